Context: an optimization exercise on an open-source flow, tuned for a short achievable clock period and few clock cycles. The choices shown serve that exercise and are no tape-out recipe.
Where RTL was checked, it was by simulation tests only, not by an equivalence proof against the original.
Runs are listed by start time; runs that overlapped did not see each other's results, and the first one shown may already differ from the original design.
The series may have gaps, and a smaller design here may also do less where the tests do not look.
Only the layout flow was run in runs 2, 3, 5, 6 and 10; the RTL was not checked for function there.
The flow treats the clock pin as an ideal source, which a real chip does not have.
Power and IR drop assume default switching activity.

===== design/flow/run.sh =====
#!/bin/bash
# synth_recipe.tcl (not shown) runs the flow's synth.tcl, then flattens the netlist and writes it again
# the make line also repeats each setting of config.mk as NAME=value (left out here)
make -C /OpenROAD-flow-scripts/flow DESIGN_CONFIG=/design/flow/config.mk WORK_HOME=/design/flow/orfs CLKGATE_MAP_FILE= SYNTH_SCRIPT=/design/flow/synth_recipe.tcl finish

===== design/flow/config.mk =====
export PLATFORM = sky130hd
export DESIGN_NAME = mips
export DESIGN_NICKNAME = mips
export VERILOG_FILES = /design/flow/design.v
export SDC_FILE = /design/flow/constraint.sdc
export NUM_CORES = 8
export LEC_CHECK = 0
export CAP_MARGIN = 20
export CORE_MARGIN = 2
export CORE_UTILIZATION = 40
export SLEW_MARGIN = 20

===== design/flow/constraint.sdc =====
create_clock -name core_clock -period 8.0 [get_ports {clk}]
set_input_delay 1.6000 -clock core_clock [delete_from_list [all_inputs] [get_ports {clk}]]
set_output_delay 1.6000 -clock core_clock [all_outputs]
set_load 0.01 [all_outputs]

===== design/flow/design.v =====
`default_nettype none
package mipsIsaPkg;
    typedef logic [32-1:0] wordT;
    typedef logic [5-1:0] regAddrT;
    typedef enum logic [5:0] {
        opSpecial = 6'h00,   
        opBeq     = 6'h04,
        opOri     = 6'h0d,
        opLui     = 6'h0f,
        opLw      = 6'h23,
        opSw      = 6'h2b
    } opcodeT;
    typedef enum logic [5:0] {
        fnAddu = 6'h21,
        fnSubu = 6'h23,
        fnAnd  = 6'h24,
        fnOr   = 6'h25,
        fnSlt  = 6'h2a
    } functT;
    typedef enum logic [2:0] {
        aluAdd,
        aluSub,
        aluAnd,
        aluOr,
        aluSlt,    
        aluPassB   
    } aluOpT;
endpackage
`default_nettype wire
`default_nettype none
package pipePkg;
    typedef enum logic [1:0] {
        wdNone = 2'd0,
        wdAlu  = 2'd1,
        wdMem  = 2'd2,
        wdExt  = 2'd3    
    } wdSrcT;
    typedef enum logic [1:0] {
        fwdReg   = 2'd0,   
        fwdFromE = 2'd1,
        fwdFromM = 2'd2,
        fwdFromW = 2'd3
    } fwdSelT;
    typedef logic [1:0] hazTimeT;
    localparam hazTimeT tUseBranch = 2'd0;
    localparam hazTimeT tUseAlu    = 2'd1;
    localparam hazTimeT tUseStore  = 2'd2;
    localparam hazTimeT tUseNone   = 2'd3;   
    localparam hazTimeT tNewNow  = 2'd0;
    localparam hazTimeT tNewAlu  = 2'd1;
    localparam hazTimeT tNewLoad = 2'd2;
endpackage
`default_nettype wire
`timescale 1ns/1ps
`default_nettype none
module fetchStage (
    input  logic clk,
    input  logic rstN,
    input  logic stall,
    input  logic branchTaken,
    input  mipsIsaPkg::wordT branchTarget,
    input  mipsIsaPkg::wordT instrData,
    output mipsIsaPkg::wordT instrAddr,
    output mipsIsaPkg::wordT dInstr,
    output mipsIsaPkg::wordT dPc
);
    mipsIsaPkg::wordT pc;
    mipsIsaPkg::wordT nextPc;
    assign nextPc = branchTaken ? branchTarget : pc + 32'd4;
    assign instrAddr = pc;
    always_ff @(posedge clk or negedge rstN) begin
        if (!rstN) begin
            pc <= 32'h0000_3000;
        end else if (!stall) begin
            pc <= nextPc;
        end
    end
    always_ff @(posedge clk or negedge rstN) begin
        if (!rstN) begin
            dInstr <= 32'h0000_0000;
            dPc    <= '0;
        end else if (!stall) begin
            dInstr <= instrData;   
            dPc    <= pc;
        end
    end
endmodule
`default_nettype wire
`timescale 1ns/1ps
`default_nettype none
module instrDecoder (
    input  mipsIsaPkg::wordT        instr,
    output mipsIsaPkg::regAddrT     rs,
    output mipsIsaPkg::regAddrT     rt,
    output mipsIsaPkg::regAddrT     dest,
    output logic [15:0] imm,
    output mipsIsaPkg::aluOpT       aluOp,
    output logic        useImm,
    output pipePkg::wdSrcT       wdSrc,
    output logic        isBeq,
    output logic        isStore,
    output pipePkg::hazTimeT     useRs,
    output pipePkg::hazTimeT     useRt,
    output pipePkg::hazTimeT     newTime
);
    mipsIsaPkg::opcodeT  op;
    mipsIsaPkg::functT   fn;
    mipsIsaPkg::regAddrT rd;
    mipsIsaPkg::aluOpT   rAluOp;
    logic    fnKnown;
    assign op  = mipsIsaPkg::opcodeT'(instr[31:26]);
    assign fn  = mipsIsaPkg::functT'(instr[5:0]);
    assign rs  = instr[25:21];
    assign rt  = instr[20:16];
    assign rd  = instr[15:11];
    assign imm = instr[15:0];
    always_comb begin
        fnKnown = 1'b1;
        case (fn)
            mipsIsaPkg::fnAddu:  rAluOp = mipsIsaPkg::aluAdd;
            mipsIsaPkg::fnSubu:  rAluOp = mipsIsaPkg::aluSub;
            mipsIsaPkg::fnAnd:   rAluOp = mipsIsaPkg::aluAnd;
            mipsIsaPkg::fnOr:    rAluOp = mipsIsaPkg::aluOr;
            mipsIsaPkg::fnSlt:   rAluOp = mipsIsaPkg::aluSlt;
            default: begin
                rAluOp  = mipsIsaPkg::aluAdd;
                fnKnown = 1'b0;   
            end
        endcase
    end
    always_comb begin
        dest    = '0;
        aluOp   = mipsIsaPkg::aluAdd;
        useImm  = 1'b0;
        wdSrc   = pipePkg::wdNone;
        isBeq   = 1'b0;
        isStore = 1'b0;
        useRs   = pipePkg::tUseNone;
        useRt   = pipePkg::tUseNone;
        newTime = pipePkg::tNewNow;
        case (op)
            mipsIsaPkg::opSpecial: begin
                if (fnKnown) begin
                    dest    = rd;
                    aluOp   = rAluOp;
                    wdSrc   = pipePkg::wdAlu;
                    useRs   = pipePkg::tUseAlu;
                    useRt   = pipePkg::tUseAlu;
                    newTime = pipePkg::tNewAlu;
                end
            end
            mipsIsaPkg::opOri: begin
                dest    = rt;
                aluOp   = mipsIsaPkg::aluOr;
                useImm  = 1'b1;
                wdSrc   = pipePkg::wdAlu;
                useRs   = pipePkg::tUseAlu;
                newTime = pipePkg::tNewAlu;
            end
            mipsIsaPkg::opLui: begin
                dest   = rt;
                aluOp  = mipsIsaPkg::aluPassB;
                useImm = 1'b1;
                wdSrc  = pipePkg::wdExt;   
            end
            mipsIsaPkg::opLw: begin
                dest    = rt;
                useImm  = 1'b1;
                wdSrc   = pipePkg::wdMem;
                useRs   = pipePkg::tUseAlu;
                newTime = pipePkg::tNewLoad;
            end
            mipsIsaPkg::opSw: begin
                useImm  = 1'b1;
                isStore = 1'b1;
                useRs   = pipePkg::tUseAlu;
                useRt   = pipePkg::tUseStore;   
            end
            mipsIsaPkg::opBeq: begin
                isBeq = 1'b1;
                useRs = pipePkg::tUseBranch;
                useRt = pipePkg::tUseBranch;
            end
            default: ;
        endcase
    end
endmodule
`default_nettype wire
`timescale 1ns/1ps
`default_nettype none
module regFile (
    input  logic    clk,
    input  logic    rstN,
    input  mipsIsaPkg::regAddrT rdAddrA,
    input  mipsIsaPkg::regAddrT rdAddrB,
    input  mipsIsaPkg::regAddrT wrAddr,
    input  logic    wrEn,
    input  mipsIsaPkg::wordT    wrData,
    output mipsIsaPkg::wordT    rdDataA,
    output mipsIsaPkg::wordT    rdDataB
);
    localparam int NumRegs = 1 << 5;
    mipsIsaPkg::wordT regs [1:NumRegs-1];   
    always_ff @(posedge clk or negedge rstN) begin
        if (!rstN) begin
            for (int i = 1; i < NumRegs; i++) begin
                regs[i] <= '0;
            end
        end else if (wrEn && wrAddr != '0) begin
            regs[wrAddr] <= wrData;
        end
    end
    always_comb begin
        if (rdAddrA == '0)                     rdDataA = '0;
        else if (wrEn && wrAddr == rdAddrA)    rdDataA = wrData;
        else                                   rdDataA = regs[rdAddrA];
        if (rdAddrB == '0)                     rdDataB = '0;
        else if (wrEn && wrAddr == rdAddrB)    rdDataB = wrData;
        else                                   rdDataB = regs[rdAddrB];
    end
endmodule
`default_nettype wire
`timescale 1ns/1ps
`default_nettype none
module hazardUnit (
    input  mipsIsaPkg::regAddrT dRs,
    input  mipsIsaPkg::regAddrT dRt,
    input  pipePkg::hazTimeT dUseRs,
    input  pipePkg::hazTimeT dUseRt,
    input  mipsIsaPkg::regAddrT eDest,
    input  mipsIsaPkg::regAddrT mDest,
    input  mipsIsaPkg::regAddrT wDest,
    input  pipePkg::hazTimeT eNew,
    input  pipePkg::hazTimeT mNew,
    input  mipsIsaPkg::regAddrT eRs,
    input  mipsIsaPkg::regAddrT eRt,
    output logic    stall,
    output pipePkg::fwdSelT  dFwdRs,
    output pipePkg::fwdSelT  dFwdRt,
    output pipePkg::fwdSelT  eFwdRs,
    output pipePkg::fwdSelT  eFwdRt
);
    function automatic logic srcStall(input mipsIsaPkg::regAddrT src, input pipePkg::hazTimeT useT);
        if (src == '0)        srcStall = 1'b0;
        else if (src == eDest) srcStall = useT < eNew;
        else if (src == mDest) srcStall = useT < mNew;
        else                   srcStall = 1'b0;
    endfunction
    function automatic pipePkg::fwdSelT dSel(input mipsIsaPkg::regAddrT src);
        if (src == '0)         dSel = pipePkg::fwdReg;
        else if (src == eDest) dSel = pipePkg::fwdFromE;
        else if (src == mDest) dSel = pipePkg::fwdFromM;
        else                   dSel = pipePkg::fwdReg;   
    endfunction
    function automatic pipePkg::fwdSelT eSel(input mipsIsaPkg::regAddrT src);
        if (src == '0)         eSel = pipePkg::fwdReg;
        else if (src == mDest) eSel = pipePkg::fwdFromM;
        else if (src == wDest) eSel = pipePkg::fwdFromW;
        else                   eSel = pipePkg::fwdReg;
    endfunction
    assign stall  = srcStall(dRs, dUseRs) | srcStall(dRt, dUseRt);
    assign dFwdRs = dSel(dRs);
    assign dFwdRt = dSel(dRt);
    assign eFwdRs = eSel(eRs);
    assign eFwdRt = eSel(eRt);
endmodule
`default_nettype wire
`timescale 1ns/1ps
`default_nettype none
module executeStage (
    input  logic    clk,
    input  logic    rstN,
    input  logic    stall,
    input  mipsIsaPkg::wordT    dInstr,
    input  mipsIsaPkg::wordT    dPc,
    input  mipsIsaPkg::wordT    rdDataA,
    input  mipsIsaPkg::wordT    rdDataB,
    input  pipePkg::fwdSelT  dFwdRs,
    input  pipePkg::fwdSelT  dFwdRt,
    input  pipePkg::fwdSelT  eFwdRs,
    input  pipePkg::fwdSelT  eFwdRt,
    input  mipsIsaPkg::wordT    mFwdData,
    input  mipsIsaPkg::wordT    wFwdData,
    output logic    branchTaken,
    output mipsIsaPkg::wordT    branchTarget,
    output mipsIsaPkg::regAddrT dRs,
    output mipsIsaPkg::regAddrT dRt,
    output mipsIsaPkg::regAddrT eRs,
    output mipsIsaPkg::regAddrT eRt,
    output mipsIsaPkg::regAddrT eDest,
    output pipePkg::hazTimeT dUseRs,
    output pipePkg::hazTimeT dUseRt,
    output pipePkg::hazTimeT eNew,
    output mipsIsaPkg::wordT    mInstr,
    output mipsIsaPkg::wordT    mPc,
    output mipsIsaPkg::wordT    mAlu,
    output mipsIsaPkg::wordT    mStoreData
);
    logic [15:0] dImm, eImm;
    logic        dIsBeq, eUseImm;
    mipsIsaPkg::wordT        dRsVal, dRtVal, eInstr, ePc, eRsReg, eRtReg;
    mipsIsaPkg::wordT        eRsVal, eRtVal, eExt, eFwdData, aluB, aluOut;
    mipsIsaPkg::aluOpT       eAluOp;
    pipePkg::wdSrcT       eWdSrc;
    function automatic mipsIsaPkg::wordT pickOperand(input pipePkg::fwdSelT sel, input mipsIsaPkg::wordT regVal,
                                         input mipsIsaPkg::wordT eVal, input mipsIsaPkg::wordT mVal,
                                         input mipsIsaPkg::wordT wVal);
        case (sel)
            pipePkg::fwdFromE: pickOperand = eVal;
            pipePkg::fwdFromM: pickOperand = mVal;
            pipePkg::fwdFromW: pickOperand = wVal;
            default:  pickOperand = regVal;
        endcase
    endfunction
    instrDecoder dDec (
        .instr(dInstr), .rs(dRs), .rt(dRt), .dest(), .imm(dImm), .aluOp(),
        .useImm(), .wdSrc(), .isBeq(dIsBeq), .isStore(), .useRs(dUseRs),
        .useRt(dUseRt), .newTime()
    );
    assign dRsVal = pickOperand(dFwdRs, rdDataA, eFwdData, mFwdData, wFwdData);
    assign dRtVal = pickOperand(dFwdRt, rdDataB, eFwdData, mFwdData, wFwdData);
    assign branchTaken  = dIsBeq && (dRsVal == dRtVal);
    assign branchTarget = dPc + 32'd4 + {{14{dImm[15]}}, dImm, 2'b00};
    always_ff @(posedge clk or negedge rstN) begin
        if (!rstN) begin
            eInstr <= 32'h0000_0000;
            ePc    <= '0;
        end else begin
            eInstr <= stall ? 32'h0000_0000 : dInstr;
            ePc    <= stall ? '0 : dPc;
        end
    end
    always_ff @(posedge clk) begin
        eRsReg <= dRsVal;
        eRtReg <= dRtVal;
    end
    instrDecoder eDec (
        .instr(eInstr), .rs(eRs), .rt(eRt), .dest(eDest), .imm(eImm), .aluOp(eAluOp),
        .useImm(eUseImm), .wdSrc(eWdSrc), .isBeq(), .isStore(), .useRs(),
        .useRt(), .newTime(eNew)
    );
    assign eExt = (eAluOp == mipsIsaPkg::aluPassB) ? {eImm, 16'h0000} :
                  (eAluOp == mipsIsaPkg::aluOr)    ? {16'h0000, eImm} :
                                         {{16{eImm[15]}}, eImm};
    assign eFwdData = (eWdSrc == pipePkg::wdExt) ? eExt : '0;   
    assign eRsVal = pickOperand(eFwdRs, eRsReg, eFwdData, mFwdData, wFwdData);
    assign eRtVal = pickOperand(eFwdRt, eRtReg, eFwdData, mFwdData, wFwdData);
    assign aluB   = eUseImm ? eExt : eRtVal;
    always_comb begin
        case (eAluOp)
            mipsIsaPkg::aluSub:   aluOut = eRsVal - aluB;
            mipsIsaPkg::aluAnd:   aluOut = eRsVal & aluB;
            mipsIsaPkg::aluOr:    aluOut = eRsVal | aluB;
            mipsIsaPkg::aluSlt:   aluOut = {31'd0, $signed(eRsVal) < $signed(aluB)};
            mipsIsaPkg::aluPassB: aluOut = aluB;
            default:  aluOut = eRsVal + aluB;
        endcase
    end
    always_ff @(posedge clk or negedge rstN) begin
        if (!rstN) begin
            mInstr <= 32'h0000_0000;
            mPc    <= '0;
        end else begin
            mInstr <= eInstr;
            mPc    <= ePc;
        end
    end
    always_ff @(posedge clk) begin
        mAlu       <= aluOut;
        mStoreData <= eRtVal;   
    end
endmodule
`default_nettype wire
`timescale 1ns/1ps
`default_nettype none
module memWriteback (
    input  logic    clk,
    input  logic    rstN,
    input  mipsIsaPkg::wordT    mInstr,
    input  mipsIsaPkg::wordT    mPc,
    input  mipsIsaPkg::wordT    mAlu,
    input  mipsIsaPkg::wordT    mStoreData,
    input  mipsIsaPkg::wordT    dataRdata,
    output mipsIsaPkg::wordT    dataAddr,
    output mipsIsaPkg::wordT    dataWdata,
    output logic    dataWe,
    output mipsIsaPkg::regAddrT mDest,
    output pipePkg::hazTimeT mNew,
    output mipsIsaPkg::wordT    mFwdData,
    output logic    wbWe,
    output mipsIsaPkg::regAddrT wbAddr,
    output mipsIsaPkg::wordT    wbData,
    output mipsIsaPkg::wordT    wbPc
);
    mipsIsaPkg::regAddrT mRt;
    logic    mIsStore;
    pipePkg::hazTimeT mNewTime;
    mipsIsaPkg::wordT    wInstr, wAlu, wMem;
    pipePkg::wdSrcT   wWdSrc;
    instrDecoder mDec (
        .instr(mInstr), .rs(), .rt(mRt), .dest(mDest), .imm(), .aluOp(),
        .useImm(), .wdSrc(), .isBeq(), .isStore(mIsStore), .useRs(),
        .useRt(), .newTime(mNewTime)
    );
    assign mNew     = (mNewTime == 2'd0) ? 2'd0 : mNewTime - 2'd1;
    assign mFwdData = mAlu;   
    assign dataAddr  = mAlu;
    assign dataWe    = mIsStore;
    assign dataWdata = (wbWe && mRt != '0 && mRt == wbAddr) ? wbData : mStoreData;
    always_ff @(posedge clk or negedge rstN) begin
        if (!rstN) begin
            wInstr <= 32'h0000_0000;
            wbPc   <= '0;
        end else begin
            wInstr <= mInstr;
            wbPc   <= mPc;
        end
    end
    always_ff @(posedge clk) begin
        wAlu <= mAlu;
        wMem <= dataRdata;
    end
    instrDecoder wDec (
        .instr(wInstr), .rs(), .rt(), .dest(wbAddr), .imm(), .aluOp(),
        .useImm(), .wdSrc(wWdSrc), .isBeq(), .isStore(), .useRs(),
        .useRt(), .newTime()
    );
    assign wbWe   = (wWdSrc != pipePkg::wdNone);
    assign wbData = (wWdSrc == pipePkg::wdMem) ? wMem : wAlu;
endmodule
`default_nettype wire
`timescale 1ns/1ps
`default_nettype none
module mips (
    input  logic    clk,
    input  logic    rstN,
    output mipsIsaPkg::wordT    instrAddr,
    input  mipsIsaPkg::wordT    instrData,
    output mipsIsaPkg::wordT    dataAddr,
    output mipsIsaPkg::wordT    dataWdata,
    output logic    dataWe,
    input  mipsIsaPkg::wordT    dataRdata,
    output logic    wbWe,
    output mipsIsaPkg::regAddrT wbAddr,
    output mipsIsaPkg::wordT    wbData,
    output mipsIsaPkg::wordT    wbPc
);
    logic    stall, branchTaken;
    mipsIsaPkg::wordT    branchTarget, dInstr, dPc, rdDataA, rdDataB;
    mipsIsaPkg::wordT    mInstr, mPc, mAlu, mStoreData, mFwdData, wFwdData;
    mipsIsaPkg::regAddrT dRs, dRt, eRs, eRt, eDest, mDest;
    pipePkg::hazTimeT dUseRs, dUseRt, eNew, mNew;
    pipePkg::fwdSelT  dFwdRs, dFwdRt, eFwdRs, eFwdRt;
    assign wFwdData = wbData;   
    fetchStage fetch (.*);
    regFile grf (
        .clk(clk), .rstN(rstN), .rdAddrA(dRs), .rdAddrB(dRt),
        .wrAddr(wbAddr), .wrEn(wbWe), .wrData(wbData),
        .rdDataA(rdDataA), .rdDataB(rdDataB)
    );
    hazardUnit hazard (.wDest(wbAddr), .*);
    executeStage exec (.*);
    memWriteback memWb (.*);
endmodule
`default_nettype wire

==> flow_summary.yaml, run 1 <==
critical_path:
  worst_r2r_path_depth: 30
  crit_fanout: 26
  required_ns: 8.75
  path_buf_inv: 6
  start_kind: "flip-flop"
  slowest_stage: "a211oi_1"
  critPathMaxStageDelay_ns: 0.50
  cp_top_family: "compound AO/OA/AOI/OAI gates"
  critical_path_cell_count: 30
  crit_top_cell: "buf_4"
  criticalPathCategory: "reg2reg"
  arrival_ns: 8.29
  crit_path_end_kind: "flip-flop"
run:
  cap_violations: 0
status:
  outcome: "finished clean"
route:
  antenna_left: 0
  vias: 73600
  first_pass_iters: 13
  drc: 0
  viasPerCell: 6.81
  drt_iter0_markers: 12600
  avgRoutedWirePerCell_um: 33.9
  wl_um: 366000
finish:
  layout_common_cells: "dfrtp_1, nand2_1, o21ai_0"
  regArea_um2: 35400
  area_growth_pct: 16.0
  fillerInstances: 17400
  drive_above_1_share: 0.0898
  final_common_cell: "dfrtp_1"
  fin_util: 0.466
  final_net_count: 8507
  multi_input_comb_area_um2: 35600
pwr:
  ir_worst_vdd_v: 0.000223
  leakagePower_uw: 0.0373
  power.density_nw_per_um2: 227
sta:
  period_share: 0.942
  finalSetupViolCount: 0
  max_freq_mhz: 133
  drv_slew: 0
  hold_violations: 0
  worstMarginPinSlew_ns: 1.34
  skew_ns: 0.0600
  setup_ws_ns: 0.466
  max_slew_margin: 0.103
  fin_setup_tns_ns: 0
  whs_ns: 0.344
  fin_crit_ns: 7.53
clocking:
  cts_made_buffers: 163
  clock-sinks: 1452
  root_buffer: "clkbuf_16"
  cts_tree: "done"
  clk_pin_slew_ns: 0.06
  ctsHtreeMaxLevel: 4
  cts_hold_buf: 0
  clock_path_buffers: 3
  insertion_delay_ns: 0.88
min_path:
  hold_path_class: "reg2reg"
  whs_path_depth: 0
synth:
  synth_warnings: 7
  ys.flop_type: "dfrtp_1"
  syn_area_um2: 73300
  synth_top_cell_area_share: 0.430
  ys_ff_latch: 1452
  synth-edff-count: 0
  synth-seq-area-share: 0.483
  ys_types: 94
  synthCells: 8310
  ys_async_sr_fraction: 0.868
  yosysTopAreaCell: "dfrtp_1"
  avgSynthCellArea_um2: 8.82
  synth.top_cells.by_area: "dfrtp_1, a22oi_1, dfxtp_1, nand2_1, o21ai_0"
floorplanning:
  rows: 157
  core-area_um2: 182000
  die_x_um: 432
  dieArea_um2: 187000
  start_util: 0.401
  fp.dieH_um: 432
  num_io_pins: 233
placed_design:
  hpwl_um: 230000
  port_buffers: 232
  dp_slack_ns: 0.434
  place_congestion: 1.00
global_routing:
  grt_pass1_wl_um: 516000
  grt_max_degree: 180
  overflow: 0
  grt_pass1_vias: 68800
  track_usage: 0.385
  antenna_found_initial: 26
## metal layers
layer  wire length (µm)  up-vias  GRT usage
li1                   -    30100          -
met1             132000    35500      0.479
met2             148000     6174      0.538
met3              55800     1794      0.168
met4              30400       30      0.250
met5                295        -    0.00156
## metrics by stage
step	area, µm²	power (µW)	instances
3_5_place_dp	79300	11400	10500
2_1_floorplan	73300	9690	8311
6_report	85000	19300	10800
5_1_grt	84900	19800	10800
3_3_place_gp	79200	11300	10500
4_1_cts	84700	19100	10800
## cells in the mapped netlist, types with 20 or more instances
library cell and count:
ha_1 158, a22oi_1 557, or4_1 46, o21ai_1 20
or2_2 24, dfrtp_1 1258, o21bai_1 22, inv_1 181
nor2_1 695, o21a_1 21, a221o_1 40, buf_1 51
o211ai_1 25, xnor2_1 76, a22o_1 66, a31oi_1 44
a222oi_1 45, nand4_1 226, nor4_1 45, and2_1 110
nor2b_1 22, buf_2 21, or3_1 23, nor3_1 85
a21oi_1 612, clkbuf_1 637, xor2_1 23, a211oi_1 29
mux2i_1 85, a221oi_1 29, dfxtp_1 192, nand2b_1 31
and3_1 123, nand3_1 635, nand2_1 988, o32ai_1 21
a2111oi_0 37, o32a_1 29, o21ai_0 694
## sequential cells by signal (all words and copies together) (netlist names)
| signal | flops |
|---|---|
| exec.eRsReg | 32 |
| memWb.wbPc | 32 |
| fetch.dInstr | 32 |
| exec.mPc | 32 |
| grf.regs | 992 |
| fetch.dPc | 32 |
| fetch.pc | 32 |
| exec.eRtReg | 32 |
| exec.mAlu | 32 |
| memWb.wAlu | 32 |
| exec.ePc | 32 |
| exec.eInstr | 32 |
| exec.mStoreData | 32 |
| exec.mInstr | 22 |
| memWb.wMem | 32 |
| memWb.wInstr | 22 |
## power by group
group          internal (µW)  total [µW]  switching, µW
registers               7730        8210            482
clock network           4530        7870           3340
logic                   1020        3170           2160
total                  13300       19300           5980
## final timing paths
check	start	to	slack, ns
setup / recovery	memWb.wInstr[30]	exec.mAlu[31]	0.47
max in group asynchronous	rstN	grf.regs[23][30]	5.50
setup reg to reg	memWb.wInstr[30]	exec.mAlu[31]	0.47
hold reg to reg	exec.mPc[5]	memWb.wbPc[5]	0.34
min in group asynchronous	rstN	exec.eInstr[7]	0.63
hold / removal	exec.mPc[5]	memWb.wbPc[5]	0.34
## layout make-up
| cell class | count | share of cell area |
|---|---|---|
| multi-input combinational | 5963 | 0.419 |
| sequential | 1452 | 0.416 |
| timing repair buffer | 516 | 0.0562 |
| clock buffer | 226 | 0.0542 |
| tap | 2385 | 0.0351 |
| clock inverter | 66 | 0.0105 |
| inverter | 184 | 0.00813 |
| antenna | 22 | 0.000648 |
## worst register-to-register path, delay by kind of cell, from the launching register on
kind,cells,cell delay [ns]
compound gates,14,3.54
simple gates,7,1.48
buf+inv,6,1.25
flops,1,0.38
fa+ha+maj,1,0.36
mux,1,0.28
xor+xnor,1,0.14
## repair_timing
item,4_1_cts,5_1_grt
setup endpoints to repair,0,3
setup buffers,0,0
resized for setup,0,5
## logic make-up after synthesis
family | Yosys count | share of synthesized area
simple gates | 3126 | 0.200
flops | 1452 | 0.483
compound gates | 2486 | 0.218
other cells | 1 | 0.0000512
buf+inv | 896 | 0.0465
mux | 89 | 0.0122
fa+ha+maj | 161 | 0.0278
xor+xnor | 99 | 0.0118
Testbench counts, summed over its fixed seeds: cycles 23,111.
==> run 2: changes to the inputs <==
==> design/flow/design.v (replaced) <==
`default_nettype none
package mipsIsaPkg;
    typedef logic [32-1:0] wordT;
    typedef logic [5-1:0] regAddrT;
    typedef enum logic [5:0] {
        opSpecial = 6'h00,   
        opBeq     = 6'h04,
        opOri     = 6'h0d,
        opLui     = 6'h0f,
        opLw      = 6'h23,
        opSw      = 6'h2b
    } opcodeT;
    typedef enum logic [5:0] {
        fnAddu = 6'h21,
        fnSubu = 6'h23,
        fnAnd  = 6'h24,
        fnOr   = 6'h25,
        fnSlt  = 6'h2a
    } functT;
    typedef enum logic [2:0] {
        aluAdd,
        aluSub,
        aluAnd,
        aluOr,
        aluSlt,    
        aluPassB   
    } aluOpT;
endpackage
`default_nettype wire
`default_nettype none
package pipePkg;
    typedef enum logic [1:0] {
        wdNone = 2'd0,
        wdAlu  = 2'd1,
        wdMem  = 2'd2,
        wdExt  = 2'd3    
    } wdSrcT;
    typedef enum logic [1:0] {
        fwdReg   = 2'd0,   
        fwdFromE = 2'd1,
        fwdFromM = 2'd2,
        fwdFromW = 2'd3
    } fwdSelT;
    typedef logic [1:0] hazTimeT;
    localparam hazTimeT tUseBranch = 2'd0;
    localparam hazTimeT tUseAlu    = 2'd1;
    localparam hazTimeT tUseStore  = 2'd2;
    localparam hazTimeT tUseNone   = 2'd3;   
    localparam hazTimeT tNewNow  = 2'd0;
    localparam hazTimeT tNewAlu  = 2'd1;
    localparam hazTimeT tNewLoad = 2'd2;
endpackage
`default_nettype wire
`timescale 1ns/1ps
`default_nettype none
module mips (
    input  logic        clk,
    input  logic        rstN,
    output logic [31:0] instrAddr,
    input  logic [31:0] instrData,
    output logic [31:0] dataAddr,
    output logic [31:0] dataWdata,
    output logic        dataWe,
    input  logic [31:0] dataRdata,
    output logic        wbWe,
    output logic [4:0]  wbAddr,
    output logic [31:0] wbData,
    output logic [31:0] wbPc
);
    function automatic logic [31:0] ksAdd(input logic [31:0] x, input logic [31:0] y,
                                          input logic cin);
        logic [31:0] g, p, gg, pp, ng, np;
        g = x & y;
        p = x ^ y;
        gg = g;
        gg[0] = g[0] | (p[0] & cin);
        pp = p;
        for (int s = 1; s < 32; s = s * 2) begin
            ng = gg;
            np = pp;
            for (int i = s; i < 32; i++) begin
                ng[i] = gg[i] | (pp[i] & gg[i-s]);
                np[i] = pp[i] & pp[i-s];
            end
            gg = ng;
            pp = np;
        end
        ksAdd = p ^ {gg[30:0], cin};
    endfunction
    logic [31:0] pc;
    logic        dValid;
    logic [31:0] dInstr, dPc;
    logic [31:0] dRsOh, dRtOh;           
    logic        eValid, eWr, eIsLw, eIsSw, eIsBeq, ePredT;
    logic        eSelAdd, eSelSub, eSelAnd, eSelOr, eSelSlt;
    logic [4:0]  eDest;
    logic [31:0] eA, eB, eSd, ePc, eAlt;
    logic        mValid, mWr, mIsLw, mStore;
    logic [4:0]  mDest;
    logic [31:0] mRes, mAddr, mSd, mPc;
    logic        wWe;
    logic [4:0]  wDest;
    logic [31:0] wData, wPc;
    logic [31:1] rfValid;                
    logic [31:0] regs [1:31];
    logic [5:0]  dOp, dFn;
    logic [4:0]  dRs, dRt, dRd, dDest;
    logic [15:0] dImm;
    logic        dIsR, dIsOri, dIsLui, dIsLw, dIsSw, dIsBeq, dWr;
    logic        dUseRs, dUseRt, dPredT;
    logic [31:0] dSext, dTarget, dSeq8;
    assign dOp  = dInstr[31:26];
    assign dFn  = dInstr[5:0];
    assign dRs  = dInstr[25:21];
    assign dRt  = dInstr[20:16];
    assign dRd  = dInstr[15:11];
    assign dImm = dInstr[15:0];
    assign dIsR   = (dOp == 6'h00) && (dFn == 6'h21 || dFn == 6'h23 || dFn == 6'h24 ||
                                       dFn == 6'h25 || dFn == 6'h2a);
    assign dIsOri = (dOp == 6'h0d);
    assign dIsLui = (dOp == 6'h0f);
    assign dIsLw  = (dOp == 6'h23);
    assign dIsSw  = (dOp == 6'h2b);
    assign dIsBeq = (dOp == 6'h04);
    assign dWr    = dIsR | dIsOri | dIsLui | dIsLw;
    assign dDest  = dIsR ? dRd : dRt;
    assign dUseRs = dIsR | dIsOri | dIsLw | dIsSw | dIsBeq;
    assign dUseRt = dIsR | dIsSw | dIsBeq;
    assign dSext   = {{16{dImm[15]}}, dImm};
    assign dTarget = dPc + 32'd4 + {dSext[29:0], 2'b00};
    assign dSeq8   = dPc + 32'd8;
    assign dPredT  = dImm[15] || (dRs == dRt);
    logic [31:0] rfA, rfB, mVal, dAv, dBv;
    logic        hitEA, hitEB, hitMA, hitMB, hitWA, hitWB;
    always_comb begin
        rfA = 32'd0;
        rfB = 32'd0;
        for (int i = 1; i < 32; i++) begin
            rfA = rfA | ({32{dRsOh[i] & rfValid[i]}} & regs[i]);
            rfB = rfB | ({32{dRtOh[i] & rfValid[i]}} & regs[i]);
        end
    end
    assign hitEA = eValid && eWr && (eDest != 5'd0) && (eDest == dRs);
    assign hitEB = eValid && eWr && (eDest != 5'd0) && (eDest == dRt);
    assign hitMA = mValid && mWr && (mDest != 5'd0) && (mDest == dRs);
    assign hitMB = mValid && mWr && (mDest != 5'd0) && (mDest == dRt);
    assign hitWA = wWe && (wDest != 5'd0) && (wDest == dRs);
    assign hitWB = wWe && (wDest != 5'd0) && (wDest == dRt);
    assign mVal = mIsLw ? dataRdata : mRes;
    assign dAv  = hitMA ? mVal : hitWA ? wData : rfA;
    assign dBv  = hitMB ? mVal : hitWB ? wData : rfB;
    logic stall;
    assign stall = dValid && eValid && eIsLw && ((hitEA && dUseRs) || (hitEB && dUseRt));
    logic [31:0] sum, diff, aluOut;
    logic        slt, eq, mispredict;
    assign sum  = ksAdd(eA, eB, 1'b0);
    assign diff = ksAdd(eA, ~eB, 1'b1);
    assign slt  = (eA[31] ^ eB[31]) ? eA[31] : diff[31];
    assign aluOut = ({32{eSelAdd}} & sum) | ({32{eSelSub}} & diff) |
                    ({32{eSelAnd}} & (eA & eB)) | ({32{eSelOr}} & (eA | eB)) |
                    {31'd0, eSelSlt & slt};
    assign eq   = (eA == eB);
    assign mispredict = eValid && eIsBeq && (eq != ePredT);
    assign instrAddr = pc;
    always_ff @(posedge clk or negedge rstN) begin
        if (!rstN) begin
            pc <= 32'h0000_3000;
        end else if (mispredict) begin
            pc <= eAlt;
        end else if (!stall) begin
            pc <= (dValid && dIsBeq && dPredT) ? dTarget : pc + 32'd4;
        end
    end
    always_ff @(posedge clk or negedge rstN) begin
        if (!rstN) begin
            dValid <= 1'b0;
        end else if (mispredict) begin
            dValid <= 1'b0;
        end else if (!stall) begin
            dValid <= 1'b1;
        end
    end
    always_ff @(posedge clk) begin
        if (!stall) begin
            dInstr <= instrData;
            dPc    <= pc;
            for (int i = 0; i < 32; i++) begin
                dRsOh[i] <= (instrData[25:21] == 5'(i));
                dRtOh[i] <= (instrData[20:16] == 5'(i));
            end
        end
    end
    always_ff @(posedge clk or negedge rstN) begin
        if (!rstN) begin
            eValid <= 1'b0;
        end else begin
            eValid <= dValid && !stall;
        end
    end
    always_ff @(posedge clk) begin
        eWr     <= dWr;
        eIsLw   <= dIsLw;
        eIsSw   <= dIsSw;
        eIsBeq  <= dIsBeq;
        ePredT  <= dPredT;
        eDest   <= dDest;
        eSelAdd <= (dIsR && dFn == 6'h21) || dIsLw || dIsSw;
        eSelSub <= dIsR && dFn == 6'h23;
        eSelAnd <= dIsR && dFn == 6'h24;
        eSelOr  <= (dIsR && dFn == 6'h25) || dIsOri || dIsLui;
        eSelSlt <= dIsR && dFn == 6'h2a;
        eA      <= dIsLui ? 32'd0 : hitEA ? aluOut : dAv;
        eB      <= dIsLui ? {dImm, 16'h0000} :
                   dIsOri ? {16'h0000, dImm} :
                   (dIsLw || dIsSw) ? dSext :
                   hitEB ? aluOut : dBv;
        eSd     <= hitEB ? aluOut : dBv;
        ePc     <= dPc;
        eAlt    <= dPredT ? dSeq8 : dTarget;
    end
    always_ff @(posedge clk or negedge rstN) begin
        if (!rstN) begin
            mValid <= 1'b0;
            mStore <= 1'b0;
        end else begin
            mValid <= eValid;
            mStore <= eValid && eIsSw;
        end
    end
    always_ff @(posedge clk) begin
        mWr   <= eWr;
        mIsLw <= eIsLw;
        mDest <= eDest;
        mRes  <= aluOut;
        mAddr <= aluOut;
        mSd   <= eSd;
        mPc   <= ePc;
    end
    assign dataAddr  = mAddr;
    assign dataWdata = mSd;
    assign dataWe    = mStore;
    always_ff @(posedge clk or negedge rstN) begin
        if (!rstN) begin
            wWe <= 1'b0;
        end else begin
            wWe <= mValid && mWr;
        end
    end
    always_ff @(posedge clk) begin
        wDest <= mDest;
        wData <= mVal;
        wPc   <= mPc;
    end
    assign wbWe   = wWe;
    assign wbAddr = wDest;
    assign wbData = wData;
    assign wbPc   = wPc;
    always_ff @(posedge clk or negedge rstN) begin
        if (!rstN) begin
            rfValid <= '0;
        end else if (wWe && wDest != 5'd0) begin
            rfValid[wDest] <= 1'b1;
        end
    end
    always_ff @(posedge clk) begin
        if (wWe && wDest != 5'd0) begin
            regs[wDest] <= wData;
        end
    end
endmodule
`default_nettype wire
--- a/design/flow/config.mk
+++ b/design/flow/config.mk
@@ -5,7 +5,9 @@
 export SDC_FILE = /design/flow/constraint.sdc
 export NUM_CORES = 8
 export LEC_CHECK = 0
+export ABC_CLOCK_PERIOD_IN_PS = 2000
 export CAP_MARGIN = 20
 export CORE_MARGIN = 2
 export CORE_UTILIZATION = 40
+export SETUP_SLACK_MARGIN = 5
 export SLEW_MARGIN = 20
==> flow_summary.yaml, run 2 <==
route:
  vias: 59300
  wl_met3_um: 57300
  m1WireLength_um: 110000
  first_pass_iters: 11
  antenna_left: 0
  drc: 0
  viasPerCell: 7.16
  highest_layer: "met5"
  drt_iter0_markers: 13100
  wl_um: 327000
  met2WireLength_um: 130000
  avgRoutedWirePerCell_um: 39.5
synth:
  synthXorXnorAreaFrac: 0.0156
  synth_most_common_cell: "edfxtp_1"
  ys_async_sr_fraction: 0.0444
  synth_top_cell_area_share: 0.499
  synthCells: 5391
  ys_types: 95
  synth_common_cells: "edfxtp_1, a22oi_1, dfxtp_1, clkbuf_1, nand2_1"
  avgSynthCellArea_um2: 12.5
  synth_fa_ha_area_frac: 0.0321
  synth-seq-area-share: 0.627
  syn_area_um2: 67300
  synth_compound_area_frac: 0.188
  synth.top_cells.by_area: "edfxtp_1, dfxtp_1, a22oi_1, ha_1, dfrtp_1"
  synth-simple-area-share: 0.0968
  yosysTopAreaCell: "edfxtp_1"
  synth_comb_area_leader: "compound AO/OA/AOI/OAI gates"
  synth_warnings: 1
  synth.area.mux_share: 0.0119
  ys.flop_type: "edfxtp_1"
  synth-edff-count: 1118
  ys_ff_latch: 1531
critical_path:
  start_kind: "flip-flop"
  criticalPathCategory: "reg2reg"
  crit_fanout: 3
  required_ns: 8.70
  arrival_ns: 4.28
  crit_path_end_kind: "flip-flop"
sta:
  grt_setup_unrepaired: "yes"
  fin_setup_tns_ns: 0
  period_share: 0.447
  hold_violations: 0
  fin_crit_ns: 3.58
  drv_slew: 0
  worstMarginPinSlew_ns: 1.21
  skew_ns: 0.0591
  max_freq_mhz: 280
  max_slew_margin: 0.196
  finalSetupViolCount: 0
finish:
  fillerInstances: 14200
  final_net_count: 6171
  layout_common_cells: "edfxtp_1, a22oi_1, buf_4"
  stdcell_area_um2: 85100
  multi_input_comb_area_um2: 26300
  area_growth_pct: 26.5
  regMostFlops: "regs"
  drive_above_1_share: 0.259
  final_common_cell: "edfxtp_1"
  regArea_um2: 42400
  largest_reg_flops: 992
run:
  cap_violations: 0
floorplanning:
  dieArea_um2: 171000
  start_util: 0.403
  die_x_um: 414
  core-area_um2: 167000
  fp.dieH_um: 414
  num_io_pins: 233
  rows: 150
min_path:
  hold_path_class: "reg2reg"
global_routing:
  grt_pass1_wl_um: 435000
  antenna_found_initial: 25
  overflow: 0
  track_usage: 0.361
  grt_pass1_vias: 54400
  grt_max_degree: 73
clocking:
  clk_pin_slew_ns: 0.06
  cts_made_buffers: 159
  insertion_delay_ns: 0.85
  clock-sinks: 1531
  clock_path_buffers: 3
  ctsHtreeMaxLevel: 4
  root_buffer: "clkbuf_16"
  cts_tree: "done"
placed_design:
  dpl_cell_area_um2: 72600
  port_buffers: 232
  place_congestion: 0.979
  hpwl_um: 177000
pwr:
  power.density_nw_per_um2: 242
  leakagePower_uw: 0.0305
  ir_worst_vdd_v: 0.000237
status:
  outcome: "finished clean"
[run 2: changes by cell type after synthesis, moves of 424 or more]
cell	previous run	this run
o21ai_0	694	144
nand3_1	635	210
nor2_1	695	249
edfxtp_1	0	1118
a21oi_1	612	188
nand2_1	988	275
dfrtp_1	1258	66
[run 2: path summary, 6_finish.rpt]
check                         from          to  slack [ns]  depth (start not counted)
min in group asynchronous     rstN      pc[22]        0.60                          1
max                          eB[3]      eB[31]        4.42                         15
min reg2reg                mPc[31]     wPc[31]        0.32                          0
max in group asynchronous     rstN  rfValid[7]        6.14                          2
min                        mPc[31]     wPc[31]        0.32                          0
max reg2reg                  eB[3]      eB[31]        4.42                         15
[run 2: routing by layer]
layer / vias up / GRT usage
met3: 1828 / 0.181
met5: - / 0.0106
met1: 28700 / 0.434
met2: 6261 / 0.505
met4: 42 / 0.241
li1: 22500 / -
[run 2: through the flow]
step	utilization	total power [µW]	hold WS, ns	worst slack [ns]	instances
3_5_place_dp	0.435	12000	0.312	3.41	7624
6_report	0.509	20600	0.321	4.42	8287
2_1_floorplan	-	11000	0.310	4.66	5391
4_1_cts	0.496	20100	0.321	4.41	8175
5_1_grt	0.509	21100	0.321	4.37	8275
3_3_place_gp	0.435	12000	0.310	3.48	7624
[run 2: layout make-up]
cell class                      count  share of cell area
Timing Repair Buffer              746              0.0913
Tap cell                         2204              0.0324
Clock inverter                    105              0.0122
Antenna cell                       16            0.000471
Timing Repair inverter              1            0.000103
Multi-Input combinational cell   3349               0.309
Inverter                          147             0.00694
Sequential cell                  1531               0.499
Clock buffer                      188              0.0494
[run 2: report_power, final]
part	leakage [µW]	switching [µW]	internal, µW	total [µW]
combinational	0.0142	1940	1740	3680
clock	0.00252	3370	4190	7560
sequential	0.0137	335	9010	9350
[run 2: cell families after synthesis]
family                     after synthesis
and+or+nand+nor                       1295
AOI/OAI and AO/OA                     1690
xor gates and xnor gates               120
buffers and inverters                  511
adders and majority gates              170
muxes                                   74
DFF                                   1531
[run 2: worst max-delay path, cell delays in order (launching register included)]
cell	delay [ns]
dfxtp_2	0.32
inv_2	0.09
ha_4	0.21
or4_4	0.56
o211ai_4	0.26
a2111oi_4	0.10
buf_4	0.18
nor4_4	0.20
a211oi_4	0.10
o31ai_2	0.24
a21oi_2	0.10
fa_2	0.54
o22ai_2	0.07
a21oi_2	0.16
and4b_1	0.25
o31ai_1	0.08
[run 2: timing repair]
action                                   CTS  global route
hold buffers                               0             0
cloned                                    33             4
setup buffers                            225            92
pin swaps                                103           115
endpoints found under the setup margin   523           316
resized for setup                       1320           336
==> run 3: changes to the inputs <==
--- a/design/flow/design.v
+++ b/design/flow/design.v
@@ -88,9 +88,13 @@
         ksAdd = p ^ {gg[30:0], cin};
     endfunction
     logic [31:0] pc;
-    logic        dValid;
+    logic        dValid, stall;
     logic [31:0] dInstr, dPc;
-    logic [31:0] dRsOh, dRtOh;           
+    logic [31:0] dRsOh, dRtOh;
+    logic        dIsR, dIsOri, dIsLui, dIsLw, dIsSw, dIsBeq, dWr, dPredT;
+    logic        dSelAdd, dSelSub, dSelAnd, dSelOr, dSelSlt;
+    logic [4:0]  dDest;
+    logic [3:0]  dSa, dSb, dSs;
     logic        eValid, eWr, eIsLw, eIsSw, eIsBeq, ePredT;
     logic        eSelAdd, eSelSub, eSelAnd, eSelOr, eSelSlt;
     logic [4:0]  eDest;
@@ -100,38 +104,62 @@
     logic [31:0] mRes, mAddr, mSd, mPc;
     logic        wWe;
     logic [4:0]  wDest;
-    logic [31:0] wData, wPc;
+    logic [31:0] wData, wOut, wPc;
+    logic [31:1] wWeOh;
     logic [31:1] rfValid;                
     logic [31:0] regs [1:31];
-    logic [5:0]  dOp, dFn;
-    logic [4:0]  dRs, dRt, dRd, dDest;
+    logic [5:0]  fOp, fFn;
+    logic [4:0]  fRs, fRt, fRd, fDest;
+    logic        fIsR, fIsOri, fIsLui, fIsLw, fIsSw, fIsBeq, fWr, fUseRs, fUseRt;
+    assign fOp = instrData[31:26];
+    assign fFn = instrData[5:0];
+    assign fRs = instrData[25:21];
+    assign fRt = instrData[20:16];
+    assign fRd = instrData[15:11];
+    assign fIsR   = (fOp == 6'h00) && (fFn == 6'h21 || fFn == 6'h23 || fFn == 6'h24 ||
+                                       fFn == 6'h25 || fFn == 6'h2a);
+    assign fIsOri = (fOp == 6'h0d);
+    assign fIsLui = (fOp == 6'h0f);
+    assign fIsLw  = (fOp == 6'h23);
+    assign fIsSw  = (fOp == 6'h2b);
+    assign fIsBeq = (fOp == 6'h04);
+    assign fWr    = fIsR | fIsOri | fIsLui | fIsLw;
+    assign fDest  = fIsR ? fRd : fRt;
+    assign fUseRs = fIsR | fIsOri | fIsLw | fIsSw | fIsBeq;
+    assign fUseRt = fIsR | fIsSw | fIsBeq;
+    logic [4:0] nRs, nRt;
+    logic       nLui, nImmB;
+    logic       eHitRs, eHitRt, mHitRs, mHitRt, wHitRs, wHitRt;
+    logic       dWrNz, eWrNz, mWrNz;
+    assign nRs  = stall ? dInstr[25:21] : fRs;
+    assign nRt  = stall ? dInstr[20:16] : fRt;
+    assign nLui = stall ? dIsLui : fIsLui;
+    assign nImmB = stall ? !(dIsR || dIsBeq) : !(fIsR || fIsBeq);
+    assign dWrNz = dValid && dWr && (dDest != 5'd0);
+    assign eWrNz = eValid && eWr && (eDest != 5'd0);
+    assign mWrNz = mValid && mWr && (mDest != 5'd0);
+    assign eHitRs = !stall && dWrNz && (dDest == fRs);
+    assign eHitRt = !stall && dWrNz && (dDest == fRt);
+    assign mHitRs = eWrNz && (eDest == nRs);
+    assign mHitRt = eWrNz && (eDest == nRt);
+    assign wHitRs = mWrNz && (mDest == nRs);
+    assign wHitRt = mWrNz && (mDest == nRt);
+    logic [3:0] nSa, nSb, nSs;
+    assign nSs = eHitRt ? 4'b0001 : mHitRt ? 4'b0010 : wHitRt ? 4'b0100 : 4'b1000;
+    assign nSa = nLui ? 4'b0000 : eHitRs ? 4'b0001 : mHitRs ? 4'b0010 : wHitRs ? 4'b0100 : 4'b1000;
+    assign nSb = nImmB ? 4'b0000 : nSs;
+    logic mispredict;
+    logic nStall;
+    assign nStall = !stall && !mispredict && dValid && dIsLw && (dDest != 5'd0) &&
+                    ((fUseRs && fRs == dDest) || (fUseRt && fRt == dDest));
     logic [15:0] dImm;
-    logic        dIsR, dIsOri, dIsLui, dIsLw, dIsSw, dIsBeq, dWr;
-    logic        dUseRs, dUseRt, dPredT;
-    logic [31:0] dSext, dTarget, dSeq8;
-    assign dOp  = dInstr[31:26];
-    assign dFn  = dInstr[5:0];
-    assign dRs  = dInstr[25:21];
-    assign dRt  = dInstr[20:16];
-    assign dRd  = dInstr[15:11];
-    assign dImm = dInstr[15:0];
-    assign dIsR   = (dOp == 6'h00) && (dFn == 6'h21 || dFn == 6'h23 || dFn == 6'h24 ||
-                                       dFn == 6'h25 || dFn == 6'h2a);
-    assign dIsOri = (dOp == 6'h0d);
-    assign dIsLui = (dOp == 6'h0f);
-    assign dIsLw  = (dOp == 6'h23);
-    assign dIsSw  = (dOp == 6'h2b);
-    assign dIsBeq = (dOp == 6'h04);
-    assign dWr    = dIsR | dIsOri | dIsLui | dIsLw;
-    assign dDest  = dIsR ? dRd : dRt;
-    assign dUseRs = dIsR | dIsOri | dIsLw | dIsSw | dIsBeq;
-    assign dUseRt = dIsR | dIsSw | dIsBeq;
+    logic [31:0] dSext, dTarget, dSeq8, dImmVal;
+    logic [31:0] rfA, rfB, mVal;
+    assign dImm    = dInstr[15:0];
     assign dSext   = {{16{dImm[15]}}, dImm};
     assign dTarget = dPc + 32'd4 + {dSext[29:0], 2'b00};
     assign dSeq8   = dPc + 32'd8;
-    assign dPredT  = dImm[15] || (dRs == dRt);
-    logic [31:0] rfA, rfB, mVal, dAv, dBv;
-    logic        hitEA, hitEB, hitMA, hitMB, hitWA, hitWB;
+    assign dImmVal = dIsLui ? {dImm, 16'h0000} : dIsOri ? {16'h0000, dImm} : dSext;
     always_comb begin
         rfA = 32'd0;
         rfB = 32'd0;
@@ -140,19 +168,9 @@
             rfB = rfB | ({32{dRtOh[i] & rfValid[i]}} & regs[i]);
         end
     end
-    assign hitEA = eValid && eWr && (eDest != 5'd0) && (eDest == dRs);
-    assign hitEB = eValid && eWr && (eDest != 5'd0) && (eDest == dRt);
-    assign hitMA = mValid && mWr && (mDest != 5'd0) && (mDest == dRs);
-    assign hitMB = mValid && mWr && (mDest != 5'd0) && (mDest == dRt);
-    assign hitWA = wWe && (wDest != 5'd0) && (wDest == dRs);
-    assign hitWB = wWe && (wDest != 5'd0) && (wDest == dRt);
     assign mVal = mIsLw ? dataRdata : mRes;
-    assign dAv  = hitMA ? mVal : hitWA ? wData : rfA;
-    assign dBv  = hitMB ? mVal : hitWB ? wData : rfB;
-    logic stall;
-    assign stall = dValid && eValid && eIsLw && ((hitEA && dUseRs) || (hitEB && dUseRt));
     logic [31:0] sum, diff, aluOut;
-    logic        slt, eq, mispredict;
+    logic        slt, eq;
     assign sum  = ksAdd(eA, eB, 1'b0);
     assign diff = ksAdd(eA, ~eB, 1'b1);
     assign slt  = (eA[31] ^ eB[31]) ? eA[31] : diff[31];
@@ -174,19 +192,43 @@
     always_ff @(posedge clk or negedge rstN) begin
         if (!rstN) begin
             dValid <= 1'b0;
-        end else if (mispredict) begin
-            dValid <= 1'b0;
-        end else if (!stall) begin
-            dValid <= 1'b1;
+            stall  <= 1'b0;
+            dSa    <= 4'b0000;
+            dSb    <= 4'b0000;
+            dSs    <= 4'b0000;
+        end else begin
+            if (mispredict) begin
+                dValid <= 1'b0;
+            end else if (!stall) begin
+                dValid <= 1'b1;
+            end
+            stall <= nStall;
+            dSa   <= nSa;
+            dSb   <= nSb;
+            dSs   <= nSs;
         end
     end
     always_ff @(posedge clk) begin
         if (!stall) begin
-            dInstr <= instrData;
-            dPc    <= pc;
+            dInstr  <= instrData;
+            dPc     <= pc;
+            dIsR    <= fIsR;
+            dIsOri  <= fIsOri;
+            dIsLui  <= fIsLui;
+            dIsLw   <= fIsLw;
+            dIsSw   <= fIsSw;
+            dIsBeq  <= fIsBeq;
+            dWr     <= fWr;
+            dDest   <= fDest;
+            dPredT  <= instrData[15] || (fRs == fRt);
+            dSelAdd <= (fIsR && fFn == 6'h21) || fIsLw || fIsSw;
+            dSelSub <= fIsR && fFn == 6'h23;
+            dSelAnd <= fIsR && fFn == 6'h24;
+            dSelOr  <= (fIsR && fFn == 6'h25) || fIsOri || fIsLui;
+            dSelSlt <= fIsR && fFn == 6'h2a;
             for (int i = 0; i < 32; i++) begin
-                dRsOh[i] <= (instrData[25:21] == 5'(i));
-                dRtOh[i] <= (instrData[20:16] == 5'(i));
+                dRsOh[i] <= (fRs == 5'(i));
+                dRtOh[i] <= (fRt == 5'(i));
             end
         end
     end
@@ -204,17 +246,18 @@
         eIsBeq  <= dIsBeq;
         ePredT  <= dPredT;
         eDest   <= dDest;
-        eSelAdd <= (dIsR && dFn == 6'h21) || dIsLw || dIsSw;
-        eSelSub <= dIsR && dFn == 6'h23;
-        eSelAnd <= dIsR && dFn == 6'h24;
-        eSelOr  <= (dIsR && dFn == 6'h25) || dIsOri || dIsLui;
-        eSelSlt <= dIsR && dFn == 6'h2a;
-        eA      <= dIsLui ? 32'd0 : hitEA ? aluOut : dAv;
-        eB      <= dIsLui ? {dImm, 16'h0000} :
-                   dIsOri ? {16'h0000, dImm} :
-                   (dIsLw || dIsSw) ? dSext :
-                   hitEB ? aluOut : dBv;
-        eSd     <= hitEB ? aluOut : dBv;
+        eSelAdd <= dSelAdd;
+        eSelSub <= dSelSub;
+        eSelAnd <= dSelAnd;
+        eSelOr  <= dSelOr;
+        eSelSlt <= dSelSlt;
+        eA      <= ({32{dSa[0]}} & aluOut) | ({32{dSa[1]}} & mVal) |
+                   ({32{dSa[2]}} & wData)  | ({32{dSa[3]}} & rfA);
+        eB      <= ({32{dSb[0]}} & aluOut) | ({32{dSb[1]}} & mVal) |
+                   ({32{dSb[2]}} & wData)  | ({32{dSb[3]}} & rfB) |
+                   ({32{!(dIsR || dIsBeq)}} & dImmVal);
+        eSd     <= ({32{dSs[0]}} & aluOut) | ({32{dSs[1]}} & mVal) |
+                   ({32{dSs[2]}} & wData)  | ({32{dSs[3]}} & rfB);
         ePc     <= dPc;
         eAlt    <= dPredT ? dSeq8 : dTarget;
     end
@@ -232,39 +275,44 @@
         mIsLw <= eIsLw;
         mDest <= eDest;
         mRes  <= aluOut;
-        mAddr <= aluOut;
-        mSd   <= eSd;
         mPc   <= ePc;
+        if (eIsLw || eIsSw) mAddr <= aluOut;
+        if (eIsSw)          mSd   <= eSd;
     end
     assign dataAddr  = mAddr;
     assign dataWdata = mSd;
     assign dataWe    = mStore;
     always_ff @(posedge clk or negedge rstN) begin
         if (!rstN) begin
-            wWe <= 1'b0;
+            wWe   <= 1'b0;
+            wWeOh <= '0;
         end else begin
             wWe <= mValid && mWr;
+            for (int i = 1; i < 32; i++) wWeOh[i] <= mWrNz && (mDest == 5'(i));
         end
     end
     always_ff @(posedge clk) begin
         wDest <= mDest;
         wData <= mVal;
-        wPc   <= mPc;
+        if (mWr) begin
+            wOut <= mVal;
+            wPc  <= mPc;
+        end
     end
     assign wbWe   = wWe;
     assign wbAddr = wDest;
-    assign wbData = wData;
+    assign wbData = wOut;
     assign wbPc   = wPc;
     always_ff @(posedge clk or negedge rstN) begin
         if (!rstN) begin
             rfValid <= '0;
-        end else if (wWe && wDest != 5'd0) begin
-            rfValid[wDest] <= 1'b1;
-        end
-    end
-    always_ff @(posedge clk) begin
-        if (wWe && wDest != 5'd0) begin
-            regs[wDest] <= wData;
+        end else begin
+            rfValid <= rfValid | wWeOh;
+        end
+    end
+    always_ff @(posedge clk) begin
+        for (int i = 1; i < 32; i++) begin
+            if (wWeOh[i]) regs[i] <= wData;
         end
     end
 endmodule
==> design/flow/flow/run.sh (new file) <==
#!/bin/bash
# The standard layout (standard.sh), with two changes to synthesis only:
# Yosys's full/half-adder extraction is off, and ABC maps the logic with the
# delay-oriented script flow/fast.abc instead of ORFS's abc_speed.script.
# Flip-flops are mapped before ABC runs, so registers, their names and their
# cells are those of the standard synthesis.
set -euo pipefail
W=$PWD
sed 's#^  log_cmd abc {\*}\$abc_args#  set abc_args [lreplace $abc_args 1 1 '"$W"'/flow/fast.abc]\n&#' \
    "$FLOW_HOME/scripts/synth.tcl" > "$W/synth_core.tcl"
grep -q "flow/fast.abc" "$W/synth_core.tcl"
sed "s#\$::env(SCRIPTS_DIR)/synth.tcl#$W/synth_core.tcl#" "$W/synth_recipe.tcl" > "$W/synth_fast.tcl"
sed "s#SYNTH_SCRIPT=[^ ]*#SYNTH_SCRIPT=$W/synth_fast.tcl#" "$W/standard.sh" > "$W/standard_fast.sh"
grep -q "synth_fast.tcl" "$W/standard_fast.sh"
export ADDER_MAP_FILE=
bash "$W/standard_fast.sh" finish > "$W/flow.log" 2>&1
==> design/flow/flow/fast.abc (new file) <==
strash
&get -n
&st
&synch2
&if -g
&st
&dch -f
&nf -p {D}
&put
buffer -p
upsize {D}
dnsize {D}
==> design/flow/standard.sh (new file) <==
#!/bin/bash
# synth_recipe.tcl (not shown) runs the flow's synth.tcl, then flattens the netlist and writes it again
# the make line also repeats each setting of config.mk as NAME=value (left out here)
make -C /OpenROAD-flow-scripts/flow DESIGN_CONFIG=/design/flow/config.mk WORK_HOME=/design/flow/orfs CLKGATE_MAP_FILE= SYNTH_SCRIPT=/design/flow/synth_recipe.tcl "${@:-finish}"
removed: design/flow/run.sh
==> flow_summary.yaml, run 3 <==
finish:
  multi_input_comb_area_um2: 23600
  largest_reg_flops: 992
  fin_cells: 8129
  regArea_um2: 46300
  final_common_cell: "edfxtp_1"
  final_net_count: 5742
  regMostFlops: "regs"
  area_growth_pct: 19.6
  drive_above_1_share: 0.201
  fillerInstances: 14900
  fin_util: 0.482
  layout_common_cells: "edfxtp_1, nand2_1, a22oi_1"
clocking:
  insertion_delay_ns: 0.82
  ctsHtreeMaxLevel: 4
  clock_path_buffers: 3
  root_buffer: "clkbuf_16"
  cts_made_buffers: 168
  clk_pin_slew_ns: 0.06
  clock-sinks: 1651
  cts_hold_buf: 0
  cts_tree: "done"
floorplanning:
  start_util: 0.403
  num_io_pins: 233
  core-area_um2: 172000
  fp.dieH_um: 421
  rows: 152
  die_x_um: 421
  dieArea_um2: 177000
critical_path:
  arrival_ns: 3.99
  start_kind: "flip-flop"
  r2r_slack_ns: 4.70
  required_ns: 8.68
  worst_r2r_path_depth: 12
  slowest_stage: "a2111oi_4"
  critical_path_cell_count: 12
  criticalPathCategory: "reg2reg"
  crit_path_end_kind: "flip-flop"
  reg2reg_from: "rfValid[16]"
  crit_path_start: "rfValid[16]"
  critPathMaxStageDelay_ns: 0.48
  timing.rr.end: "eA[5]"
  cp-endpoint: "eA[5]"
  crit_fanout: 7
  crit_chain: "and2_4 > buf_12 > buf_12 > buf_4 > buf_4 > a22o_1 > a21oi_1 > nand4_1 > a2111oi_4 > nand4_1 > a222oi_1 > nand2_1"
  path_buf_inv: 4
  cp_top_family: "compound AO/OA/AOI/OAI gates"
synth:
  synth-edff-count: 1257
  synth_common_cells: "edfxtp_1, nand2_1, a22oi_1, a222oi_1, dfxtp_1"
  avgSynthCellArea_um2: 13.1
  synth_top_cell_area_share: 0.544
  ys_async_sr_fraction: 0.0678
  ys.flop_type: "edfxtp_1"
  synthCells: 5290
  yosysTopAreaCell: "edfxtp_1"
  ys_types: 107
  ys_ff_latch: 1651
  synth_most_common_cell: "edfxtp_1"
  synth-seq-area-share: 0.665
  synth.top_cells.by_area: "edfxtp_1, dfxtp_1, a222oi_1, dfrtp_1, a22oi_1"
  synth_warnings: 2
  syn_area_um2: 69400
sta:
  hold_violations: 0
  skew_ns: 0.0387
  finalSetupViolCount: 0
  period_share: 0.413
  fin_crit_ns: 3.30
  max_freq_mhz: 303
  drv_slew: 0
  max_slew_margin: 0.182
  grt_setup_unrepaired: "yes"
  fin_setup_tns_ns: 0
  whs_ns: 0.327
  worstMarginPinSlew_ns: 1.23
route:
  viasPerCell: 6.56
  vias: 53300
  drt_iter0_markers: 10100
  first_pass_iters: 14
  drc: 0
  wl_um: 262000
  avgRoutedWirePerCell_um: 32.3
  antenna_left: 0
pwr:
  ir_worst_vdd_v: 0.000196
  p_int_uw: 15000
  p_sw_frac: 0.254
  clockPowerShare: 0.393
  power.density_nw_per_um2: 243
  seqPwrFrac: 0.497
  combPwrFrac: 0.110
  leakagePower_uw: 0.0290
  power.switching_uw: 5120
global_routing:
  overflow: 0
  grt_max_degree: 72
  grt_pass1_vias: 50000
  antenna_found_initial: 5
  track_usage: 0.284
  grt_pass1_wl_um: 362000
min_path:
  whs_path_depth: 0
  hold_path_class: "reg2reg"
placed_design:
  place_congestion: 0.966
  placedCellCount: 7649
  port_buffers: 232
  hpwl_um: 163000
status:
  outcome: "finished clean"
run:
  cap_violations: 0
==> run 3: cell count changes after synthesis, moves of 51 or more <==
cell	previous run	this run
edfxtp_1	1118	1257
and3_1	95	17
nand2_1	275	462
a211oi_1	86	17
ha_1	166	0
a222oi_1	42	333
dfxtp_1	345	282
xnor2_1	69	120
a22oi_1	529	354
inv_1	144	22
a22o_1	179	119
a221oi_1	181	95
==> run 3: cell type report <==
class / count / area share
inverter: 22 / 0.00104
timing repair buffer: 538 / 0.0558
clock buffer: 205 / 0.0539
tap: 2310 / 0.0348
multi-input combinational: 3295 / 0.284
clock inverter: 107 / 0.0126
sequential: 1651 / 0.558
antenna: 1 / 0.0000301
==> run 3: worst min path at each step <==
stage                       start  endpoint  slack (ns)
after global placement    ePc[18]   mPc[18]        0.31
after global routing      ePc[17]   mPc[17]        0.33
after CTS                 ePc[18]   mPc[18]        0.33
after detailed placement  ePc[22]   mPc[22]        0.31
final                     ePc[18]   mPc[18]        0.33
after floorplan           ePc[10]   mPc[10]        0.31
==> run 3: power by group through the flow <==
stage	sequential (µW)	combinational [µW]	clock (µW)
floorplan	10000	1170	0
global placement	10200	1750	0
detailed placement	10200	1760	0
CTS	10000	2020	7990
global route	10100	2370	8340
finish	10000	2210	7930
==> run 3: logic make-up after synthesis <==
kind of cell | after synthesis | synth area share
buffers and inverters | 346 | 0.0198
DFF | 1651 | 0.665
AOI/OAI and AO/OA | 1521 | 0.171
and+or+nand+nor | 1494 | 0.106
xor gates and xnor gates | 223 | 0.0290
muxes | 54 | 0.00851
adders and majority gates | 1 | 0.000162
==> run 3: worst register-to-register path: cells and delay by family, from the launching register on <==
family	cells	cell delay, ns
AOI/OAI and AO/OA	4	1.27
DFF	1	0.38
and+or+nand+nor	4	0.96
buffers and inverters	4	0.57
==> run 3: per-layer routing <==
metal  vias to the layer above  routed length, µm  global-route usage
met5                         -                  7                   0
met4                         2              14300               0.137
met3                       588              32100              0.0609
met2                      3988             115000               0.424
met1                     26500             101000               0.393
li1                      22200                  -                   -
==> run 3: metrics by stage <==
stage	worst slack, ns	power, µW	cell area (µm²)
after floorplan	4.53	11200	69500
final	4.70	20200	83000
after CTS	4.87	20000	81300
after detailed placement	3.67	12000	74500
after global placement	3.68	12000	74500
after global routing	4.77	20800	83000
==> run 3: what timing repair did <==
item	4_1_cts	5_1_grt
resized for setup	944	225
setup endpoints to repair	342	189
setup buffers	84	71
cloned	2	9
pin swaps	71	111
==> run 4: changes to the inputs <==
==> design/flow/design.v (replaced) <==
`default_nettype none
package mipsIsaPkg;
    typedef logic [32-1:0] wordT;
    typedef logic [5-1:0] regAddrT;
    typedef enum logic [5:0] {
        opSpecial = 6'h00,   
        opBeq     = 6'h04,
        opOri     = 6'h0d,
        opLui     = 6'h0f,
        opLw      = 6'h23,
        opSw      = 6'h2b
    } opcodeT;
    typedef enum logic [5:0] {
        fnAddu = 6'h21,
        fnSubu = 6'h23,
        fnAnd  = 6'h24,
        fnOr   = 6'h25,
        fnSlt  = 6'h2a
    } functT;
    typedef enum logic [2:0] {
        aluAdd,
        aluSub,
        aluAnd,
        aluOr,
        aluSlt,    
        aluPassB   
    } aluOpT;
endpackage
`default_nettype wire
`default_nettype none
package pipePkg;
    typedef enum logic [1:0] {
        wdNone = 2'd0,
        wdAlu  = 2'd1,
        wdMem  = 2'd2,
        wdExt  = 2'd3    
    } wdSrcT;
    typedef enum logic [1:0] {
        fwdReg   = 2'd0,   
        fwdFromE = 2'd1,
        fwdFromM = 2'd2,
        fwdFromW = 2'd3
    } fwdSelT;
    typedef logic [1:0] hazTimeT;
    localparam hazTimeT tUseBranch = 2'd0;
    localparam hazTimeT tUseAlu    = 2'd1;
    localparam hazTimeT tUseStore  = 2'd2;
    localparam hazTimeT tUseNone   = 2'd3;   
    localparam hazTimeT tNewNow  = 2'd0;
    localparam hazTimeT tNewAlu  = 2'd1;
    localparam hazTimeT tNewLoad = 2'd2;
endpackage
`default_nettype wire
`timescale 1ns/1ps
`default_nettype none
module mips (
    input  logic        clk,
    input  logic        rstN,
    output logic [31:0] instrAddr,
    input  logic [31:0] instrData,
    output logic [31:0] dataAddr,
    output logic [31:0] dataWdata,
    output logic        dataWe,
    input  logic [31:0] dataRdata,
    output logic        wbWe,
    output logic [4:0]  wbAddr,
    output logic [31:0] wbData,
    output logic [31:0] wbPc
);
    function automatic logic [31:0] ksAdd(input logic [31:0] x, input logic [31:0] y,
                                          input logic cin);
        logic [31:0] g, p, gg, pp, ng, np;
        g = x & y;
        p = x ^ y;
        gg = g;
        gg[0] = g[0] | (p[0] & cin);
        pp = p;
        for (int s = 1; s < 32; s = s * 2) begin
            ng = gg;
            np = pp;
            for (int i = s; i < 32; i++) begin
                ng[i] = gg[i] | (pp[i] & gg[i-s]);
                np[i] = pp[i] & pp[i-s];
            end
            gg = ng;
            pp = np;
        end
        ksAdd = p ^ {gg[30:0], cin};
    endfunction
    logic [31:0]  pc;
    logic         stall;                 
    logic         rValid;
    logic [31:0]  rInstr, rPc, rPc4, rPc8;
    logic [16:0]  rLo;
    logic [31:18] rHiP, rHiM;
    logic [31:1]  rRsSel, rRtSel;        
    logic         rIsR, rIsOri, rIsLui, rIsLw, rIsSw, rIsBeq, rWr, rUseRs, rUseRt;
    logic         rPredT, rTake;
    logic         rSelAdd, rSelSub, rSelAnd, rSelOr, rSelSlt;
    logic [4:0]   rDest;
    logic         rWHitA, rWHitB;        
    logic         dValid;
    logic [31:0]  dPc, dImmVal, dAlt, dRfA, dRfB;
    logic         dIsR, dIsLw, dIsSw, dIsBeq, dWr, dPredT, dImmB;
    logic         dSelAdd, dSelSub, dSelAnd, dSelOr, dSelSlt;
    logic [4:0]   dDest, dRs, dRt;
    logic         dWHitA, dWHitB;        
    logic [3:0]   dSa, dSb, dSs;
    logic [4:0]   dFa, dFb;
    logic         dFs;
    logic         eValid, eWr, eIsLw, eIsSw, eIsBeq, ePredT;
    logic         eSelAdd, eSelSub, eSelAnd, eSelOr, eSelSlt;
    logic [4:0]   eDest;
    logic [31:0]  eA, eB, eSd, ePc, eAlt;
    logic         mValid, mWr, mIsLw, mStore;
    logic [4:0]   mDest;
    logic [31:0]  mRes, mAddr, mSd, mPc;
    logic         wWe;
    logic [4:0]   wDest;
    logic [31:0]  wData, wOut, wPc;
    logic [31:1]  wWeOh;
    logic [31:1]  rfValid;               
    logic [31:0]  regs [1:31];
    logic         mispredict;
    logic [5:0]   fOp, fFn;
    logic [4:0]   fRs, fRt, fRd;
    logic         fIsR, fIsOri, fIsLui, fIsLw, fIsSw, fIsBeq, fPredT;
    logic [31:0]  fPc4, fPc8;
    logic [16:0]  fLo;
    logic [31:0]  fHiP, fHiM;
    assign fOp = instrData[31:26];
    assign fFn = instrData[5:0];
    assign fRs = instrData[25:21];
    assign fRt = instrData[20:16];
    assign fRd = instrData[15:11];
    assign fIsR   = (fOp == 6'h00) && (fFn == 6'h21 || fFn == 6'h23 || fFn == 6'h24 ||
                                       fFn == 6'h25 || fFn == 6'h2a);
    assign fIsOri = (fOp == 6'h0d);
    assign fIsLui = (fOp == 6'h0f);
    assign fIsLw  = (fOp == 6'h23);
    assign fIsSw  = (fOp == 6'h2b);
    assign fIsBeq = (fOp == 6'h04);
    assign fPredT = instrData[15] || (fRs == fRt);
    assign fPc4 = pc + 32'd4;
    assign fPc8 = pc + 32'd8;
    assign fLo  = {1'b0, fPc4[17:2]} + {1'b0, instrData[15:0]};
    assign fHiP = pc + 32'h0004_0004;
    assign fHiM = pc + 32'hfffc_0004;
    logic [4:0]   nRsR, nRtR;
    assign nRsR = stall ? rInstr[25:21] : fRs;
    assign nRtR = stall ? rInstr[20:16] : fRt;
    logic [4:0]   rRs, rRt;
    logic [15:0]  rImm;
    logic [31:0]  rfA, rfB, rTarget;
    assign rRs  = rInstr[25:21];
    assign rRt  = rInstr[20:16];
    assign rImm = rInstr[15:0];
    always_comb begin
        rfA = 32'd0;
        rfB = 32'd0;
        for (int i = 1; i < 32; i++) begin
            rfA = rfA | ({32{rRsSel[i]}} & regs[i]);
            rfB = rfB | ({32{rRtSel[i]}} & regs[i]);
        end
    end
    assign rTarget = {(rLo[16] && !rImm[15]) ? rHiP : (!rLo[16] && rImm[15]) ? rHiM :
                      rPc4[31:18], rLo[15:0], 2'b00};
    logic [4:0]   nRsD, nRtD;
    logic         nLuiD, nImmBD, nWr;
    logic         eHitA, eHitB, mHitA, mHitB, wHitA, wHitB;
    logic [3:0]   nSa, nSb, nSs;
    assign nRsD   = stall ? dRs : rRs;
    assign nRtD   = stall ? dRt : rRt;
    assign nLuiD  = stall ? 1'b0 : rIsLui;      
    assign nImmBD = stall ? dImmB : !(rIsR || rIsBeq);
    assign eHitA = !stall && dValid && dWr && (dDest != 5'd0) && (dDest == rRs);
    assign eHitB = !stall && dValid && dWr && (dDest != 5'd0) && (dDest == rRt);
    assign mHitA = eValid && eWr && (eDest != 5'd0) && (eDest == nRsD);
    assign mHitB = eValid && eWr && (eDest != 5'd0) && (eDest == nRtD);
    assign wHitA = mValid && mWr && (mDest != 5'd0) && (mDest == nRsD);
    assign wHitB = mValid && mWr && (mDest != 5'd0) && (mDest == nRtD);
    assign nSs = eHitB ? 4'b0000 : mHitB ? (eIsLw ? 4'b0001 : 4'b0010) :
                 wHitB ? 4'b0100 : 4'b1000;
    assign nSa = (nLuiD || eHitA) ? 4'b0000 : mHitA ? (eIsLw ? 4'b0001 : 4'b0010) :
                 wHitA ? 4'b0100 : 4'b1000;
    assign nSb = nImmBD ? 4'b0000 : nSs;
    logic nStall;
    assign nStall = !stall && !mispredict && rValid && dValid && dIsLw && (dDest != 5'd0) &&
                    ((rUseRs && rRs == dDest) || (rUseRt && rRt == dDest));
    logic [31:0]  sum, diff, andv, orv, aluOut;
    logic         slt, eq;
    assign sum  = ksAdd(eA, eB, 1'b0);
    assign diff = ksAdd(eA, ~eB, 1'b1);
    assign andv = eA & eB;
    assign orv  = eA | eB;
    assign slt  = (eA[31] ^ eB[31]) ? eA[31] : diff[31];
    assign aluOut = ({32{eSelAdd}} & sum) | ({32{eSelSub}} & diff) |
                    ({32{eSelAnd}} & andv) | ({32{eSelOr}} & orv) |
                    {31'd0, eSelSlt & slt};
    assign eq   = (eA == eB);
    assign mispredict = eValid && eIsBeq && (eq != ePredT);
    function automatic logic [31:0] fwd(input logic [4:0] f);
        fwd = ({32{f[0]}} & sum) | ({32{f[1]}} & diff) | ({32{f[2]}} & andv) |
              ({32{f[3]}} & orv) | {31'd0, f[4] & slt};
    endfunction
    logic [31:0] pcOut;
    assign instrAddr = pcOut;
    logic [31:0] pcNext;
    logic [31:0] pcSeq;
    assign pcSeq  = stall ? pc : (rValid && rTake) ? rTarget : fPc4;
    assign pcNext = mispredict ? eAlt : pcSeq;
    always_ff @(posedge clk or negedge rstN) begin
        if (!rstN) begin
            pc <= 32'h0000_3000;
        end else begin
            pc <= pcNext;
        end
    end
    always_ff @(posedge clk) begin
        pcOut <= rstN ? pcNext : 32'h0000_3000;
    end
    always_ff @(posedge clk or negedge rstN) begin
        if (!rstN) begin
            rValid <= 1'b0;
            stall  <= 1'b0;
        end else begin
            if (mispredict) begin
                rValid <= 1'b0;
            end else if (!stall) begin
                rValid <= 1'b1;
            end
            stall <= nStall;
        end
    end
    always_ff @(posedge clk) begin
        if (!stall) begin
            rInstr  <= instrData;
            rPc     <= pc;
            rPc4    <= fPc4;
            rPc8    <= fPc8;
            rIsR    <= fIsR;
            rIsOri  <= fIsOri;
            rIsLui  <= fIsLui;
            rIsLw   <= fIsLw;
            rIsSw   <= fIsSw;
            rIsBeq  <= fIsBeq;
            rWr     <= fIsR | fIsOri | fIsLui | fIsLw;
            rDest   <= fIsR ? fRd : fRt;
            rUseRs  <= fIsR | fIsOri | fIsLw | fIsSw | fIsBeq;
            rUseRt  <= fIsR | fIsSw | fIsBeq;
            rPredT  <= fPredT;
            rTake   <= fIsBeq && fPredT;
            rSelAdd <= (fIsR && fFn == 6'h21) || fIsLw || fIsSw;
            rSelSub <= fIsR && fFn == 6'h23;
            rSelAnd <= fIsR && fFn == 6'h24;
            rSelOr  <= (fIsR && fFn == 6'h25) || fIsOri || fIsLui;
            rSelSlt <= fIsR && fFn == 6'h2a;
        end
    end
    always_ff @(posedge clk) begin
        for (int i = 1; i < 32; i++) begin
            rRsSel[i] <= (nRsR == 5'(i)) && (rfValid[i] || wWeOh[i]);
            rRtSel[i] <= (nRtR == 5'(i)) && (rfValid[i] || wWeOh[i]);
        end
        rLo    <= stall ? {1'b0, rPc4[17:2]} + {1'b0, rImm} : fLo;
        rHiP   <= stall ? rPc4[31:18] + 14'd1 : fHiP[31:18];
        rHiM   <= stall ? rPc4[31:18] - 14'd1 : fHiM[31:18];
        rWHitA <= mValid && mWr && (mDest != 5'd0) && (mDest == nRsR);
        rWHitB <= mValid && mWr && (mDest != 5'd0) && (mDest == nRtR);
    end
    always_ff @(posedge clk or negedge rstN) begin
        if (!rstN) begin
            dValid <= 1'b0;
        end else if (mispredict) begin
            dValid <= 1'b0;
        end else if (!stall) begin
            dValid <= rValid;
        end
    end
    always_ff @(posedge clk) begin
        if (!stall) begin
            dPc     <= rPc;
            dIsR    <= rIsR;
            dIsLw   <= rIsLw;
            dIsSw   <= rIsSw;
            dIsBeq  <= rIsBeq;
            dWr     <= rWr;
            dDest   <= rDest;
            dRs     <= rRs;
            dRt     <= rRt;
            dPredT  <= rPredT;
            dImmB   <= !(rIsR || rIsBeq);
            dSelAdd <= rSelAdd;
            dSelSub <= rSelSub;
            dSelAnd <= rSelAnd;
            dSelOr  <= rSelOr;
            dSelSlt <= rSelSlt;
            dImmVal <= rIsLui ? {rImm, 16'h0000} : rIsOri ? {16'h0000, rImm} :
                       {{16{rImm[15]}}, rImm};
            dAlt    <= rPredT ? rPc8 : rTarget;
        end
    end
    always_ff @(posedge clk) begin
        dRfA <= stall ? (dWHitA ? wData : dRfA) : (rWHitA ? wData : rfA);
        dRfB <= stall ? (dWHitB ? wData : dRfB) : (rWHitB ? wData : rfB);
        dWHitA <= wHitA;
        dWHitB <= wHitB;
        dSa <= nSa;
        dSb <= nSb;
        dSs <= nSs;
        dFa <= {5{eHitA && !rIsLui}} & {dSelSlt, dSelOr, dSelAnd, dSelSub, dSelAdd};
        dFb <= {5{eHitB && (rIsR || rIsBeq)}} & {dSelSlt, dSelOr, dSelAnd, dSelSub, dSelAdd};
        dFs <= eHitB;
    end
    always_ff @(posedge clk or negedge rstN) begin
        if (!rstN) begin
            eValid <= 1'b0;
        end else begin
            eValid <= dValid && !stall;
        end
    end
    logic [4:0] dFsv;
    assign dFsv = {5{dFs}} & {eSelSlt, eSelOr, eSelAnd, eSelSub, eSelAdd};
    always_ff @(posedge clk) begin
        eWr     <= dWr;
        eIsLw   <= dIsLw;
        eIsSw   <= dIsSw;
        eIsBeq  <= dIsBeq;
        ePredT  <= dPredT;
        eDest   <= dDest;
        eSelAdd <= dSelAdd;
        eSelSub <= dSelSub;
        eSelAnd <= dSelAnd;
        eSelOr  <= dSelOr;
        eSelSlt <= dSelSlt;
        eA      <= fwd(dFa) | ({32{dSa[0]}} & dataRdata) | ({32{dSa[1]}} & mRes) |
                   ({32{dSa[2]}} & wData) | ({32{dSa[3]}} & dRfA);
        eB      <= fwd(dFb) | ({32{dSb[0]}} & dataRdata) | ({32{dSb[1]}} & mRes) |
                   ({32{dSb[2]}} & wData) | ({32{dSb[3]}} & dRfB) |
                   ({32{dImmB}} & dImmVal);
        eSd     <= fwd(dFsv) | ({32{dSs[0]}} & dataRdata) | ({32{dSs[1]}} & mRes) |
                   ({32{dSs[2]}} & wData) | ({32{dSs[3]}} & dRfB);
        ePc     <= dPc;
        eAlt    <= dAlt;
    end
    always_ff @(posedge clk or negedge rstN) begin
        if (!rstN) begin
            mValid <= 1'b0;
            mStore <= 1'b0;
        end else begin
            mValid <= eValid;
            mStore <= eValid && eIsSw;
        end
    end
    always_ff @(posedge clk) begin
        mWr   <= eWr;
        mIsLw <= eIsLw;
        mDest <= eDest;
        mRes  <= aluOut;
        mPc   <= ePc;
        mAddr <= sum & {32{eIsLw | eIsSw}};
        mSd   <= eSd;
    end
    assign dataAddr  = mAddr;
    assign dataWdata = mSd;
    assign dataWe    = mStore;
    always_ff @(posedge clk or negedge rstN) begin
        if (!rstN) begin
            wWe   <= 1'b0;
            wWeOh <= '0;
        end else begin
            wWe <= mValid && mWr;
            for (int i = 1; i < 32; i++) wWeOh[i] <= mValid && mWr && (mDest == 5'(i));
        end
    end
    always_ff @(posedge clk) begin
        wDest <= mDest;
        wData <= mIsLw ? dataRdata : mRes;
        wOut  <= (mIsLw ? dataRdata : mRes) & {32{mWr}};
        wPc   <= mPc;
    end
    assign wbWe   = wWe;
    assign wbAddr = wDest;
    assign wbData = wOut;
    assign wbPc   = wPc;
    always_ff @(posedge clk or negedge rstN) begin
        if (!rstN) begin
            rfValid <= '0;
        end else begin
            rfValid <= rfValid | wWeOh;
        end
    end
    always_ff @(posedge clk) begin
        for (int i = 1; i < 32; i++) begin
            if (wWeOh[i]) regs[i] <= wData;
        end
    end
endmodule
`default_nettype wire
==> design/flow/flow/run.sh (replaced) <==
#!/bin/bash
# The standard layout (standard.sh) with these changes:
# - synthesis: Yosys's full/half-adder extraction is off, and ABC maps the
#   logic with the delay-oriented script flow/fast.abc instead of ORFS's
#   abc_speed.script, without a222oi (it has no stronger size than _1).
#   Flip-flops are mapped before ABC runs, so registers,
#   their names and their cells are those of the standard synthesis.
# - the port buffers are buf_8 cells rather than the delay cells that
#   buffer_ports picks by default;
# - timing repair aims for 5.5 ns of setup slack;
# - after CTS, flow/cts_post.tcl (with flow/retree.tcl) keeps CTS's leaf
#   clock buffers and drives them from 4 quadrant buffers that the clock port
#   feeds directly.
set -euo pipefail
W=$PWD
sed 's#^  log_cmd abc {\*}\$abc_args#  set abc_args [lreplace $abc_args 1 1 '"$W"'/flow/fast.abc]\n  lappend abc_args -dont_use sky130_fd_sc_hd__a222oi_1\n&#' \
    "$FLOW_HOME/scripts/synth.tcl" > "$W/synth_core.tcl"
grep -q "flow/fast.abc" "$W/synth_core.tcl"
sed "s#\$::env(SCRIPTS_DIR)/synth.tcl#$W/synth_core.tcl#" "$W/synth_recipe.tcl" > "$W/synth_fast.tcl"
sed "s#SYNTH_SCRIPT=[^ ]*#SYNTH_SCRIPT=$W/synth_fast.tcl SETUP_SLACK_MARGIN=5.5#" "$W/standard.sh" > "$W/standard_fast.sh"
grep -q "synth_fast.tcl" "$W/standard_fast.sh"
export ADDER_MAP_FILE=
export POST_CTS_TCL="$W/flow/cts_post.tcl"
export BUFFER_PORTS_ARGS="-buffer_cell sky130_fd_sc_hd__buf_8"
bash "$W/standard_fast.sh" finish > "$W/flow.log" 2>&1
==> design/flow/flow/cts_post.tcl (new file) <==
source [file join [file dirname [info script]] retree.tcl]
if {[retree_clock]} {
  detailed_placement
  estimate_parasitics -placement
  report_clock_latency
  repair_timing_helper
  detailed_placement
  check_placement -verbose
  estimate_parasitics -placement
  report_clock_latency
} else {
  puts "cts_post: clock tree left as CTS made it"
}
==> design/flow/flow/retree.tcl (new file) <==
# Rebuild the top of the clock tree that CTS made: keep CTS's leaf buffers
# (those that drive flip-flops), drop the buffers above them, and drive the
# leaves from 4 clkbuf_16, one per quadrant of the leaves, which the clock
# port drives directly.
proc retree_is_buf {inst} {
  return [string match "sky130_fd_sc_hd__clkbuf_*" [[$inst getMaster] getName]]
}
proc retree_clock {} {
  set block [ord::get_db_block]
  set clkNet [$block findNet clk]
  set front [list $clkNet]
  set inner {}
  set leaves {}
  set dummies {}
  set seen 0
  while {[llength $front]} {
    set nxt {}
    foreach net $front {
      foreach it [$net getITerms] {
        if {[$it getIoType] ne "INPUT"} continue
        set inst [$it getInst]
        if {![retree_is_buf $inst]} {
          if {$net == $clkNet} { puts "retree: clock port drives [$inst getName] directly"; return 0 }
          continue
        }
        set out [[$inst findITerm X] getNet]
        if {$out == "NULL"} {
          # a dummy load CTS added for balance
          lappend dummies [list $inst $net]
          continue
        }
        set flops 0
        foreach o [$out getITerms] {
          if {[$o getInst] == $inst} continue
          if {![retree_is_buf [$o getInst]]} { incr flops }
        }
        if {$flops} { lappend leaves $inst } else { lappend inner $inst }
        lappend nxt $out
      }
    }
    set front $nxt
    if {[incr seen] > 20} { puts "retree: too deep"; return 0 }
  }
  puts "retree: [llength $inner] inner buffers, [llength $leaves] leaves"
  if {[llength $leaves] < 8} { return 0 }
  # quadrants around the median leaf
  set xs {}; set ys {}
  foreach l $leaves {
    set b [$l getBBox]
    lappend xs [expr {([$b xMin]+[$b xMax])/2}]
    lappend ys [expr {([$b yMin]+[$b yMax])/2}]
  }
  set sx [lsort -integer $xs]; set sy [lsort -integer $ys]
  set mx [lindex $sx [expr {[llength $sx]/2}]]; set my [lindex $sy [expr {[llength $sy]/2}]]
  for {set q 0} {$q < 4} {incr q} { set grp($q) {}; set gx($q) 0; set gy($q) 0 }
  foreach l $leaves x $xs y $ys {
    set q [expr {($x >= $mx ? 1 : 0) + ($y >= $my ? 2 : 0)}]
    lappend grp($q) $l
    set gx($q) [expr {$gx($q)+$x}]; set gy($q) [expr {$gy($q)+$y}]
  }
  # every leaf's input and every buffer fed by a leaf come loose
  foreach l $leaves {
    [$l findITerm A] disconnect
  }
  # dummy loads on the nets that go away go too
  set innerNets {}
  foreach b $inner { lappend innerNets [[$b findITerm X] getNet] }
  foreach d $dummies {
    lassign $d inst net
    if {$net == $clkNet || [lsearch -exact $innerNets $net] >= 0} { odb::dbInst_destroy $inst }
  }
  # remove the inner buffers and their nets
  foreach b $inner {
    set out [[$b findITerm X] getNet]
    odb::dbInst_destroy $b
    if {$out != "NULL" && [llength [$out getITerms]] == 0} { odb::dbNet_destroy $out }
  }
  set master [[ord::get_db] findMaster sky130_fd_sc_hd__clkbuf_16]
  for {set q 0} {$q < 4} {incr q} {
    set n [llength $grp($q)]
    if {$n == 0} continue
    set b [odb::dbInst_create $block $master "clkroot_q$q"]
    set net [odb::dbNet_create $block "clk_q$q"]
    $net setSigType CLOCK
    [$b findITerm A] connect $clkNet
    [$b findITerm X] connect $net
    foreach l $grp($q) { [$l findITerm A] connect $net }
    $b setLocation [expr {$gx($q)/$n}] [expr {$gy($q)/$n}]
    $b setPlacementStatus PLACED
    puts "retree: quadrant $q: $n leaves"
  }
  return 1
}
--- a/design/flow/config.mk
+++ b/design/flow/config.mk
@@ -8,6 +8,7 @@
 export ABC_CLOCK_PERIOD_IN_PS = 2000
 export CAP_MARGIN = 20
 export CORE_MARGIN = 2
-export CORE_UTILIZATION = 40
-export SETUP_SLACK_MARGIN = 5
+export CORE_UTILIZATION = 50
+export CTS_CLUSTER_DIAMETER = 100
+export CTS_CLUSTER_SIZE = 25
 export SLEW_MARGIN = 20
==> flow_summary.yaml, run 4 <==
route:
  avgRoutedWirePerCell_um: 39.1
  drc: 0
  vias: 67800
  viasPerCell: 7.33
  drt_iter0_markers: 12700
  antenna_left: 0
  first_pass_iters: 14
  wl_um: 362000
sta:
  skew_ns: 0.122
  fin_setup_tns_ns: 0
  worstMarginPinSlew_ns: 1.29
  period_share: 0.358
  whs_ns: 0.318
  max_freq_mhz: 350
  hold_violations: 0
  grt_setup_unrepaired: "yes"
  max_slew_margin: 0.132
  drv_slew: 0
  fin_crit_ns: 2.86
  finalSetupViolCount: 0
global_routing:
  grt_pass1_vias: 63800
  antenna_found_initial: 16
  track_usage: 0.414
  grt_max_degree: 105
  overflow: 0
  grt_pass1_wl_um: 491000
floorplanning:
  core-area_um2: 164000
  rows: 149
  fp.dieH_um: 410
  num_io_pins: 233
  die_x_um: 410
  start_util: 0.501
  dieArea_um2: 168000
pwr:
  power.density_nw_per_um2: 215
  clockPowerShare: 0.250
  seqPwrFrac: 0.582
  p_int_uw: 15600
  ir_worst_vdd_v: 0.000280
  p_sw_frac: 0.270
  power.switching_uw: 5770
  leakagePower_uw: 0.0352
  combPwrFrac: 0.168
placed_design:
  hpwl_um: 207000
  placedCellCount: 8689
  place_congestion: 1.00
  port_buffers: 232
synth:
  synth-seq-area-share: 0.649
  ys_ff_latch: 1993
  synth-edff-count: 1305
  ys_types: 100
  synth_top_cell_area_share: 0.475
  ys_async_sr_fraction: 0.0507
  synth_common_cells: "edfxtp_1, a22oi_1, dfxtp_1, nand2_1, clkbuf_1"
  syn_area_um2: 82400
  synth_most_common_cell: "edfxtp_1"
  synth_warnings: 2
  ys.flop_type: "edfxtp_1"
  avgSynthCellArea_um2: 12.6
  synth.top_cells.by_area: "edfxtp_1, dfxtp_1, a22oi_1, dfrtp_1, a221oi_1"
  synthCells: 6536
  yosysTopAreaCell: "edfxtp_1"
finish:
  fin_util: 0.605
  multi_input_comb_area_um2: 31000
  regMostFlops: "regs"
  fin_cells: 9238
  fillerInstances: 13000
  largest_reg_flops: 992
  drive_above_1_share: 0.263
  regArea_um2: 54200
  area_growth_pct: 20.6
  final_common_cell: "edfxtp_1"
  final_net_count: 7052
  layout_common_cells: "edfxtp_1, a22oi_1, buf_4"
critical_path:
  criticalPathCategory: "reg2out"
  path_buf_inv: 1
  crit_fanout: 1
  cp_top_family: "flip-flops"
  arrival_ns: 1.26
  crit_path_end_kind: "output pin"
  required_ns: 6.40
  slowest_stage: "dfrtp_2"
  critPathMaxStageDelay_ns: 0.48
  crit_chain: "buf_8"
  start_kind: "flip-flop"
clocking:
  cts_tree: "done"
  clk_pin_slew_ns: 0.10
  insertion_delay_ns: 0.66
  clock-sinks: 1993
min_path:
  hold_path_class: "reg2reg"
status:
  outcome: "finished clean"
run:
  cap_violations: 0
-- run 4: cell families after synthesis --
| group | synth area share |
|---|---|
| AND/OR/NAND/NOR | 0.100 |
| flip-flops | 0.649 |
| adder cells (fa/ha/maj) | 0.000243 |
| buffers and inverters | 0.0251 |
| AO/OA/AOI/OAI | 0.185 |
| XOR/XNOR | 0.0287 |
| multiplexers | 0.0120 |
-- run 4: worst reg2reg max path, stage by stage, from the launching register on --
cell and delay, ns:
dfxtp_4 0.39, buf_6 0.13, xnor2_4 0.13, o21ai_4 0.33, buf_6 0.18, buf_6 0.09, buf_6 0.08, a31oi_4 0.10
o21ai_4 0.26, a21boi_4 0.14, o311ai_4 0.36, xnor2_4 0.21, a221o_1 0.35
-- run 4: power groups by stage --
stage                     clock [µW]  sequential [µW]  combinational (µW)
after floorplan                    0            12300                1690
after global placement             0            12600                2450
after detailed placement           0            12700                2460
after global routing            5710            12500                3800
final                           5360            12400                3590
-- run 4: per-layer routing --
metal / share of wire / global-route usage
met5: 0.00055 / 0
met4: 0.068 / 0.217
met1: 0.37 / 0.572
met2: 0.40 / 0.568
met3: 0.16 / 0.152
-- run 4: final timing paths --
path / from / to / slack, ns / depth (start not counted)
setup / recovery: mStore / dataWe / 5.14 / 1
min in group asynchronous: rstN / pc[29] / 0.89 / 1
setup reg to reg: eB[1] / eB[28] / 5.15 / 12
max in group asynchronous: rstN / wWeOh[7] / 5.92 / 2
hold reg to reg: mPc[31] / wPc[31] / 0.32 / 0
hold / removal: mPc[31] / wPc[31] / 0.32 / 0
-- run 4: metrics by stage --
| stage | worst slack [ns] | total power, µW | instance area (µm²) |
|---|---|---|---|
| floorplan | 4.87 | 14000 | 82900 |
| global placement | 4.05 | 15100 | 88800 |
| detailed placement | 3.93 | 15100 | 88800 |
| global route | 5.11 | 22000 | 99400 |
| finish | 5.14 | 21400 | 99400 |
-- run 4: layout make-up, clock buffers not listed --
type | count | share of cell area
antenna | 9 | 0.000226
buffer | 4 | 0.00101
clock inverter | 9 | 0.00125
inverter | 80 | 0.00322
multi-input combinational | 4018 | 0.312
sequential | 1993 | 0.545
tap | 2189 | 0.0275
timing repair buffer | 803 | 0.0870
Testbench counts for the RTL of run 4, summed over its fixed seeds: cycles 22,259.
==> run 5: changes to the inputs <==
--- a/design/flow/design.v
+++ b/design/flow/design.v
@@ -91,13 +91,13 @@
     logic         stall;                 
     logic         rValid;
     logic [31:0]  rInstr, rPc, rPc4, rPc8;
-    logic [16:0]  rLo;
+    logic [8:0]   rLo8, rMid0, rMid1;
     logic [31:18] rHiP, rHiM;
     logic [31:1]  rRsSel, rRtSel;        
     logic         rIsR, rIsOri, rIsLui, rIsLw, rIsSw, rIsBeq, rWr, rUseRs, rUseRt;
     logic         rPredT, rTake;
     logic         rSelAdd, rSelSub, rSelAnd, rSelOr, rSelSlt;
-    logic [4:0]   rDest;
+    logic [4:0]   rDest;                 
     logic         rWHitA, rWHitB;        
     logic         dValid;
     logic [31:0]  dPc, dImmVal, dAlt, dRfA, dRfB;
@@ -108,10 +108,12 @@
     logic [3:0]   dSa, dSb, dSs;
     logic [4:0]   dFa, dFb;
     logic         dFs;
+    logic         dSsLd;                 
     logic         eValid, eWr, eIsLw, eIsSw, eIsBeq, ePredT;
     logic         eSelAdd, eSelSub, eSelAnd, eSelOr, eSelSlt;
     logic [4:0]   eDest;
     logic [31:0]  eA, eB, eSd, ePc, eAlt;
+    logic         eSdLd;                 
     logic         mValid, mWr, mIsLw, mStore;
     logic [4:0]   mDest;
     logic [31:0]  mRes, mAddr, mSd, mPc;
@@ -126,7 +128,7 @@
     logic [4:0]   fRs, fRt, fRd;
     logic         fIsR, fIsOri, fIsLui, fIsLw, fIsSw, fIsBeq, fPredT;
     logic [31:0]  fPc4, fPc8;
-    logic [16:0]  fLo;
+    logic [8:0]   fLo8, fMid0, fMid1;
     logic [31:0]  fHiP, fHiM;
     assign fOp = instrData[31:26];
     assign fFn = instrData[5:0];
@@ -143,7 +145,9 @@
     assign fPredT = instrData[15] || (fRs == fRt);
     assign fPc4 = pc + 32'd4;
     assign fPc8 = pc + 32'd8;
-    assign fLo  = {1'b0, fPc4[17:2]} + {1'b0, instrData[15:0]};
+    assign fLo8  = {1'b0, fPc4[9:2]}   + {1'b0, instrData[7:0]};
+    assign fMid0 = {1'b0, fPc4[17:10]} + {1'b0, instrData[15:8]};
+    assign fMid1 = {1'b0, fPc4[17:10]} + {1'b0, instrData[15:8]} + 9'd1;
     assign fHiP = pc + 32'h0004_0004;
     assign fHiM = pc + 32'hfffc_0004;
     logic [4:0]   nRsR, nRtR;
@@ -163,8 +167,11 @@
             rfB = rfB | ({32{rRtSel[i]}} & regs[i]);
         end
     end
-    assign rTarget = {(rLo[16] && !rImm[15]) ? rHiP : (!rLo[16] && rImm[15]) ? rHiM :
-                      rPc4[31:18], rLo[15:0], 2'b00};
+    logic [8:0] rMid;
+    assign rMid    = rLo8[8] ? rMid1 : rMid0;
+    assign rTarget = {(rMid[8] && !rImm[15]) ? rHiP : (!rMid[8] && rImm[15]) ? rHiM :
+                      rPc4[31:18], rMid[7:0], rLo8[7:0], 2'b00};
+    assign rDest   = rIsR ? rInstr[15:11] : rInstr[20:16];
     logic [4:0]   nRsD, nRtD;
     logic         nLuiD, nImmBD, nWr;
     logic         eHitA, eHitB, mHitA, mHitB, wHitA, wHitB;
@@ -245,9 +252,8 @@
             rIsSw   <= fIsSw;
             rIsBeq  <= fIsBeq;
             rWr     <= fIsR | fIsOri | fIsLui | fIsLw;
-            rDest   <= fIsR ? fRd : fRt;
             rUseRs  <= fIsR | fIsOri | fIsLw | fIsSw | fIsBeq;
-            rUseRt  <= fIsR | fIsSw | fIsBeq;
+            rUseRt  <= fIsR | fIsBeq;           
             rPredT  <= fPredT;
             rTake   <= fIsBeq && fPredT;
             rSelAdd <= (fIsR && fFn == 6'h21) || fIsLw || fIsSw;
@@ -262,7 +268,9 @@
             rRsSel[i] <= (nRsR == 5'(i)) && (rfValid[i] || wWeOh[i]);
             rRtSel[i] <= (nRtR == 5'(i)) && (rfValid[i] || wWeOh[i]);
         end
-        rLo    <= stall ? {1'b0, rPc4[17:2]} + {1'b0, rImm} : fLo;
+        rLo8   <= stall ? {1'b0, rPc4[9:2]} + {1'b0, rImm[7:0]} : fLo8;
+        rMid0  <= stall ? {1'b0, rPc4[17:10]} + {1'b0, rImm[15:8]} : fMid0;
+        rMid1  <= stall ? {1'b0, rPc4[17:10]} + {1'b0, rImm[15:8]} + 9'd1 : fMid1;
         rHiP   <= stall ? rPc4[31:18] + 14'd1 : fHiP[31:18];
         rHiM   <= stall ? rPc4[31:18] - 14'd1 : fHiM[31:18];
         rWHitA <= mValid && mWr && (mDest != 5'd0) && (mDest == nRsR);
@@ -310,7 +318,8 @@
         dSs <= nSs;
         dFa <= {5{eHitA && !rIsLui}} & {dSelSlt, dSelOr, dSelAnd, dSelSub, dSelAdd};
         dFb <= {5{eHitB && (rIsR || rIsBeq)}} & {dSelSlt, dSelOr, dSelAnd, dSelSub, dSelAdd};
-        dFs <= eHitB;
+        dFs <= eHitB && !dIsLw;
+        dSsLd <= eHitB && dIsLw;
     end
     always_ff @(posedge clk or negedge rstN) begin
         if (!rstN) begin
@@ -342,6 +351,7 @@
                    ({32{dSs[2]}} & wData) | ({32{dSs[3]}} & dRfB);
         ePc     <= dPc;
         eAlt    <= dAlt;
+        eSdLd   <= dSsLd;
     end
     always_ff @(posedge clk or negedge rstN) begin
         if (!rstN) begin
@@ -359,7 +369,7 @@
         mRes  <= aluOut;
         mPc   <= ePc;
         mAddr <= sum & {32{eIsLw | eIsSw}};
-        mSd   <= eSd;
+        mSd   <= eSdLd ? dataRdata : eSd;
     end
     assign dataAddr  = mAddr;
     assign dataWdata = mSd;
==> design/flow/flow/fast.abc (replaced) <==
strash
&get -n
&st
&synch2
&if -g
&st
&dch -f
&nf {D}
&put
buffer
upsize {D}
dnsize {D}
==> flow_summary.yaml, run 5 <==
synth:
  ys_async_sr_fraction: 0.0505
  syn_area_um2: 82000
  synth_warnings: 2
  yosysTopAreaCell: "edfxtp_1"
  synth_top_cell_area_share: 0.476
  ys.flop_type: "edfxtp_1"
  ys_ff_latch: 2000
  ys_types: 89
  synth-edff-count: 1300
  synthCells: 6446
  synth_common_cells: "edfxtp_1, a22oi_1, dfxtp_1, nand2_1, clkbuf_1"
  synth_most_common_cell: "edfxtp_1"
  avgSynthCellArea_um2: 12.7
  synth-seq-area-share: 0.653
  synth.top_cells.by_area: "edfxtp_1, dfxtp_1, a22oi_1, dfrtp_1, a221oi_1"
sta:
  max_freq_mhz: 346
  fin_crit_ns: 2.89
  skew_ns: 0.0812
  worstMarginPinSlew_ns: 1.18
  fin_setup_tns_ns: 0
  max_slew_margin: 0.215
  whs_ns: 0.309
  finalSetupViolCount: 0
  hold_violations: 0
  grt_setup_unrepaired: "yes"
  period_share: 0.362
  drv_slew: 0
min_path:
  whs_path_depth: 0
  hold_path_class: "reg2reg"
  hold_start: "ePc[23]"
critical_path:
  crit_path_start: "instrData[8]"
  reg2reg_from: "pc[8]"
  worst_r2r_path_depth: 10
  criticalPathCategory: "in2reg"
  start_kind: "input pin"
  arrival_ns: 3.42
  crit_fanout: 3
  crit_path_end_kind: "flip-flop"
  required_ns: 8.52
route:
  viasPerCell: 7.29
  drc: 0
  first_pass_iters: 7
  vias: 65600
  antenna_left: 0
  wl_um: 345000
  drt_iter0_markers: 11200
  avgRoutedWirePerCell_um: 38.4
finish:
  fin_cells: 8997
  area_growth_pct: 19.1
  final_common_cell: "edfxtp_1"
  diodes: 0
  fillerInstances: 12800
  drive_above_1_share: 0.247
  layout_common_cells: "edfxtp_1, a22oi_1, nand2_1"
  regMostFlops: "regs"
  final_net_count: 6837
  multi_input_comb_area_um2: 30400
  largest_reg_flops: 992
  regArea_um2: 54200
placed_design:
  placedCellCount: 8571
  place_congestion: 1.01
  port_buffers: 232
  hpwl_um: 194000
run:
  cap_violations: 0
global_routing:
  grt_pass1_wl_um: 474000
  antenna_found_initial: 3
  grt_pass1_vias: 62600
  grt_max_degree: 74
  overflow: 0
  track_usage: 0.399
floorplanning:
  core-area_um2: 163000
  num_io_pins: 233
  start_util: 0.504
  dieArea_um2: 167000
  rows: 148
  fp.dieH_um: 409
  die_x_um: 409
pwr:
  leakagePower_uw: 0.0346
  power.density_nw_per_um2: 218
  ir_worst_vdd_v: 0.000258
status:
  outcome: "finished clean"
clocking:
  insertion_delay_ns: 0.65
  clock-sinks: 2000
  cts_tree: "done"
  clk_pin_slew_ns: 0.11
==> run 5: cell count changes in the layout (fill, tap and decap cells not counted), sizes merged, moves of 13 or more <==
cell    previous run  this run
xor2              82       100
nor4              33        48
mux2              65        83
a31oi             40        27
buf              798       662
a21oi            166       139
a221oi           248       276
nand4            257       224
==> run 5: area by class of cell, clock buffers not listed <==
cell class | instances | area share
clock inverter | 7 | 0.00120
timing repair buffer | 662 | 0.0770
timing repair inverter | 1 | 0.0000897
inverter | 79 | 0.00320
sequential | 2000 | 0.555
multi-input combinational | 3938 | 0.311
tap | 2175 | 0.0279
buffer | 4 | 0.00102
==> run 5: report_power, final <==
part           switching (µW)  total (µW)  internal, µW  leakage (µW)
Clock                    3210        5300          2090       0.00119
Sequential                744       12700         11900        0.0190
Combinational            1720        3350          1630        0.0144
==> run 5: per-stage QoR <==
step / setup WS (ns) / power (µW) / cell area [µm²] / utilization
6_report: 5.11 / 21300 / 97700 / 0.600
2_1_floorplan: 4.62 / 14100 / 82300 / -
3_5_place_dp: 4.25 / 15300 / 88100 / 0.541
5_1_grt: 5.05 / 22000 / 97700 / 0.600
3_3_place_gp: 4.31 / 15300 / 88100 / 0.541
==> run 5: logic make-up (layout without fill, tap and decap cells) <==
| family | count (synthesis) | after routing | share of synthesized area |
|---|---|---|---|
| flops | 2000 | 2000 | 0.653 |
| compound gates | 1937 | 1937 | 0.179 |
| fa+ha+maj | 9 | 9 | 0.00111 |
| xor+xnor | 267 | 267 | 0.0294 |
| mux | 119 | 119 | 0.0158 |
| buf+inv | 508 | 884 | 0.0244 |
| simple gates | 1606 | 1606 | 0.0978 |
==> run 5: final timing paths <==
| path | endpoint | slack, ns |
|---|---|---|
| hold reg to reg | mPc[23] | 0.31 |
| setup reg to reg | rMid1[8] | 5.18 |
| setup / recovery | rMid1[8] | 5.11 |
| max in group asynchronous | wWeOh[16] | 5.92 |
| min in group asynchronous | pc[14] | 0.89 |
| hold / removal | mPc[23] | 0.31 |
==> run 5: worst max-delay path: stages <==
cell and delay [ns]:
buf_8 0.07, and3b_1 0.15, a31oi_1 0.07, a211o_1 0.35
o311ai_4 0.28, and2_4 0.22, a31oi_4 0.09, xnor2_1 0.15
o22a_1 0.21, a31o_1 0.21
==> run 5: layer usage <==
layer  global-route usage  wire length (µm)
met5                    0                27
met4                0.217             24400
met3                0.136             54900
met2                0.559            141000
met1                0.542            125000
==> run 6: changes to the inputs <==
--- a/design/flow/design.v
+++ b/design/flow/design.v
@@ -244,6 +244,11 @@
             rInstr  <= instrData;
             rPc     <= pc;
             rPc4    <= fPc4;
+            rLo8    <= fLo8;
+            rMid0   <= fMid0;
+            rMid1   <= fMid1;
+            rHiP    <= fHiP[31:18];
+            rHiM    <= fHiM[31:18];
             rPc8    <= fPc8;
             rIsR    <= fIsR;
             rIsOri  <= fIsOri;
@@ -268,11 +273,6 @@
             rRsSel[i] <= (nRsR == 5'(i)) && (rfValid[i] || wWeOh[i]);
             rRtSel[i] <= (nRtR == 5'(i)) && (rfValid[i] || wWeOh[i]);
         end
-        rLo8   <= stall ? {1'b0, rPc4[9:2]} + {1'b0, rImm[7:0]} : fLo8;
-        rMid0  <= stall ? {1'b0, rPc4[17:10]} + {1'b0, rImm[15:8]} : fMid0;
-        rMid1  <= stall ? {1'b0, rPc4[17:10]} + {1'b0, rImm[15:8]} + 9'd1 : fMid1;
-        rHiP   <= stall ? rPc4[31:18] + 14'd1 : fHiP[31:18];
-        rHiM   <= stall ? rPc4[31:18] - 14'd1 : fHiM[31:18];
         rWHitA <= mValid && mWr && (mDest != 5'd0) && (mDest == nRsR);
         rWHitB <= mValid && mWr && (mDest != 5'd0) && (mDest == nRtR);
     end
==> flow_summary.yaml, run 6 <==
finish:
  regMostFlops: "regs"
  final_net_count: 6661
  layout_common_cells: "edfxtp_1, a22oi_1, nand2_1"
  final_common_cell: "edfxtp_1"
  area_growth_pct: 18.7
  fin_util: 0.598
  largest_reg_flops: 992
  fillerInstances: 12600
  drive_above_1_share: 0.240
critical_path:
  arrival_ns: 3.53
  required_ns: 8.38
  crit_path_end_kind: "flip-flop"
  criticalPathCategory: "in2reg"
  crit_fanout: 2
  worst_r2r_path_depth: 9
  r2r_slack_ns: 4.86
  start_kind: "input pin"
floorplanning:
  start_util: 0.504
  fp.dieH_um: 406
  die_x_um: 406
  rows: 147
  core-area_um2: 161000
  dieArea_um2: 165000
  num_io_pins: 233
sta:
  fin_crit_ns: 3.16
  max_slew_margin: 0.237
  worstMarginPinSlew_ns: 1.14
  max_freq_mhz: 317
  period_share: 0.395
  fin_setup_tns_ns: 0
  drv_slew: 0
  finalSetupViolCount: 0
  hold_violations: 0
  skew_ns: 0.104
  grt_setup_unrepaired: "yes"
route:
  vias: 64200
  viasPerCell: 7.28
  drc: 0
  drt_iter0_markers: 12000
  antenna_left: 0
  wl_um: 342000
  first_pass_iters: 6
  avgRoutedWirePerCell_um: 38.8
synth:
  ys.flop_type: "edfxtp_1"
  synth_top_cell_area_share: 0.496
  avgSynthCellArea_um2: 12.9
  ys_ff_latch: 1984
  synth-edff-count: 1338
  synth-seq-area-share: 0.662
  synth.top_cells.by_area: "edfxtp_1, dfxtp_1, a22oi_1, dfrtp_1, a221oi_1"
  syn_area_um2: 81000
  synth_common_cells: "edfxtp_1, a22oi_1, dfxtp_1, clkbuf_1, nand2_1"
  ys_async_sr_fraction: 0.0509
  yosysTopAreaCell: "edfxtp_1"
  synth_most_common_cell: "edfxtp_1"
  synthCells: 6284
  ys_types: 88
  synth_warnings: 2
pwr:
  seqPwrFrac: 0.603
  ir_worst_vdd_v: 0.000285
  p_total_uw: 20600
  p_sw_frac: 0.255
  power.density_nw_per_um2: 214
  leakagePower_uw: 0.0339
  power.switching_uw: 5250
  p_int_uw: 15300
  clockPowerShare: 0.258
  combPwrFrac: 0.139
clocking:
  insertion_delay_ns: 0.65
  clock-sinks: 1984
  clk_pin_slew_ns: 0.10
  cts_tree: "done"
global_routing:
  grt_pass1_vias: 61300
  grt_pass1_wl_um: 466000
  grt_max_degree: 79
  overflow: 0
  track_usage: 0.403
  antenna_found_initial: 12
status:
  outcome: "finished clean"
placed_design:
  port_buffers: 232
  hpwl_um: 193000
  place_congestion: 0.987
min_path:
  hold_path_class: "reg2reg"
  whs_path_depth: 0
run:
  cap_violations: 0
[run 6: cell types whose count changed after synthesis, moves of 13 or more]
cell and delta:
a21oi_1 -22, a221oi_1 -14, and2_1 -16, buf_2 -19
clkbuf_1 +22, dfxtp_1 -54, edfxtp_1 +38, nor2_1 -16
nor3_1 -14, o21ai_0 +55, o21ai_1 -33, or3_1 -13
[run 6: final timing paths]
| check | from | endpoint |
|---|---|---|
| max | instrData[0] | rLo8[8] |
| min | ePc[18] | mPc[18] |
| max reg2reg | eA[0] | mAddr[31] |
| min reg2reg | ePc[18] | mPc[18] |
| max in group asynchronous | rstN | wWeOh[18] |
| min in group asynchronous | rstN | pc[10] |
[run 6: final cells by class, clock buffers not listed]
cell class / instances / area, µm² / share of cell area
diodes: 3 / 7.51 / 0.0000781
plain buffers: 4 / 100 / 0.00104
clock inverters: 8 / 114 / 0.00118
inverters: 81 / 315 / 0.00328
multi-input cells: 3792 / 29000 / 0.302
flip-flops and latches: 1984 / 54200 / 0.564
well taps: 2160 / 2700 / 0.0281
repair buffers: 646 / 7350 / 0.0765
[run 6: metal layers]
metal / GRT usage / part of all wire / vias to the layer above
li1: - / - / 25400
met3: 0.145 / 0.16 / 1235
met5: 0 / 0.00032 / -
met4: 0.235 / 0.071 / 16
met2: 0.564 / 0.41 / 5833
met1: 0.540 / 0.36 / 31700
[run 6: per-stage QoR]
step                setup WS (ns)  cells  hold slack, ns  cell area [µm²]
finish                       4.84   8810           0.300            96100
global placement             3.88   8403           0.311            87300
floorplan                    4.36   6284           0.310            81500
global route                 4.80   8807           0.292            96100
detailed placement           3.81   8404           0.312            87400
[run 6: cells by family after synthesis]
group / count (synthesis) / synth area share
buf+inv: 510 / 0.0242
xor+xnor: 243 / 0.0265
compound gates: 1896 / 0.176
fa+ha+maj: 6 / 0.000773
simple gates: 1528 / 0.0939
mux: 117 / 0.0158
flops: 1984 / 0.662
[run 6: power by group through the flow]
stage	Combinational, µW	Sequential (µW)	Clock [µW]
after global routing	3040	12500	5630
final	2860	12400	5310
after floorplan	1340	12300	0
after global placement	1990	12600	0
after detailed placement	2010	12600	0
[run 6: worst max-delay path: stages]
cell,delay [ns]
buf_12,0.10
nor2b_4,0.12
maj3_2,0.33
inv_2,0.06
maj3_2,0.19
o21ai_2,0.06
nor2b_4,0.13
o31a_1,0.29
maj3_2,0.35
maj3_2,0.31
==> run 7: changes to the inputs <==
--- a/design/flow/design.v
+++ b/design/flow/design.v
@@ -109,7 +109,8 @@
     logic [4:0]   dFa, dFb;
     logic         dFs;
     logic         dSsLd;                 
-    logic         eValid, eWr, eIsLw, eIsSw, eIsBeq, ePredT;
+    logic         eValid, eWr, eIsLw, eIsSw;
+    logic         eMisEq, eMisNe;        
     logic         eSelAdd, eSelSub, eSelAnd, eSelOr, eSelSlt;
     logic [4:0]   eDest;
     logic [31:0]  eA, eB, eSd, ePc, eAlt;
@@ -143,13 +144,13 @@
     assign fIsSw  = (fOp == 6'h2b);
     assign fIsBeq = (fOp == 6'h04);
     assign fPredT = instrData[15] || (fRs == fRt);
-    assign fPc4 = pc + 32'd4;
-    assign fPc8 = pc + 32'd8;
-    assign fLo8  = {1'b0, fPc4[9:2]}   + {1'b0, instrData[7:0]};
-    assign fMid0 = {1'b0, fPc4[17:10]} + {1'b0, instrData[15:8]};
-    assign fMid1 = {1'b0, fPc4[17:10]} + {1'b0, instrData[15:8]} + 9'd1;
-    assign fHiP = pc + 32'h0004_0004;
-    assign fHiM = pc + 32'hfffc_0004;
+    pcAdd fPc4Add (.a(pc), .k(32'd4), .s(fPc4));
+    pcAdd fPc8Add (.a(pc), .k(32'd8), .s(fPc8));
+    tgtAdd8 fLoAdd   (.a(pc[9:2]),   .b(instrData[7:0]),  .cin(1'b1), .s(fLo8));
+    tgtAdd8 fMid0Add (.a(pc[17:10]), .b(instrData[15:8]), .cin(1'b0), .s(fMid0));
+    tgtAdd8 fMid1Add (.a(pc[17:10]), .b(instrData[15:8]), .cin(1'b1), .s(fMid1));
+    pcAdd fHiPAdd (.a(pc), .k(32'h0004_0000), .s(fHiP));
+    pcAdd fHiMAdd (.a(pc), .k(32'hfffc_0000), .s(fHiM));
     logic [4:0]   nRsR, nRtR;
     assign nRsR = stall ? rInstr[25:21] : fRs;
     assign nRtR = stall ? rInstr[20:16] : fRt;
@@ -170,7 +171,7 @@
     logic [8:0] rMid;
     assign rMid    = rLo8[8] ? rMid1 : rMid0;
     assign rTarget = {(rMid[8] && !rImm[15]) ? rHiP : (!rMid[8] && rImm[15]) ? rHiM :
-                      rPc4[31:18], rMid[7:0], rLo8[7:0], 2'b00};
+                      rPc[31:18], rMid[7:0], rLo8[7:0], 2'b00};
     assign rDest   = rIsR ? rInstr[15:11] : rInstr[20:16];
     logic [4:0]   nRsD, nRtD;
     logic         nLuiD, nImmBD, nWr;
@@ -205,7 +206,7 @@
                     ({32{eSelAnd}} & andv) | ({32{eSelOr}} & orv) |
                     {31'd0, eSelSlt & slt};
     assign eq   = (eA == eB);
-    assign mispredict = eValid && eIsBeq && (eq != ePredT);
+    assign mispredict = eq ? eMisEq : eMisNe;
     function automatic logic [31:0] fwd(input logic [4:0] f);
         fwd = ({32{f[0]}} & sum) | ({32{f[1]}} & diff) | ({32{f[2]}} & andv) |
               ({32{f[3]}} & orv) | {31'd0, f[4] & slt};
@@ -216,6 +217,8 @@
     logic [31:0] pcSeq;
     assign pcSeq  = stall ? pc : (rValid && rTake) ? rTarget : fPc4;
     assign pcNext = mispredict ? eAlt : pcSeq;
+    logic [31:0] pcSeqR;
+    assign pcSeqR = rstN ? pcSeq : 32'h0000_3000;
     always_ff @(posedge clk or negedge rstN) begin
         if (!rstN) begin
             pc <= 32'h0000_3000;
@@ -224,7 +227,7 @@
         end
     end
     always_ff @(posedge clk) begin
-        pcOut <= rstN ? pcNext : 32'h0000_3000;
+        pcOut <= mispredict ? eAlt : pcSeqR;
     end
     always_ff @(posedge clk or negedge rstN) begin
         if (!rstN) begin
@@ -324,8 +327,12 @@
     always_ff @(posedge clk or negedge rstN) begin
         if (!rstN) begin
             eValid <= 1'b0;
+            eMisEq <= 1'b0;
+            eMisNe <= 1'b0;
         end else begin
             eValid <= dValid && !stall;
+            eMisEq <= dValid && !stall && dIsBeq && !dPredT;
+            eMisNe <= dValid && !stall && dIsBeq && dPredT;
         end
     end
     logic [4:0] dFsv;
@@ -334,8 +341,6 @@
         eWr     <= dWr;
         eIsLw   <= dIsLw;
         eIsSw   <= dIsSw;
-        eIsBeq  <= dIsBeq;
-        ePredT  <= dPredT;
         eDest   <= dDest;
         eSelAdd <= dSelAdd;
         eSelSub <= dSelSub;
@@ -406,4 +411,19 @@
         end
     end
 endmodule
+module pcAdd (
+    input  logic [31:0] a,
+    input  logic [31:0] k,
+    output logic [31:0] s
+);
+    assign s = a + k;
+endmodule
+module tgtAdd8 (
+    input  logic [7:0] a,
+    input  logic [7:0] b,
+    input  logic       cin,
+    output logic [8:0] s
+);
+    assign s = {1'b0, a} + {1'b0, b} + {8'd0, cin};
+endmodule
 `default_nettype wire
--- a/design/flow/config.mk
+++ b/design/flow/config.mk
@@ -12,3 +12,5 @@
 export CTS_CLUSTER_DIAMETER = 100
 export CTS_CLUSTER_SIZE = 25
 export SLEW_MARGIN = 20
+export SYNTH_HIERARCHICAL = 1
+export SYNTH_MINIMUM_KEEP_SIZE = 0
==> flow_summary.yaml, run 7 <==
critical_path:
  crit_chain: "xnor2_4 > buf_4 > buf_6 > buf_12 > nand4_1 > or3_4 > or3_1 > o2111a_2 > xnor2_4 > a221o_1"
  critPathMaxStageDelay_ns: 0.40
  cp-endpoint: "eSd[30]"
  worst_r2r_path_depth: 10
  slowest_stage: "or3_4"
  arrival_ns: 3.37
  crit_path_start: "eA[19]"
  crit_path_end_kind: "flip-flop"
  r2r_slack_ns: 5.17
  timing.rr.end: "eSd[30]"
  crit_fanout: 6
  required_ns: 8.54
  cp_top_family: "simple AND/OR/NAND/NOR gates"
  path_buf_inv: 3
  reg2reg_from: "eA[19]"
  start_kind: "flip-flop"
  crit_top_cell: "xnor2_4"
  criticalPathCategory: "reg2reg"
  critical_path_cell_count: 10
floorplanning:
  start_util: 0.504
  num_io_pins: 233
  core-area_um2: 174000
  rows: 153
  die_x_um: 423
  fp.dieH_um: 423
  dieArea_um2: 179000
sta:
  finalSetupViolCount: 0
  skew_ns: 0.0602
  fin_crit_ns: 2.83
  grt_setup_unrepaired: "yes"
  drv_slew: 0
  max_freq_mhz: 353
  max_slew_margin: 0.193
  hold_violations: 0
  period_share: 0.354
  fin_setup_tns_ns: 0
  worstMarginPinSlew_ns: 1.21
route:
  wl_um: 380000
  avgRoutedWirePerCell_um: 36.5
  first_pass_iters: 9
  vias: 73500
  viasPerCell: 7.06
  antenna_left: 0
  drc: 0
  drt_iter0_markers: 13100
placed_design:
  place_congestion: 0.997
  hpwl_um: 221000
  placedCellCount: 9992
  port_buffers: 232
global_routing:
  overflow: 0
  antenna_found_initial: 15
  grt_pass1_wl_um: 519000
  grt_pass1_vias: 68800
  grt_max_degree: 114
  track_usage: 0.408
pwr:
  power.switching_uw: 8690
  p_sw_frac: 0.332
  p_total_uw: 26200
  ir_worst_vdd_v: 0.000302
  seqPwrFrac: 0.494
  leakagePower_uw: 0.0368
  power.density_nw_per_um2: 250
  clockPowerShare: 0.213
  p_int_uw: 17500
  combPwrFrac: 0.293
finish:
  fillerInstances: 13900
  final_common_cell: "edfxtp_1"
  area_growth_pct: 19.3
  largest_reg_flops: 992
  final_net_count: 8076
  drive_above_1_share: 0.219
  fin_cells: 10400
  regMostFlops: "regs"
  layout_common_cells: "edfxtp_1, a22oi_1, nand2_1"
clocking:
  insertion_delay_ns: 0.64
  clock-sinks: 1974
  clk_pin_slew_ns: 0.11
  cts_tree: "done"
synth:
  synth_warnings: 8
  syn_area_um2: 87700
  avgSynthCellArea_um2: 12.0
  synthCells: 7334
run:
  cap_violations: 0
status:
  outcome: "finished clean"
min_path:
  hold_path_class: "reg2reg"
## run 7: metrics by stage
| stage | setup WS [ns] | util | cell area [µm²] | hold slack, ns |
|---|---|---|---|---|
| floorplan | 5.30 | - | 89500 | 0.310 |
| global placement | 3.89 | 0.551 | 95900 | 0.312 |
| detailed placement | 3.81 | 0.551 | 95900 | 0.312 |
| global route | 5.10 | 0.601 | 105000 | 0.299 |
| finish | 5.17 | 0.601 | 105000 | 0.296 |
## run 7: layout make-up, clock buffers not listed
type | count | area (µm²) | area share
antenna | 9 | 22.5 | 0.000215
timing repair buffer | 651 | 7170 | 0.0686
clock inverter | 15 | 260 | 0.00249
sequential | 1974 | 54000 | 0.517
buffer | 4 | 100 | 0.000958
tap | 2325 | 2910 | 0.0278
multi-input combinational | 5216 | 37300 | 0.357
inverter | 73 | 287 | 0.00274
## run 7: per-layer routing
metal,GRT usage,share of wire
met4,0.211,0.067
met2,0.585,0.41
met5,0,0.00056
met1,0.558,0.37
met3,0.124,0.15
## run 7: worst min path at each step
stage                        from       to  slack [ns]  cells after the start
after global routing       mPc[4]   wPc[4]        0.30                      0
after detailed placement  mPc[13]  wPc[13]        0.31                      0
after floorplan             dSsLd    eSdLd        0.31                      0
final                      mPc[9]   wPc[9]        0.30                      0
after global placement    mPc[21]  wPc[21]        0.31                      0
## run 7: power groups by stage
stage | Sequential, µW | Clock, µW | Combinational (µW)
2_1_floorplan | 13000 | 0 | 4060
3_3_place_gp | 13200 | 0 | 6370
3_5_place_dp | 13200 | 0 | 6430
5_1_grt | 13000 | 5940 | 8230
6_report | 12900 | 5580 | 7670
## run 7: worst register-to-register path, stage by stage, from the launching register on
cell and delay [ns]:
dfxtp_4 0.38, xnor2_4 0.24, buf_4 0.15, buf_6 0.09
buf_12 0.12, nand4_1 0.19, or3_4 0.40, or3_1 0.31
o2111a_2 0.33, xnor2_4 0.18, a221o_1 0.33
Testbench counts for the RTL of run 7, summed over its fixed seeds: cycles 22,219.
==> run 8: changes to the inputs <==
--- a/design/flow/design.v
+++ b/design/flow/design.v
@@ -124,7 +124,8 @@
     logic [31:1]  wWeOh;
     logic [31:1]  rfValid;               
     logic [31:0]  regs [1:31];
-    logic         mispredict;
+    logic         mispredict;            
+    logic         misPc, misPcOut;       
     logic [5:0]   fOp, fFn;
     logic [4:0]   fRs, fRt, fRd;
     logic         fIsR, fIsOri, fIsLui, fIsLw, fIsSw, fIsBeq, fPredT;
@@ -196,7 +197,7 @@
     assign nStall = !stall && !mispredict && rValid && dValid && dIsLw && (dDest != 5'd0) &&
                     ((rUseRs && rRs == dDest) || (rUseRt && rRt == dDest));
     logic [31:0]  sum, diff, andv, orv, aluOut;
-    logic         slt, eq;
+    logic         slt;
     assign sum  = ksAdd(eA, eB, 1'b0);
     assign diff = ksAdd(eA, ~eB, 1'b1);
     assign andv = eA & eB;
@@ -205,8 +206,11 @@
     assign aluOut = ({32{eSelAdd}} & sum) | ({32{eSelSub}} & diff) |
                     ({32{eSelAnd}} & andv) | ({32{eSelOr}} & orv) |
                     {31'd0, eSelSlt & slt};
-    assign eq   = (eA == eB);
-    assign mispredict = eq ? eMisEq : eMisNe;
+    logic [31:0] eqBits;
+    assign eqBits = ~(eA ^ eB);
+    brMiss eMissCtl (.eqBits(eqBits), .misEq(eMisEq), .misNe(eMisNe), .miss(mispredict));
+    brMiss eMissPc  (.eqBits(eqBits), .misEq(eMisEq), .misNe(eMisNe), .miss(misPc));
+    brMiss eMissOut (.eqBits(eqBits), .misEq(eMisEq), .misNe(eMisNe), .miss(misPcOut));
     function automatic logic [31:0] fwd(input logic [4:0] f);
         fwd = ({32{f[0]}} & sum) | ({32{f[1]}} & diff) | ({32{f[2]}} & andv) |
               ({32{f[3]}} & orv) | {31'd0, f[4] & slt};
@@ -216,7 +220,7 @@
     logic [31:0] pcNext;
     logic [31:0] pcSeq;
     assign pcSeq  = stall ? pc : (rValid && rTake) ? rTarget : fPc4;
-    assign pcNext = mispredict ? eAlt : pcSeq;
+    assign pcNext = misPc ? eAlt : pcSeq;
     logic [31:0] pcSeqR;
     assign pcSeqR = rstN ? pcSeq : 32'h0000_3000;
     always_ff @(posedge clk or negedge rstN) begin
@@ -227,7 +231,7 @@
         end
     end
     always_ff @(posedge clk) begin
-        pcOut <= mispredict ? eAlt : pcSeqR;
+        pcOut <= misPcOut ? eAlt : pcSeqR;
     end
     always_ff @(posedge clk or negedge rstN) begin
         if (!rstN) begin
@@ -411,6 +415,14 @@
         end
     end
 endmodule
+module brMiss (
+    input  logic [31:0] eqBits,
+    input  logic        misEq,
+    input  logic        misNe,
+    output logic        miss
+);
+    assign miss = (&eqBits) ? misEq : misNe;
+endmodule
 module pcAdd (
     input  logic [31:0] a,
     input  logic [31:0] k,
--- a/design/flow/flow/run.sh
+++ b/design/flow/flow/run.sh
@@ -2,7 +2,8 @@
 # The standard layout (standard.sh) with these changes:
 # - synthesis: Yosys's full/half-adder extraction is off, and ABC maps the
 #   logic with the delay-oriented script flow/fast.abc instead of ORFS's
-#   abc_speed.script, without a222oi (it has no stronger size than _1).
+#   abc_speed.script, without a222oi (no size above _1) and without the
+#   slow wide or/and/nor gates and the 5-input aoi/oai gates.
 #   Flip-flops are mapped before ABC runs, so registers,
 #   their names and their cells are those of the standard synthesis.
 # - the port buffers are buf_8 cells rather than the delay cells that
@@ -13,7 +14,7 @@
 #   feeds directly.
 set -euo pipefail
 W=$PWD
-sed 's#^  log_cmd abc {\*}\$abc_args#  set abc_args [lreplace $abc_args 1 1 '"$W"'/flow/fast.abc]\n  lappend abc_args -dont_use sky130_fd_sc_hd__a222oi_1\n&#' \
+sed 's#^  log_cmd abc {\*}\$abc_args#  set abc_args [lreplace $abc_args 1 1 '"$W"'/flow/fast.abc]\n  foreach c {a222oi_1 or3_1 or3_2 or3_4 or3b_1 or3b_2 or3b_4 or4_1 or4_2 or4_4 or4b_1 or4b_2 or4b_4 or4bb_1 or4bb_2 or4bb_4 and4_1 and4_2 and4_4 and4b_1 and4b_2 and4b_4 and4bb_1 and4bb_2 and4bb_4 nor4_1 nor4_2 nor4_4 nor4b_1 nor4b_2 nor4b_4 nor4bb_1 nor4bb_2 nor4bb_4 a2111o_1 a2111o_2 a2111o_4 o2111a_1 o2111a_2 o2111a_4 a2111oi_0 a2111oi_1 a2111oi_2 a2111oi_4 o2111ai_1 o2111ai_2 o2111ai_4} { lappend abc_args -dont_use sky130_fd_sc_hd__$c }\n&#' \
     "$FLOW_HOME/scripts/synth.tcl" > "$W/synth_core.tcl"
 grep -q "flow/fast.abc" "$W/synth_core.tcl"
 sed "s#\$::env(SCRIPTS_DIR)/synth.tcl#$W/synth_core.tcl#" "$W/synth_recipe.tcl" > "$W/synth_fast.tcl"
==> flow_summary.yaml, run 8 <==
critical_path:
  arrival_ns: 1.18
  r2r_slack_ns: 5.29
  critPathMaxStageDelay_ns: 0.41
  crit_chain: "buf_8"
  crit_fanout: 1
  cp-endpoint: "wbData[30]"
  crit_path_end_kind: "output pin"
  start_kind: "flip-flop"
  criticalPathCategory: "reg2out"
  critical_path_cell_count: 1
  reg2reg_from: "eB[14]"
  worst_r2r_path_depth: 12
  path_buf_inv: 1
  cp_top_family: "flip-flops"
  crit_path_start: "wOut[30]"
  slowest_stage: "dfxtp_4"
  required_ns: 6.40
  timing.rr.end: "pcOut[20]"
floorplanning:
  fp.dieH_um: 424
  die_x_um: 424
  core-area_um2: 176000
  start_util: 0.502
  dieArea_um2: 180000
  num_io_pins: 233
  rows: 154
global_routing:
  grt_max_degree: 119
  overflow: 0
  grt_pass1_vias: 70900
  grt_pass1_wl_um: 541000
  antenna_found_initial: 17
  track_usage: 0.428
placed_design:
  placedCellCount: 10200
  place_congestion: 1.01
  dp_slack_ns: 4.22
  hpwl_um: 233000
  dpl_cell_area_um2: 96300
  port_buffers: 232
route:
  drt_iter0_markers: 13900
  viasPerCell: 7.10
  first_pass_iters: 7
  drc: 0
  vias: 75900
  avgRoutedWirePerCell_um: 37.4
  wl_um: 400000
  antenna_left: 0
clocking:
  clk_pin_slew_ns: 0.11
  insertion_delay_ns: 0.66
  clock-sinks: 1974
  cts_tree: "done"
sta:
  hold_violations: 0
  max_slew_margin: 0.158
  finalSetupViolCount: 0
  fin_setup_tns_ns: 0
  grt_setup_unrepaired: "yes"
  drv_slew: 0
  fin_crit_ns: 2.78
  setup_ws_ns: 5.22
  max_freq_mhz: 360
  period_share: 0.347
  skew_ns: 0.0751
  worstMarginPinSlew_ns: 1.26
run:
  cap_violations: 0
finish:
  largest_reg_flops: 992
  regMostFlops: "regs"
  fin_cells: 10700
  area_growth_pct: 20.4
  final_common_cell: "edfxtp_1"
  layout_common_cells: "edfxtp_1, a22oi_1, nand2_1"
  final_net_count: 8349
  stdcell_area_um2: 106000
  drive_above_1_share: 0.227
synth:
  synthCells: 7489
  avgSynthCellArea_um2: 11.8
  syn_area_um2: 88200
  synth_warnings: 8
min_path:
  hold_start: "mPc[26]"
  hold_path_class: "reg2reg"
pwr:
  ir_worst_vdd_v: 0.000287
  leakagePower_uw: 0.0377
  power.density_nw_per_um2: 250
status:
  outcome: "finished clean"
run 8: worst register-to-register path, cell delays in order (launching register included):
cell and delay, ns:
dfxtp_4 0.38, xor2_2 0.17, buf_6 0.14, inv_4 0.08
nand4_1 0.11, nor2_2 0.21, nand4_1 0.30, mux2_4 0.42
buf_12 0.15, nand2b_4 0.20, buf_6 0.17, buf_6 0.13
o21ai_2 0.12
run 8: power by group:
part / internal (µW) / total (µW) / switching [µW]
Sequential: 12200 / 13000 / 769
Combinational: 3280 / 8040 / 4750
Clock: 2190 / 5510 / 3310
Total: 17700 / 26500 / 8840
run 8: worst min-delay path by stage:
stage                     endpoint  slack [ns]  cells past startpoint
after floorplan              eSdLd        0.31                      0
after global placement       eSdLd        0.31                      0
after detailed placement    wPc[6]        0.31                      0
after global routing       wPc[26]        0.31                      0
final                      wPc[26]        0.29                      0
run 8: layout make-up, clock buffers not listed:
class | instances | area (µm²)
Fill cell | 14200 | 69600
Buffer | 4 | 100
Multi-Input combinational cell | 5376 | 37900
Timing Repair Buffer | 719 | 7990
Inverter | 119 | 547
Tap cell | 2340 | 2930
Clock inverter | 12 | 223
Antenna cell | 13 | 32.5
Sequential cell | 1974 | 54100
run 8: metal layers:
metal,vias to the layer above,wire length (µm),track usage
met2,6742,165000,0.609
met5,-,107,0.00134
li1,30500,-,-
met3,1492,61000,0.141
met1,37100,143000,0.567
met4,8,30500,0.256
run 8: per-stage QoR:
step | util | hold WS [ns] | total power [µW]
detailed placement | 0.548 | 0.312 | 19400
finish | 0.604 | 0.293 | 26500
floorplan | - | 0.310 | 16900
global route | 0.604 | 0.309 | 27400
global placement | 0.548 | 0.313 | 19400
Testbench counts for the RTL of run 8, summed over its fixed seeds: cycles 22,219.
==> run 9: changes to the inputs <==
--- a/design/flow/flow/run.sh
+++ b/design/flow/flow/run.sh
@@ -9,6 +9,8 @@
 # - the port buffers are buf_8 cells rather than the delay cells that
 #   buffer_ports picks by default;
 # - timing repair aims for 5.5 ns of setup slack;
+# - after global placement, flow/place_post.tcl puts the flip-flops that
+#   only drive an output port next to that port's buffer;
 # - after CTS, flow/cts_post.tcl (with flow/retree.tcl) keeps CTS's leaf
 #   clock buffers and drives them from 4 quadrant buffers that the clock port
 #   feeds directly.
@@ -22,5 +24,6 @@
 grep -q "synth_fast.tcl" "$W/standard_fast.sh"
 export ADDER_MAP_FILE=
 export POST_CTS_TCL="$W/flow/cts_post.tcl"
+export POST_GLOBAL_PLACE_TCL="$W/flow/place_post.tcl"
 export BUFFER_PORTS_ARGS="-buffer_cell sky130_fd_sc_hd__buf_8"
 bash "$W/standard_fast.sh" finish > "$W/flow.log" 2>&1
==> design/flow/flow/place_post.tcl (new file) <==
# Runs at the end of ORFS's global placement (POST_GLOBAL_PLACE_TCL): put
# each flip-flop that drives only an output port's buffer (and is not on a
# tight input path) right beside that buffer, so the wire to the port is
# short. Detailed placement legalizes them afterwards.
set block [ord::get_db_block]
set moved 0
foreach bt [$block getBTerms] {
  if {[$bt getIoType] ne "OUTPUT"} continue
  set net [$bt getNet]
  if {$net == "NULL"} continue
  set drv ""
  foreach it [$net getITerms] { if {[$it isOutputSignal]} { set drv [$it getInst] } }
  if {$drv == "" || ![string match "*buf*" [[$drv getMaster] getName]]} continue
  set in [[$drv findITerm A] getNet]
  if {$in == "NULL"} continue
  set ff ""
  set loads 0
  foreach it [$in getITerms] {
    if {[$it isOutputSignal]} { set ff [$it getInst] } else { incr loads }
  }
  if {$ff == "" || $loads != 1} continue
  set fname [$ff getName]
  if {![string match "*DFF*" $fname]} continue
  if {[string match "pcOut*" $fname] || [string match "mAddr*" $fname]} continue
  set b [$drv getBBox]
  $ff setLocation [$b xMin] [$b yMin]
  incr moved
}
puts "place_post: moved $moved output flip-flops beside their port buffers"
--- a/design/flow/flow/retree.tcl
+++ b/design/flow/flow/retree.tcl
@@ -1,7 +1,7 @@
 # Rebuild the top of the clock tree that CTS made: keep CTS's leaf buffers
 # (those that drive flip-flops), drop the buffers above them, and drive the
-# leaves from 4 clkbuf_16, one per quadrant of the leaves, which the clock
-# port drives directly.
+# leaves from 4 buf_16, one per quadrant of the leaves, which the clock port
+# drives directly.
 proc retree_is_buf {inst} {
   return [string match "sky130_fd_sc_hd__clkbuf_*" [[$inst getMaster] getName]]
 }
@@ -75,7 +75,7 @@
     odb::dbInst_destroy $b
     if {$out != "NULL" && [llength [$out getITerms]] == 0} { odb::dbNet_destroy $out }
   }
-  set master [[ord::get_db] findMaster sky130_fd_sc_hd__clkbuf_16]
+  set master [[ord::get_db] findMaster sky130_fd_sc_hd__buf_16]
   for {set q 0} {$q < 4} {incr q} {
     set n [llength $grp($q)]
     if {$n == 0} continue
==> flow_summary.yaml, run 9 <==
critical_path:
  worst_r2r_path_depth: 12
  path_buf_inv: 1
  critPathMaxStageDelay_ns: 0.38
  criticalPathCategory: "reg2out"
  crit_fanout: 1
  arrival_ns: 1.14
  start_kind: "flip-flop"
  critical_path_cell_count: 1
  required_ns: 6.40
  crit_path_end_kind: "output pin"
  cp_top_family: "flip-flops"
  slowest_stage: "dfxtp_4"
  r2r_slack_ns: 5.30
  crit_chain: "buf_8"
  reg2reg_from: "eB[7]"
  timing.rr.end: "pcOut[18]"
synth:
  avgSynthCellArea_um2: 11.8
  syn_area_um2: 88200
  synth_warnings: 8
  synthCells: 7489
placed_design:
  placedCellCount: 10200
  dpl_cell_area_um2: 96300
  dp_slack_ns: 4.26
  hpwl_um: 234000
  port_buffers: 232
route:
  drt_iter0_markers: 13700
  first_pass_iters: 10
  drc: 0
  vias: 75800
  antenna_left: 0
  wl_um: 400000
  viasPerCell: 7.11
  avgRoutedWirePerCell_um: 37.6
floorplanning:
  core-area_um2: 176000
  rows: 154
  fp.dieH_um: 424
  dieArea_um2: 180000
  start_util: 0.502
  die_x_um: 424
  num_io_pins: 233
finish:
  largest_reg_flops: 992
  regMostFlops: "regs"
  final_common_cell: "edfxtp_1"
  final_net_count: 8329
  fin_cells: 10700
  drive_above_1_share: 0.224
  area_growth_pct: 20.0
  fillerInstances: 14200
  stdcell_area_um2: 106000
  layout_common_cells: "edfxtp_1, a22oi_1, nand2_1"
global_routing:
  grt_max_degree: 119
  track_usage: 0.429
  grt_pass1_vias: 71200
  overflow: 0
  antenna_found_initial: 18
  grt_pass1_wl_um: 543000
min_path:
  whs_path_depth: 0
  hold_path_class: "reg2reg"
  hold_start: "mPc[23]"
  min_to: "wPc[23]"
sta:
  worstMarginPinSlew_ns: 1.23
  finalSetupViolCount: 0
  skew_ns: 0.0963
  max_slew_margin: 0.182
  setup_ws_ns: 5.26
  fin_crit_ns: 2.74
  hold_violations: 0
  max_freq_mhz: 364
  drv_slew: 0
  period_share: 0.343
  grt_setup_unrepaired: "yes"
  fin_setup_tns_ns: 0
pwr:
  p_int_uw: 17700
  combPwrFrac: 0.305
  ir_worst_vdd_v: 0.000269
  power.switching_uw: 8870
  seqPwrFrac: 0.489
  p_sw_frac: 0.334
  leakagePower_uw: 0.0375
  p_total_uw: 26500
  clockPowerShare: 0.206
  power.density_nw_per_um2: 251
clocking:
  cts_tree: "done"
  clk_pin_slew_ns: 0.10
  clock-sinks: 1974
  insertion_delay_ns: 0.66
run:
  cap_violations: 0
status:
  outcome: "finished clean"
==> run 9: area by class of cell, clock buffers not listed <==
class	count	area [µm²]	area share
antenna	7	17.5	0.000165
buffer	4	110	0.00104
clock inverter	14	189	0.00178
inverter	119	544	0.00514
multi-input combinational	5375	37900	0.358
sequential	1974	54100	0.511
tap	2340	2930	0.0277
timing repair buffer	699	7710	0.0728
timing repair inverter	1	7.51	0.0000709
==> run 9: power by group through the flow <==
stage | sequential, µW | combinational [µW] | clock (µW)
finish | 13000 | 8080 | 5470
global route | 13100 | 8600 | 5800
detailed placement | 13200 | 6230 | 0
global placement | 13200 | 6200 | 0
floorplan | 13100 | 3820 | 0
==> run 9: how the worst max path moves through the flow <==
stage | start | end | slack, ns
final | pcOut[0] | instrAddr[0] | 5.26
after global routing | mStore | dataWe | 5.26
after detailed placement | eB[23] | pcOut[26] | 4.26
after global placement | eA[7] | pcOut[24] | 4.27
after floorplan | dataRdata[19] | eSd[19] | 5.34
==> run 9: per-layer routing <==
metal  wire length [µm]  part of all wire  up-vias  global-route usage
li1                   -                 -    30500                   -
met1             143000              0.36    37100               0.567
met2             166000              0.42     6631               0.614
met3              60500              0.15     1528               0.142
met4              30000             0.075       20               0.252
met5                195           0.00049        -             0.00376
==> run 9: through the flow <==
step,hold WS [ns],utilization
5_1_grt,0.279,0.602
3_5_place_dp,0.313,0.548
6_report,0.253,0.602
3_3_place_gp,0.313,0.548
2_1_floorplan,0.310,-
==> run 10: changes to the inputs <==
--- a/design/flow/design.v
+++ b/design/flow/design.v
@@ -109,12 +109,14 @@
     logic [4:0]   dFa, dFb;
     logic         dFs;
     logic         dSsLd;                 
+    logic         dLdA, dLdB;            
     logic         eValid, eWr, eIsLw, eIsSw;
     logic         eMisEq, eMisNe;        
     logic         eSelAdd, eSelSub, eSelAnd, eSelOr, eSelSlt;
     logic [4:0]   eDest;
     logic [31:0]  eA, eB, eSd, ePc, eAlt;
     logic         eSdLd;                 
+    logic         eLdA, eLdB;            
     logic         mValid, mWr, mIsLw, mStore;
     logic [4:0]   mDest;
     logic [31:0]  mRes, mAddr, mSd, mPc;
@@ -195,13 +197,17 @@
     assign nSb = nImmBD ? 4'b0000 : nSs;
     logic nStall;
     assign nStall = !stall && !mispredict && rValid && dValid && dIsLw && (dDest != 5'd0) &&
-                    ((rUseRs && rRs == dDest) || (rUseRt && rRt == dDest));
+                    ((rUseRs && rRs == dDest) || (rUseRt && rRt == dDest)) &&
+                    !(rSelAnd || (rSelOr && !rIsLui));    
     logic [31:0]  sum, diff, andv, orv, aluOut;
     logic         slt;
     assign sum  = ksAdd(eA, eB, 1'b0);
     assign diff = ksAdd(eA, ~eB, 1'b1);
-    assign andv = eA & eB;
-    assign orv  = eA | eB;
+    logic [31:0] logA, logB;
+    assign logA = eLdA ? dataRdata : eA;
+    assign logB = eLdB ? dataRdata : eB;
+    assign andv = logA & logB;
+    assign orv  = logA | logB;
     assign slt  = (eA[31] ^ eB[31]) ? eA[31] : diff[31];
     assign aluOut = ({32{eSelAdd}} & sum) | ({32{eSelSub}} & diff) |
                     ({32{eSelAnd}} & andv) | ({32{eSelOr}} & orv) |
@@ -323,8 +329,10 @@
         dSa <= nSa;
         dSb <= nSb;
         dSs <= nSs;
-        dFa <= {5{eHitA && !rIsLui}} & {dSelSlt, dSelOr, dSelAnd, dSelSub, dSelAdd};
-        dFb <= {5{eHitB && (rIsR || rIsBeq)}} & {dSelSlt, dSelOr, dSelAnd, dSelSub, dSelAdd};
+        dFa <= {5{eHitA && !rIsLui && !dIsLw}} & {dSelSlt, dSelOr, dSelAnd, dSelSub, dSelAdd};
+        dFb <= {5{eHitB && (rIsR || rIsBeq) && !dIsLw}} & {dSelSlt, dSelOr, dSelAnd, dSelSub, dSelAdd};
+        dLdA <= eHitA && !rIsLui && dIsLw;
+        dLdB <= eHitB && (rIsR || rIsBeq) && dIsLw;
         dFs <= eHitB && !dIsLw;
         dSsLd <= eHitB && dIsLw;
     end
@@ -361,6 +369,8 @@
         ePc     <= dPc;
         eAlt    <= dAlt;
         eSdLd   <= dSsLd;
+        eLdA    <= dLdA;
+        eLdB    <= dLdB;
     end
     always_ff @(posedge clk or negedge rstN) begin
         if (!rstN) begin
==> flow_summary.yaml, run 10 <==
status:
  outcome: "finished clean"
sta:
  fin_crit_ns: 2.75
  hold_violations: 0
  skew_ns: 0.0676
  grt_setup_unrepaired: "yes"
  period_share: 0.344
  finalSetupViolCount: 0
  fin_setup_tns_ns: 0
  max_freq_mhz: 363
  max_slew_margin: 0.213
  drv_slew: 0
  setup_ws_ns: 5.25
  worstMarginPinSlew_ns: 1.18
route:
  first_pass_iters: 7
  viasPerCell: 7.00
  drc: 0
  antenna_left: 0
  vias: 75100
  wl_um: 387000
  drt_iter0_markers: 12500
  avgRoutedWirePerCell_um: 36.1
global_routing:
  track_usage: 0.411
  met3_usage: 0.143
  grt_pass1_vias: 70500
  grt.busiest_layer: "met2"
  antenna_found_initial: 20
  grt_max_degree: 78
  overflow: 0
  grt_use_met2: 0.596
  grt_pass1_wl_um: 528000
  use_met1: 0.553
run:
  cap_violations: 0
finish:
  final_net_count: 8381
  layout_common_cells: "edfxtp_1, a22oi_1, nand2_1"
  regMostFlops: "regs"
  final_common_cell: "edfxtp_1"
  largest_reg_flops: 992
  area_growth_pct: 19.6
  drive_above_1_share: 0.220
clocking:
  insertion_delay_ns: 0.62
  clock-sinks: 1978
  cts_tree: "done"
  clk_pin_slew_ns: 0.11
floorplanning:
  die_x_um: 425
  num_io_pins: 233
  rows: 154
  dieArea_um2: 181000
  start_util: 0.503
  fp.dieH_um: 425
  core-area_um2: 176000
critical_path:
  required_ns: 6.40
  criticalPathCategory: "reg2out"
  path_buf_inv: 1
  slowest_stage: "dfxtp_4"
  crit_path_end_kind: "output pin"
  start_kind: "flip-flop"
  crit_fanout: 1
  arrival_ns: 1.15
  critPathMaxStageDelay_ns: 0.42
  cp_top_family: "flip-flops"
  crit_chain: "buf_8"
pwr:
  leakagePower_uw: 0.0376
  ir_worst_vdd_v: 0.000256
  p_total_uw: 26500
  power.density_nw_per_um2: 250
min_path:
  hold_path_class: "reg2reg"
placed_design:
  hpwl_um: 228000
  dp_slack_ns: 4.40
  port_buffers: 232
synth:
  synthCells: 7552
  synth_warnings: 8
  syn_area_um2: 88700
  avgSynthCellArea_um2: 11.7
[run 10: final timing paths]
| kind | slack [ns] | endpoint | depth (start not counted) | startpoint |
|---|---|---|---|---|
| worst max-delay path | 5.25 | instrAddr[6] | 1 | pcOut[6] |
| worst min-delay path | 0.28 | wPc[26] | 0 | mPc[26] |
| worst max register to register | 5.26 | pcOut[21] | 14 | eB[2] |
| worst min register to register | 0.28 | wPc[26] | 0 | mPc[26] |
| max in group asynchronous | 6.01 | wWeOh[27] | 2 | rstN |
| min in group asynchronous | 0.91 | pc[6] | 1 | rstN |
[run 10: metrics by stage]
step,util,cell area [µm²],hold slack [ns],cells
after global routing,0.602,106000,0.293,10700
after floorplan,-,90500,0.310,7927
after global placement,0.551,97000,0.311,10300
final,0.602,106000,0.283,10700
after detailed placement,0.551,97000,0.312,10300
[run 10: final cells by class, clock buffers not listed]
type	instances	area, µm²
fill	14300	70000
sequential	1978	54100
multi-input combinational	5460	38400
timing repair buffer	670	7500
tap	2340	2930
inverter	112	487
clock inverter	19	241
buffer	4	110
antenna	5	12.5
timing repair inverter	1	8.76
[run 10: power by group]
group	switching [µW]	internal [µW]	total (µW)
Clock	3310	2200	5510
Sequential	810	12300	13100
Combinational	4790	3140	7930
[run 10: per-layer routing]
| metal | wire, µm | share of wire | vias to the layer above |
|---|---|---|---|
| li1 | - | - | 30700 |
| met1 | 144000 | 0.37 | 37000 |
| met2 | 162000 | 0.42 | 6226 |
| met3 | 57600 | 0.15 | 1207 |
| met4 | 22900 | 0.059 | 14 |
| met5 | 183 | 0.00047 | - |
==> run 11: changes to the inputs <==
--- a/design/flow/design.v
+++ b/design/flow/design.v
@@ -127,7 +127,8 @@
     logic [31:1]  rfValid;               
     logic [31:0]  regs [1:31];
     logic         mispredict;            
-    logic         misPc, misPcOut;       
+    logic         misPc;                 
+    logic [3:0]   misPcOut;              
     logic [5:0]   fOp, fFn;
     logic [4:0]   fRs, fRt, fRd;
     logic         fIsR, fIsOri, fIsLui, fIsLw, fIsSw, fIsBeq, fPredT;
@@ -216,7 +217,10 @@
     assign eqBits = ~(eA ^ eB);
     brMiss eMissCtl (.eqBits(eqBits), .misEq(eMisEq), .misNe(eMisNe), .miss(mispredict));
     brMiss eMissPc  (.eqBits(eqBits), .misEq(eMisEq), .misNe(eMisNe), .miss(misPc));
-    brMiss eMissOut (.eqBits(eqBits), .misEq(eMisEq), .misNe(eMisNe), .miss(misPcOut));
+    brMiss eMissOut0 (.eqBits(eqBits), .misEq(eMisEq), .misNe(eMisNe), .miss(misPcOut[0]));
+    brMiss eMissOut1 (.eqBits(eqBits), .misEq(eMisEq), .misNe(eMisNe), .miss(misPcOut[1]));
+    brMiss eMissOut2 (.eqBits(eqBits), .misEq(eMisEq), .misNe(eMisNe), .miss(misPcOut[2]));
+    brMiss eMissOut3 (.eqBits(eqBits), .misEq(eMisEq), .misNe(eMisNe), .miss(misPcOut[3]));
     function automatic logic [31:0] fwd(input logic [4:0] f);
         fwd = ({32{f[0]}} & sum) | ({32{f[1]}} & diff) | ({32{f[2]}} & andv) |
               ({32{f[3]}} & orv) | {31'd0, f[4] & slt};
@@ -237,7 +241,8 @@
         end
     end
     always_ff @(posedge clk) begin
-        pcOut <= misPcOut ? eAlt : pcSeqR;
+        for (int k = 0; k < 4; k++)
+            pcOut[8*k +: 8] <= misPcOut[k] ? eAlt[8*k +: 8] : pcSeqR[8*k +: 8];
     end
     always_ff @(posedge clk or negedge rstN) begin
         if (!rstN) begin
==> flow_summary.yaml, run 11 <==
critical_path:
  crit_fanout: 1
  critPathMaxStageDelay_ns: 0.37
  crit_chain: "buf_8"
  required_ns: 6.40
  criticalPathCategory: "reg2out"
  reg2reg_from: "eA[3]"
  start_kind: "flip-flop"
  crit_path_end_kind: "output pin"
  path_buf_inv: 1
  cp_top_family: "flip-flops"
  crit_path_start: "mAddr[15]"
  slowest_stage: "dfxtp_4"
  arrival_ns: 1.14
clocking:
  clock-sinks: 1978
  insertion_delay_ns: 0.65
  clk_pin_slew_ns: 0.11
  cts_tree: "done"
synth:
  synthCells: 7589
  avgSynthCellArea_um2: 11.7
  syn_area_um2: 89000
  synth_warnings: 8
route:
  drt_iter0_markers: 13300
  first_pass_iters: 9
  avgRoutedWirePerCell_um: 36.7
  wl_um: 395000
  drc: 0
  vias: 75800
  viasPerCell: 7.05
  antenna_left: 0
run:
  cap_violations: 0
finish:
  largest_reg_flops: 992
  regMostFlops: "regs"
  area_growth_pct: 19.5
  final_common_cell: "edfxtp_1"
  layout_common_cells: "edfxtp_1, a22oi_1, nand2_1"
  fin_cells: 10800
  final_net_count: 8408
  fillerInstances: 14400
  drive_above_1_share: 0.216
placed_design:
  hpwl_um: 234000
  placedCellCount: 10300
  port_buffers: 232
global_routing:
  track_usage: 0.420
  grt.busiest_layer: "met2"
  grt_use_met2: 0.600
  antenna_found_initial: 14
  use_met1: 0.557
  grt_max_degree: 147
  grt_pass1_vias: 71000
  grt_pass1_wl_um: 536000
  overflow: 0
  met3_usage: 0.138
sta:
  grt_setup_unrepaired: "yes"
  worstMarginPinSlew_ns: 1.24
  max_freq_mhz: 365
  max_slew_margin: 0.175
  drv_slew: 0
  finalSetupViolCount: 0
  whs_ns: 0.265
  fin_crit_ns: 2.74
  period_share: 0.343
  skew_ns: 0.0931
  hold_violations: 0
  fin_setup_tns_ns: 0
status:
  outcome: "finished clean"
min_path:
  hold_path_class: "reg2reg"
  hold_start: "ePc[4]"
pwr:
  ir_worst_vdd_v: 0.000272
  power.density_nw_per_um2: 249
  leakagePower_uw: 0.0375
floorplanning:
  rows: 154
  start_util: 0.504
  dieArea_um2: 181000
  core-area_um2: 176000
  fp.dieH_um: 426
  num_io_pins: 233
  die_x_um: 426
run 11: final timing paths:
check	endpoint	slack, ns	depth (start not counted)
worst max-delay path	dataAddr[15]	5.26	1
worst min-delay path	mPc[4]	0.26	0
worst max register to register	mRes[20]	5.37	8
worst min register to register	mPc[4]	0.26	0
max in group asynchronous	wWeOh[12]	6.03	1
min in group asynchronous	pc[1]	1.08	1
run 11: final cells by class, clock buffers not listed:
| type | instances | area [µm²] | area share |
|---|---|---|---|
| Timing Repair inverter | 1 | 5.00 | 0.0000471 |
| Buffer | 4 | 110 | 0.00104 |
| Antenna cell | 6 | 15.0 | 0.000141 |
| Multi-Input combinational cell | 5492 | 38500 | 0.362 |
| Inverter | 110 | 532 | 0.00500 |
| Sequential cell | 1978 | 54100 | 0.509 |
| Timing Repair Buffer | 667 | 7460 | 0.0702 |
| Clock inverter | 14 | 241 | 0.00227 |
| Tap cell | 2340 | 2930 | 0.0275 |
run 11: per-stage QoR:
stage	area, µm²	setup WS (ns)	utilization	power (µW)
2_1_floorplan	90800	5.13	-	16900
3_3_place_gp	97200	4.16	0.551	19500
3_5_place_dp	97200	4.04	0.551	19500
5_1_grt	106000	5.24	0.602	27500
6_report	106000	5.26	0.602	26500
run 11: metal layers:
metal  vias up  part of all wire
met4         8             0.072
met2      6577              0.42
met3      1399              0.15
met5         -           0.00016
li1      30800                 -
met1     37000              0.36
run 11: worst register-to-register path: stages, from the launching register on:
cell      delay (ns)
dfxtp_4         0.41
xor2_4          0.21
clkinv_4        0.12
a211oi_4        0.36
o211ai_2        0.23
a31o_4          0.31
o31ai_4         0.33
o31ai_1         0.12
a221o_1         0.38
run 11: power by group:
group | switching [µW] | internal [µW] | total [µW]
sequential | 755 | 12200 | 13000
combinational | 4760 | 3150 | 7910
clock | 3320 | 2260 | 5580
total | 8840 | 17600 | 26500
Testbench counts for the RTL of run 11, summed over its fixed seeds: cycles 22,080.

afterwards: timing with drivers on the ports:
No port has a modelled driver above. Below, the same layouts with a new extraction and two added sets of constraints.
Step 1: set_driving_cell puts a clkbuf_16 on clk and a buf_2 on each other input, an assumption about the parent block.
Step 2, shift: input delay + t, output delay - t, t = (earliest + latest rising clock arrival at the registers) / 2. This alone moves slack from input paths to output paths.
a / b / c = ideal ports / drivers / drivers and shift; a / b = the first two.
| run | t, ns | setup slack, ns | worst setup path after step 2 |
|---|---|---|---|
| run 1 | 0.930 | 0.466 / 0.466 / 0.466 | register to register |
| run 2 | 0.924 | 4.423 / 4.423 / 4.423 | register to register |
| run 3 | 0.893 | 4.697 / 4.697 / 4.191 | input to register |
| run 4 | 0.785 | 5.140 / 4.954 / 4.662 | input to register |
| run 5 | 0.794 | 5.107 / 5.011 / 4.381 | input to register |
| run 6 | 0.777 | 4.842 / 4.863 / 4.193 | input to register |
| run 7 | 0.802 | 5.169 / 5.038 / 4.633 | input to register |
| run 8 | 0.819 | 5.221 / 5.025 / 4.780 | input to register |
| run 9 | 0.821 | 5.255 / 5.045 / 4.829 | input to register |
| run 10 | 0.798 | 5.248 / 5.043 / 4.904 | input to register |
| run 11 | 0.808 | 5.257 / 5.052 / 4.811 | input to register |
After both steps every run listed still meets setup and hold. The setup slack of run 5, which loses most, moves by -0.096 ns with the drivers and by -0.726 ns with both steps.
